Background: an optimization exercise with open tools, aiming at small area and a short achievable clock period. Do not read the settings as production practice.
RTL that was checked went through simulation tests only; none was proved equivalent to the original.
The runs stand in the order in which they began. Some may have run side by side, so a run need not build on the results above it, and the first need not be the original design.
The series may have gaps, and a smaller design here may also do less where the tests do not look.
No functional check of the RTL was part of runs 1, 6 to 10 and 15 to 18.
Power is estimated from default activity; no workload was simulated.

File: design.v
package nlb_pkg;
  typedef enum logic [2:0]
  {
    LPBK1 = 3'd0,
    READ  = 3'd1,
    WRITE = 3'd2,
    TRPUT = 3'd3
  } nlb_mode_e;
  typedef struct packed
  {
    logic [64-4:0] rsvd;
    logic force_cmp;
    logic start;
    logic test_rst_n;
  } nlb_ctl_t;
  typedef struct packed
  {
    logic [64-6:0] rsvd_hi;
    nlb_mode_e mode;
    logic [1:0] rsvd_lo;
  } nlb_cfg_t;
  typedef union packed
  {
    logic [64-1:0] raw;
    nlb_ctl_t ctl;
    nlb_cfg_t cfg;
  } nlb_csr_word_u;
endpackage
`timescale 1ns/1ps
module nlb_lpbk
(
  input  logic                    Clk_400,
  input  logic                    rst_n,
  input  logic                    mmio_wr_valid,
  input  logic                    mmio_rd_valid,
  input  logic [16-1:0] mmio_addr,
  input  logic [16-1:0]   mmio_tid,
  input  logic [64-1:0] mmio_wdata,
  output logic                    mmio_rsp_valid,
  output logic [16-1:0]   mmio_rsp_tid,
  output logic [64-1:0] mmio_rsp_data,
  output logic                    rd_req_valid,
  output logic [42-1:0]  rd_req_addr,
  output logic [16-1:0]   rd_req_tid,
  input  logic                    rd_almfull,
  input  logic                    rd_rsp_valid,
  input  logic [16-1:0]   rd_rsp_tid,
  input  logic [512-1:0]  rd_rsp_data,
  output logic                    wr_req_valid,
  output logic [42-1:0]  wr_req_addr,
  output logic [16-1:0]   wr_req_tid,
  output logic [512-1:0]  wr_req_data,
  input  logic                    wr_almfull,
  input  logic                    wr_rsp_valid,
  input  logic [16-1:0]   wr_rsp_tid
);
  logic [64-1:0] scratch;
  logic [64-1:0] src_reg;
  logic [64-1:0] dst_reg;
  logic [32-1:0]   num_lines;
  logic [64-1:0] ctl;
  logic [64-1:0] ctl_nx;
  logic [64-1:0] cfg;
  logic [64-1:0] rd_data;
  logic run;
  logic run_nx;
  logic cfg_wr_en;
  assign run    = ctl[0] & ctl[1];
  assign ctl_nx = !rst_n ? '0
                : (mmio_wr_valid && mmio_addr == 16'h0138) ? mmio_wdata : ctl;
  assign run_nx = ctl_nx[0] & ctl_nx[1];
  assign cfg_wr_en = mmio_wr_valid & ~run;
  always_ff @(posedge Clk_400)
  begin
    ctl <= ctl_nx;
    if (!rst_n)
    begin
      src_reg   <= '0;
      dst_reg   <= '0;
      num_lines <= '0;
      cfg       <= '0;
    end
    else if (cfg_wr_en)
    begin
      case (mmio_addr)
        16'h0120:  src_reg   <= mmio_wdata;
        16'h0128:  dst_reg   <= mmio_wdata;
        16'h0130: num_lines <= mmio_wdata[32-1:0];
        16'h0140:       cfg       <= mmio_wdata;
        default:            ;
      endcase
    end
  end
  always_ff @(posedge Clk_400)
  begin
    if (cfg_wr_en && mmio_addr == 16'h0100)
      scratch <= mmio_wdata;
  end
  logic m_copy;    
  logic m_pat;     
  logic m_rd;      
  logic m_wr;      
  logic need_r;    
  assign m_copy = (cfg[4:2] == 3'd0);
  assign m_pat  = (cfg[4:3] == 2'b01);
  assign m_rd   = (cfg[4:2] != 3'd2);
  assign m_wr   = m_copy | m_pat;
  assign need_r = ~m_copy & (cfg[4:2] != 3'd2);
  logic run_q;       
  logic going;       
  logic going_nx;
  logic done_q;
  logic done_nx;
  logic test_done;
  logic td_nx;
  logic all_done;
  logic [63:0] num_clocks;
  logic [32-1:0] num_reads;
  logic [32-1:0] num_writes;
  assign all_done = (~m_wr | (num_writes == num_lines))
                  & (~need_r | (num_reads == num_lines));
  assign done_nx  = rst_n & run & (done_q | all_done);
  assign going_nx = run_nx & run;
  assign td_nx    = done_nx | (going_nx & ctl_nx[2]);
  always_ff @(posedge Clk_400)
  begin
    run_q     <= rst_n & run;
    going     <= going_nx;
    done_q    <= done_nx;
    test_done <= td_nx;
    if (!rst_n || !run)
      num_clocks <= '0;
    else if (!test_done)
      num_clocks <= num_clocks + 64'd1;
  end
  logic [32-1:0]  line_idx;
  logic [32-1:0]  line_inc;
  logic [42-1:0] rd_addr_q;
  logic [42-1:0] rd_addr_inc;
  logic [2:0]             pend;
  logic [2:0]             pend_nx;
  logic                   rd_more;
  logic                   rd_more_nx;
  logic                   lines_nz;
  logic                   rd_can;
  assign rd_req_valid = rd_can & ~rd_almfull & ~(m_copy & wr_almfull);
  assign rd_req_addr  = rd_addr_q;
  assign rd_req_tid   = line_idx[16-1:0];
  assign lines_nz    = (num_lines != '0);
  assign line_inc    = line_idx + 1'b1;
  assign rd_addr_inc = rd_addr_q + 1'b1;
  always_comb
  begin
    if (!run_q)
    begin
      rd_more_nx = lines_nz;
      pend_nx    = 3'd0;
    end
    else
    begin
      rd_more_nx = rd_req_valid ? (line_inc != num_lines) : rd_more;
      if (rd_req_valid && !rd_rsp_valid)
        pend_nx = pend + 3'd1;
      else if (!rd_req_valid && rd_rsp_valid)
        pend_nx = pend - 3'd1;
      else
        pend_nx = pend;
    end
  end
  always_ff @(posedge Clk_400)
  begin
    rd_more <= rd_more_nx;
    pend    <= pend_nx;
    rd_can  <= going_nx & m_rd & ~td_nx & rd_more_nx & (pend_nx != 3'd7);
    if (!run_q)
    begin
      line_idx  <= '0;
      rd_addr_q <= src_reg[42-1:0];
    end
    else if (rd_req_valid)
    begin
      line_idx  <= line_inc;
      rd_addr_q <= rd_addr_inc;
    end
  end
  always_ff @(posedge Clk_400)
  begin
    if (!rst_n || !(going && m_rd))
      num_reads <= '0;
    else if (rd_rsp_valid && !test_done)
      num_reads <= num_reads + 1'b1;
  end
  logic [16-1:0]  wr_tid_q;
  logic [42-1:0] wr_addr_q;
  logic [42-1:0] wr_addr_inc;
  logic [512-1:0] wr_data_q;
  logic                   wr_more;
  logic                   wr_more_nx;
  logic                   copy_issue;
  logic                   pat_can;
  logic                   pat_issue;
  logic [32-1:0]  pat_idx;
  logic [32-1:0]  pat_inc;
  logic [32-1:0]  pat_nx;
  assign pat_idx   = wr_data_q[32-1:0];
  assign pat_issue = pat_can & ~wr_almfull;
  assign wr_req_valid = copy_issue | pat_issue;
  assign wr_req_addr  = wr_addr_q;
  assign wr_req_tid   = wr_tid_q;
  assign wr_req_data  = wr_data_q;
  assign pat_inc     = pat_idx + 1'b1;
  assign wr_addr_inc = wr_addr_q + 1'b1;
  assign pat_nx      = !run_q ? '0 : pat_issue ? pat_inc : pat_idx;
  assign wr_more_nx  = !run_q ? lines_nz : pat_issue ? (pat_inc != num_lines) : wr_more;
  always_ff @(posedge Clk_400)
  begin
    copy_issue <= rd_rsp_valid & run & run_nx & m_copy & ~td_nx;
    pat_can    <= going_nx & m_pat & ~td_nx & wr_more_nx;
    wr_more    <= wr_more_nx;
    if (m_copy)
    begin
      wr_tid_q  <= rd_rsp_tid;
      wr_data_q <= rd_rsp_data;
      wr_addr_q <= dst_reg[42-1:0] + 42'(rd_rsp_tid);
    end
    else
    begin
      wr_tid_q  <= pat_nx[16-1:0];
      wr_data_q <= {(512/32){pat_nx}};
      if (!run_q)
        wr_addr_q <= dst_reg[42-1:0];
      else if (pat_issue)
        wr_addr_q <= wr_addr_inc;
    end
  end
  always_ff @(posedge Clk_400)
  begin
    if (!rst_n || !(going && m_wr))
      num_writes <= '0;
    else if (wr_rsp_valid && !test_done)
      num_writes <= num_writes + 1'b1;
  end
  always_comb
  begin
    case (mmio_addr)
      16'h0000:       rd_data = 64'h1000_0100_0000_0001;
      16'h0100:   rd_data = scratch;
      16'h0120:  rd_data = src_reg;
      16'h0128:  rd_data = dst_reg;
      16'h0130: rd_data = {{(64-32){1'b0}}, num_lines};
      16'h0138:       rd_data = ctl;
      16'h0140:       rd_data = cfg;
      16'h0160:    rd_data = {{(64-1){1'b0}}, test_done};
      16'h0168:    rd_data = {num_writes, num_reads};
      16'h0170:    rd_data = num_clocks;
      default:            rd_data = '0;
    endcase
  end
  always_ff @(posedge Clk_400)
  begin
    mmio_rsp_valid <= rst_n & mmio_rd_valid;
    mmio_rsp_tid   <= mmio_tid;
    mmio_rsp_data  <= rd_data;
  end
endmodule
File: flow/run.sh
#!/bin/bash
# Standard ORFS layout, with plain buf_1 cells as the port buffers.
set -euo pipefail
export BUFFER_PORTS_ARGS="-buffer_cell sky130_fd_sc_hd__buf_1"
bash standard.sh finish > run_standard.log 2>&1
File: standard.sh
#!/bin/bash
# synth_recipe.tcl (not shown) runs the flow's synth.tcl, then flattens the netlist and writes it again
# the make line also repeats each setting of config.mk as NAME=value (left out here)
make -C /OpenROAD-flow-scripts/flow DESIGN_CONFIG=/design/flow/config.mk WORK_HOME=/design/flow/orfs CLKGATE_MAP_FILE= SYNTH_SCRIPT=/design/flow/synth_recipe.tcl "${@:-finish}"
File: config.mk
export PLATFORM = sky130hd
export DESIGN_NAME = nlb_lpbk
export DESIGN_NICKNAME = nlb_lpbk
export VERILOG_FILES = /design/flow/design.v
export SDC_FILE = /design/flow/constraint.sdc
export NUM_CORES = 4
export LEC_CHECK = 0
export ABC_CLOCK_PERIOD_IN_PS = 3000
export CAP_MARGIN = 20
export CORE_AREA = 10 10 490 490
export DIE_AREA = 0 0 500 500
export SETUP_SLACK_MARGIN = 3.1
export SLEW_MARGIN = 20
File: constraint.sdc
create_clock -name core_clock -period 6.0 [get_ports {Clk_400}]
set_input_delay 1.2000 -clock core_clock [delete_from_list [all_inputs] [get_ports {Clk_400}]]
set_output_delay 1.2000 -clock core_clock [all_outputs]
set_load 0.01 [all_outputs]
==> results of run 1 <==
critical path, cell delays in order, from the launching register on:
cell and delay, ns:
dfxtp_2 0.31, buf_6 0.13, nor3_4 0.19, buf_12 0.14, a21o_4 0.17, clkinv_8 0.06
buf_6 0.12
routing by layer:
layer  global-route usage  part of all wire  vias to the layer above
li1                     -                 -                    20560
met3               0.1405              0.12                      648
met2               0.4447              0.43                     2890
met4               0.1311             0.052                       48
met1               0.3486              0.39                    24380
met5                    0           0.00077                        -
metrics by stage:
stage	power (mW)	area (um^2)	hold slack [ns]
2_1_floorplan	9.057	49770	0.4301
3_3_place_gp	10.11	58350	0.4390
3_5_place_dp	10.10	58360	0.4431
4_1_cts	19.95	65120	0.4066
5_1_grt	20.29	65700	0.4507
6_report	19.81	65810	0.4511
cell usage in the layout (no fill, tap or decap), types with 37 or more instances in the layout:
| cell | n |
|---|---|
| o21ai_0 | 70 |
| edfxtp_1 | 148 |
| a21boi_1 | 37 |
| xor2_1 | 241 |
| a21boi_0 | 260 |
| buf_4 | 190 |
| nor2_1 | 251 |
| buf_1 | 1199 |
| diode_2 | 73 |
| or3_1 | 39 |
| clkbuf_1 | 37 |
| a21oi_1 | 87 |
| and2_1 | 38 |
| a222oi_1 | 90 |
| mux2_2 | 63 |
| and3_1 | 55 |
| dfxtp_2 | 56 |
| nand3_1 | 159 |
| xnor2_1 | 164 |
| a21o_1 | 530 |
| a22oi_1 | 61 |
| buf_2 | 95 |
| nand4_1 | 84 |
| dfxtp_1 | 1007 |
| nand2_1 | 782 |
| inv_1 | 44 |
| clkbuf_16 | 162 |
cells by family after synthesis:
family | after synthesis | synth area share
and+or+nand+nor | 1649 | 0.1545
AOI/OAI and AO/OA | 1275 | 0.1910
DFF | 1217 | 0.5235
buffers and inverters | 420 | 0.03520
xor gates and xnor gates | 405 | 0.07185
muxes | 75 | 0.01683
adders and majority gates | 28 | 0.007147
area by class of cell:
class                           instances  area, um^2
Timing Repair Buffer                 1568        7650
Clock inverter                         66       889.6
Tap cell                             3026        3786
Clock buffer                          213        4352
Multi-Input combinational cell       3439       22830
Sequential cell                      1217       25940
Fill cell                           24570      163900
Inverter                               45       181.4
Antenna cell                           73       182.7
path summary, 6_finish.rpt:
check                         to  slack, ns  cells after the start     from
setup / recovery    rd_req_valid       2.87                      6   cfg[4]
hold / removal           cfg[59]       0.45                      2  cfg[59]
setup reg to reg  wr_data_q[325]       3.06                      8   cfg[4]
hold reg to reg          cfg[59]       0.45                      2  cfg[59]
power by group through the flow:
stage          clock, mW  sequential (mW)  combinational, mW
2_1_floorplan          0             8.78              0.279
3_3_place_gp           0             8.78               1.34
3_5_place_dp           0             8.77               1.32
4_1_cts             9.98             8.60               1.37
5_1_grt             10.3             8.61               1.41
6_report            9.82             8.61               1.37
timing repair:
item,4_1_cts,5_1_grt
gates resized for setup,368,96
setup endpoints to repair,958,218
setup buffers,57,27
gates cloned,5,7
pin swaps,26,19
==> run summary, run 1 <==
status timing/DRC/antenna clean; Top reg by flops wr_data_q; Cell Rows 176; Starting Density 0.2149; WP data required 4.80 ns; mapped cell area 49370 um^2; initial DRC count 5771; max-slew violations 0; Port Buf Inserts 1342; area added between synthesis and finish 33.31%; largest net degree at the start of global routing 189; leading area contributor after synthesis dfxtp_1; worst skew pair latency 0.83 ns; worst path arrival time 1.93 ns; Die Footprint 250000 um^2; Syn Area/Cell 9.739 um^2; Finished Layout Cells 9647; Psw 5.242 mW; final period utilization 0.5213; ys flop type dfxtp_1; Num CTS Buffers 152; RD Place Congestion 1.048; type of the worst setup path reg2out; clk root buf clkbuf_16; CTS tree done; Total Routed Length 389000 um; hold buffer count at cts 0; via count 48.52k; share of cells above drive strength 1 0.1387; Crit Path Max Fanout 6; final worst slack 2.872 ns; Post-synth top cells dfxtp_1, nand2_1, a21o_1; cell-internal power 14.56 mW; Leak 25.82 nW; Synth warnings 1; Cells after DPL 9199; Mapped Nets 5743; fraction of registers with async set or reset after synthesis 0; WL per Instance 40.33 um; part of the power in registers 0.435; Core ar. 229700 um^2; Die W 500 um; Post-layout nets 7097; first-pass GRT wire length 486300 um; Worst VDD drop 0.2453 mV; CP Capture Type primary output; max-cap viol count 0; Worst-path clk slew 0.06 ns; total track usage 0.2925; PD cells 301.0 nW/um^2; CTS Buffer Depth 3; GRT overflow 0; top post-synthesis cells by area dfxtp_1, edfxtp_1, a21o_1; DR DRC count 0; setup slack at placement 1.329 ns; number of flip-flops in the largest register 512; worst rel slew slack 0.2618; RSZ-0062 raised after global routing true; Worst Max-Slew Pin Slew 1.107 ns; part of the power in the clock network 0.496; combinational share of power 0.069; H-tree Lvls 4; sequential share of the synthesized area 0.5235; ANT nets after route 0; EDFF count, synth 148; skew final 0.05942 ns; # clock sinks 1217; vias in the first global route 45.71k; hold crit path type reg2reg; startpoint types register; f_max 319.7 MHz; Vias/cell 5.030; Final HPWL DP 313700 um; Synth cell types 85; total negative slack 0 ns; Yosys top cell area share 0.4335; endpoints failing setup 0; Top-Level Pins 1359; cell with the most instances after synthesis dfxtp_1; Syn Inst Count 5069; initial antenna violation count 161; post-layout util 0.2865; Die H 500 um; Hold Fails Final Rpt 0; Tmin final 3.128 ns; Synth Register Bits 1217; switching power share of the total 0.2647; router iterations before antenna repair 7
==> inputs of run 2 (changes only) <==
--- a/design.v
+++ b/design.v
@@ -103,7 +103,13 @@
   logic need_r;    
-  assign m_copy = (cfg[4:2] == 3'd0);
-  assign m_pat  = (cfg[4:3] == 2'b01);
-  assign m_rd   = (cfg[4:2] != 3'd2);
-  assign m_wr   = m_copy | m_pat;
-  assign need_r = ~m_copy & (cfg[4:2] != 3'd2);
+  logic [2:0] mode_nx;
+  assign mode_nx = !rst_n ? 3'd0
+                 : (cfg_wr_en && mmio_addr == 16'h0140) ? mmio_wdata[4:2] : cfg[4:2];
+  always_ff @(posedge Clk_400)
+  begin
+    m_copy <= (mode_nx == 3'd0);
+    m_pat  <= (mode_nx[2:1] == 2'b01);
+    m_rd   <= (mode_nx != 3'd2);
+    m_wr   <= (mode_nx == 3'd0) | (mode_nx[2:1] == 2'b01);
+    need_r <= (mode_nx != 3'd0) & (mode_nx != 3'd2);
+  end
   logic run_q;       
==> flow/run.sh (replaced) <==
#!/bin/bash
# Standard ORFS layout, with plain buf_1 cells as the port buffers and a
# clock tree without dummy loads.
set -euo pipefail
export BUFFER_PORTS_ARGS="-buffer_cell sky130_fd_sc_hd__buf_1"
export CTS_ARGS="-sink_clustering_enable -repair_clock_nets -dont_use_dummy_load"
bash standard.sh finish > run_standard.log 2>&1
--- a/config.mk
+++ b/config.mk
@@ -11,3 +11,3 @@
 export DIE_AREA = 0 0 500 500
-export SETUP_SLACK_MARGIN = 3.1
+export SETUP_SLACK_MARGIN = 3.3
 export SLEW_MARGIN = 20
==> run summary, run 2 <==
worst rel slew slack 0.3331 (+0.07125); mapped cell area 49190 um^2 (-0.35%); ys flop type dfxtp_1; EDFF count, synth 148 (unchanged); RR Endpoint wr_addr_q[36]; worst skew pair latency 0.87 ns (+0.04 ns); Yosys top cell area share 0.4371 (+0.003567); DR DRC count 0 (unchanged); Finished Layout Cells 10.08k (+4.5%); vias in the first global route 48.34k (+5.7%); max-cap viol count 0 (unchanged); status timing/DRC/antenna clean; Top reg by flops wr_data_q; Core ar. 229700 um^2 (unchanged); Crit Path Max Fanout 3 (-3); CTS tree done; GRT overflow 0 (unchanged); ANT nets after route 0 (unchanged); skew final 0.1256 ns (+0.06622 ns); area share of fa/ha/maj cells after synthesis 0.007172 (+0.00002527); total track usage 0.3154 (+0.02282); Vias/cell 5.125 (+1.9%); r2r setup slk 3.11 ns (+0.05 ns); total negative slack 0 ns (unchanged); hold path start dst_reg[54]; endpoints failing setup 0 (unchanged); hold path depth 2 (unchanged); Port Buf Inserts 1342 (unchanged); hold crit path type reg2reg; WL per Instance 41.63 um (+3.2%); Starting Density 0.2142 (-0.0007572); Synth cell types 85 (unchanged); clk root buf clkbuf_16; Top-Level Pins 1359 (unchanged); startpoint types input port; area added between synthesis and finish 36.34%; hold endpoint dst_reg[54]; Cell Rows 176 (unchanged); Reg2Reg Launch Point dst_reg[0]; post-synthesis simple-gate area fraction 0.2128 (+0.05833); # clock sinks 1222 (+0.41%); fill count 24.78k (+0.87%); Cells after DPL 9551 (+3.8%); top post-synthesis cells by area dfxtp_1, nand2_1, edfxtp_1; final period utilization 0.4950 (-0.02623); Hold Fails Final Rpt 0 (unchanged); Worst-path clk slew 0.05 ns (about the same); Worst Max-Slew Pin Slew 1.000 ns (-0.1069 ns); router iterations before antenna repair 6 (-1); Register Area 26320 um^2 (+1.5%); initial antenna violation count 192 (+19%); f_max 336.7 MHz (+5.3%); first-pass GRT wire length 519800 um (+6.9%); Total Routed Length 419700 um (+7.9%); hold buffer count at cts 0 (unchanged); most frequent cells in the layout nand2_1, buf_1, dfxtp_1; Mapped Nets 6144 (+7.0%); FF-to-FF path depth 11 (+3); Tmin final 2.970 ns (-0.1574 ns); Min Hold Slack 0.4582 ns (+0.007043 ns); complex-gate fraction of the synthesized area 0.1447 (-0.04628); Post-layout nets 7631 (+7.5%); leading area contributor after synthesis dfxtp_1; mux share of post-synthesis cell area 0.003535 (-0.01329); most common cell after layout, fill and taps aside nand2_1; CP Capture Type primary output; Worst VDD drop 0.2301 mV (-6.2%); Post-synth top cells nand2_1, dfxtp_1, clkbuf_1; H-tree Lvls 4 (unchanged); PD cells 271.4 nW/um^2 (-9.8%); Synth Register Bits 1222 (+0.41%); CTS Buffer Depth 3 (unchanged); Syn Area/Cell 8.993 um^2 (-7.7%); Die Footprint 250000 um^2 (unchanged); Synth warnings 1 (unchanged); max-slew violations 0 (unchanged); xor and xnor area share after synthesis 0.06979 (-0.002060); number of flip-flops in the largest register 512 (unchanged); worst path arrival time 1.77 ns (-0.16 ns); fraction of registers with async set or reset after synthesis 0 (unchanged); share of cells above drive strength 1 0.1856 (+0.04695); Die H 500 um (unchanged); sequential share of the synthesized area 0.5274 (+0.003886); largest net degree at the start of global routing 205 (+8.5%); Final HPWL DP 337000 um (+7.4%); via count 51.67k (+6.5%); area of the multi-input gates 23190 um^2 (+1.6%); Worst Setup SP wr_almfull; RSZ-0062 raised after global routing true; cell with the most instances after synthesis nand2_1; Die W 500 um (unchanged); Syn Inst Count 5470 (+7.9%); type of the worst setup path in2out; largest family of logic cells by synthesized area simple AND/OR/NAND/NOR gates; initial DRC count 6424 (+11%); WP data required 4.80 ns (about the same); Num CTS Buffers 152 (unchanged); Leak 27.03 nW (+4.7%); RD Place Congestion 1.024 (-2.3%)
run 2: cell count changes after synthesis, sizes merged, moves of 41 or more:
cell    delta
clkbuf    +41
a22oi     +65
a222oi    -60
mux2      -61
nand2    +750
a21o     -360
run 2: layout make-up:
class	instances	area share
Sequential cell	1222	0.3924
Multi-Input combinational cell	3835	0.3458
Timing Repair Buffer	1706	0.1424
Clock buffer	152	0.05671
Tap cell	3026	0.05645
Antenna cell	101	0.003768
Inverter	40	0.002425
run 2: layer usage:
| metal | wire (um) | GRT usage | vias up |
|---|---|---|---|
| met2 | 187500 | 0.5031 | 3302 |
| li1 | - | - | 21600 |
| met3 | 58380 | 0.1656 | 792 |
| met5 | 678 | 0 | - |
| met4 | 23990 | 0.1409 | 100 |
| met1 | 149200 | 0.3480 | 25880 |
run 2: how the worst max path moves through the flow:
stage	slack, ns	to
after detailed placement	1.64	cfg[63]
after global placement	1.66	cfg[0]
after CTS	2.91	scratch[18]
after floorplan	2.43	wr_addr_q[24]
final	3.03	rd_req_valid
after global routing	2.99	rd_req_valid
run 2: cells by family (layout without fill, tap and decap cells):
group / after synthesis / after routing
buf+inv: 425 / 1898
fa+ha+maj: 28 / 28
simple gates: 2401 / 2413
compound gates: 985 / 985
flops: 1222 / 1222
xor+xnor: 392 / 392
mux: 17 / 17
other cells: 0 / 101
run 2: timing repair:
| action | in CTS | in global routing |
|---|---|---|
| gates resized for setup | 1054 | 148 |
| setup buffers | 194 | 67 |
| cloned | 7 | 9 |
| pin swaps | 93 | 62 |
| setup endpoints to repair | 1113 | 483 |
run 2: critical path, cell delays in order:
cell,delay (ns)
buf_8,0.11
nand2_4,0.06
nand3b_1,0.08
buf_6,0.15
inv_12,0.06
buf_8,0.10
run 2: stage by stage:
stage | power [mW] | worst slack [ns] | util | cell area [um^2]
after floorplan | 9.091 | 2.430 | - | 50100
after global placement | 10.19 | 1.656 | 0.2519 | 57850
after detailed placement | 10.18 | 1.640 | 0.2520 | 57870
after CTS | 18.29 | 2.913 | 0.2856 | 65600
after global routing | 18.62 | 2.990 | 0.2916 | 66980
final | 18.21 | 3.030 | 0.2920 | 67070
run 2: power by group:
part	switching, mW	internal [mW]
combinational	1.12	0.443
sequential	0.153	8.45
clock	3.63	4.41
==> inputs of run 3 (changes only) <==
==> flow/run.sh (replaced) <==
#!/bin/bash
# Standard ORFS layout, with plain buf_1 cells as the port buffers and a
# clock tree of mid-size buffers without dummy loads.
set -euo pipefail
export BUFFER_PORTS_ARGS="-buffer_cell sky130_fd_sc_hd__buf_1"
export CTS_ARGS="-sink_clustering_enable -repair_clock_nets -dont_use_dummy_load -sink_clustering_size 20 -sink_clustering_max_diameter 60 -buf_list {sky130_fd_sc_hd__clkbuf_8 sky130_fd_sc_hd__clkbuf_16}"
bash standard.sh finish > run_standard.log 2>&1
==> run summary, run 3 <==
Worst Max-Slew Pin Slew 1.170 ns (+0.1693 ns); Design Area, Final 67420 um^2 (+0.52%); Worst VDD drop 0.2715 mV (+18%); post-synthesis simple-gate area fraction 0.2128 (unchanged); worst path arrival time 1.77 ns (about the same); Synth warnings 1 (unchanged); sequential share of the synthesized area 0.5274 (unchanged); Highest Signal Layer met5; Post-synth top cells nand2_1, dfxtp_1, clkbuf_1; hold crit path type reg2reg; initial DRC count 6485 (+0.95%); mapped cell area 49190 um^2 (unchanged); complex-gate fraction of the synthesized area 0.1447 (unchanged); CTS tree done; router iterations before antenna repair 6 (unchanged); Port Buf Inserts 1342 (unchanged); EDFF count, synth 148 (unchanged); number of flip-flops in the largest register 512 (unchanged); area added between synthesis and finish 37.06%; leading area contributor after synthesis dfxtp_1; total negative slack 0 ns (unchanged); xor and xnor area share after synthesis 0.06979 (unchanged); Syn Inst Count 5470 (unchanged); largest net degree at the start of global routing 205 (unchanged); most frequent CP cell buf_8; Post-layout nets 7626 (-0.066%); Synth Register Bits 1222 (unchanged); Post-DP Area 57870 um^2 (unchanged); Register Area 26360 um^2 (+0.14%); Top-Level Pins 1359 (unchanged); status timing/DRC/antenna clean; DR DRC count 0 (unchanged); routed wl met2 187800 um (+0.19%); Die H 500 um (unchanged); ys flop type dfxtp_1; clk root buf clkbuf_16; Starting Density 0.2142 (unchanged); startpoint types input port; final worst slack 3.032 ns (+0.002600 ns); area of the multi-input gates 23410 um^2 (+0.92%); initial antenna violation count 199 (+3.6%); Synth cell types 85 (unchanged); Num CTS Buffers 141 (-7.2%); Crit Path Max Fanout 3 (unchanged); WL met3 57720 um (-1.1%); H-tree Lvls 4 (unchanged); PD cells 264.2 nW/um^2 (-2.6%); slowest cell on the critical path buf_6; total track usage 0.3182 (+0.002812); fraction of registers with async set or reset after synthesis 0 (unchanged); Worst-path clk slew 0.04 ns (about the same); top post-synthesis cells by area dfxtp_1, nand2_1, edfxtp_1; max-cap viol count 0 (unchanged); most common cell after layout, fill and taps aside nand2_1; cell with the most instances after synthesis nand2_1; CP Capture Type primary output; r2r setup slk 3.10 ns (about the same); RSZ-0062 raised after global routing true; WL per Instance 41.72 um (+0.21%); Total Routed Length 421000 um (+0.31%); fill count 24.73k (-0.23%); most frequent cells in the layout nand2_1, buf_1, dfxtp_1; Tmin final 2.968 ns (-0.002600 ns); Cell Chain, Critical Path buf_8 -> nand2_4 -> nand3b_1 -> buf_6 -> inv_12 -> buf_8; Final HPWL DP 337000 um (unchanged); skew final 0.1107 ns (-0.01497 ns); f_max 337.0 MHz (about the same); via count 51.58k (-0.18%); ANT nets after route 0 (unchanged); Die Footprint 250000 um^2 (unchanged); Leak 27.12 nW (+0.35%); vias in the first global route 48.30k (-0.085%); type of the worst setup path in2out; slowest stage delay, CP 0.15 ns (about the same); CTS Buffer Depth 3 (unchanged); max-slew violations 0 (unchanged); Die W 500 um (unchanged); worst rel slew slack 0.2202 (-0.1128); Top reg by flops wr_data_q; Syn Area/Cell 8.993 um^2 (unchanged); endpoints failing setup 0 (unchanged); area share of fa/ha/maj cells after synthesis 0.007172 (unchanged); share of cells above drive strength 1 0.1917 (+0.006033); largest family of logic cells by synthesized area simple AND/OR/NAND/NOR gates; Cell Rows 176 (unchanged); Yosys top cell area share 0.4371 (unchanged); WP data required 4.80 ns (about the same); Hold Fails Final Rpt 0 (unchanged); Mapped Nets 6144 (unchanged); mux share of post-synthesis cell area 0.003535 (unchanged); setup slack at placement 1.640 ns (unchanged); GRT overflow 0 (unchanged); Core ar. 229700 um^2 (unchanged); worst skew pair latency 0.83 ns (-0.04 ns); RD Place Congestion 1.024 (unchanged); # clock sinks 1222 (unchanged); Vias/cell 5.111 (-0.28%); first-pass GRT wire length 523200 um (+0.65%); wl on met1 149600 um (+0.30%); final period utilization 0.4946 (about the same)
-- run 3: area by class of cell --
type / count / share of cell area
antenna: 116 / 0.004305
clock buffer: 141 / 0.05233
inverter: 40 / 0.002412
multi-input combinational: 3835 / 0.3472
sequential: 1222 / 0.3909
tap: 3026 / 0.05616
timing repair buffer: 1712 / 0.1467
-- run 3: path summary, 6_finish.rpt --
path / start / to / cells after the start
worst min-delay path: dst_reg[61] / dst_reg[61] / 2
worst max register to register: dst_reg[4] / wr_addr_q[37] / 10
worst max-delay path: wr_almfull / rd_req_valid / 6
worst min register to register: dst_reg[61] / dst_reg[61] / 2
-- run 3: layer usage --
layer | vias to the layer above | global-route usage
met4 | 82 | 0.1576
li1 | 21620 | -
met2 | 3281 | 0.5017
met3 | 789 | 0.1663
met1 | 25810 | 0.3505
met5 | - | 0
-- run 3: what timing repair did --
action / CTS / global route
setup endpoints to repair: 1120 / 514
hold buffers: 0 / 0
pin swaps: 85 / 76
setup buffers: 196 / 69
cloned: 16 / 3
gates resized for setup: 1142 / 196
hold endpoints to repair: 0 / 0
-- run 3: metrics by stage --
stage	util	std cells	power, mW	hold slack (ns)
4_1_cts	0.2861	9904	17.86	0.4051
2_1_floorplan	-	5470	9.091	0.3980
3_3_place_gp	0.2519	9550	10.19	0.4462
3_5_place_dp	0.2520	9551	10.18	0.4529
6_report	0.2935	10090	17.82	0.4587
5_1_grt	0.2932	10060	18.21	0.4350
-- run 3: where the power goes --
group	total (mW)	switching [mW]	leakage [nW]	internal, mW
Clock	7.64	3.55	1.74	4.09
Combinational	1.57	1.11	14.9	0.459
Sequential	8.60	0.159	10.5	8.45
Total	17.8	4.82	27.1	13.0
-- run 3: kinds of logic after synthesis --
family	after synthesis
buffers and inverters	425
adders and majority gates	28
AOI/OAI and AO/OA	985
and+or+nand+nor	2401
DFF	1222
xor gates and xnor gates	392
muxes	17
-- run 3: worst max-delay path, delay by kind of cell --
family        cells  cell delay (ns)
buf+inv           4             0.43
simple gates      2             0.13
==> inputs of run 4 (changes only) <==
==> flow/run.sh (replaced) <==
#!/bin/bash
# Standard ORFS layout, with plain buf_1 cells as the port buffers and a
# clock tree of larger sink clusters without dummy loads.
set -euo pipefail
export BUFFER_PORTS_ARGS="-buffer_cell sky130_fd_sc_hd__buf_1"
export CTS_ARGS="-sink_clustering_enable -repair_clock_nets -dont_use_dummy_load -sink_clustering_size 14 -sink_clustering_max_diameter 100 -buf_list {sky130_fd_sc_hd__clkbuf_8}"
bash standard.sh finish > run_standard.log 2>&1
==> run summary, run 4 <==
r2r setup slk 3.06 ns (-0.04 ns); Hold Fails Final Rpt 0 (unchanged); total track usage 0.3154 (-0.002752); ys flop type dfxtp_1; most frequent CP cell buf_6; PD cells 217.5 nW/um^2 (-18%); WP data required 4.80 ns (about the same); most common cell after layout, fill and taps aside nand2_1; max-cap viol count 0 (unchanged); # clock sinks 1222 (unchanged); Finished Layout Cells 10.11k (+0.19%); xor and xnor area share after synthesis 0.06979 (unchanged); Cell Chain, Critical Path buf_12 -> buf_6 -> buf_6; number of flip-flops in the largest register 512 (unchanged); Vias/cell 5.108 (about the same); cell with the most instances after synthesis nand2_1; GRT overflow 0 (unchanged); hold buffer count at cts 0 (unchanged); mapped cell area 49190 um^2 (unchanged); total negative slack 0 ns (unchanged); largest net degree at the start of global routing 205 (unchanged); initial antenna violation count 199 (unchanged); Synth cell types 85 (unchanged); Core ar. 229700 um^2 (unchanged); Crit Path Max Fanout 2 (-1); via count 51.64k (+0.12%); RR Endpoint wr_addr_q[32]; ANT nets after route 0 (unchanged); worst skew pair latency 0.99 ns (+0.16 ns); Die W 500 um (unchanged); share of cells above drive strength 1 0.2703 (+0.07862); Synth Register Bits 1222 (unchanged); Syn Inst Count 5470 (unchanged); status timing/DRC/antenna clean; leading area contributor after synthesis dfxtp_1; RSZ-0062 raised after global routing true; initial DRC count 6444 (-0.63%); final period utilization 0.5042 (+0.009615); Die H 500 um (unchanged); Synth warnings 1 (unchanged); largest family of logic cells by synthesized area simple AND/OR/NAND/NOR gates; Top reg by flops wr_data_q; DR DRC count 0 (unchanged); Worst Max-Slew Pin Slew 1.080 ns (-0.08929 ns); Top-Level Pins 1359 (unchanged); hold path depth 1 (-1); worst path arrival time 1.83 ns (+0.06 ns); WL per Instance 41.66 um (-0.13%); RD Place Congestion 1.024 (unchanged); Post-synth top cells nand2_1, dfxtp_1, clkbuf_1; Worst-path clk slew 0.11 ns (+0.07 ns); type of the worst setup path reg2out; Tmin final 3.025 ns (+0.05769 ns); H-tree Lvls 3 (-1); skew final 0.1301 ns (+0.01942 ns); clk root buf clkbuf_8; fraction of registers with async set or reset after synthesis 0 (unchanged); vias in the first global route 48.17k (-0.27%); Mapped Nets 6144 (unchanged); Syn Area/Cell 8.993 um^2 (unchanged); sequential share of the synthesized area 0.5274 (unchanged); hold endpoint mmio_rsp_tid[5]; CP Capture Type primary output; Num CTS Buffers 108 (-23%); startpoint types register; Post-layout nets 7632 (+0.079%); max-slew violations 0 (unchanged); Total Routed Length 421200 um (about the same); slowest stage delay, CP 0.45 ns (+0.30 ns); complex-gate fraction of the synthesized area 0.1447 (unchanged); router iterations before antenna repair 7 (+1); Cells after DPL 9551 (unchanged); Leak 28.38 nW (+4.6%); post-synthesis simple-gate area fraction 0.2128 (unchanged); Worst VDD drop 0.1954 mV (-28%); area added between synthesis and finish 41.65%; first-pass GRT wire length 521000 um (-0.41%); area share of fa/ha/maj cells after synthesis 0.007172 (unchanged); EDFF count, synth 148 (unchanged); most frequent cells in the layout nand2_1, dfxtp_1, buf_1; Yosys top cell area share 0.4371 (unchanged); hold path start mmio_tid[5]; endpoints failing setup 0 (unchanged); f_max 330.5 MHz (-1.9%); hold crit path type in2reg; CTS Buffer Depth 3 (unchanged); Die Footprint 250000 um^2 (unchanged); Cell Rows 176 (unchanged); Starting Density 0.2142 (unchanged); FF-to-FF path depth 12 (+2); worst rel slew slack 0.2771 (+0.05686); Final HPWL DP 337000 um (unchanged); Port Buf Inserts 1342 (unchanged); Reg2Reg Launch Point dst_reg[0]; mux share of post-synthesis cell area 0.003535 (unchanged); top post-synthesis cells by area dfxtp_1, nand2_1, edfxtp_1; slowest cell on the critical path edfxtp_1; CTS tree done
==> run 4: power by group <==
part           total [mW]  leakage, nW  switching (mW)  internal [mW]
clock network        4.74        0.777            3.14           1.59
logic                1.80         17.1            1.13          0.673
registers            8.61         10.5           0.185           8.43
total                15.2         28.4            4.46           10.7
==> run 4: worst max-delay path by stage <==
stage / startpoint / end / slack [ns]
after floorplan: rd_rsp_tid[0] / wr_addr_q[24] / 2.43
after global placement: mmio_addr[6] / cfg[0] / 1.66
after detailed placement: mmio_addr[6] / cfg[63] / 1.64
after CTS: m_copy / rd_req_valid / 2.90
after global routing: m_copy / rd_req_valid / 2.91
final: rd_addr_q[0] / rd_req_addr[0] / 2.97
==> run 4: logic make-up after synthesis <==
family / after synthesis
buf+inv: 425
simple gates: 2401
flops: 1222
fa+ha+maj: 28
xor+xnor: 392
mux: 17
compound gates: 985
==> run 4: metal layers <==
metal,vias up,track usage,routed length [um]
met3,779,0.1685,58950
met1,26000,0.3483,149300
met2,3191,0.4916,185600
li1,21590,-,-
met4,82,0.1603,26880
met5,-,0,493
==> run 4: repair_timing <==
| action | in CTS | in global routing |
|---|---|---|
| endpoints found under the hold margin | 0 | 0 |
| resized for setup | 2580 | 201 |
| cloned | 7 | 9 |
| pin swaps | 82 | 51 |
| setup endpoints to repair | 1382 | 760 |
| setup buffers | 231 | 75 |
==> run 4: metrics by stage <==
stage	power, mW	instance area (um^2)	hold WS, ns	setup slack [ns]	util
2_1_floorplan	9.091	50100	0.3980	2.430	-
3_3_place_gp	10.19	57850	0.4462	1.656	0.2519
3_5_place_dp	10.18	57870	0.4529	1.640	0.2520
4_1_cts	15.20	67800	0.2641	2.900	0.2952
5_1_grt	15.52	69560	0.2962	2.912	0.3029
6_report	15.15	69680	0.3626	2.975	0.3034
==> run 4: cell type report <==
class / instances / area [um^2]
Multi-Input combinational cell: 3833 / 23190
Antenna cell: 129 / 322.8
Timing Repair Buffer: 1753 / 13870
Tap cell: 3026 / 3786
Sequential cell: 1222 / 26870
Inverter: 40 / 162.7
Fill cell: 24490 / 160000
Clock buffer: 108 / 1486
==> run 4: critical path: cells and delay by family (launching register included) <==
kind | cells | cell delay (ns)
buffers and inverters | 3 | 0.39
DFF | 1 | 0.45
==> inputs of run 5 (changes only) <==
==> flow/run.sh (replaced) <==
#!/bin/bash
# Standard ORFS layout, with plain buf_1 cells as the port buffers and a
# clock tree of larger sink clusters without dummy loads.
set -euo pipefail
export BUFFER_PORTS_ARGS="-buffer_cell sky130_fd_sc_hd__buf_1"
export CTS_ARGS="-sink_clustering_enable -repair_clock_nets -dont_use_dummy_load -sink_clustering_size 24 -sink_clustering_max_diameter 150 -buf_list {sky130_fd_sc_hd__clkbuf_16}"
bash standard.sh finish > run_standard.log 2>&1
==> run summary, run 5 <==
via count 51.31k (-0.64%); type of the worst setup path in2out; EDFF count, synth 148 (unchanged); first-pass GRT wire length 517500 um (-0.67%); max-slew violations 0 (unchanged); combinational share of power 0.105 (-0.014); switching power share of the total 0.2874 (-0.006924); cell-internal power 10.64 mW (-0.50%); Core ar. 229700 um^2 (unchanged); Synth warnings 1 (unchanged); initial antenna violation count 193 (-3.0%); CP top delay family buffers and inverters; max-cap viol count 0 (unchanged); worst path arrival time 1.77 ns (-0.06 ns); cell with the most instances after synthesis nand2_1; CTS tree done; Cell Rows 176 (unchanged); area added between synthesis and finish 32.33%; fill count 24.95k (+1.9%); total negative slack 0 ns (unchanged); worst rel slew slack 0.2181 (-0.05902); top post-synthesis cells by area dfxtp_1, nand2_1, edfxtp_1; RSZ-0062 raised after global routing true; Die Footprint 250000 um^2 (unchanged); CTS Buffer Depth 3 (unchanged); Worst-path clk slew 0.10 ns (about the same); WP data required 4.80 ns (about the same); Psw 4.292 mW (-3.8%); Worst VDD drop 0.2667 mV (+36%); ys flop type dfxtp_1; Syn Area/Cell 8.993 um^2 (unchanged); Tmin final 2.972 ns (-0.05314 ns); Die H 500 um (unchanged); final period utilization 0.4954 (-0.008857); Synth Register Bits 1222 (unchanged); most frequent CP cell buf_8; Cell Chain, Critical Path buf_8 -> nand2_4 -> nand3b_1 -> buf_6 -> inv_12 -> buf_8; GRT overflow 0 (unchanged); Vias/cell 5.114 (+0.13%); DR DRC count 0 (unchanged); status timing/DRC/antenna clean; CP Buf/Inv Count 4 (+1); Syn Inst Count 5470 (unchanged); Leak 25.90 nW (-8.7%); WL per Instance 41.78 um (+0.29%); most common cell after layout, fill and taps aside nand2_1; total track usage 0.3135 (-0.001916); router iterations before antenna repair 8 (+1); most frequent cells in the layout nand2_1, buf_1, dfxtp_1; clk root buf clkbuf_16; f_max 336.5 MHz (+1.8%); Yosys top cell area share 0.4371 (unchanged); vias in the first global route 47.37k (-1.7%); post-layout util 0.2834 (-0.01997); skew final 0.1219 ns (-0.008238 ns); endpoints failing setup 0 (unchanged); part of the power in registers 0.575 (+0.007); PD cells 229.4 nW/um^2 (+5.5%); startpoint types input port; mapped cell area 49190 um^2 (unchanged); slowest cell on the critical path buf_6; fraction of registers with async set or reset after synthesis 0 (unchanged); Crit Path Max Fanout 3 (+1); hold crit path type reg2reg; Worst Max-Slew Pin Slew 1.173 ns (+0.09253 ns); Post-synth top cells nand2_1, dfxtp_1, clkbuf_1; hold buffer count at cts 0 (unchanged); Total Routed Length 419200 um (-0.48%); Top reg by flops wr_data_q; # clock sinks 1222 (unchanged); largest net degree at the start of global routing 205 (unchanged); Top-Level Pins 1359 (unchanged); RD Place Congestion 1.024 (unchanged); Mapped Nets 6144 (unchanged); H-tree Lvls 2 (-1); part of the power in the clock network 0.319 (+0.006); Final HPWL DP 337000 um (unchanged); sequential share of the synthesized area 0.5274 (unchanged); ANT nets after route 0 (unchanged); Synth cell types 85 (unchanged); CP Capture Type primary output; share of cells above drive strength 1 0.1720 (-0.09827); leading area contributor after synthesis dfxtp_1; Die W 500 um (unchanged); number of flip-flops in the largest register 512 (unchanged); Starting Density 0.2142 (unchanged); Hold Fails Final Rpt 0 (unchanged); Port Buf Inserts 1342 (unchanged); Post-layout nets 7554 (-1.0%); Num CTS Buffers 59 (-45%); slowest stage delay, CP 0.15 ns (-0.30 ns); initial DRC count 6705 (+4.1%); worst skew pair latency 0.84 ns (-0.15 ns)
==> run 5: cell counts after synthesis <==
No cell type changed its count.
==> run 5: stage by stage <==
step	setup WS [ns]	total power, mW	hold WS [ns]	cell area, um^2	std cells
after floorplan	2.430	9.091	0.3980	50100	5470
after global placement	1.656	10.19	0.4462	57850	9550
after detailed placement	1.640	10.18	0.4529	57870	9551
after CTS	3.025	14.99	0.3983	63270	9811
after global routing	2.993	15.27	0.4225	64980	9987
final	3.028	14.93	0.4225	65100	10030
==> run 5: area by class of cell <==
class	count	area, um^2	share of cell area
Antenna cell	129	322.8	0.004959
Clock buffer	59	1476	0.02268
Inverter	40	162.7	0.002499
Multi-Input combinational cell	3838	23230	0.3568
Sequential cell	1222	26360	0.4049
Tap cell	3026	3786	0.05816
Timing Repair Buffer	1719	9763	0.1500
==> run 5: worst min-delay path, stage by stage, from the launching register on <==
cell	delay, ns
edfxtp_1	0.34
a22oi_1	0.08
nand3_1	0.08
==> run 5: power by group through the flow <==
stage / registers (mW) / clock network [mW] / logic [mW]
after CTS: 8.59 / 4.87 / 1.53
after global routing: 8.60 / 5.07 / 1.60
final: 8.59 / 4.77 / 1.58
after detailed placement: 8.80 / 0 / 1.37
after floorplan: 8.81 / 0 / 0.280
after global placement: 8.81 / 0 / 1.38
==> run 5: worst paths after layout <==
| kind | start | cells past startpoint | end | slack [ns] |
|---|---|---|---|---|
| worst max-delay path | wr_almfull | 6 | rd_req_valid | 3.03 |
| worst max register to register | dst_reg[20] | 8 | wr_addr_q[37] | 3.10 |
| worst min-delay path | scratch[2] | 2 | mmio_rsp_data[2] | 0.42 |
| worst min register to register | scratch[2] | 2 | mmio_rsp_data[2] | 0.42 |
==> run 5: per-layer routing <==
metal  vias to the layer above  wire, um  track usage
met1                     25780    150300       0.3523
met3                       728     56850       0.1560
met2                      3242    186500       0.4978
met4                        92     24990       0.1422
li1                      21470         -            -
met5                         -       587            0
==> run 5: what timing repair did <==
item,in CTS,in global routing
gates cloned,11,7
setup endpoints to repair,1128,531
resized for setup,1051,172
pin swaps,85,62
setup buffers,190,86
==> run 5: cell families (layout without fill, tap and decap cells) <==
logic type	Yosys count	after routing	synth area share
and+or+nand+nor	2401	2416	0.2128
DFF	1222	1222	0.5274
AOI/OAI and AO/OA	985	985	0.1447
buffers and inverters	425	1818	0.03459
xor gates and xnor gates	392	392	0.06979
adders and majority gates	28	28	0.007173
muxes	17	17	0.003535
other	0	129	0
==> inputs of run 6 (changes only) <==
--- a/design.v
+++ b/design.v
@@ -144,2 +144,3 @@
   logic [42-1:0] rd_addr_q;
+  logic [32-1:0]  line_nx;
   logic [42-1:0] rd_addr_inc;
@@ -151,3 +152,8 @@
   logic                   rd_can;
-  assign rd_req_valid = rd_can & ~rd_almfull & ~(m_copy & wr_almfull);
+  logic                   rd_can_nx;
+  logic                   rd_req;
+  logic                   rd_can_nc;   
+  logic                   rd_can_c;    
+  assign rd_req_valid = ~rd_almfull & (rd_can_nc | (rd_can_c & ~wr_almfull));
+  assign rd_req       = rd_can & ~rd_almfull & ~(m_copy & wr_almfull);
   assign rd_req_addr  = rd_addr_q;
@@ -157,2 +163,3 @@
   assign rd_addr_inc = rd_addr_q + 1'b1;
+  assign line_nx     = !run_q ? '0 : rd_req ? line_inc : line_idx;
   always_comb
@@ -166,6 +173,6 @@
     begin
-      rd_more_nx = rd_req_valid ? (line_inc != num_lines) : rd_more;
-      if (rd_req_valid && !rd_rsp_valid)
+      rd_more_nx = rd_req ? (line_inc != num_lines) : rd_more;
+      if (rd_req && !rd_rsp_valid)
         pend_nx = pend + 3'd1;
-      else if (!rd_req_valid && rd_rsp_valid)
+      else if (!rd_req && rd_rsp_valid)
         pend_nx = pend - 3'd1;
@@ -175,2 +182,3 @@
   end
+  assign rd_can_nx = going_nx & m_rd & ~td_nx & rd_more_nx & (pend_nx != 3'd7);
   always_ff @(posedge Clk_400)
@@ -179,13 +187,10 @@
     pend    <= pend_nx;
-    rd_can  <= going_nx & m_rd & ~td_nx & rd_more_nx & (pend_nx != 3'd7);
+    rd_can    <= rd_can_nx;
+    rd_can_nc <= rd_can_nx & ~m_copy;
+    rd_can_c  <= rd_can_nx & m_copy;
+    line_idx  <= line_nx;
     if (!run_q)
-    begin
-      line_idx  <= '0;
       rd_addr_q <= src_reg[42-1:0];
-    end
-    else if (rd_req_valid)
-    begin
-      line_idx  <= line_inc;
+    else if (rd_req)
       rd_addr_q <= rd_addr_inc;
-    end
   end
@@ -206,2 +211,5 @@
   logic                   pat_can;
+  logic                   pat_can_nx;
+  logic                   copy_nx;
+  logic                   wr_can;      
   logic                   pat_issue;
@@ -211,4 +219,4 @@
   assign pat_idx   = wr_data_q[32-1:0];
-  assign pat_issue = pat_can & ~wr_almfull;
-  assign wr_req_valid = copy_issue | pat_issue;
+  assign pat_issue = wr_can & ~m_copy & ~wr_almfull;
+  assign wr_req_valid = copy_issue | (pat_can & ~wr_almfull);
   assign wr_req_addr  = wr_addr_q;
@@ -220,6 +228,9 @@
   assign wr_more_nx  = !run_q ? lines_nz : pat_issue ? (pat_inc != num_lines) : wr_more;
-  always_ff @(posedge Clk_400)
-  begin
-    copy_issue <= rd_rsp_valid & run & run_nx & m_copy & ~td_nx;
-    pat_can    <= going_nx & m_pat & ~td_nx & wr_more_nx;
+  assign pat_can_nx  = going_nx & m_pat & ~td_nx & wr_more_nx;
+  assign copy_nx     = rd_rsp_valid & run & run_nx & m_copy & ~td_nx;
+  always_ff @(posedge Clk_400)
+  begin
+    copy_issue <= copy_nx;
+    pat_can    <= pat_can_nx;
+    wr_can     <= copy_nx | pat_can_nx;
     wr_more    <= wr_more_nx;
@@ -229,3 +240,2 @@
       wr_data_q <= rd_rsp_data;
-      wr_addr_q <= dst_reg[42-1:0] + 42'(rd_rsp_tid);
     end
@@ -235,7 +245,9 @@
       wr_data_q <= {(512/32){pat_nx}};
-      if (!run_q)
-        wr_addr_q <= dst_reg[42-1:0];
-      else if (pat_issue)
-        wr_addr_q <= wr_addr_inc;
-    end
+    end
+    if (m_copy)
+      wr_addr_q <= dst_reg[42-1:0] + 42'(rd_rsp_tid);
+    else if (!run_q)
+      wr_addr_q <= dst_reg[42-1:0];
+    else if (pat_issue)
+      wr_addr_q <= wr_addr_inc;
   end
==> flow/run.sh (replaced) <==
#!/bin/bash
# Standard ORFS layout, with plain buf_1 cells as the port buffers and a
# clock tree of larger sink clusters without dummy loads.
set -euo pipefail
export BUFFER_PORTS_ARGS="-buffer_cell sky130_fd_sc_hd__buf_1"
export CTS_ARGS="-sink_clustering_enable -repair_clock_nets -dont_use_dummy_load -sink_clustering_size 20 -sink_clustering_max_diameter 120 -buf_list {sky130_fd_sc_hd__clkbuf_16}"
bash standard.sh finish > run_standard.log 2>&1
--- a/config.mk
+++ b/config.mk
@@ -7,3 +7,2 @@
 export LEC_CHECK = 0
-export ABC_CLOCK_PERIOD_IN_PS = 3000
 export CAP_MARGIN = 20
==> run summary, run 6 <==
Die W 500 um (unchanged); worst skew pair latency 0.75 ns (-0.09 ns); vias in the first global route 46.70k (-1.4%); ANT nets after route 0 (unchanged); share of cells above drive strength 1 0.1627 (-0.009282); hold path depth 2 (unchanged); hold endpoint src_reg[49]; hold path start src_reg[49]; Mapped Nets 6144 (unchanged); CP Capture Type register; Finished Layout Cells 10.02k (-0.15%); via count 50.72k (-1.2%); Top-Level Pins 1359 (unchanged); status timing/DRC/antenna clean; PD cells 234.7 nW/um^2 (+2.3%); max-slew violations 0 (unchanged); Crit Path Max Fanout 6 (+3); DR DRC count 0 (unchanged); GRT overflow 0 (unchanged); RR Endpoint wr_addr_q[38]; initial DRC count 6353 (-5.2%); Reg2Reg Launch Point dst_reg[0]; endpoints failing setup 0 (unchanged); EDFF count, synth 148 (unchanged); Yosys top cell area share 0.4317 (-0.005356); Port Buf Inserts 1342 (unchanged); final period utilization 0.5233 (+0.02796); # clock sinks 1225 (+0.25%); CTS Buffer Depth 3 (unchanged); startpoint types input port; WP data required 6.45 ns (+1.65 ns); fraction of registers with async set or reset after synthesis 0 (unchanged); worst path arrival time 3.59 ns (+1.82 ns); Highest Signal Layer met5; hold buffer count at cts 0 (unchanged); Die Footprint 250000 um^2 (unchanged); Syn Area/Cell 9.130 um^2 (+1.5%); Worst-path clk slew 0.10 ns (about the same); Synth cell types 86 (+1.2%); H-tree Lvls 3 (+1); Num CTS Buffers 76 (+29%); RSZ-0062 raised after global routing true; skew final 0.09320 ns (-0.02865 ns); Cells after DPL 9533 (-0.19%); Final HPWL DP 306700 um (-9.0%); Die H 500 um (unchanged); router iterations before antenna repair 9 (+1); top post-synthesis cells by area dfxtp_1, nand2_1, edfxtp_1; Worst VDD drop 0.1950 mV (-27%); sequential share of the synthesized area 0.5207 (-0.006712); routed wl met2 181000 um (-2.9%); Leak 25.65 nW (-0.97%); Pwr Total 15.41 mW (+3.2%); Tmin final 3.140 ns (+0.1678 ns); mapped cell area 49940 um^2 (+1.5%); r2r setup slk 3.01 ns (-0.09 ns); Top reg by flops wr_data_q; RD Place Congestion 0.9773 (-4.5%); Vias/cell 5.063 (-1.0%); cell with the most instances after synthesis nand2_1; WL met3 41010 um (-28%); Synth Register Bits 1225 (+0.25%); clk root buf clkbuf_16; Synth warnings 1 (unchanged); WL per Instance 39.18 um (-6.2%); number of flip-flops in the largest register 512 (unchanged); Hold Fails Final Rpt 0 (unchanged); FF-to-FF path depth 12 (+4); leading area contributor after synthesis dfxtp_1; CTS tree done; worst rel slew slack 0.3599 (+0.1418); initial antenna violation count 289 (+50%); total negative slack 0 ns (unchanged); area added between synthesis and finish 31.49%; Starting Density 0.2174 (+0.003263); Post-layout nets 7510 (-0.58%); Syn Inst Count 5470 (unchanged); ys flop type dfxtp_1; fill count 24.58k (-1.5%); most common cell after layout, fill and taps aside nand2_1; most frequent cells in the layout nand2_1, buf_1, dfxtp_1; type of the worst setup path in2reg; total track usage 0.2915 (-0.02196); Core ar. 229700 um^2 (unchanged); largest net degree at the start of global routing 163 (-20%); Cell Rows 176 (unchanged); max-cap viol count 0 (unchanged); f_max 318.5 MHz (-5.3%); first-pass GRT wire length 488000 um (-5.7%); hold crit path type reg2reg; Total Routed Length 392500 um (-6.4%); Post-synth top cells nand2_1, dfxtp_1, clkbuf_1; wl on met1 148400 um (-1.3%); Worst Max-Slew Pin Slew 0.9559 ns (-0.2170 ns)
-- run 6: logic make-up (layout without fill, tap and decap cells) --
family	count (synthesis)	in the layout	share of synthesized area
adder cells (fa/ha/maj)	26	26	0.006664
buffers and inverters	436	1777	0.03665
multiplexers	41	41	0.008292
AO/OA/AOI/OAI	1093	1093	0.1582
flip-flops	1225	1225	0.5207
other	0	158	0
AND/OR/NAND/NOR	2265	2288	0.2019
XOR/XNOR	384	384	0.06762
-- run 6: timing repair --
| action | 4_1_cts | 5_1_grt |
|---|---|---|
| pin swaps | 57 | 92 |
| setup buffers | 111 | 109 |
| endpoints found under the setup margin | 1189 | 476 |
| gates resized for setup | 596 | 276 |
| gates cloned | 16 | 14 |
-- run 6: worst max path at each step --
stage | start | to | slack [ns] | depth (start not counted)
floorplan | rd_rsp_tid[0] | wr_addr_q[30] | 2.45 | 12
global placement | rd_rsp_tid[0] | wr_addr_q[38] | 1.62 | 13
detailed placement | rd_rsp_tid[0] | wr_addr_q[30] | 1.54 | 13
CTS | rd_rsp_tid[0] | wr_addr_q[38] | 3.01 | 13
global route | rd_rsp_tid[0] | wr_addr_q[38] | 2.86 | 13
finish | rd_rsp_tid[0] | wr_addr_q[38] | 2.86 | 13
-- run 6: metal layers --
layer,vias to the layer above,global-route usage
li1,21540,-
met1,25000,0.3464
met2,3184,0.4821
met3,862,0.09729
met4,136,0.1195
met5,-,0
-- run 6: cell type report --
cell class	count	area, um^2	area share
Antenna cell	158	395.4	0.006021
Clock buffer	76	1902	0.02896
Inverter	38	147.6	0.002248
Multi-Input combinational cell	3832	24310	0.3702
Sequential cell	1225	26430	0.4025
Tap cell	3026	3786	0.05765
Timing Repair Buffer	1663	8701	0.1325
-- run 6: per-stage QoR --
| step | cell area (um^2) | utilization | setup WS, ns | hold WS [ns] |
|---|---|---|---|---|
| after floorplan | 50980 | - | 2.445 | 0.4187 |
| after CTS | 63120 | 0.2748 | 3.012 | 0.4569 |
| after global placement | 58550 | 0.2549 | 1.621 | 0.4399 |
| final | 65670 | 0.2859 | 2.860 | 0.4552 |
| after global routing | 65560 | 0.2855 | 2.861 | 0.4737 |
| after detailed placement | 58550 | 0.2549 | 1.542 | 0.4449 |
-- run 6: where the power goes --
part / internal [mW] / switching, mW
clock: 2.26 / 3.19
sequential: 8.45 / 0.211
combinational: 0.410 / 0.889
-- run 6: critical path: stages --
cell	delay, ns
buf_12	0.12
ha_4	0.15
inv_2	0.03
fa_2	0.35
nor2b_2	0.12
o21a_1	0.17
o21ai_2	0.07
a21o_1	0.21
a211o_1	0.34
a211oi_4	0.29
buf_6	0.20
mux2i_1	0.19
a221oi_1	0.10
==> inputs of run 7 (changes only) <==
--- a/config.mk
+++ b/config.mk
@@ -10,3 +10,3 @@
 export DIE_AREA = 0 0 500 500
-export SETUP_SLACK_MARGIN = 3.3
+export SETUP_SLACK_MARGIN = 3.15
 export SLEW_MARGIN = 20
==> run summary, run 7 <==
CTS tree done; worst path arrival time 3.79 ns (+0.20 ns); cell with the most instances after synthesis nand2_1; Min Hold Slack 0.4518 ns (-0.003411 ns); final worst slack 2.797 ns (-0.06278 ns); most frequent cells in the layout nand2_1, buf_1, dfxtp_1; fill count 24.92k (+1.4%); slowest cell on the critical path fa_2; max-slew violations 0 (unchanged); first-pass GRT wire length 467600 um (-4.2%); Post-layout nets 7408 (-1.4%); combinational share of power 0.081 (-0.003); Final HPWL DP 290900 um (-5.2%); WP data required 6.58 ns (+0.13 ns); r2r setup slk 2.88 ns (-0.13 ns); type of the worst setup path in2reg; DR DRC count 0 (unchanged); Die H 500 um (unchanged); hold crit path type reg2reg; initial DRC count 6043 (-4.9%); part of the power in the clock network 0.355 (about the same); Vias/cell 4.978 (-1.7%); final period utilization 0.5338 (+0.01046); mapped cell area 49940 um^2 (unchanged); Worst-path clk slew 0.08 ns (-0.02 ns); Synth Register Bits 1225 (unchanged); GRT overflow 0 (unchanged); number of flip-flops in the largest register 512 (unchanged); Top-Level Pins 1359 (unchanged); Syn Area/Cell 9.130 um^2 (unchanged); Worst VDD drop 0.2030 mV (+4.1%); worst skew pair latency 0.78 ns (+0.03 ns); Starting Density 0.2174 (unchanged); Tmin final 3.203 ns (+0.06278 ns); Leak 24.72 nW (-3.6%); Reg2Reg Launch Point dst_reg[0]; FF-to-FF path depth 14 (+2); Port Buf Inserts 1342 (unchanged); hold buffer count at cts 0 (unchanged); vias in the first global route 46.37k (-0.71%); CP Buf/Inv Count 5 (+2); Worst Max-Slew Pin Slew 1.122 ns (+0.1659 ns); total negative slack 0 ns (unchanged); clk root buf clkbuf_16; Psw 4.191 mW (-2.2%); slowest stage delay, CP 0.36 ns (about the same); Die Footprint 250000 um^2 (unchanged); Cells after DPL 9528 (-0.052%); area added between synthesis and finish 27.59%; CTS Buffer Depth 3 (unchanged); Mapped Nets 6144 (unchanged); fraction of registers with async set or reset after synthesis 0 (unchanged); share of cells above drive strength 1 0.1040 (-0.05873); endpoints failing setup 0 (unchanged); most common cell after layout, fill and taps aside nand2_1; Post-synth top cells nand2_1, dfxtp_1, clkbuf_1; status timing/DRC/antenna clean; router iterations before antenna repair 8 (-1); max-cap viol count 0 (unchanged); H-tree Lvls 3 (unchanged); RR Endpoint wr_addr_q[36]; CP top delay family compound AO/OA/AOI/OAI gates; f_max 312.2 MHz (-2.0%); CP Capture Type register; cell-internal power 11.18 mW (+0.50%); PD cells 241.2 nW/um^2 (+2.8%); initial antenna violation count 188 (-35%); sequential share of the synthesized area 0.5207 (unchanged); Finished Layout Cells 9986 (-0.32%); Yosys top cell area share 0.4317 (unchanged); hold path depth 2 (unchanged); setup slack at placement 1.322 ns (-0.2192 ns); largest net degree at the start of global routing 168 (+3.1%); top post-synthesis cells by area dfxtp_1, nand2_1, edfxtp_1; Num CTS Buffers 79 (+3.9%); hold path start cfg[42]; WL per Instance 37.17 um (-5.1%); Synth warnings 1 (unchanged); most frequent CP cell buf_12; leading area contributor after synthesis dfxtp_1; Hold Fails Final Rpt 0 (unchanged); # clock sinks 1225 (unchanged); Cell Chain, Critical Path buf_8 -> ha_4 -> inv_2 -> fa_2 -> nor2b_2 -> o21a_1 -> o21ai_2 -> a21o_4 -> a211o_4 -> a211oi_4 -> buf_12 -> buf_12 -> buf_4 -> nor3_4 -> a211oi_2; EDFF count, synth 148 (unchanged); Synth cell types 86 (unchanged); Cell Rows 176 (unchanged); hold endpoint cfg[42]; skew final 0.09954 ns (+0.006342 ns); Total Routed Length 371200 um (-5.4%); Top reg by flops wr_data_q; ANT nets after route 0 (unchanged); Syn Inst Count 5470 (unchanged); RD Place Congestion 1.005 (+2.8%); Core ar. 229700 um^2 (unchanged); worst rel slew slack 0.2522 (-0.1077); switching power share of the total 0.2727 (-0.005521); startpoint types input port; part of the power in registers 0.564 (+0.002); Die W 500 um (unchanged); RSZ-0062 raised after global routing true; via count 49.71k (-2.0%); total track usage 0.2773 (-0.01426); ys flop type dfxtp_1; Crit Path Max Fanout 7 (+1)
## run 7: timing repair
item | in CTS | in global routing
pin swaps | 35 | 46
setup buffers | 73 | 53
resized for setup | 305 | 148
gates cloned | 15 | 10
setup endpoints to repair | 1013 | 364
## run 7: area by class of cell
| cell class | count | area (um^2) | area share |
|---|---|---|---|
| well taps | 3026 | 3786 | 0.05942 |
| flip-flops and latches | 1225 | 26190 | 0.4110 |
| diodes | 228 | 570.5 | 0.008954 |
| clock buffers | 79 | 1977 | 0.03102 |
| inverters | 38 | 147.6 | 0.002317 |
| repair buffers | 1563 | 7561 | 0.1187 |
| multi-input cells | 3827 | 23490 | 0.3686 |
## run 7: tightest hold or removal path, delay by kind of cell (launching register included)
| family | cells | cell delay (ns) |
|---|---|---|
| compound gates | 1 | 0.05 |
| flops | 1 | 0.31 |
| simple gates | 1 | 0.05 |
## run 7: per-stage QoR
stage          power [mW]  cell area, um^2    util
6_report            15.37            63720  0.2774
5_1_grt             15.80            63610  0.2769
4_1_cts             15.54            61980  0.2699
3_5_place_dp        10.06            58220  0.2535
3_3_place_gp        10.07            58200  0.2534
2_1_floorplan       9.123            50310       -
## run 7: layer usage
| metal | vias to the layer above | track usage | part of all wire |
|---|---|---|---|
| met5 | - | 0 | 0.00077 |
| li1 | 21430 | - | - |
| met3 | 639 | 0.06561 | 0.082 |
| met1 | 24670 | 0.3347 | 0.39 |
| met2 | 2939 | 0.4507 | 0.46 |
| met4 | 40 | 0.1594 | 0.072 |
## run 7: worst max-delay path by stage
stage	start	end	slack [ns]	cells after the start
4_1_cts	rd_rsp_tid[0]	wr_addr_q[38]	2.88	14
5_1_grt	rd_rsp_tid[0]	wr_addr_q[38]	2.77	14
2_1_floorplan	rd_rsp_tid[0]	wr_addr_q[30]	2.44	12
3_5_place_dp	mmio_addr[0]	cfg[22]	1.32	8
3_3_place_gp	wr_data_q[13]	wr_data_q[83]	1.41	7
6_report	rd_rsp_tid[0]	wr_addr_q[36]	2.80	15
## run 7: power groups by stage
stage	combinational [mW]	clock [mW]	sequential, mW
2_1_floorplan	0.292	0	8.83
3_3_place_gp	1.21	0	8.86
3_5_place_dp	1.21	0	8.85
4_1_cts	1.24	5.62	8.67
5_1_grt	1.30	5.83	8.67
6_report	1.25	5.46	8.66
## run 7: kinds of logic (layout without fill, tap and decap cells)
| kind of cell | count (synthesis) | in the layout | synth area share |
|---|---|---|---|
| buf+inv | 436 | 1680 | 0.03665 |
| xor+xnor | 384 | 384 | 0.06762 |
| simple gates | 2265 | 2283 | 0.2019 |
| other cells | 0 | 228 | 0 |
| flops | 1225 | 1225 | 0.5207 |
| compound gates | 1093 | 1093 | 0.1582 |
| mux | 41 | 41 | 0.008292 |
| fa+ha+maj | 26 | 26 | 0.006664 |
==> inputs of run 8 (changes only) <==
--- a/design.v
+++ b/design.v
@@ -206,2 +206,4 @@
   logic [42-1:0] wr_addr_inc;
+  logic [16:0]    wr_lo_sum;
+  logic [42-16-1:0] dst_hi_inc;
   logic [512-1:0] wr_data_q;
@@ -226,2 +228,4 @@
   assign wr_addr_inc = wr_addr_q + 1'b1;
+  assign wr_lo_sum   = {1'b0, dst_reg[16-1:0]} + {1'b0, rd_rsp_tid};
+  assign dst_hi_inc  = dst_reg[42-1:16] + 1'b1;
   assign pat_nx      = !run_q ? '0 : pat_issue ? pat_inc : pat_idx;
@@ -247,3 +251,4 @@
     if (m_copy)
-      wr_addr_q <= dst_reg[42-1:0] + 42'(rd_rsp_tid);
+      wr_addr_q <= {wr_lo_sum[16] ? dst_hi_inc : dst_reg[42-1:16],
+                    wr_lo_sum[16-1:0]};
     else if (!run_q)
--- a/config.mk
+++ b/config.mk
@@ -10,3 +10,4 @@
 export DIE_AREA = 0 0 500 500
-export SETUP_SLACK_MARGIN = 3.15
+export SETUP_SLACK_MARGIN = 3.3
 export SLEW_MARGIN = 20
+export TNS_END_PERCENT = 5
==> run summary, run 8 <==
status timing/DRC/antenna clean; Port Buf Inserts 1342 (unchanged); Leak 25.12 nW (+1.6%); final period utilization 0.5265 (-0.007328); ys flop type dfxtp_1; endpoints failing setup 0 (unchanged); max-cap viol count 0 (unchanged); share of cells above drive strength 1 0.09792 (-0.006058); cell-internal power 11.21 mW (+0.28%); Synth Register Bits 1225 (unchanged); max-slew violations 0 (unchanged); Worst-path clk slew 0.09 ns (about the same); Worst Max-Slew Pin Slew 1.175 ns (+0.05304 ns); GRT overflow 0 (unchanged); RR Endpoint wr_data_q[125]; part of the power in the clock network 0.353 (-0.002); Core ar. 229700 um^2 (unchanged); slowest stage delay, CP 0.60 ns (+0.24 ns); cell with the most instances after synthesis nand2_1; hold crit path type reg2reg; hold endpoint cfg[19]; top post-synthesis cells by area dfxtp_1, nand2_1, edfxtp_1; Die H 500 um (unchanged); RSZ-0062 raised after global routing true; CTS Buffer Depth 3 (unchanged); Mapped Nets 6303 (+2.6%); Cell Rows 176 (unchanged); initial DRC count 6720 (+11%); CP Capture Type register; startpoint types register; Min Hold Slack 0.4562 ns (+0.004346 ns); EDFF count, synth 148 (unchanged); f_max 316.6 MHz (+1.4%); worst path arrival time 3.74 ns (-0.05 ns); PD cells 245.9 nW/um^2 (+1.9%); Total Routed Length 451000 um (+22%); number of flip-flops in the largest register 512 (unchanged); clk root buf clkbuf_16; Top-Level Pins 1359 (unchanged); Syn Area/Cell 8.976 um^2 (-1.7%); total negative slack 0 ns (unchanged); Top reg by flops wr_data_q; type of the worst setup path reg2reg; part of the power in registers 0.548 (-0.016); Hold Fails Final Rpt 0 (unchanged); vias in the first global route 47.02k (+1.4%); Die W 500 um (unchanged); via count 51.89k (+4.4%); CTS tree done; WL per Instance 44.62 um (+20%); largest net degree at the start of global routing 206 (+23%); FF-to-FF path depth 9 (-5); switching power share of the total 0.2920 (+0.01935); leading area contributor after synthesis dfxtp_1; initial antenna violation count 335 (+78%); Syn Inst Count 5628 (+2.9%); # clock sinks 1225 (unchanged); hold path start cfg[19]; H-tree Lvls 3 (unchanged); skew final 0.1392 ns (+0.03965 ns); Psw 4.624 mW (+10%); fill count 24.97k (+0.20%); router iterations before antenna repair 6 (-2); combinational share of power 0.098 (+0.017); Synth warnings 1 (unchanged); most common cell after layout, fill and taps aside nand2_1; area of the multi-input gates 24150 um^2 (+2.8%); Starting Density 0.2200 (+0.002506); Die Footprint 250000 um^2 (unchanged); WP data required 6.59 ns (about the same); mapped cell area 50520 um^2 (+1.2%); most frequent cells in the layout nand2_1, buf_1, dfxtp_1; Num CTS Buffers 80 (+1.3%); worst skew pair latency 0.78 ns (about the same); fraction of registers with async set or reset after synthesis 0 (unchanged); worst rel slew slack 0.2157 (-0.03643); total track usage 0.3383 (+0.06101); Reg2Reg Launch Point wr_data_q[15]; Final HPWL DP 376500 um (+29%); hold path depth 2 (unchanged); most frequent CP cell nand2_1; sequential share of the synthesized area 0.5148 (-0.005932); Tmin final 3.159 ns (-0.04397 ns); Vias/cell 5.134 (+3.1%); Worst VDD drop 0.2154 mV (+6.1%); first-pass GRT wire length 549000 um (+17%); r2r setup slk 2.84 ns (-0.04 ns); Post-layout nets 7611 (+2.7%); RD Place Congestion 1.078 (+7.3%); Crit Path Max Fanout 8 (+1); slowest cell on the critical path dfxtp_1; Synth cell types 84 (-2.3%); Yosys top cell area share 0.4268 (-0.004918); ANT nets after route 0 (unchanged); Post-synth top cells nand2_1, dfxtp_1, clkbuf_1; area added between synthesis and finish 27.47% (about the same); DR DRC count 0 (unchanged); Register Area 26100 um^2 (-0.32%); Cell Chain, Critical Path nand2_1 -> or2_2 -> nor3_1 -> nand2_1 -> nor2_1 -> xor2_1 -> nand2_2 -> buf_4 -> nand2_1
## run 8: cell count changes after synthesis, moves of 33 or more
cell	previous run	this run
a21boi_1	117	275
nand2_1	1368	1524
a21boi_0	175	21
a21o_1	287	210
nand3_1	174	132
mux2i_1	38	75
a222oi_1	65	32
## run 8: worst max path at each step
stage,startpoint,endpoint
2_1_floorplan,mmio_addr[1],scratch[0]
3_3_place_gp,rd_rsp_tid[0],wr_addr_q[32]
3_5_place_dp,rd_rsp_tid[0],wr_addr_q[41]
4_1_cts,rd_rsp_valid,num_reads[31]
5_1_grt,dst_reg[20],wr_addr_q[41]
6_report,wr_data_q[15],wr_data_q[125]
## run 8: cells by family after synthesis
family | count (synthesis) | synth area share
simple gates | 2400 | 0.2100
flops | 1225 | 0.5148
compound gates | 1063 | 0.1490
buf+inv | 446 | 0.03579
xor+xnor | 374 | 0.06484
mux | 93 | 0.01887
fa+ha+maj | 27 | 0.006836
## run 8: per-stage QoR
| stage | total power, mW | util | area, um^2 | setup slack (ns) | std cells |
|---|---|---|---|---|---|
| 5_1_grt | 16.16 | 0.2792 | 64120 | 2.837 | 9999 |
| 3_3_place_gp | 10.35 | 0.2565 | 58910 | 1.201 | 9723 |
| 6_report | 15.84 | 0.2804 | 64400 | 2.841 | 10110 |
| 2_1_floorplan | 9.146 | - | 50570 | 1.050 | 5628 |
| 3_5_place_dp | 10.35 | 0.2566 | 58930 | 1.222 | 9724 |
| 4_1_cts | 15.89 | 0.2720 | 62470 | 2.834 | 9884 |
## run 8: timing repair
action | CTS | global route
endpoints found under the setup margin | 1240 | 1062
setup buffers | 70 | 57
hold buffers | 0 | 0
gates cloned | 10 | 19
gates resized for setup | 233 | 180
pin swaps | 50 | 83
## run 8: final cells by class
type                            instances  share of cell area
Clock buffer                           80             0.03109
Antenna cell                          148            0.005751
Tap cell                             3026             0.05879
Inverter                               48            0.002798
Timing Repair Buffer                 1616              0.1213
Sequential cell                      1225              0.4053
Multi-Input combinational cell       3965              0.3750
## run 8: critical path, delay by kind of cell (launching register included)
family	cells	cell delay [ns]
buf+inv	1	0.29
flops	1	0.60
xor+xnor	1	0.20
simple gates	7	1.97
## run 8: power by group through the flow
stage	Clock (mW)	Sequential, mW	Combinational (mW)
6_report	5.59	8.68	1.56
5_1_grt	5.91	8.68	1.57
4_1_cts	5.71	8.67	1.52
3_5_place_dp	0	8.86	1.48
3_3_place_gp	0	8.86	1.49
2_1_floorplan	0	8.83	0.313
## run 8: layer usage
metal  share of wire  GRT usage  vias up
met5          0.0020          0        -
met4           0.026    0.05932      136
met3            0.11     0.1137      755
met2            0.46     0.5490     3285
met1            0.41     0.4402    25810
li1                -          -    21910
==> inputs of run 9 (changes only) <==
--- a/config.mk
+++ b/config.mk
@@ -10,3 +10,3 @@
 export DIE_AREA = 0 0 500 500
-export SETUP_SLACK_MARGIN = 3.3
+export SETUP_SLACK_MARGIN = 3.45
 export SLEW_MARGIN = 20
==> run summary, run 9 <==
Syn Area/Cell 8.976 um^2 (unchanged); Num CTS Buffers 80 (unchanged); Total Routed Length 453200 um (+0.49%); share of cells above drive strength 1 0.1154 (+0.01749); Reg2Reg Launch Point dst_reg[1]; Leak 25.55 nW (+1.7%); ANT nets after route 0 (unchanged); Synth warnings 1 (unchanged); sequential share of the synthesized area 0.5148 (unchanged); Port Buf Inserts 1342 (unchanged); PD cells 243.0 nW/um^2 (-1.2%); Mapped Nets 6303 (unchanged); hold buffer count at cts 0 (unchanged); CP top delay family flip-flops; Core ar. 229700 um^2 (unchanged); Worst-path clk slew 0.08 ns (about the same); Die Footprint 250000 um^2 (unchanged); Hold Fails Final Rpt 0 (unchanged); first-pass GRT wire length 550300 um (+0.24%); Min Hold Slack 0.4569 ns (+0.0007250 ns); largest net degree at the start of global routing 206 (unchanged); WL per Instance 44.69 um (+0.17%); router iterations before antenna repair 8 (+2); Cell Chain, Critical Path buf_1; CP Buf/Inv Count 1 (unchanged); Worst Max-Slew Pin Slew 1.154 ns (-0.02112 ns); hold path depth 2 (unchanged); GRT overflow 0 (unchanged); Yosys top cell area share 0.4268 (unchanged); WP data required 4.80 ns (-1.79 ns); Worst VDD drop 0.2154 mV (about the same); slowest cell on the critical path dfxtp_1; Synth cell types 84 (unchanged); Top-Level Pins 1359 (unchanged); ys flop type dfxtp_1; max-slew violations 0 (unchanged); Post-synth top cells nand2_1, dfxtp_1, clkbuf_1; Top reg by flops wr_data_q; Syn Inst Count 5628 (unchanged); top post-synthesis cells by area dfxtp_1, nand2_1, edfxtp_1; via count 52.37k (+0.91%); FF-to-FF path depth 11 (+2); most common cell after layout, fill and taps aside nand2_1; initial antenna violation count 325 (-3.0%); H-tree Lvls 3 (unchanged); Tmin final 3.147 ns (-0.01214 ns); f_max 317.8 MHz (+0.39%); cell with the most instances after synthesis nand2_1; CTS Buffer Depth 3 (unchanged); # clock sinks 1225 (unchanged); clk root buf clkbuf_16; worst path arrival time 1.95 ns (-1.79 ns); vias in the first global route 47.16k (+0.30%); Die H 500 um (unchanged); leading area contributor after synthesis dfxtp_1; hold endpoint cfg[38]; endpoints failing setup 0 (unchanged); type of the worst setup path reg2out; EDFF count, synth 148 (unchanged); Crit Path Max Fanout 9 (+1); skew final 0.1375 ns (-0.001703 ns); mapped cell area 50520 um^2 (unchanged); status timing/DRC/antenna clean; Final HPWL DP 376500 um (unchanged); Vias/cell 5.164 (+0.59%); fraction of registers with async set or reset after synthesis 0 (unchanged); post-layout util 0.2840 (+0.003617); area added between synthesis and finish 29.12%; startpoint types register; CTS tree done; most frequent cells in the layout nand2_1, buf_1, dfxtp_1; worst rel slew slack 0.2309 (+0.01515); Post-layout nets 7669 (+0.76%); slowest stage delay, CP 0.72 ns (+0.12 ns); CP Capture Type primary output; Synth Register Bits 1225 (unchanged); initial DRC count 6908 (+2.8%); hold crit path type reg2reg; max-cap viol count 0 (unchanged); number of flip-flops in the largest register 512 (unchanged); Starting Density 0.2200 (unchanged); Die W 500 um (unchanged); RSZ-0062 raised after global routing true; worst skew pair latency 0.78 ns (about the same); total track usage 0.3390 (+0.0006920); RR Endpoint wr_addr_q[41]; DR DRC count 0 (unchanged); hold path start cfg[38]; total negative slack 0 ns (unchanged); r2r setup slk 2.91 ns (+0.07 ns); final period utilization 0.5244 (-0.002023); RD Place Congestion 1.078 (unchanged); Cell Rows 176 (unchanged); fill count 24.91k (-0.25%)
-- run 9: per-stage QoR --
step	power, mW	instance area, um^2	std cells	worst slack [ns]
floorplan	9.146	50570	5628	1.050
global placement	10.35	58910	9723	1.201
detailed placement	10.35	58930	9724	1.222
CTS	15.90	62760	9904	2.834
global route	16.17	65000	10050	2.839
finish	15.85	65230	10140	2.853
-- run 9: kinds of logic (layout without fill, tap and decap cells) --
family                     after synthesis  count (layout)  synth area share
other                                    0             122                 0
xor gates and xnor gates               374             374           0.06484
buffers and inverters                  446            1803           0.03579
DFF                                   1225            1225            0.5148
and+or+nand+nor                       2400            2407            0.2100
muxes                                   93              93           0.01887
adders and majority gates               27              27          0.006836
AOI/OAI and AO/OA                     1063            1063            0.1490
-- run 9: power by group --
part	switching (mW)	internal, mW
sequential	0.217	8.46
combinational	1.19	0.381
clock	3.23	2.37
-- run 9: what timing repair did --
| item | 4_1_cts | 5_1_grt |
|---|---|---|
| setup endpoints to repair | 1581 | 1512 |
| setup buffers | 90 | 92 |
| pin swaps | 54 | 120 |
| gates resized for setup | 272 | 269 |
| cloned | 10 | 22 |
| endpoints found under the hold margin | 0 | 0 |
-- run 9: final cells by class --
type,count,area (um^2),area share
diodes,122,305.3,0.004680
clock buffers,80,2002,0.03069
inverters,48,180.2,0.002762
multi-input cells,3964,24380,0.3738
flip-flops and latches,1225,26150,0.4009
well taps,3026,3786,0.05804
repair buffers,1675,8417,0.1290
-- run 9: layer usage --
metal,global-route usage,vias up,part of all wire
li1,-,21990,-
met1,0.4428,26060,0.42
met2,0.5544,3418,0.46
met3,0.1109,791,0.10
met4,0.05113,116,0.026
met5,0,-,0.0016
-- run 9: worst max-delay path by stage --
stage | start | endpoint | slack (ns) | cells past startpoint
2_1_floorplan | mmio_addr[1] | scratch[0] | 1.05 | 6
3_3_place_gp | rd_rsp_tid[0] | wr_addr_q[32] | 1.20 | 13
3_5_place_dp | rd_rsp_tid[0] | wr_addr_q[41] | 1.22 | 13
4_1_cts | rd_rsp_valid | num_reads[31] | 2.83 | 9
5_1_grt | dst_reg[20] | wr_addr_q[41] | 2.84 | 7
6_report | wr_data_q[23] | wr_req_data[23] | 2.85 | 1
==> inputs of run 10 (changes only) <==
--- a/config.mk
+++ b/config.mk
@@ -10,4 +10,3 @@
 export DIE_AREA = 0 0 500 500
-export SETUP_SLACK_MARGIN = 3.45
+export SETUP_SLACK_MARGIN = 3.3
 export SLEW_MARGIN = 20
-export TNS_END_PERCENT = 5
==> run summary, run 10 <==
setup slack at placement 1.507 ns (+0.2847 ns); Total Routed Length 476800 um (+5.2%); type of the worst setup path in2reg; fill count 24.15k (-3.0%); H-tree Lvls 3 (unchanged); leading area contributor after synthesis dfxtp_1; total negative slack 0 ns (unchanged); Die H 500 um (unchanged); slowest stage delay, CP 0.55 ns (-0.17 ns); switching power share of the total 0.2926 (about the same); top post-synthesis cells by area dfxtp_1, nand2_1, edfxtp_1; CP Capture Type register; total track usage 0.3536 (+0.01457); initial antenna violation count 360 (+11%); Cell Rows 176 (unchanged); part of the power in registers 0.545 (-0.003); hold path depth 2 (unchanged); sequential share of the synthesized area 0.5148 (unchanged); router iterations before antenna repair 12 (+4); CTS tree done; Die W 500 um (unchanged); CP top delay family simple AND/OR/NAND/NOR gates; Starting Density 0.2200 (unchanged); Finished Layout Cells 10.27k (+1.3%); first-pass GRT wire length 573900 um (+4.3%); Die Footprint 250000 um^2 (unchanged); CP Buf/Inv Count 8 (+7); final period utilization 0.5364 (+0.01198); initial DRC count 7902 (+14%); CTS Buffer Depth 3 (unchanged); hold crit path type reg2reg; Pwr Total 15.90 mW (+0.32%); worst rel slew slack 0.2870 (+0.05609); Tmin final 3.218 ns (+0.07189 ns); fraction of registers with async set or reset after synthesis 0 (unchanged); Num CTS Buffers 80 (unchanged); slowest cell on the critical path or4_4; DR DRC count 0 (unchanged); status finished with violations; area added between synthesis and finish 38.38%; clk root buf clkbuf_16; vias in the first global route 49.34k (+4.6%); # clock sinks 1225 (unchanged); GRT overflow 0 (unchanged); Synth warnings 1 (unchanged); max-slew violations 0 (unchanged); endpoints failing setup 0 (unchanged); worst skew pair latency 0.82 ns (+0.04 ns); Post-layout nets 7807 (+1.8%); Psw 4.653 mW (+0.38%); Syn Inst Count 5628 (unchanged); share of cells above drive strength 1 0.1948 (+0.07939); part of the power in the clock network 0.353 (about the same); f_max 310.7 MHz (-2.2%); Top-Level Pins 1359 (unchanged); RD Place Congestion 1.068 (-0.96%); final worst slack 2.782 ns (-0.07189 ns); cell with the most instances after synthesis nand2_1; Hold Fails Final Rpt 0 (unchanged); largest net degree at the start of global routing 130 (-37%); PD cells 227.5 nW/um^2 (-6.4%); RSZ-0062 raised after global routing true; max-cap viol count 0 (unchanged); Leak 28.28 nW (+11%); Failed Checks antenna violations; most frequent CP cell buf_6; Final HPWL DP 380300 um (+1.0%); ANT nets after route 2 (+2); Cells after DPL 9724 (unchanged); number of flip-flops in the largest register 512 (unchanged); Worst-path clk slew 0.09 ns (about the same); Mapped Nets 6303 (unchanged); Post-synth top cells nand2_1, dfxtp_1, clkbuf_1; worst path arrival time 3.69 ns (+1.74 ns); most common cell after layout, fill and taps aside nand2_1; Yosys top cell area share 0.4268 (unchanged); FF-to-FF path depth 8 (-3); most frequent cells in the layout nand2_1, buf_1, dfxtp_1; Top reg by flops wr_data_q; ys flop type dfxtp_1; Cell Chain, Critical Path buf_1 -> or4_4 -> nor4_4 -> buf_6 -> nand3b_1 -> buf_12 -> buf_6 -> buf_6 -> nor4_4 -> buf_6 -> buf_12 -> clkbuf_16; startpoint types input port; skew final 0.1489 ns (+0.01145 ns); Synth Register Bits 1225 (unchanged); Crit Path Max Fanout 6 (-3); Syn Area/Cell 8.976 um^2 (unchanged); mapped cell area 50520 um^2 (unchanged); WL per Instance 46.41 um (+3.8%); cell-internal power 11.25 mW (+0.30%); via count 54.82k (+4.7%); Worst Max-Slew Pin Slew 1.070 ns (-0.08414 ns); EDFF count, synth 148 (unchanged); Core ar. 229700 um^2 (unchanged); Synth cell types 84 (unchanged); Min Hold Slack 0.4109 ns (-0.04602 ns); Port Buf Inserts 1342 (unchanged); Vias/cell 5.336 (+3.3%); WP data required 6.47 ns (+1.67 ns); Worst VDD drop 0.2734 mV (+27%); combinational share of power 0.102 (+0.003); number of cells on the critical path 12 (+11)
run 10: cell counts after synthesis:
Identical to the previous run, type by type.
run 10: final timing paths:
path	from	endpoint	slack, ns
worst max register to register	num_lines[26]	wr_can	2.91
worst min register to register	scratch[48]	mmio_rsp_data[48]	0.41
worst max-delay path	mmio_addr[14]	scratch[12]	2.78
worst min-delay path	scratch[48]	mmio_rsp_data[48]	0.41
run 10: repair_timing:
action,4_1_cts,5_1_grt
endpoints found under the setup margin,1205,568
setup buffers,185,82
gates cloned,55,30
resized for setup,870,415
hold buffers,0,0
pin swaps,138,187
run 10: power by group through the flow:
stage	registers, mW	logic [mW]	clock network, mW
finish	8.67	1.63	5.61
global placement	8.86	1.48	0
CTS	8.66	1.56	5.71
detailed placement	8.86	1.48	0
floorplan	8.83	0.315	0
global route	8.67	1.63	5.91
run 10: logic make-up (layout without fill, tap and decap cells):
family / after synthesis / after routing / synth area share
mux: 93 / 93 / 0.01887
xor+xnor: 374 / 374 / 0.06484
flops: 1225 / 1225 / 0.5148
simple gates: 2400 / 2406 / 0.2100
other cells: 0 / 117 / 0
buf+inv: 446 / 1942 / 0.03579
fa+ha+maj: 27 / 27 / 0.006836
compound gates: 1063 / 1063 / 0.1490
run 10: worst reg2reg max path: stages, from the launching register on:
cell and delay (ns):
dfxtp_1 1.03, xor2_1 0.16, nor4_1 0.42, nand4_1 0.15
o21ai_0 0.34, a21oi_1 0.15, and3b_2 0.29, and3_4 0.20
o21bai_1 0.15
run 10: per-layer routing:
metal,part of all wire,global-route usage,vias to the layer above,wire (um)
li1,-,-,22330,-
met1,0.40,0.4569,26850,190100
met2,0.45,0.5763,4244,212400
met3,0.11,0.1130,1261,53840
met4,0.040,0.07444,138,19260
met5,0.0024,0,-,1138
run 10: layout make-up:
cell class / instances / area (um^2) / share of cell area
antenna: 117 / 292.8 / 0.004188
clock buffer: 80 / 2002 / 0.02864
timing repair buffer: 1814 / 11850 / 0.1695
multi-input combinational: 3963 / 25480 / 0.3645
sequential: 1225 / 26310 / 0.3763
inverter: 48 / 187.7 / 0.002685
tap: 3026 / 3786 / 0.05416
run 10: per-stage QoR:
stage                     instance area, um^2  utilization
after detailed placement                59140       0.2575
after floorplan                         50770            -
after global placement                  59110       0.2574
after CTS                               66620       0.2900
final                                   69910       0.3044
after global routing                    69660       0.3033
==> inputs of run 11 (changes only) <==
==> design.v: back to that of run 2 <==
==> flow/run.sh (replaced) <==
#!/bin/bash
# Standard ORFS layout, with plain buf_1 cells as the port buffers and a
# clock tree of larger sink clusters without dummy loads.
set -euo pipefail
export BUFFER_PORTS_ARGS="-buffer_cell sky130_fd_sc_hd__buf_1"
export CTS_ARGS="-sink_clustering_enable -repair_clock_nets -dont_use_dummy_load -sink_clustering_size 24 -sink_clustering_max_diameter 150 -buf_list {sky130_fd_sc_hd__clkbuf_16}"
bash standard.sh finish > run_standard.log 2>&1
--- a/config.mk
+++ b/config.mk
@@ -10,3 +10,3 @@
 export DIE_AREA = 0 0 500 500
-export SETUP_SLACK_MARGIN = 3.3
+export SETUP_SLACK_MARGIN = 3.15
 export SLEW_MARGIN = 20
==> run summary, run 11 <==
cell-internal power 10.55 mW (-6.2%); Synth Register Bits 1222 (-0.24%); CP Capture Type register; Mapped Nets 6144 (-2.5%); Syn Area/Cell 8.993 um^2 (+0.19%); Num CTS Buffers 58 (-28%); Hold Fails Final Rpt 0 (unchanged); top post-synthesis cells by area dfxtp_1, nand2_1, edfxtp_1; most common cell after layout, fill and taps aside nand2_1; Tmin final 3.079 ns (-0.1393 ns); most frequent cells in the layout nand2_1, buf_1, dfxtp_1; slowest cell on the critical path a311o_1; Psw 4.163 mW (-11%); Starting Density 0.2142 (-0.005769); # clock sinks 1222 (-0.24%); final period utilization 0.5132 (-0.02321); PD cells 236.0 nW/um^2 (+3.8%); Die H 500 um (unchanged); Synth cell types 85 (+1.2%); status timing/DRC/antenna clean; part of the power in the clock network 0.315 (-0.038); Core ar. 229700 um^2 (unchanged); cell with the most instances after synthesis nand2_1; Yosys top cell area share 0.4371 (+0.01027); Crit Path Max Fanout 7 (+1); Worst VDD drop 0.2372 mV (-13%); RD Place Congestion 1.034 (-3.2%); mux share of post-synthesis cell area 0.003535 (-0.01534); max-cap viol count 0 (unchanged); xor and xnor area share after synthesis 0.06979 (+0.004951); sequential share of the synthesized area 0.5274 (+0.01264); Syn Inst Count 5470 (-2.8%); Register Area 26100 um^2 (-0.78%); number of flip-flops in the largest register 512 (unchanged); leading area contributor after synthesis dfxtp_1; RR Endpoint wr_data_q[179]; ys flop type dfxtp_1; largest net degree at the start of global routing 183 (+41%); Cell Chain, Critical Path buf_12 -> ha_4 -> fa_2 -> a21o_1 -> a21oi_2 -> o211ai_1 -> a311o_1 -> nand4_1 -> buf_4 -> nor2_4 -> a311oi_2 -> nor3_1; Worst-path clk slew 0.11 ns (+0.02 ns); Synth warnings 1 (unchanged); worst path arrival time 3.66 ns (-0.03 ns); share of cells above drive strength 1 0.1177 (-0.07710); post-synthesis simple-gate area fraction 0.2128 (+0.002857); router iterations before antenna repair 8 (-4); fraction of registers with async set or reset after synthesis 0 (unchanged); EDFF count, synth 148 (unchanged); Die W 500 um (unchanged); endpoints failing setup 0 (unchanged); Leak 24.24 nW (-14%); Top reg by flops wr_data_q; worst rel slew slack 0.3038 (+0.01680); combinational share of power 0.100 (-0.002); Design Area, Final 62340 um^2 (-11%); fill count 25.04k (+3.7%); total negative slack 0 ns (unchanged); vias in the first global route 45.66k (-7.5%); Final HPWL DP 332800 um (-12%); hold crit path type reg2reg; Worst Setup SP rd_rsp_tid[0]; WP data required 6.58 ns (+0.11 ns); first-pass GRT wire length 500700 um (-13%); crit path capture wr_addr_q[36]; Post-layout nets 7379 (-5.5%); max-slew violations 0 (unchanged); skew final 0.1680 ns (+0.01909 ns); hold buffer count at cts 0 (unchanged); initial antenna violation count 176 (-51%); startpoint types input port; via count 49.14k (-10%); Top-Level Pins 1359 (unchanged); ANT nets after route 0 (-2); largest family of logic cells by synthesized area simple AND/OR/NAND/NOR gates; switching power share of the total 0.2829 (-0.009694); Die Footprint 250000 um^2 (unchanged); Port Buf Inserts 1342 (unchanged); f_max 324.8 MHz (+4.5%); mapped cell area 49190 um^2 (-2.6%); Reg2Reg Launch Point m_copy; DR DRC count 0 (unchanged); CTS tree done; slowest stage delay, CP 0.50 ns (-0.05 ns); area added between synthesis and finish 26.73%; area of the multi-input gates 22730 um^2 (-11%); Vias/cell 4.956 (-7.1%); total track usage 0.3056 (-0.04796); CTS Buffer Depth 3 (unchanged); Post-DP Area 57600 um^2 (-2.6%); GRT overflow 0 (unchanged); complex-gate fraction of the synthesized area 0.1447 (-0.004254); Cell Rows 176 (unchanged); Post-synth top cells nand2_1, dfxtp_1, clkbuf_1; H-tree Lvls 2 (-1); Total Routed Length 404900 um (-15%); initial DRC count 5697 (-28%); CP top delay family compound AO/OA/AOI/OAI gates; number of cells on the critical path 12 (unchanged); type of the worst setup path in2reg; clk root buf clkbuf_16; r2r setup slk 3.01 ns (+0.10 ns); part of the power in registers 0.585 (+0.040); WL per Instance 40.84 um (-12%); worst skew pair latency 0.82 ns (about the same); CP Buf/Inv Count 2 (-6); Worst Max-Slew Pin Slew 1.040 ns (-0.02904 ns); FF-to-FF path depth 5 (-3); area share of fa/ha/maj cells after synthesis 0.007172 (+0.0003367); RSZ-0062 raised after global routing true
==> run 11: how the worst min path moves through the flow <==
stage                            end  slack (ns)         start  depth (start not counted)
floorplan                    pat_can        0.40         m_pat                          2
global placement             pat_can        0.45         m_pat                          2
detailed placement           pat_can        0.44         m_pat                          2
CTS                 mmio_rsp_tid[10]        0.39  mmio_tid[10]                          1
global route        mmio_rsp_tid[11]        0.44  mmio_tid[11]                          1
finish                       pat_can        0.46         m_pat                          2
==> run 11: cell type report <==
class                   count  area share
well taps                3026     0.06073
flip-flops and latches   1222      0.4187
repair buffers           1543      0.1229
diodes                    186    0.007466
inverters                  40    0.002448
clock buffers              58     0.02328
multi-input cells        3840      0.3645
==> run 11: layer usage <==
metal / GRT usage / wire length, um / vias up
li1: - / - / 21150
met1: 0.3000 / 130200 / 24420
met2: 0.4871 / 182400 / 2799
met3: 0.1269 / 44710 / 705
met4: 0.2880 / 47120 / 72
met5: 0.0001903 / 426 / -
==> run 11: through the flow <==
step	instances	util	worst slack (ns)	total power, mW	hold slack, ns
6_report	9915	0.2714	2.921	14.72	0.4573
3_5_place_dp	9551	0.2508	1.657	10.19	0.4435
4_1_cts	9687	0.2664	2.856	14.82	0.3915
5_1_grt	9875	0.2710	2.924	15.08	0.4406
2_1_floorplan	5470	-	2.429	9.087	0.3980
3_3_place_gp	9551	0.2508	1.716	10.19	0.4455
==> run 11: cells by family (layout without fill, tap and decap cells) <==
group	Yosys count	count (layout)
simple gates	2401	2418
flops	1222	1222
compound gates	985	985
buf+inv	425	1641
xor+xnor	392	392
fa+ha+maj	28	28
mux	17	17
other cells	0	186
==> run 11: worst min-delay path, stage by stage (launching register included) <==
cell and delay (ns):
dfxtp_1 0.34, inv_1 0.05, nor3b_1 0.04
==> run 11: what timing repair did <==
item	4_1_cts	5_1_grt
gates cloned	15	2
setup buffers	63	40
pin swaps	48	43
gates resized for setup	576	144
setup endpoints to repair	981	367
==> run 11: power groups by stage <==
stage	combinational, mW	sequential (mW)	clock [mW]
floorplan	0.277	8.81	0
global placement	1.39	8.80	0
detailed placement	1.39	8.80	0
CTS	1.46	8.61	4.74
global route	1.50	8.62	4.97
finish	1.47	8.61	4.64
==> inputs of run 12 (changes only) <==
--- a/config.mk
+++ b/config.mk
@@ -7,2 +7,3 @@
 export LEC_CHECK = 0
+export ABC_CLOCK_PERIOD_IN_PS = 3000
 export CAP_MARGIN = 20
@@ -10,3 +11,4 @@
 export DIE_AREA = 0 0 500 500
-export SETUP_SLACK_MARGIN = 3.15
+export PLACE_DENSITY = 0.75
+export SETUP_SLACK_MARGIN = 3.3
 export SLEW_MARGIN = 20
==> run summary, run 12 <==
status timing/DRC/antenna clean; Die W 500 um (unchanged); Num CTS Buffers 59 (+1.7%); gr busiest metal met2; clk root buf clkbuf_16; cell with the most instances after synthesis nand2_1; sequential share of the synthesized area 0.5274 (unchanged); via count 49.98k (+1.7%); Top-Level Pins 1359 (unchanged); Final HPWL DP 335500 um (+0.79%); combinational share of power 0.100 (about the same); most frequent cells in the layout nand2_1, dfxtp_1, buf_1; most frequent CP cell buf_6; Core ar. 229700 um^2 (unchanged); Top reg by flops wr_data_q; Total Routed Length 409500 um (+1.1%); Syn Area/Cell 8.993 um^2 (unchanged); max-cap viol count 0 (unchanged); ANT nets after route 0 (unchanged); CTS Buffer Depth 3 (unchanged); Cell Chain, Critical Path buf_8 -> ha_4 -> buf_4 -> a211oi_4 -> nor3_2 -> o31ai_1 -> o211ai_1 -> a31oi_4 -> buf_6 -> buf_6 -> nor2_4 -> a311oi_2 -> a211oi_2; CTS tree done; router iterations before antenna repair 6 (-2); WL per Instance 41.49 um (+1.6%); Yosys top cell area share 0.4371 (unchanged); worst rel slew slack 0.1731 (-0.1307); initial DRC count 6564 (+15%); leading area contributor after synthesis dfxtp_1; area added between synthesis and finish 28.58%; Hold Fails Final Rpt 0 (unchanged); Port Buf Inserts 1342 (unchanged); Synth cell types 85 (unchanged); hold crit path type in2reg; worst skew pair latency 0.85 ns (+0.03 ns); total track usage 0.3078 (+0.002195); slowest stage delay, CP 0.39 ns (-0.11 ns); Post-layout nets 7454 (+1.0%); CP Capture Type register; Syn Inst Count 5470 (unchanged); DR DRC count 0 (unchanged); Crit Path Max Fanout 7 (unchanged); Post-synth top cells nand2_1, dfxtp_1, clkbuf_1; Worst Max-Slew Pin Slew 1.239 ns (+0.1982 ns); mapped cell area 49190 um^2 (unchanged); # clock sinks 1222 (unchanged); Worst-path clk slew 0.10 ns (about the same); Leak 25.30 nW (+4.4%); hold buffer count at cts 0 (unchanged); skew final 0.1692 ns (+0.001195 ns); worst path arrival time 3.44 ns (-0.22 ns); final worst slack 3.049 ns (+0.1283 ns); Tmin final 2.951 ns (-0.1283 ns); top post-synthesis cells by area dfxtp_1, nand2_1, edfxtp_1; fraction of registers with async set or reset after synthesis 0 (unchanged); Starting Density 0.2142 (unchanged); max-slew violations 0 (unchanged); f_max 338.9 MHz (+4.3%); largest net degree at the start of global routing 155 (-15%); part of the power in registers 0.580 (-0.005); Die H 500 um (unchanged); vias in the first global route 44.72k (-2.1%); most common cell after layout, fill and taps aside nand2_1; final period utilization 0.4918 (-0.02139); ys flop type dfxtp_1; share of cells above drive strength 1 0.1576 (+0.03986); GRT overflow 0 (unchanged); Synth Register Bits 1222 (unchanged); Psw 4.156 mW (-0.17%); part of the power in the clock network 0.320 (+0.005); met2 usage 0.5140 (+0.02689); Die Footprint 250000 um^2 (unchanged); slowest cell on the critical path a31oi_4; EDFF count, synth 148 (unchanged); Worst VDD drop 0.2575 mV (+8.6%); WP data required 6.49 ns (-0.09 ns); startpoint types input port; met3 Use GR 0.1851 (+0.05814); endpoints failing setup 0 (unchanged); met1 Usage GRT 0.3057 (+0.005671); Synth warnings 1 (unchanged); Pwr Total 14.76 mW (+0.30%); Vias/cell 5.063 (+2.2%); first-pass GRT wire length 501800 um (+0.22%); total negative slack 0 ns (unchanged); H-tree Lvls 2 (unchanged); PD cells 233.4 nW/um^2 (-1.1%); type of the worst setup path in2reg; initial antenna violation count 296 (+68%); RD Place Congestion 1.014 (-1.9%); Cell Rows 176 (unchanged); switching power share of the total 0.2816 (-0.001304); cell-internal power 10.60 mW (+0.48%); number of flip-flops in the largest register 512 (unchanged); RSZ-0062 raised after global routing true; Mapped Nets 6144 (unchanged); setup slack at placement 1.855 ns (+0.1974 ns)
## run 12: logic make-up (layout without fill, tap and decap cells)
logic type               count (synthesis)  after routing  share of synthesized area
AND/OR/NAND/NOR                       2401           2415                     0.2128
flip-flops                            1222           1222                     0.5274
AO/OA/AOI/OAI                          985            985                     0.1447
buffers and inverters                  425           1719                    0.03459
XOR/XNOR                               392            392                    0.06979
adder cells (fa/ha/maj)                 28             28                   0.007173
multiplexers                            17             17                   0.003535
other                                    0             67                          0
## run 12: power groups by stage
| stage | registers (mW) | clock network (mW) | logic, mW |
|---|---|---|---|
| global route | 8.57 | 5.03 | 1.52 |
| floorplan | 8.81 | 0 | 0.280 |
| CTS | 8.56 | 4.81 | 1.45 |
| global placement | 8.76 | 0 | 1.36 |
| finish | 8.56 | 4.73 | 1.48 |
| detailed placement | 8.76 | 0 | 1.35 |
## run 12: worst paths after layout
path	start	to	slack [ns]	depth (start not counted)
worst max-delay path	rd_rsp_tid[0]	wr_addr_q[33]	3.05	13
worst min-delay path	mmio_tid[4]	mmio_rsp_tid[4]	0.45	1
worst max register to register	dst_reg[0]	wr_addr_q[33]	3.09	12
worst min register to register	dst_reg[50]	dst_reg[50]	0.46	2
## run 12: cell type report
class / instances / area (um^2)
fillers: 24860 / 166400
flip-flops and latches: 1222 / 26160
multi-input cells: 3837 / 22990
repair buffers: 1620 / 8523
well taps: 3026 / 3786
clock buffers: 59 / 1476
diodes: 67 / 167.7
inverters: 40 / 152.6
## run 12: repair_timing
item,4_1_cts,5_1_grt
setup buffers,131,49
endpoints found under the setup margin,1188,452
resized for setup,819,143
gates cloned,11,3
pin swaps,63,55
## run 12: per-layer routing
| layer | wire length (um) | part of all wire |
|---|---|---|
| met1 | 132200 | 0.32 |
| met2 | 191000 | 0.47 |
| met3 | 61650 | 0.15 |
| met4 | 24190 | 0.059 |
| met5 | 539 | 0.0013 |
## run 12: stage by stage
| stage | instance area, um^2 | utilization | cells | hold WS [ns] |
|---|---|---|---|---|
| 4_1_cts | 62110 | 0.2704 | 9752 | 0.4088 |
| 3_3_place_gp | 57800 | 0.2516 | 9550 | 0.4477 |
| 2_1_floorplan | 50100 | - | 5470 | 0.3980 |
| 3_5_place_dp | 57830 | 0.2518 | 9551 | 0.4507 |
| 5_1_grt | 63160 | 0.2750 | 9834 | 0.4514 |
| 6_report | 63250 | 0.2754 | 9871 | 0.4482 |
## run 12: critical path, delay by kind of cell
kind / cells / cell delay (ns)
adder cells (fa/ha/maj): 1 / 0.15
AND/OR/NAND/NOR: 2 / 0.13
buffers and inverters: 4 / 0.49
AO/OA/AOI/OAI: 6 / 1.45
==> inputs of run 13 (changes only) <==
==> flow/run.sh (replaced) <==
#!/bin/bash
# Standard ORFS layout, with plain buf_1 cells as the port buffers and a
# clock tree of larger sink clusters without dummy loads.
set -euo pipefail
export BUFFER_PORTS_ARGS="-buffer_cell sky130_fd_sc_hd__buf_1"
export CTS_ARGS="-sink_clustering_enable -repair_clock_nets -dont_use_dummy_load -sink_clustering_size 20 -sink_clustering_max_diameter 120 -buf_list {sky130_fd_sc_hd__clkbuf_16}"
bash standard.sh finish > run_standard.log 2>&1
--- a/config.mk
+++ b/config.mk
@@ -7,3 +7,2 @@
 export LEC_CHECK = 0
-export ABC_CLOCK_PERIOD_IN_PS = 3000
 export CAP_MARGIN = 20
@@ -11,4 +10,4 @@
 export DIE_AREA = 0 0 500 500
-export PLACE_DENSITY = 0.75
-export SETUP_SLACK_MARGIN = 3.3
+export PLACE_DENSITY = 0.85
+export SETUP_SLACK_MARGIN = 3.2
 export SLEW_MARGIN = 20
==> run summary, run 13 <==
Die W 500 um (unchanged); max-slew violations 0 (unchanged); sequential share of the synthesized area 0.5274 (unchanged); startpoint types input port; top post-synthesis cells by area dfxtp_1, nand2_1, edfxtp_1; hold buffer count at cts 0 (unchanged); Synth warnings 1 (unchanged); WP data required 4.80 ns (-1.69 ns); vias in the first global route 45.12k (+0.89%); RSZ-0062 raised after global routing true; slowest cell on the critical path nand3b_1; Final HPWL DP 335300 um (about the same); type of the worst setup path in2out; EDFF count, synth 148 (unchanged); worst path arrival time 1.83 ns (-1.61 ns); fraction of registers with async set or reset after synthesis 0 (unchanged); Syn Area/Cell 8.993 um^2 (unchanged); ANT nets after route 0 (unchanged); Design Area, Final 62660 um^2 (-0.94%); final period utilization 0.5042 (+0.01240); Synth Register Bits 1222 (unchanged); Post-layout nets 7430 (-0.32%); worst rel slew slack 0.2532 (+0.08008); largest net degree at the start of global routing 198 (+28%); initial antenna violation count 316 (+6.8%); Cell Rows 176 (unchanged); GRT overflow 0 (unchanged); DR DRC count 0 (unchanged); Worst Max-Slew Pin Slew 1.120 ns (-0.1184 ns); Hold Fails Final Rpt 0 (unchanged); Post-DP Area 57620 um^2 (-0.36%); Cell Chain, Critical Path buf_8 -> nand2_2 -> nand3b_1 -> inv_4 -> buf_6; total negative slack 0 ns (unchanged); Vias/cell 5.117 (+1.1%); area added between synthesis and finish 27.37%; slowest stage delay, CP 0.17 ns (-0.22 ns); CP top delay family buffers and inverters; PD cells 245.0 nW/um^2 (+5.0%); Die Footprint 250000 um^2 (unchanged); most common cell after layout, fill and taps aside nand2_1; Worst VDD drop 0.2432 mV (-5.6%); CP Buf/Inv Count 3 (-1); clk root buf clkbuf_16; Register Area 26090 um^2 (-0.25%); mapped cell area 49190 um^2 (unchanged); WL per Instance 41.44 um (-0.12%); fill count 24.73k (-0.51%); Tmin final 3.025 ns (+0.07441 ns); CTS Buffer Depth 3 (unchanged); max-cap viol count 0 (unchanged); Yosys top cell area share 0.4371 (unchanged); Syn Inst Count 5470 (unchanged); area of the multi-input gates 22780 um^2 (-0.90%); share of cells above drive strength 1 0.1275 (-0.03009); RD Place Congestion 0.9937 (-2.0%); first-pass GRT wire length 500700 um (-0.22%); Worst-path clk slew 0.08 ns (-0.02 ns); Post-synth top cells nand2_1, dfxtp_1, clkbuf_1; leading area contributor after synthesis dfxtp_1; CP Capture Type primary output; # clock sinks 1222 (unchanged); most frequent cells in the layout nand2_1, buf_1, dfxtp_1; Port Buf Inserts 1342 (unchanged); Num CTS Buffers 77 (+31%); CTS tree done; skew final 0.08058 ns (-0.08864 ns); status timing/DRC/antenna clean; Mapped Nets 6144 (unchanged); cell with the most instances after synthesis nand2_1; H-tree Lvls 3 (+1); f_max 330.5 MHz (-2.5%); hold crit path type reg2reg; router iterations before antenna repair 9 (+3); Leak 24.79 nW (-2.0%); Top reg by flops wr_data_q; endpoints failing setup 0 (unchanged); Core ar. 229700 um^2 (unchanged); worst skew pair latency 0.76 ns (-0.09 ns); number of flip-flops in the largest register 512 (unchanged); Synth cell types 85 (unchanged); Total Routed Length 408800 um (-0.18%); total track usage 0.3078 (about the same); Starting Density 0.2142 (unchanged); ys flop type dfxtp_1; Top-Level Pins 1359 (unchanged); Die H 500 um (unchanged); initial DRC count 6804 (+3.7%); Crit Path Max Fanout 3 (-4); via count 50.48k (+1.0%)
-- run 13: metal layers --
metal	vias to the layer above	share of wire	GRT usage
met5	-	0.0015	0.0005709
li1	21150	-	-
met3	1040	0.16	0.1847
met4	94	0.074	0.1741
met2	3768	0.46	0.5060
met1	24430	0.31	0.2994
-- run 13: worst reg2reg max path, delay by kind of cell (launching register included) --
family,cells,cell delay [ns]
AND/OR/NAND/NOR,3,0.31
adder cells (fa/ha/maj),2,0.53
buffers and inverters,2,0.31
flip-flops,1,0.31
AO/OA/AOI/OAI,5,1.19
-- run 13: cell type report --
type                            instances  area share
Multi-Input combinational cell       3837      0.3636
Timing Repair Buffer                 1578      0.1230
Tap cell                             3026     0.06043
Clock buffer                           77     0.03075
Antenna cell                           85    0.003395
Inverter                               40    0.002436
Sequential cell                      1222      0.4164
-- run 13: path summary, 6_finish.rpt --
path	slack (ns)	startpoint	endpoint	cells after the start
worst max-delay path	2.97	wr_almfull	rd_req_valid	5
worst min-delay path	0.46	scratch[33]	mmio_rsp_data[33]	2
worst max register to register	3.10	dst_reg[0]	wr_addr_q[36]	12
worst min register to register	0.46	scratch[33]	mmio_rsp_data[33]	2
-- run 13: report_power, final --
group	internal (mW)	switching (mW)
Sequential	8.44	0.125
Combinational	0.374	1.04
Clock	2.28	3.09
-- run 13: timing repair --
action | 4_1_cts | 5_1_grt
resized for setup | 571 | 99
cloned | 13 | 2
pin swaps | 66 | 38
endpoints found under the hold margin | 0 | 0
setup endpoints to repair | 1198 | 208
setup buffers | 106 | 31
-- run 13: logic make-up (layout without fill, tap and decap cells) --
group / Yosys count / count (layout) / share of synthesized area
adder cells (fa/ha/maj): 28 / 28 / 0.007173
buffers and inverters: 425 / 1695 / 0.03459
other: 0 / 85 / 0
AND/OR/NAND/NOR: 2401 / 2415 / 0.2128
XOR/XNOR: 392 / 392 / 0.06979
multiplexers: 17 / 17 / 0.003535
flip-flops: 1222 / 1222 / 0.5274
AO/OA/AOI/OAI: 985 / 985 / 0.1447
-- run 13: stage by stage --
step	utilization	std cells	hold WS [ns]	power [mW]	setup WS [ns]
2_1_floorplan	-	5470	0.3980	9.088	2.429
3_3_place_gp	0.2509	9551	0.4481	10.09	1.508
4_1_cts	0.2691	9747	0.4616	15.40	3.002
5_1_grt	0.2723	9823	0.4688	15.68	2.947
6_report	0.2728	9865	0.4576	15.35	2.975
3_5_place_dp	0.2509	9551	0.4574	10.09	1.430
==> inputs of run 14 (changes only) <==
--- a/config.mk
+++ b/config.mk
@@ -10,4 +10,4 @@
 export DIE_AREA = 0 0 500 500
-export PLACE_DENSITY = 0.85
-export SETUP_SLACK_MARGIN = 3.2
+export PLACE_DENSITY = 0.75
+export SETUP_SLACK_MARGIN = 3.3
 export SLEW_MARGIN = 20
==> run summary, run 14 <==
status timing/DRC/antenna clean; Tmin final 2.943 ns (-0.08198 ns); Top-Level Pins 1359 (unchanged); Syn Area/Cell 8.993 um^2 (unchanged); max-slew violations 0 (unchanged); cell with the most instances after synthesis nand2_1; CP Capture Type primary output; DR DRC count 0 (unchanged); Finished Layout Cells 9900 (+0.35%); share of cells above drive strength 1 0.1553 (+0.02782); router iterations before antenna repair 6 (-3); Port Buf Inserts 1342 (unchanged); first-pass GRT wire length 499500 um (-0.25%); skew final 0.09731 ns (+0.01672 ns); r2r setup slk 3.16 ns (+0.06 ns); Top reg by flops wr_data_q; RD Place Congestion 1.014 (+2.1%); hold path depth 2 (unchanged); Final HPWL DP 335500 um (about the same); type of the worst setup path in2out; initial antenna violation count 291 (-7.9%); H-tree Lvls 3 (unchanged); worst path arrival time 1.74 ns (-0.09 ns); Vias/cell 5.043 (-1.4%); RSZ-0062 raised after global routing true; Num CTS Buffers 75 (-2.6%); Die Footprint 250000 um^2 (unchanged); Post-layout nets 7463 (+0.44%); f_max 339.8 MHz (+2.8%); Hold Fails Final Rpt 0 (unchanged); CTS Buffer Depth 3 (unchanged); vias in the first global route 44.59k (-1.2%); mapped cell area 49190 um^2 (unchanged); largest net degree at the start of global routing 155 (-22%); total track usage 0.3069 (-0.0009369); number of flip-flops in the largest register 512 (unchanged); Synth Register Bits 1222 (unchanged); worst skew pair latency 0.77 ns (about the same); Cells after DPL 9551 (unchanged); Mapped Nets 6144 (unchanged); clk root buf clkbuf_16; Worst-path clk slew 0.08 ns (about the same); FF-to-FF path depth 11 (-1); PD cells 242.2 nW/um^2 (-1.2%); GRT overflow 0 (unchanged); Post-DP Area 57830 um^2 (+0.36%); EDFF count, synth 148 (unchanged); leading area contributor after synthesis dfxtp_1; endpoints failing setup 0 (unchanged); ys flop type dfxtp_1; most common cell after layout, fill and taps aside nand2_1; Worst VDD drop 0.2412 mV (-0.82%); initial DRC count 6218 (-8.6%); Post-synth top cells nand2_1, dfxtp_1, clkbuf_1; Synth cell types 85 (unchanged); Starting Density 0.2142 (unchanged); max-cap viol count 0 (unchanged); hold buffer count at cts 0 (unchanged); Design Area, Final 63510 um^2 (+1.4%); Total Routed Length 407600 um (-0.31%); Core ar. 229700 um^2 (unchanged); Synth warnings 1 (unchanged); most frequent cells in the layout nand2_1, dfxtp_1, buf_1; area added between synthesis and finish 29.09%; WL per Instance 41.17 um (-0.66%); # clock sinks 1222 (unchanged); fraction of registers with async set or reset after synthesis 0 (unchanged); Yosys top cell area share 0.4371 (unchanged); hold crit path type reg2reg; WP data required 4.80 ns (about the same); final period utilization 0.4905 (-0.01366); Die H 500 um (unchanged); startpoint types input port; worst rel slew slack 0.2812 (+0.02798); Cell Rows 176 (unchanged); ANT nets after route 0 (unchanged); Crit Path Max Fanout 3 (unchanged); via count 49.93k (-1.1%); Worst Max-Slew Pin Slew 1.077 ns (-0.04344 ns); Leak 25.40 nW (+2.5%); Min Hold Slack 0.4605 ns (+0.002953 ns); CTS tree done; post-layout util 0.2765 (+0.003693); sequential share of the synthesized area 0.5274 (unchanged); top post-synthesis cells by area dfxtp_1, nand2_1, edfxtp_1; Syn Inst Count 5470 (unchanged); total negative slack 0 ns (unchanged); Die W 500 um (unchanged)
==> run 14: final cells by class <==
type	instances	area, um^2
Tap cell	3026	3786
Timing Repair Buffer	1618	8401
Fill cell	24830	166200
Clock buffer	75	1877
Sequential cell	1222	26140
Antenna cell	87	217.7
Multi-Input combinational cell	3832	22930
Inverter	40	152.6
==> run 14: repair_timing <==
action / 4_1_cts / 5_1_grt
endpoints found under the setup margin: 1164 / 413
cloned: 8 / 2
resized for setup: 767 / 142
pin swaps: 67 / 52
setup buffers: 120 / 57
endpoints found under the hold margin: 0 / 0
==> run 14: power by group <==
group | internal (mW) | total [mW] | switching (mW) | leakage, nW
Clock | 2.23 | 5.35 | 3.13 | 0.925
Combinational | 0.404 | 1.47 | 1.06 | 14.0
Sequential | 8.44 | 8.56 | 0.120 | 10.5
Total | 11.1 | 15.4 | 4.31 | 25.4
==> run 14: kinds of logic (layout without fill, tap and decap cells) <==
kind of cell / count (synthesis) / in the layout / share of synthesized area
adders and majority gates: 28 / 28 / 0.007173
AOI/OAI and AO/OA: 985 / 985 / 0.1447
other: 0 / 87 / 0
and+or+nand+nor: 2401 / 2410 / 0.2128
muxes: 17 / 17 / 0.003535
buffers and inverters: 425 / 1733 / 0.03459
DFF: 1222 / 1222 / 0.5274
xor gates and xnor gates: 392 / 392 / 0.06979
==> run 14: worst paths after layout <==
| kind | startpoint | endpoint |
|---|---|---|
| worst max-delay path | wr_almfull | rd_req_valid |
| worst min register to register | dst_reg[61] | dst_reg[61] |
| worst min-delay path | dst_reg[61] | dst_reg[61] |
| worst max register to register | dst_reg[1] | wr_addr_q[33] |
==> run 14: metal layers <==
metal  routed length, um  track usage  part of all wire  up-vias
met5                 541            0            0.0013        -
met4               25170       0.1456             0.062       80
met3               59650       0.1851              0.15      869
met2              188600       0.5077              0.46     3235
met1              133600       0.3061              0.33    24490
li1                    -            -                 -    21250
==> run 14: stage by stage <==
step           setup WS [ns]  total power, mW
4_1_cts                3.057            15.44
5_1_grt                3.044            15.73
2_1_floorplan          2.430            9.091
6_report               3.057            15.38
3_5_place_dp           1.855            10.11
3_3_place_gp           1.857            10.11
==> run 14: critical path, cell delays in order <==
cell and delay, ns:
buf_8 0.11, nand2_2 0.04, nand3b_1 0.14, inv_4 0.12
buf_6 0.13
==> inputs of run 15 (changes only) <==
--- a/design.v
+++ b/design.v
@@ -201,2 +201,4 @@
   logic [42-1:0] wr_addr_inc;
+  logic [16:0]    wr_lo_sum;
+  logic [42-16-1:0] dst_hi_inc;
   logic [512-1:0] wr_data_q;
@@ -218,2 +220,4 @@
   assign wr_addr_inc = wr_addr_q + 1'b1;
+  assign wr_lo_sum   = {1'b0, dst_reg[16-1:0]} + {1'b0, rd_rsp_tid};
+  assign dst_hi_inc  = dst_reg[42-1:16] + 1'b1;
   assign pat_nx      = !run_q ? '0 : pat_issue ? pat_inc : pat_idx;
@@ -229,3 +233,4 @@
       wr_data_q <= rd_rsp_data;
-      wr_addr_q <= dst_reg[42-1:0] + 42'(rd_rsp_tid);
+      wr_addr_q <= {wr_lo_sum[16] ? dst_hi_inc : dst_reg[42-1:16],
+                    wr_lo_sum[16-1:0]};
     end
==> run summary, run 15 <==
first-pass GRT wire length 482600 um (-3.4%); Starting Density 0.2153 (+0.001117); ys flop type dfxtp_1; largest net degree at the start of global routing 159 (+2.6%); Min Hold Slack 0.4625 ns (+0.001938 ns); skew final 0.07718 ns (-0.02013 ns); share of cells above drive strength 1 0.1774 (+0.02212); total negative slack 0 ns (unchanged); Cell Rows 176 (unchanged); Num CTS Buffers 78 (+4.0%); Synth Register Bits 1222 (unchanged); H-tree Lvls 3 (unchanged); area added between synthesis and finish 32.72%; Syn Area/Cell 9.190 um^2 (+2.2%); Top-Level Pins 1359 (unchanged); Die H 500 um (unchanged); Tmin final 3.157 ns (+0.2139 ns); startpoint types input port; Hold Fails Final Rpt 0 (unchanged); Cells after DPL 9488 (-0.66%); Psw 4.204 mW (-2.4%); Port Buf Inserts 1342 (unchanged); hold crit path type reg2reg; Worst Max-Slew Pin Slew 1.130 ns (+0.05324 ns); Die Footprint 250000 um^2 (unchanged); worst path arrival time 3.68 ns (+1.94 ns); part of the power in registers 0.557 (about the same); DR DRC count 0 (unchanged); max-cap viol count 0 (unchanged); final period utilization 0.5262 (+0.03565); Worst-path clk slew 0.10 ns (+0.02 ns); type of the worst setup path in2reg; combinational share of power 0.090 (-0.005); max-slew violations 0 (unchanged); Leak 26.37 nW (+3.8%); Yosys top cell area share 0.4348 (-0.002267); router iterations before antenna repair 10 (+4); fraction of registers with async set or reset after synthesis 0 (unchanged); initial DRC count 7208 (+16%); Syn Inst Count 5381 (-1.6%); Top reg by flops wr_data_q; EDFF count, synth 148 (unchanged); worst rel slew slack 0.2458 (-0.03532); met1 Usage GRT 0.3188 (+0.01271); gr busiest metal met2; Post-layout nets 7480 (+0.23%); Final HPWL DP 304000 um (-9.4%); WP data required 6.52 ns (+1.72 ns); number of flip-flops in the largest register 512 (unchanged); CTS Buffer Depth 3 (unchanged); switching power share of the total 0.2736 (-0.006537); Worst VDD drop 0.2276 mV (-5.6%); initial antenna violation count 235 (-19%); top post-synthesis cells by area dfxtp_1, nand2_1, edfxtp_1; endpoints failing setup 0 (unchanged); Core ar. 229700 um^2 (unchanged); vias in the first global route 45.38k (+1.8%); WL per Instance 39.86 um (-3.2%); Die W 500 um (unchanged); Synth warnings 1 (unchanged); part of the power in the clock network 0.353 (+0.005); RSZ-0062 raised after global routing true; ANT nets after route 0 (unchanged); Finished Layout Cells 9896 (-0.040%); mapped cell area 49450 um^2 (+0.52%); cell-internal power 11.16 mW (+0.80%); met2 usage 0.4560 (-0.05167); most common cell after layout, fill and taps aside nand2_1; Synth cell types 80 (-5.9%); f_max 316.7 MHz (-6.8%); # clock sinks 1222 (unchanged); Vias/cell 5.100 (+1.1%); total track usage 0.2921 (-0.01480); clk root buf clkbuf_16; RD Place Congestion 0.9806 (-3.3%); leading area contributor after synthesis dfxtp_1; cell with the most instances after synthesis nand2_1; met3 Use GR 0.1534 (-0.03170); Post-synth top cells nand2_1, dfxtp_1, clkbuf_1; via count 50.47k (+1.1%); CTS tree done; status timing/DRC/antenna clean; Mapped Nets 6056 (-1.4%); Total Routed Length 394500 um (-3.2%); Crit Path Max Fanout 3 (unchanged); sequential share of the synthesized area 0.5247 (-0.002736); worst skew pair latency 0.76 ns (about the same); PD cells 234.1 nW/um^2 (-3.3%); GRT overflow 0 (unchanged); most frequent cells in the layout nand2_1, buf_1, dfxtp_1; CP Capture Type register
==> run 15: cell count changes after synthesis, moves of 13 or more <==
cell / before / now
inv_1: 39 / 52
clkbuf_1: 325 / 306
a222oi_1: 30 / 91
a221oi_1: 35 / 8
o21ai_0: 85 / 98
xor2_1: 231 / 215
nand2_1: 1540 / 1369
a22o_1: 32 / 0
a22oi_1: 126 / 72
nand3_1: 177 / 137
nor2_1: 282 / 297
a21o_1: 179 / 256
xnor2_1: 161 / 174
mux2_2: 3 / 65
==> run 15: final cells by class <==
type	count	area, um^2
fill	24600	164100
sequential	1222	26100
multi-input combinational	3757	23910
timing repair buffer	1694	9517
tap	3026	3786
clock buffer	78	1952
inverter	52	197.7
antenna	67	167.7
==> run 15: per-layer routing <==
layer	share of wire	routed length [um]
met2	0.44	172000
met3	0.15	57680
met5	0.0013	506
met4	0.073	28680
met1	0.34	135600
==> run 15: path summary, 6_finish.rpt <==
kind | slack (ns) | endpoint | startpoint | cells past startpoint
worst max-delay path | 2.84 | wr_addr_q[28] | rd_rsp_tid[0] | 14
worst min-delay path | 0.46 | dst_reg[50] | dst_reg[50] | 2
worst max register to register | 2.87 | wr_addr_q[28] | dst_reg[1] | 12
worst min register to register | 0.46 | dst_reg[50] | dst_reg[50] | 2
==> run 15: cell families after synthesis <==
logic type / share of synthesized area
compound gates: 0.1497
xor+xnor: 0.06890
fa+ha+maj: 0.007591
buf+inv: 0.03558
flops: 0.5247
mux: 0.01743
simple gates: 0.1962
==> run 15: repair_timing <==
| action | in CTS | in global routing |
|---|---|---|
| endpoints found under the setup margin | 1261 | 482 |
| setup buffers | 146 | 65 |
| hold buffers | 0 | 0 |
| pin swaps | 61 | 149 |
| resized for setup | 709 | 297 |
| cloned | 31 | 21 |
==> run 15: power groups by stage <==
stage,clock network (mW),logic [mW],registers [mW]
floorplan,0,0.284,8.81
global placement,0,1.28,8.76
detailed placement,0,1.27,8.76
CTS,5.49,1.35,8.56
global route,5.73,1.43,8.58
finish,5.42,1.38,8.56
==> run 15: worst max-delay path, stage by stage <==
cell and delay (ns):
buf_8 0.08, ha_4 0.12, inv_2 0.03, fa_2 0.36, nor2b_4 0.14, o2111ai_2 0.12
and4b_2 0.27, nor4b_4 0.33, o211ai_1 0.19, nor2_1 0.22, buf_6 0.14, buf_4 0.12
a211oi_2 0.05, a311o_1 0.29
==> run 15: per-stage QoR <==
| step | util | power (mW) | setup WS [ns] | cell area [um^2] |
|---|---|---|---|---|
| global placement | 0.2529 | 10.04 | 1.534 | 58080 |
| floorplan | - | 9.096 | 2.540 | 50110 |
| CTS | 0.2757 | 15.41 | 2.794 | 63320 |
| finish | 0.2857 | 15.36 | 2.843 | 65630 |
| detailed placement | 0.2529 | 10.03 | 1.483 | 58090 |
| global route | 0.2852 | 15.73 | 2.770 | 65510 |
==> inputs of run 16 (changes only) <==
--- a/design.v
+++ b/design.v
@@ -201,4 +201,2 @@
   logic [42-1:0] wr_addr_inc;
-  logic [16:0]    wr_lo_sum;
-  logic [42-16-1:0] dst_hi_inc;
   logic [512-1:0] wr_data_q;
@@ -220,4 +218,26 @@
   assign wr_addr_inc = wr_addr_q + 1'b1;
-  assign wr_lo_sum   = {1'b0, dst_reg[16-1:0]} + {1'b0, rd_rsp_tid};
-  assign dst_hi_inc  = dst_reg[42-1:16] + 1'b1;
+  logic [4:0][16-1:0] ks_g;
+  logic [4:0][16-1:0] ks_p;
+  logic [16-1:0] wr_lo_sum;
+  logic [42-16-1:0] dst_hi_inc;
+  assign ks_g[0] = dst_reg[16-1:0] & rd_rsp_tid;
+  assign ks_p[0] = dst_reg[16-1:0] ^ rd_rsp_tid;
+  for (genvar l = 0; l < 4; l++)
+  begin : g_ks
+    for (genvar i = 0; i < 16; i++)
+    begin : g_bit
+      if (i >= (1 << l))
+      begin : g_merge
+        assign ks_g[l+1][i] = ks_g[l][i] | (ks_p[l][i] & ks_g[l][i-(1<<l)]);
+        assign ks_p[l+1][i] = ks_p[l][i] & ks_p[l][i-(1<<l)];
+      end
+      else
+      begin : g_pass
+        assign ks_g[l+1][i] = ks_g[l][i];
+        assign ks_p[l+1][i] = ks_p[l][i];
+      end
+    end
+  end
+  assign wr_lo_sum  = ks_p[0] ^ {ks_g[4][16-2:0], 1'b0};
+  assign dst_hi_inc = dst_reg[42-1:16] + 1'b1;
   assign pat_nx      = !run_q ? '0 : pat_issue ? pat_inc : pat_idx;
@@ -233,4 +253,4 @@
       wr_data_q <= rd_rsp_data;
-      wr_addr_q <= {wr_lo_sum[16] ? dst_hi_inc : dst_reg[42-1:16],
-                    wr_lo_sum[16-1:0]};
+      wr_addr_q <= {ks_g[4][16-1] ? dst_hi_inc : dst_reg[42-1:16],
+                    wr_lo_sum};
     end
--- a/config.mk
+++ b/config.mk
@@ -11,3 +11,3 @@
 export PLACE_DENSITY = 0.75
-export SETUP_SLACK_MARGIN = 3.3
+export SETUP_SLACK_MARGIN = 3.45
 export SLEW_MARGIN = 20
==> run summary, run 16 <==
number of flip-flops in the largest register 512 (unchanged); Top reg by flops wr_data_q; hold path start ctl[46]; H-tree Lvls 3 (unchanged); Yosys top cell area share 0.4338 (-0.0009550); Leak 28.18 nW (+6.8%); total track usage 0.3171 (+0.02500); Worst-path clk slew 0.08 ns (-0.02 ns); mapped cell area 49560 um^2 (+0.22%); Crit Path Max Fanout 2 (-1); PD cells 225.6 nW/um^2 (-3.6%); CTS tree done; ANT nets after route 0 (unchanged); slowest cell on the critical path nand3b_1; cell with the most instances after synthesis nand2_1; final worst slack 3.033 ns (+0.1899 ns); Core ar. 229700 um^2 (unchanged); most common cell after layout, fill and taps aside nand2_1; EDFF count, synth 148 (unchanged); f_max 337.0 MHz (+6.4%); initial antenna violation count 253 (+7.7%); setup slack at placement 1.756 ns (+0.2730 ns); Worst Setup SP rd_almfull; Die W 500 um (unchanged); RR Endpoint pat_can; worst skew pair latency 0.76 ns (about the same); crit path capture rd_req_valid; Cell Rows 176 (unchanged); WL per Instance 42.62 um (+6.9%); FF-to-FF path depth 8 (-4); # clock sinks 1222 (unchanged); slowest stage delay, CP 0.16 ns (-0.20 ns); GRT overflow 0 (unchanged); CP Capture Type primary output; status timing/DRC/antenna clean; Synth cell types 73 (-8.8%); area added between synthesis and finish 39.13%; Cell Chain, Critical Path buf_1 -> nand3b_1 -> buf_6 -> inv_12 -> buf_8; final period utilization 0.4946 (-0.03165); Post-layout nets 7618 (+1.8%); DR DRC count 0 (unchanged); Total Routed Length 429300 um (+8.8%); CTS Buffer Depth 3 (unchanged); Starting Density 0.2158 (+0.0004739); RD Place Congestion 1.202 (+23%); top post-synthesis cells by area dfxtp_1, nand2_1, edfxtp_1; Hold Fails Final Rpt 0 (unchanged); ys flop type dfxtp_1; Die Footprint 250000 um^2 (unchanged); most frequent cells in the layout nand2_1, dfxtp_1, buf_1; max-slew violations 0 (unchanged); max-cap viol count 0 (unchanged); Worst Max-Slew Pin Slew 0.9150 ns (-0.2150 ns); vias in the first global route 46.39k (+2.2%); Reg2Reg Launch Point num_lines[2]; Top-Level Pins 1359 (unchanged); Worst VDD drop 0.2865 mV (+26%); worst rel slew slack 0.3900 (+0.1441); clk root buf clkbuf_16; Syn Area/Cell 9.137 um^2 (-0.57%); Die H 500 um (unchanged); via count 52.40k (+3.8%); Port Buf Inserts 1342 (unchanged); Synth Register Bits 1222 (unchanged); RSZ-0062 raised after global routing true; largest net degree at the start of global routing 156 (-1.9%); first-pass GRT wire length 515900 um (+6.9%); type of the worst setup path in2out; Post-synth top cells nand2_1, dfxtp_1, clkbuf_1; r2r setup slk 3.11 ns (+0.24 ns); endpoints failing setup 0 (unchanged); router iterations before antenna repair 10 (unchanged); share of cells above drive strength 1 0.2322 (+0.05482); startpoint types input port; Num CTS Buffers 75 (-3.8%); Vias/cell 5.202 (+2.0%); total negative slack 0 ns (unchanged); WP data required 4.80 ns (-1.72 ns); hold crit path type reg2reg; Mapped Nets 6099 (+0.71%); sequential share of the synthesized area 0.5235 (-0.001152); fraction of registers with async set or reset after synthesis 0 (unchanged); skew final 0.07412 ns (-0.003059 ns); Final HPWL DP 337000 um (+11%); Tmin final 2.967 ns (-0.1899 ns); Syn Inst Count 5424 (+0.80%); initial DRC count 7393 (+2.6%); worst path arrival time 1.77 ns (-1.91 ns); leading area contributor after synthesis dfxtp_1; Synth warnings 1 (unchanged)
[run 16: through the flow]
step / hold WS [ns] / util / cell area [um^2] / instances / power, mW
floorplan: 0.4354 / - / 50650 / 5424 / 9.111
global placement: 0.4406 / 0.2543 / 58400 / 9513 / 10.12
detailed placement: 0.4451 / 0.2543 / 58400 / 9513 / 10.12
CTS: 0.4562 / 0.2886 / 66300 / 9849 / 15.52
global route: 0.4718 / 0.2997 / 68850 / 10030 / 15.87
finish: 0.4525 / 0.3002 / 68950 / 10070 / 15.55
[run 16: report_power, final]
group / total (mW) / internal (mW) / switching (mW)
Sequential: 8.54 / 8.43 / 0.112
Combinational: 1.67 / 0.531 / 1.14
Clock: 5.34 / 2.23 / 3.11
[run 16: worst min-delay path by stage]
stage | cells after the start | to
global route | 2 | ctl[29]
CTS | 2 | ctl[5]
global placement | 2 | ctl[5]
floorplan | 2 | ctl[40]
finish | 2 | ctl[46]
detailed placement | 2 | ctl[5]
[run 16: worst max-delay path: cells and delay by family]
family                 cells  cell delay (ns)
and+or+nand+nor            1             0.16
buffers and inverters      4             0.40
[run 16: logic make-up (layout without fill, tap and decap cells)]
kind of cell             Yosys count  in the layout  synth area share
AND/OR/NAND/NOR                 2216           2235            0.1965
flip-flops                      1222           1222            0.5235
AO/OA/AOI/OAI                   1097           1097            0.1606
buffers and inverters            438           1936           0.03535
XOR/XNOR                         377            377           0.06663
multiplexers                      45             45          0.009998
adder cells (fa/ha/maj)           29             29          0.007372
other                              0            105                 0
[run 16: layout make-up]
type / instances / area (um^2)
antenna: 105 / 262.8
clock buffer: 75 / 1877
inverter: 46 / 192.7
fill: 24190 / 160700
timing repair buffer: 1815 / 12340
sequential: 1222 / 26270
multi-input combinational: 3783 / 24230
tap: 3026 / 3786
[run 16: metal layers]
layer,share of wire,wire [um],global-route usage
met1,0.32,136900,0.3182
met3,0.16,70070,0.2004
met2,0.41,175300,0.4625
met5,0.0010,429,0
met4,0.11,46590,0.2619
[run 16: what timing repair did]
item / CTS / global route
hold buffers: 0 / 0
endpoints found under the setup margin: 1542 / 626
gates resized for setup: 1696 / 303
pin swaps: 93 / 111
setup buffers: 247 / 93
cloned: 14 / 25
==> inputs of run 17 (changes only) <==
--- a/config.mk
+++ b/config.mk
@@ -11,3 +11,3 @@
 export PLACE_DENSITY = 0.75
-export SETUP_SLACK_MARGIN = 3.45
+export SETUP_SLACK_MARGIN = 3.3
 export SLEW_MARGIN = 20
==> run summary, run 17 <==
Die Footprint 250000 um^2 (unchanged); router iterations before antenna repair 6 (-4); ANT nets after route 0 (unchanged); Top-Level Pins 1359 (unchanged); status timing/DRC/antenna clean; slowest cell on the critical path ha_1; Synth Register Bits 1222 (unchanged); H-tree Lvls 3 (unchanged); most common cell after layout, fill and taps aside nand2_1; RSZ-0062 raised after global routing true; CP Capture Type register; leading area contributor after synthesis dfxtp_1; fill count 24.78k (+2.5%); Post-DP Area 58140 um^2 (-0.45%); Post-layout nets 7407 (-2.8%); CTS Buffer Depth 3 (unchanged); vias in the first global route 44.50k (-4.1%); WP data required 6.50 ns (+1.70 ns); RD Place Congestion 1.104 (-8.1%); Num CTS Buffers 75 (unchanged); Pwr Total 15.36 mW (-1.2%); total negative slack 0 ns (unchanged); r2r setup slk 3.05 ns (-0.06 ns); Tmin final 3.000 ns (+0.03303 ns); f_max 333.3 MHz (-1.1%); first-pass GRT wire length 503000 um (-2.5%); Yosys top cell area share 0.4338 (unchanged); Syn Inst Count 5424 (unchanged); CTS tree done; Cell Rows 176 (unchanged); Cell Chain, Critical Path buf_1 -> ha_1 -> nor2_1 -> nor3_2 -> inv_1 -> a211oi_4 -> o21ai_4 -> buf_12 -> nor4_4 -> buf_4 -> and3_4 -> a211oi_2; number of flip-flops in the largest register 512 (unchanged); Worst-path clk slew 0.09 ns (about the same); Crit Path Max Fanout 6 (+4); Synth warnings 1 (unchanged); Synth cell types 73 (unchanged); largest net degree at the start of global routing 116 (-26%); area added between synthesis and finish 29.28%; Post-synth top cells nand2_1, dfxtp_1, clkbuf_1; most frequent cells in the layout nand2_1, dfxtp_1, buf_1; initial DRC count 6832 (-7.6%); via count 50.05k (-4.5%); PD cells 239.8 nW/um^2 (+6.3%); Die W 500 um (unchanged); endpoints failing setup 0 (unchanged); sequential share of the synthesized area 0.5235 (unchanged); Design Area, Final 64070 um^2 (-7.1%); Core ar. 229700 um^2 (unchanged); cell with the most instances after synthesis nand2_1; slowest stage delay, CP 0.37 ns (+0.21 ns); WL per Instance 41.89 um (-1.7%); top post-synthesis cells by area dfxtp_1, nand2_1, edfxtp_1; DR DRC count 0 (unchanged); GRT overflow 0 (unchanged); max-slew violations 0 (unchanged); Mapped Nets 6099 (unchanged); Starting Density 0.2158 (unchanged); share of cells above drive strength 1 0.1553 (-0.07697); max-cap viol count 0 (unchanged); skew final 0.08666 ns (+0.01255 ns); worst rel slew slack 0.3259 (-0.06409); final period utilization 0.5001 (+0.005505); Leak 25.60 nW (-9.2%); hold crit path type reg2reg; type of the worst setup path in2reg; fraction of registers with async set or reset after synthesis 0 (unchanged); Syn Area/Cell 9.137 um^2 (unchanged); Hold Fails Final Rpt 0 (unchanged); Port Buf Inserts 1342 (unchanged); Worst VDD drop 0.1891 mV (-34%); Top reg by flops wr_data_q; # clock sinks 1222 (unchanged); Final HPWL DP 334600 um (-0.70%); hold buffer count at cts 0 (unchanged); initial antenna violation count 218 (-14%); EDFF count, synth 148 (unchanged); mapped cell area 49560 um^2 (unchanged); startpoint types input port; worst path arrival time 3.50 ns (+1.73 ns); ys flop type dfxtp_1; clk root buf clkbuf_16; Die H 500 um (unchanged); Total Routed Length 413900 um (-3.6%); worst skew pair latency 0.75 ns (about the same); total track usage 0.3099 (-0.007149); Vias/cell 5.065 (-2.6%); Worst Max-Slew Pin Slew 1.011 ns (+0.09613 ns)
[run 17: repair_timing]
item | in CTS | in global routing
endpoints found under the hold margin | 0 | 0
setup buffers | 111 | 55
resized for setup | 926 | 135
endpoints found under the setup margin | 1337 | 440
cloned | 9 | 6
pin swaps | 67 | 51
[run 17: power breakdown]
part           switching (mW)  internal, mW
Combinational            1.08         0.407
Sequential              0.132          8.44
Clock                    3.08          2.23
Total                    4.29          11.1
[run 17: worst max-delay path, delay by kind of cell]
kind                       cells  cell delay (ns)
and+or+nand+nor                4             0.71
buffers and inverters          4             0.67
AOI/OAI and AO/OA              3             0.55
adders and majority gates      1             0.37
[run 17: worst paths after layout]
check	cells past startpoint	endpoint	start
hold / removal	2	ctl[53]	ctl[53]
setup reg to reg	11	wr_addr_q[38]	dst_reg[12]
setup / recovery	12	wr_addr_q[38]	rd_rsp_tid[15]
hold reg to reg	2	ctl[53]	ctl[53]
[run 17: metal layers]
| metal | share of wire | GRT usage |
|---|---|---|
| met1 | 0.33 | 0.3276 |
| met2 | 0.42 | 0.4590 |
| met3 | 0.14 | 0.1595 |
| met4 | 0.10 | 0.2564 |
| met5 | 0.00071 | 0 |
[run 17: final cells by class]
cell class                      instances  area, um^2  share of cell area
Sequential cell                      1222       26160              0.4083
Multi-Input combinational cell       3777       23440              0.3659
Timing Repair Buffer                 1610        8303              0.1296
Tap cell                             3026        3786             0.05910
Clock buffer                           75        1877             0.02929
Antenna cell                          124       310.3            0.004843
Inverter                               46       188.9            0.002949
[run 17: through the flow]
| stage | setup WS, ns | std cells | hold slack, ns | utilization |
|---|---|---|---|---|
| 2_1_floorplan | 2.535 | 5424 | 0.4354 | - |
| 3_3_place_gp | 1.805 | 9500 | 0.4403 | 0.2531 |
| 3_5_place_dp | 1.741 | 9500 | 0.4454 | 0.2531 |
| 4_1_cts | 3.033 | 9695 | 0.4574 | 0.2731 |
| 5_1_grt | 2.962 | 9831 | 0.4738 | 0.2784 |
| 6_report | 3.000 | 9880 | 0.4567 | 0.2789 |
[run 17: cell families (layout without fill, tap and decap cells)]
| logic type | count (synthesis) | count (layout) | synth area share |
|---|---|---|---|
| adder cells (fa/ha/maj) | 29 | 29 | 0.007372 |
| AO/OA/AOI/OAI | 1097 | 1097 | 0.1606 |
| XOR/XNOR | 377 | 377 | 0.06663 |
| flip-flops | 1222 | 1222 | 0.5235 |
| other | 0 | 124 | 0 |
| buffers and inverters | 438 | 1731 | 0.03535 |
| AND/OR/NAND/NOR | 2216 | 2229 | 0.1965 |
| multiplexers | 45 | 45 | 0.009998 |
==> inputs of run 18 (changes only) <==
--- a/design.v
+++ b/design.v
@@ -151,3 +151,7 @@
   logic                   rd_can;
-  assign rd_req_valid = rd_can & ~rd_almfull & ~(m_copy & wr_almfull);
+  logic                   rd_req;
+  logic                   rd_can_nc;   
+  logic                   rd_can_c;    
+  assign rd_req_valid = ~rd_almfull & (rd_can_nc | (rd_can_c & ~wr_almfull));
+  assign rd_req       = rd_can & ~rd_almfull & ~(m_copy & wr_almfull);
   assign rd_req_addr  = rd_addr_q;
@@ -166,6 +170,6 @@
     begin
-      rd_more_nx = rd_req_valid ? (line_inc != num_lines) : rd_more;
-      if (rd_req_valid && !rd_rsp_valid)
+      rd_more_nx = rd_req ? (line_inc != num_lines) : rd_more;
+      if (rd_req && !rd_rsp_valid)
         pend_nx = pend + 3'd1;
-      else if (!rd_req_valid && rd_rsp_valid)
+      else if (!rd_req && rd_rsp_valid)
         pend_nx = pend - 3'd1;
@@ -175,2 +179,4 @@
   end
+  logic rd_can_nx;
+  assign rd_can_nx = going_nx & m_rd & ~td_nx & rd_more_nx & (pend_nx != 3'd7);
   always_ff @(posedge Clk_400)
@@ -179,3 +185,5 @@
     pend    <= pend_nx;
-    rd_can  <= going_nx & m_rd & ~td_nx & rd_more_nx & (pend_nx != 3'd7);
+    rd_can    <= rd_can_nx;
+    rd_can_nc <= rd_can_nx & ~m_copy;
+    rd_can_c  <= rd_can_nx & m_copy;
     if (!run_q)
@@ -185,3 +193,3 @@
     end
-    else if (rd_req_valid)
+    else if (rd_req)
     begin
@@ -211,4 +219,7 @@
   assign pat_idx   = wr_data_q[32-1:0];
-  assign pat_issue = pat_can & ~wr_almfull;
-  assign wr_req_valid = copy_issue | pat_issue;
+  logic                   wr_can;      
+  logic                   copy_nx;
+  logic                   pat_can_nx;
+  assign pat_issue = wr_can & ~m_copy & ~wr_almfull;
+  assign wr_req_valid = copy_issue | (pat_can & ~wr_almfull);
   assign wr_req_addr  = wr_addr_q;
@@ -244,6 +255,9 @@
   assign wr_more_nx  = !run_q ? lines_nz : pat_issue ? (pat_inc != num_lines) : wr_more;
+  assign pat_can_nx  = going_nx & m_pat & ~td_nx & wr_more_nx;
+  assign copy_nx     = rd_rsp_valid & run & run_nx & m_copy & ~td_nx;
   always_ff @(posedge Clk_400)
   begin
-    copy_issue <= rd_rsp_valid & run & run_nx & m_copy & ~td_nx;
-    pat_can    <= going_nx & m_pat & ~td_nx & wr_more_nx;
+    copy_issue <= copy_nx;
+    pat_can    <= pat_can_nx;
+    wr_can     <= copy_nx | pat_can_nx;
     wr_more    <= wr_more_nx;
==> run summary, run 18 <==
cell with the most instances after synthesis nand2_1; r2r setup slk 2.98 ns (-0.07 ns); area added between synthesis and finish 31.09%; Core ar. 229700 um^2 (unchanged); Worst VDD drop 0.2233 mV (+18%); largest net degree at the start of global routing 244 (+110%); Worst-path clk slew 0.08 ns (about the same); H-tree Lvls 3 (unchanged); GRT overflow 0 (unchanged); worst path arrival time 3.63 ns (+0.13 ns); DR DRC count 0 (unchanged); Final HPWL DP 315000 um (-5.9%); total track usage 0.2937 (-0.01628); status timing/DRC/antenna clean; skew final 0.1115 ns (+0.02488 ns); CTS Buffer Depth 3 (unchanged); RR Endpoint wr_addr_q[39]; Post-synth top cells nand2_1, dfxtp_1, clkbuf_1; share of cells above drive strength 1 0.1753 (+0.01999); Top reg by flops wr_data_q; ys flop type dfxtp_1; endpoints failing setup 0 (unchanged); max-slew violations 0 (unchanged); hold crit path type reg2reg; type of the worst setup path in2reg; Synth cell types 82 (+12%); via count 50.35k (+0.61%); Reg2Reg Launch Point dst_reg[0]; Die H 500 um (unchanged); f_max 329.4 MHz (-1.2%); Tmin final 3.036 ns (+0.03528 ns); Starting Density 0.2144 (-0.001324); WP data required 6.59 ns (+0.09 ns); Worst Setup SP rd_rsp_tid[0]; final period utilization 0.5059 (+0.005880); Worst Max-Slew Pin Slew 1.118 ns (+0.1067 ns); Crit Path Max Fanout 6 (unchanged); worst rel slew slack 0.2539 (-0.07200); Vias/cell 5.114 (+0.97%); Design Area, Final 64570 um^2 (+0.78%); WL per Instance 40.66 um (-3.0%); ANT nets after route 0 (unchanged); mapped cell area 49250 um^2 (-0.61%); Cell Rows 176 (unchanged); Mapped Nets 6088 (-0.18%); FF-to-FF path depth 14 (+3); initial antenna violation count 271 (+24%); leading area contributor after synthesis dfxtp_1; startpoint types input port; max-cap viol count 0 (unchanged); Pwr Total 15.41 mW (+0.32%); PD cells 238.7 nW/um^2 (-0.46%); Cell Chain, Critical Path buf_8 -> ha_4 -> inv_2 -> fa_2 -> nor2b_2 -> o21ai_2 -> a21boi_2 -> o31ai_4 -> o21ai_4 -> a21oi_4 -> buf_4 -> buf_6 -> o41ai_2 -> a21oi_1 -> a311oi_2; sequential share of the synthesized area 0.5280 (+0.004451); Leak 26.14 nW (+2.1%); CP Capture Type register; Post-layout nets 7421 (+0.19%); first-pass GRT wire length 481700 um (-4.2%); top post-synthesis cells by area dfxtp_1, nand2_1, edfxtp_1; number of flip-flops in the largest register 512 (unchanged); Total Routed Length 400300 um (-3.3%); Synth Register Bits 1225 (+0.25%); Die Footprint 250000 um^2 (unchanged); RSZ-0062 raised after global routing true; worst skew pair latency 0.80 ns (+0.05 ns); Top-Level Pins 1359 (unchanged); EDFF count, synth 148 (unchanged); router iterations before antenna repair 14 (+8); total negative slack 0 ns (unchanged); Num CTS Buffers 78 (+4.0%); slowest cell on the critical path fa_2; initial DRC count 7194 (+5.3%); Post-DP Area 57590 um^2 (-0.94%); slowest stage delay, CP 0.36 ns (about the same); most common cell after layout, fill and taps aside nand2_1; most frequent cells in the layout nand2_1, dfxtp_1, buf_1; Die W 500 um (unchanged); Hold Fails Final Rpt 0 (unchanged); clk root buf clkbuf_16; hold path depth 2 (unchanged); Synth warnings 1 (unchanged); crit path capture wr_addr_q[39]; Yosys top cell area share 0.4377 (+0.003897); vias in the first global route 44.71k (+0.47%); Port Buf Inserts 1342 (unchanged); RD Place Congestion 0.9959 (-9.8%); # clock sinks 1225 (+0.25%); Syn Area/Cell 9.099 um^2 (-0.41%); Syn Inst Count 5413 (-0.20%); fraction of registers with async set or reset after synthesis 0 (unchanged); CTS tree done; hold buffer count at cts 0 (unchanged)
run 18: cell types whose count changed after synthesis, moves of 13 or more:
cell      before   now
a22oi_1      157    37
a21boi_0     287   301
a21o_1       274   189
nand3_1      186   147
a22o_1        36     9
inv_1         46    30
and2_1        21    46
nor3_1        62    49
nor2_1       297   264
a222oi_1      30   113
nand2_1     1302  1501
run 18: logic make-up (layout without fill, tap and decap cells):
logic type,count (synthesis),count (layout),share of synthesized area
AO/OA/AOI/OAI,966,966,0.1445
flip-flops,1225,1225,0.5280
XOR/XNOR,392,392,0.06970
AND/OR/NAND/NOR,2336,2348,0.2067
multiplexers,46,46,0.01034
buffers and inverters,421,1740,0.03384
other,0,75,0
adder cells (fa/ha/maj),27,27,0.007011
run 18: stage by stage:
| step | instances | worst slack (ns) | hold WS [ns] | util |
|---|---|---|---|---|
| CTS | 9658 | 3.018 | 0.4628 | 0.2712 |
| floorplan | 5413 | 2.025 | 0.4308 | - |
| global placement | 9469 | 1.622 | 0.4376 | 0.2507 |
| global route | 9800 | 2.905 | 0.4759 | 0.2806 |
| detailed placement | 9470 | 1.571 | 0.4434 | 0.2507 |
| finish | 9845 | 2.964 | 0.4552 | 0.2811 |
run 18: metal layers:
| layer | vias to the layer above | routed length, um | GRT usage | part of all wire |
|---|---|---|---|---|
| met5 | - | 698 | 0.01066 | 0.0017 |
| met4 | 52 | 37240 | 0.2039 | 0.093 |
| met3 | 1186 | 59750 | 0.1594 | 0.15 |
| met2 | 3946 | 183900 | 0.4886 | 0.46 |
| met1 | 24000 | 118600 | 0.2758 | 0.30 |
| li1 | 21170 | - | - | - |
run 18: how the worst min path moves through the flow:
stage / startpoint / end / slack, ns
after CTS: m_pat / pat_can / 0.46
after floorplan: scratch[32] / mmio_rsp_data[32] / 0.43
final: src_reg[51] / src_reg[51] / 0.46
after global routing: src_reg[52] / src_reg[52] / 0.48
after detailed placement: scratch[36] / mmio_rsp_data[36] / 0.44
after global placement: scratch[37] / mmio_rsp_data[37] / 0.44
run 18: timing repair:
action,4_1_cts,5_1_grt
setup buffers,92,88
pin swaps,42,125
cloned,18,24
setup endpoints to repair,1298,479
gates resized for setup,755,302
run 18: critical path, delay by kind of cell:
family / cells / cell delay [ns]
AOI/OAI and AO/OA: 8 / 1.38
adders and majority gates: 2 / 0.48
buffers and inverters: 4 / 0.41
and+or+nand+nor: 1 / 0.13
run 18: where the power goes:
group / total, mW / leakage (nW) / internal (mW) / switching (mW)
Sequential: 8.56 / 10.5 / 8.46 / 0.0976
Combinational: 1.44 / 14.7 / 0.408 / 1.03
Clock: 5.42 / 0.962 / 2.31 / 3.11
run 18: layout make-up:
class,count,area [um^2]
Tap cell,3026,3786
Sequential cell,1225,26210
Multi-Input combinational cell,3779,23190
Inverter,31,123.9
Timing Repair Buffer,1631,9120
Clock buffer,78,1952
Fill cell,24380,165100
Antenna cell,75,187.7
==> inputs of run 19 (changes only) <==
==> design.v: back to that of run 2 <==
--- a/config.mk
+++ b/config.mk
@@ -13 +13,2 @@
 export SLEW_MARGIN = 20
+export TNS_END_PERCENT = 50
==> run summary, run 19 <==
largest net degree at the start of global routing 159 (-35%); type of the worst setup path in2out; RR Endpoint wr_data_q[475]; final period utilization 0.5058 (about the same); Cell Rows 176 (unchanged); first-pass GRT wire length 509600 um (+5.8%); part of the power in registers 0.553 (-0.002); Worst VDD drop 0.2233 mV (about the same); Synth Register Bits 1222 (-0.24%); startpoint types input port; worst path arrival time 1.84 ns (-1.79 ns); cell with the most instances after synthesis nand2_1; hold crit path type reg2reg; Hold Fails Final Rpt 0 (unchanged); share of cells above drive strength 1 0.1551 (-0.02020); router iterations before antenna repair 8 (-6); initial DRC count 6550 (-9.0%); Worst Max-Slew Pin Slew 1.107 ns (-0.01055 ns); area added between synthesis and finish 31.06% (about the same); CTS Buffer Depth 3 (unchanged); Min Hold Slack 0.4632 ns (+0.007925 ns); Starting Density 0.2142 (-0.0002669); hold endpoint ctl[20]; Mapped Nets 6144 (+0.92%); most frequent cells in the layout nand2_1, buf_1, dfxtp_1; Syn Inst Count 5470 (+1.1%); number of flip-flops in the largest register 512 (unchanged); EDFF count, synth 148 (unchanged); Die W 500 um (unchanged); combinational share of power 0.102 (+0.009); Vias/cell 5.037 (-1.5%); post-layout util 0.2807 (-0.0004190); Num CTS Buffers 77 (-1.3%); Synth warnings 1 (unchanged); CTS tree done; Post-synth top cells nand2_1, dfxtp_1, clkbuf_1; # clock sinks 1222 (-0.24%); Reg2Reg Launch Point wr_data_q[7]; Psw 4.362 mW (+3.0%); Port Buf Inserts 1342 (unchanged); status timing/DRC/antenna clean; Die Footprint 250000 um^2 (unchanged); hold buffer count at cts 0 (unchanged); initial antenna violation count 218 (-20%); fraction of registers with async set or reset after synthesis 0 (unchanged); cell-internal power 11.14 mW (-0.32%); ANT nets after route 0 (unchanged); mapped cell area 49190 um^2 (-0.12%); WL met3 58380 um (-2.3%); Final HPWL DP 335400 um (+6.5%); Finished Layout Cells 9986 (+1.4%); Syn Area/Cell 8.993 um^2 (-1.2%); clk root buf clkbuf_16; wl on met1 121200 um (+2.2%); switching power share of the total 0.2814 (+0.006653); Highest Signal Layer met5; worst rel slew slack 0.2608 (+0.006878); CP Capture Type primary output; Tmin final 3.035 ns (-0.0005400 ns); Top reg by flops wr_data_q; max-slew violations 0 (unchanged); DR DRC count 0 (unchanged); GRT overflow 0 (unchanged); Core ar. 229700 um^2 (unchanged); Crit Path Max Fanout 2 (-4); Post-layout nets 7518 (+1.3%); PD cells 240.4 nW/um^2 (+0.75%); routed wl met2 185400 um (+0.77%); r2r setup slk 3.05 ns (+0.07 ns); total track usage 0.3158 (+0.02217); vias in the first global route 44.84k (+0.30%); worst skew pair latency 0.75 ns (-0.05 ns); max-cap viol count 0 (unchanged); WL per Instance 41.97 um (+3.2%); Die H 500 um (unchanged); Total Routed Length 419100 um (+4.7%); Synth cell types 85 (+3.7%); most common cell after layout, fill and taps aside nand2_1; Yosys top cell area share 0.4371 (-0.0006753); part of the power in the clock network 0.346 (-0.006); f_max 329.5 MHz (about the same); skew final 0.07114 ns (-0.04041 ns); hold path start ctl[20]; endpoints failing setup 0 (unchanged); via count 50.30k (-0.097%); FF-to-FF path depth 10 (-4); ys flop type dfxtp_1; hold path depth 2 (unchanged); sequential share of the synthesized area 0.5274 (-0.0005628); RD Place Congestion 1.085 (+8.9%); RSZ-0062 raised after global routing true; WP data required 4.80 ns (-1.79 ns); top post-synthesis cells by area dfxtp_1, nand2_1, edfxtp_1; Worst-path clk slew 0.08 ns (about the same); Top-Level Pins 1359 (unchanged); Leak 25.45 nW (-2.6%); Cells after DPL 9537 (+0.71%); H-tree Lvls 3 (unchanged); total negative slack 0 ns (unchanged); leading area contributor after synthesis dfxtp_1
## run 19: cell type report
class | instances | area [um^2]
multi-input combinational | 3840 | 23330
antenna | 118 | 295.3
timing repair buffer | 1663 | 8843
sequential | 1222 | 26130
tap | 3026 | 3786
fill | 24790 | 165200
clock buffer | 77 | 1927
inverter | 40 | 152.6
## run 19: how the worst max path moves through the flow
stage | start | to | slack, ns | depth (start not counted)
after floorplan | rd_rsp_tid[0] | wr_addr_q[24] | 2.43 | 11
after global placement | mmio_addr[7] | mmio_rsp_data[13] | 1.58 | 8
after detailed placement | mmio_addr[7] | mmio_rsp_data[15] | 1.55 | 8
after CTS | rd_almfull | rd_req_valid | 2.82 | 4
after global routing | rd_almfull | rd_req_valid | 2.95 | 4
final | rd_almfull | rd_req_valid | 2.96 | 4
## run 19: layer usage
layer  global-route usage  up-vias
li1                     -    21390
met1               0.2815    24180
met5                    0        -
met3               0.1747     1098
met4               0.3317       54
met2               0.4897     3586
## run 19: cell families after synthesis
group	after synthesis	synth area share
AND/OR/NAND/NOR	2401	0.2128
flip-flops	1222	0.5274
AO/OA/AOI/OAI	985	0.1447
buffers and inverters	425	0.03459
XOR/XNOR	392	0.06979
adder cells (fa/ha/maj)	28	0.007173
multiplexers	17	0.003535
## run 19: repair_timing
item	in CTS	in global routing
setup buffers	123	110
cloned	18	3
pin swaps	80	62
endpoints found under the hold margin	0	0
resized for setup	644	586
setup endpoints to repair	1338	835
## run 19: stage by stage
stage                     instance area, um^2  power [mW]  setup WS (ns)
after floorplan                         49930       9.089          2.429
after global placement                  57680       10.18          1.578
after detailed placement                57680       10.18          1.547
after CTS                               62140       15.50          2.823
after global routing                    64330       15.86          2.947
final                                   64470       15.50          2.965
## run 19: worst max-delay path, cell delays in order
cell,delay [ns]
buf_8,0.11
nand3b_1,0.23
inv_4,0.14
buf_8,0.14
## run 19: power by group through the flow
stage               Combinational, mW  Sequential, mW  Clock (mW)
floorplan                       0.278            8.81           0
global placement                 1.42            8.77           0
detailed placement               1.41            8.77           0
CTS                              1.49            8.57        5.45
global route                     1.61            8.58        5.67
finish                           1.58            8.57        5.36
==> inputs of run 20 (changes only) <==
--- a/config.mk
+++ b/config.mk
@@ -10,5 +10,4 @@
 export DIE_AREA = 0 0 500 500
-export PLACE_DENSITY = 0.75
-export SETUP_SLACK_MARGIN = 3.3
+export PLACE_DENSITY = 0.8
+export SETUP_SLACK_MARGIN = 3.25
 export SLEW_MARGIN = 20
-export TNS_END_PERCENT = 50
==> run summary, run 20 <==
Worst Max-Slew Pin Slew 1.158 ns (+0.05093 ns); router iterations before antenna repair 6 (-2); combinational share of power 0.093 (-0.009); status timing/DRC/antenna clean; Die W 500 um (unchanged); skew final 0.09180 ns (+0.02066 ns); Syn Area/Cell 8.993 um^2 (unchanged); Total Routed Length 413800 um (-1.3%); largest net degree at the start of global routing 232 (+46%); clk root buf clkbuf_16; initial antenna violation count 299 (+37%); EDFF count, synth 148 (unchanged); max-slew violations 0 (unchanged); f_max 331.3 MHz (+0.54%); Hold Fails Final Rpt 0 (unchanged); type of the worst setup path in2out; RSZ-0062 raised after global routing true; DR DRC count 0 (unchanged); final period utilization 0.5031 (-0.002715); Mapped Nets 6144 (unchanged); Vias/cell 5.109 (+1.4%); ys flop type dfxtp_1; first-pass GRT wire length 505700 um (-0.77%); GRT overflow 0 (unchanged); WL per Instance 42.02 um (+0.13%); Top reg by flops wr_data_q; Register Area 26090 um^2 (-0.16%); Yosys top cell area share 0.4371 (unchanged); CTS tree done; part of the power in the clock network 0.354 (+0.008); part of the power in registers 0.554 (about the same); Synth cell types 85 (unchanged); switching power share of the total 0.2788 (-0.002601); worst rel slew slack 0.2278 (-0.03294); max-cap viol count 0 (unchanged); fill count 24.82k (+0.15%); Top-Level Pins 1359 (unchanged); startpoint types input port; Synth Register Bits 1222 (unchanged); Crit Path Max Fanout 3 (+1); Psw 4.317 mW (-1.0%); most common cell after layout, fill and taps aside nand2_1; Worst VDD drop 0.2203 mV (-1.3%); Tmin final 3.019 ns (-0.01629 ns); Final HPWL DP 339600 um (+1.3%); total track usage 0.3111 (-0.004768); leading area contributor after synthesis dfxtp_1; total negative slack 0 ns (unchanged); initial DRC count 7065 (+7.9%); share of cells above drive strength 1 0.1436 (-0.01143); vias in the first global route 45.11k (+0.58%); Starting Density 0.2142 (unchanged); Core ar. 229700 um^2 (unchanged); Synth warnings 1 (unchanged); sequential share of the synthesized area 0.5274 (unchanged); Die H 500 um (unchanged); area added between synthesis and finish 27.76%; Num CTS Buffers 79 (+2.6%); top post-synthesis cells by area dfxtp_1, nand2_1, edfxtp_1; Post-layout nets 7422 (-1.3%); Worst-path clk slew 0.08 ns (about the same); area of the multi-input gates 22940 um^2 (-1.7%); setup slack at placement 1.777 ns (+0.2302 ns); Finished Layout Cells 9848 (-1.4%); Die Footprint 250000 um^2 (unchanged); number of flip-flops in the largest register 512 (unchanged); PD cells 246.4 nW/um^2 (+2.5%); Syn Inst Count 5470 (unchanged); CP Capture Type primary output; hold crit path type reg2reg; hold path depth 2 (unchanged); Port Buf Inserts 1342 (unchanged); fraction of registers with async set or reset after synthesis 0 (unchanged); # clock sinks 1222 (unchanged); cell-internal power 11.17 mW (+0.25%); CTS Buffer Depth 3 (unchanged); Leak 25.04 nW (-1.6%); via count 50.31k (+0.020%); H-tree Lvls 3 (unchanged); Cell Rows 176 (unchanged); Cells after DPL 9543 (+0.063%); WP data required 4.80 ns (about the same); Post-synth top cells nand2_1, dfxtp_1, clkbuf_1; worst path arrival time 1.82 ns (-0.02 ns); endpoints failing setup 0 (unchanged); worst skew pair latency 0.77 ns (+0.02 ns); final worst slack 2.981 ns (+0.01629 ns); most frequent cells in the layout nand2_1, dfxtp_1, buf_1; cell with the most instances after synthesis nand2_1; RD Place Congestion 1.004 (-7.4%); ANT nets after route 0 (unchanged); FF-to-FF path depth 8 (-2); mapped cell area 49190 um^2 (unchanged)
-- run 20: cell counts after synthesis --
No cell type changed its count.
-- run 20: what timing repair did --
item / CTS / global route
endpoints found under the setup margin: 1199 / 553
hold buffers: 0 / 0
resized for setup: 709 / 132
pin swaps: 63 / 63
setup buffers: 88 / 44
cloned: 11 / 7
-- run 20: cells by family (layout without fill, tap and decap cells) --
| group | after synthesis | in the layout | synth area share |
|---|---|---|---|
| compound gates | 985 | 985 | 0.1447 |
| xor+xnor | 392 | 392 | 0.06979 |
| fa+ha+maj | 28 | 28 | 0.007173 |
| buf+inv | 425 | 1685 | 0.03459 |
| flops | 1222 | 1222 | 0.5274 |
| mux | 17 | 17 | 0.003535 |
| other cells | 0 | 76 | 0 |
| simple gates | 2401 | 2417 | 0.2128 |
-- run 20: worst max-delay path, stage by stage --
cell	delay (ns)
buf_8	0.10
nand2_2	0.04
nand3b_1	0.19
inv_4	0.14
buf_6	0.13
-- run 20: routing by layer --
metal / track usage / up-vias / part of all wire
met1: 0.3239 / 24550 / 0.33
li1: - / 21150 / -
met2: 0.5199 / 3571 / 0.46
met3: 0.1503 / 977 / 0.13
met5: 0 / - / 0.0012
met4: 0.1602 / 70 / 0.071
-- run 20: final timing paths --
check / from / to / slack [ns]
worst min register to register: cfg[40] / cfg[40] / 0.46
worst max-delay path: wr_almfull / rd_req_valid / 2.98
worst min-delay path: cfg[40] / cfg[40] / 0.46
worst max register to register: dst_reg[20] / wr_addr_q[37] / 3.11
-- run 20: layout make-up --
cell class                      count  area share
Clock buffer                       79     0.03145
Inverter                           40    0.002429
Tap cell                         3026     0.06024
Sequential cell                  1222      0.4151
Timing Repair Buffer             1566      0.1227
Multi-Input combinational cell   3839      0.3650
Antenna cell                       76    0.003026
-- run 20: per-stage QoR --
stage               hold WS [ns]  total power [mW]  area, um^2  utilization
floorplan                 0.3980             9.090       49900            -
global placement          0.4471             10.12       57660       0.2510
detailed placement        0.4510             10.11       57670       0.2511
CTS                       0.4637             15.54       61680       0.2685
global route              0.4781             15.83       62720       0.2731
finish                    0.4615             15.48       62850       0.2736
-- run 20: power by group through the flow --
stage,sequential (mW),combinational (mW),clock [mW]
floorplan,8.81,0.279,0
global placement,8.77,1.35,0
detailed placement,8.77,1.35,0
CTS,8.58,1.41,5.55
global route,8.59,1.47,5.77
finish,8.58,1.43,5.48
==> inputs of run 21 (changes only) <==
--- a/config.mk
+++ b/config.mk
@@ -8,6 +8,6 @@
 export CAP_MARGIN = 20
-export CORE_AREA = 10 10 490 490
-export DIE_AREA = 0 0 500 500
-export PLACE_DENSITY = 0.8
-export SETUP_SLACK_MARGIN = 3.25
+export CORE_AREA = 8 8 460 460
+export DIE_AREA = 0 0 468 468
+export PLACE_DENSITY = 0.75
+export SETUP_SLACK_MARGIN = 3.3
 export SLEW_MARGIN = 20
==> run summary, run 21 <==
status timing/DRC/antenna clean; Num CTS Buffers 77 (-2.5%); most common cell after layout, fill and taps aside nand2_1; skew final 0.09987 ns (+0.008065 ns); Core ar. 204000 um^2 (-11%); CP Capture Type primary output; Leak 25.50 nW (+1.8%); worst rel slew slack 0.2767 (+0.04889); hold buffer count at cts 0 (unchanged); H-tree Lvls 3 (unchanged); ANT nets after route 0 (unchanged); Die W 468 um (-6.4%); FF-to-FF path depth 11 (+3); WP data required 4.80 ns (about the same); number of cells on the critical path 6 (+1); router iterations before antenna repair 9 (+3); number of flip-flops in the largest register 512 (unchanged); slowest cell on the critical path buf_12; Register Area 26170 um^2 (+0.30%); largest net degree at the start of global routing 229 (-1.3%); RSZ-0062 raised after global routing true; cell with the most instances after synthesis nand2_1; fraction of registers with async set or reset after synthesis 0 (unchanged); CTS Buffer Depth 3 (unchanged); leading area contributor after synthesis dfxtp_1; worst path arrival time 1.84 ns (+0.02 ns); Mapped Nets 6144 (unchanged); type of the worst setup path in2out; Synth cell types 85 (unchanged); hold path depth 2 (unchanged); total track usage 0.3462 (+0.03509); EDFF count, synth 148 (unchanged); # clock sinks 1222 (unchanged); Worst Max-Slew Pin Slew 1.081 ns (-0.07733 ns); worst skew pair latency 0.80 ns (+0.03 ns); final worst slack 2.963 ns (-0.01859 ns); CTS tree done; share of cells above drive strength 1 0.1585 (+0.01490); final period utilization 0.5062 (+0.003098); GRT overflow 0 (unchanged); Hold Fails Final Rpt 0 (unchanged); area of the multi-input gates 23060 um^2 (+0.51%); Post-layout nets 7488 (+0.89%); total negative slack 0 ns (unchanged); clk root buf clkbuf_16; RD Place Congestion 1.004 (about the same); Vias/cell 5.266 (+3.1%); Final HPWL DP 326000 um (-4.0%); via count 50.41k (+0.20%); Die Footprint 219000 um^2 (-12%); Starting Density 0.2412 (+0.02701); Post-synth top cells nand2_1, dfxtp_1, clkbuf_1; f_max 329.2 MHz (-0.61%); mapped cell area 49190 um^2 (unchanged); Cell Rows 166 (-5.7%); startpoint types input port; Synth warnings 1 (unchanged); initial antenna violation count 239 (-20%); hold crit path type reg2reg; Worst VDD drop 0.2535 mV (+15%); Syn Inst Count 5470 (unchanged); fill count 21.71k (-13%); setup slack at placement 1.792 ns (+0.01519 ns); ys flop type dfxtp_1; first-pass GRT wire length 491800 um (-2.7%); PD cells 244.1 nW/um^2 (-0.92%); Yosys top cell area share 0.4371 (unchanged); Die H 468 um (-6.4%); Cell Chain, Critical Path buf_6 -> nand2_2 -> nand3b_1 -> buf_12 -> inv_16 -> buf_8; WL per Instance 42.12 um (+0.23%); Synth Register Bits 1222 (unchanged); DR DRC count 0 (unchanged); Port Buf Inserts 1342 (unchanged); Tmin final 3.037 ns (+0.01859 ns); vias in the first global route 45.01k (-0.20%); CP Buf/Inv Count 4 (+1); Syn Area/Cell 8.993 um^2 (unchanged); CP top delay family buffers and inverters; slowest stage delay, CP 0.18 ns (about the same); top post-synthesis cells by area dfxtp_1, nand2_1, edfxtp_1; Total Routed Length 403200 um (-2.6%); Worst-path clk slew 0.08 ns (about the same); most frequent cells in the layout nand2_1, buf_1, dfxtp_1; Top reg by flops wr_data_q; endpoints failing setup 0 (unchanged); initial DRC count 6545 (-7.4%); max-cap viol count 0 (unchanged); max-slew violations 0 (unchanged); Crit Path Max Fanout 3 (unchanged); area added between synthesis and finish 28.78%; Top-Level Pins 1359 (unchanged); sequential share of the synthesized area 0.5274 (unchanged)
run 21: cell counts after synthesis:
Identical to the previous run, type by type.
run 21: per-stage QoR:
step / power, mW / area [um^2] / hold slack [ns] / cells / util
2_1_floorplan: 9.091 / 50100 / 0.3980 / 5470 / -
3_3_place_gp: 10.13 / 57360 / 0.4396 / 9210 / 0.2812
3_5_place_dp: 10.13 / 57380 / 0.4440 / 9211 / 0.2813
4_1_cts: 15.46 / 61910 / 0.4555 / 9428 / 0.3035
5_1_grt: 15.82 / 63250 / 0.4669 / 9532 / 0.3101
6_report: 15.46 / 63350 / 0.4553 / 9573 / 0.3106
run 21: logic make-up (layout without fill, tap and decap cells):
logic type | Yosys count | after routing | share of synthesized area
AND/OR/NAND/NOR | 2401 | 2417 | 0.2128
AO/OA/AOI/OAI | 985 | 985 | 0.1447
buffers and inverters | 425 | 1751 | 0.03459
flip-flops | 1222 | 1222 | 0.5274
multiplexers | 17 | 17 | 0.003535
other | 0 | 73 | 0
adder cells (fa/ha/maj) | 28 | 28 | 0.007173
XOR/XNOR | 392 | 392 | 0.06979
run 21: timing repair:
action | in CTS | in global routing
setup buffers | 125 | 67
gates resized for setup | 803 | 162
setup endpoints to repair | 1306 | 423
cloned | 15 | 5
endpoints found under the hold margin | 0 | 0
pin swaps | 70 | 53
run 21: layer usage:
| layer | vias to the layer above | routed length (um) | track usage |
|---|---|---|---|
| li1 | 21260 | - | - |
| met1 | 24520 | 133300 | 0.3581 |
| met2 | 3632 | 163200 | 0.4995 |
| met3 | 921 | 80650 | 0.2880 |
| met4 | 82 | 25310 | 0.1593 |
| met5 | - | 802 | 0.008463 |
run 21: layout make-up:
| type | count | area share |
|---|---|---|
| sequential | 1222 | 0.4131 |
| multi-input combinational | 3839 | 0.3640 |
| timing repair buffer | 1634 | 0.1339 |
| tap | 2688 | 0.05309 |
| clock buffer | 77 | 0.03041 |
| antenna | 73 | 0.002883 |
| inverter | 40 | 0.002646 |
run 21: path summary, 6_finish.rpt:
path | startpoint | end | slack, ns
max | wr_almfull | rd_req_valid | 2.96
min | num_lines[14] | num_lines[14] | 0.46
max reg2reg | dst_reg[0] | wr_addr_q[40] | 3.15
min reg2reg | num_lines[14] | num_lines[14] | 0.46
run 21: where the power goes:
part | switching, mW | leakage (nW) | internal, mW
Sequential | 0.137 | 10.5 | 8.44
Clock | 3.10 | 0.949 | 2.28
Combinational | 1.11 | 14.1 | 0.401
Total | 4.34 | 25.5 | 11.1
run 21: worst reg2reg max path, stage by stage (launching register included):
cell and delay (ns):
dfxtp_4 0.49, ha_4 0.19, fa_2 0.20, a21o_1 0.15, a21oi_4 0.08, o211ai_1 0.30, a311o_1 0.33, nand4_1 0.14
buf_4 0.19, nor2_4 0.26, a211oi_2 0.11, a311oi_1 0.27

==> re-timing with driven ports <==
In the flow no input, the clock included, has a driving cell. The finished layouts below were timed again as built, in two steps.
Step 1: set_driving_cell puts a clkbuf_16 on Clk_400 and a buf_2 on each other input, an assumption about the parent block.
Step 2 times the ports against the registers' clock, not the clock port: input delays grow and output delays shrink by t, the midpoint of the rising clock arrivals with the driver on.
Three values: ideal ports, drivers, drivers and shift; two values: the first two.
| run | t, ns | setup slack, ns | worst slew at a driven data input, ns |
|---|---|---|---|
| run 1 | 0.903 | 2.872 / 2.769 / 2.011 | 0.43 |
| run 2 | 0.897 | 3.030 / 2.894 / 2.166 | 0.46 |
| run 3 | 0.890 | 3.032 / 2.885 / 2.141 | 0.48 |
| run 4 | 1.023 | 2.975 / 2.873 / 2.025 | 0.49 |
| run 5 | 0.862 | 3.028 / 2.872 / 2.189 | 0.47 |
| run 6 | 0.781 | 2.860 / 2.662 / 1.880 | 0.36 |
| run 7 | 0.794 | 2.797 / 2.666 / 1.872 | 0.31 |
| run 8 | 0.790 | 2.841 / 2.699 / 2.009 | 0.43 |
| run 9 | 0.796 | 2.853 / 2.698 / 2.001 | 0.47 |
| run 10 | 0.820 | 2.782 / 2.827 / 2.007 | 0.38 |
| run 11 | 0.842 | 2.921 / 2.922 / 2.130 | 0.57 |
| run 12 | 0.871 | 3.049 / 2.928 / 2.138 | 0.39 |
| run 13 | 0.852 | 2.975 / 2.837 / 2.146 | 0.39 |
| run 14 | 0.846 | 3.057 / 2.922 / 2.188 | 0.42 |
| run 15 | 0.827 | 2.843 / 2.825 / 1.998 | 0.47 |
| run 16 | 0.797 | 3.033 / 2.888 / 2.321 | 0.39 |
| run 17 | 0.795 | 3.000 / 2.928 / 2.229 | 0.51 |
| run 18 | 0.838 | 2.964 / 2.941 / 2.104 | 0.33 |
| run 19 | 0.791 | 2.965 / 2.839 / 2.161 | 0.51 |
| run 20 | 0.841 | 2.981 / 2.859 / 2.211 | 0.34 |
| run 21 | 0.837 | 2.963 / 2.801 / 2.162 | 0.35 |
The setup slack of run 6, which loses most, moves by -0.198 ns with the drivers and by -0.980 ns with both steps.
